Context: an optimization exercise on an open-source flow, tuned for small area. The choices shown serve that exercise and are no tape-out recipe.
Function was checked by simulation only, so behaviour that the tests miss may differ from the original.
Order is by start time. A run may have started before the one above it ended, and the first run may already hold edits.
Not every run is shown, and edits may drop behaviour that the tests do not exercise.
The flow treats the clock pin as an ideal source, which a real chip does not have.
Power is estimated from default activity; no workload was simulated.

==> design/flow/design.v <==
module trsq_bus_fabric #(
  parameter int unsigned               ADDR_W        = 8,
  parameter int unsigned               DATA_W        = 8,
  parameter int unsigned               RAM_DEPTH     = 128,
  parameter int unsigned               NUM_SLV       = 3,
  parameter int unsigned               SLV_SPAN_LOG2 = 2,
  parameter logic [NUM_SLV*ADDR_W-1:0] SLV_BASE      = {8'h90, 8'h84, 8'h80},
  parameter logic [ADDR_W-1:0]         ERR_ADDR      = 8'hFF,
  parameter int unsigned               TIMEOUT       = 15
) (
  input  logic                      clk,
  input  logic                      reset_n,
  input  logic [ADDR_W-1:0]         cpu_addr,
  input  logic [DATA_W-1:0]         cpu_wdata,
  output logic [DATA_W-1:0]         cpu_rdata,
  input  logic                      cpu_wr_en,
  input  logic                      cpu_rd_en,
  output logic                      cpu_stall,
  input  logic [DATA_W-1:0]         cpu_status,
  output logic [ADDR_W-1:0]         slv_addr,
  output logic [DATA_W-1:0]         slv_wdata,
  output logic [NUM_SLV-1:0]        slv_wr_en,
  output logic [NUM_SLV-1:0]        slv_rd_en,
  input  logic [NUM_SLV*DATA_W-1:0] slv_rdata,
  input  logic [NUM_SLV-1:0]        slv_ready,
  output logic                      bus_err_irq
);
  localparam int unsigned      RAM_AW     = (RAM_DEPTH > 1) ? $clog2(RAM_DEPTH) : 1;
  localparam logic [ADDR_W-1:0] FADDR_ADDR = ERR_ADDR - ADDR_W'(1);
  if (TIMEOUT == 0) begin : g_timeout_chk
    $error("TIMEOUT must be at least 1");
  end
  typedef enum logic [0:0] {StIdle, StWait} state_e;
  logic access, wr_acc, rd_acc;
  assign access = cpu_wr_en | cpu_rd_en;
  assign wr_acc = cpu_wr_en;
  assign rd_acc = cpu_rd_en & ~cpu_wr_en;
  logic               ram_sel, slv_any, err_sel, faddr_sel, unmapped;
  logic [NUM_SLV-1:0] slv_sel;
  always_comb begin
    ram_sel = 32'(cpu_addr) < RAM_DEPTH;
    slv_sel = '0;
    slv_any = 1'b0;
    for (int i = 0; i < int'(NUM_SLV); i++) begin
      if (!ram_sel && !slv_any &&
          ((cpu_addr >> SLV_SPAN_LOG2) ==
           (SLV_BASE[i*ADDR_W +: ADDR_W] >> SLV_SPAN_LOG2))) begin
        slv_sel[i] = 1'b1;
        slv_any    = 1'b1;
      end
    end
    err_sel   = !ram_sel && !slv_any && (cpu_addr == ERR_ADDR);
    faddr_sel = !ram_sel && !slv_any && !err_sel && (cpu_addr == FADDR_ADDR);
    unmapped  = !(ram_sel || slv_any || err_sel || faddr_sel);
  end
  logic [DATA_W-1:0] slv_rd_mux;
  logic              sel_ready, slv_access;
  always_comb begin
    slv_rd_mux = '0;
    for (int i = 0; i < int'(NUM_SLV); i++) begin
      if (slv_sel[i]) slv_rd_mux = slv_rdata[i*DATA_W +: DATA_W];
    end
  end
  assign sel_ready  = |(slv_ready & slv_sel);
  assign slv_access = access & slv_any;
  assign slv_addr  = cpu_addr;
  assign slv_wdata = cpu_wdata;
  assign slv_wr_en = slv_sel & {NUM_SLV{wr_acc}};
  assign slv_rd_en = slv_sel & {NUM_SLV{rd_acc}};
  state_e state_q;
  logic   stall_raw, abort;
  localparam int unsigned WCNT_W = ($clog2(TIMEOUT + 1) > 4) ? $clog2(TIMEOUT + 1) : 4;
  logic [WCNT_W-1:0] wcnt_q;
  always_comb begin
    stall_raw = 1'b0;
    abort     = 1'b0;
    unique case (state_q)
      StIdle: stall_raw = slv_access & ~sel_ready;
      StWait: begin
        if (slv_access && !sel_ready) begin
          if (wcnt_q == WCNT_W'(TIMEOUT)) abort = 1'b1;
          else                            stall_raw = 1'b1;
        end
      end
      default: stall_raw = 1'b0;
    endcase
  end
  assign cpu_stall = stall_raw & reset_n;
  always_ff @(posedge clk or negedge reset_n) begin
    if (!reset_n) begin
      state_q <= StIdle;
      wcnt_q  <= '0;
    end else begin
      unique case (state_q)
        StIdle: begin
          if (slv_access && !sel_ready) begin
            state_q <= StWait;
            wcnt_q  <= WCNT_W'(1);
          end
        end
        StWait: begin
          if (!slv_access || sel_ready || abort) begin
            state_q <= StIdle;
          end
          else begin
            wcnt_q <= wcnt_q + WCNT_W'(1);
          end
        end
        default: state_q <= StIdle;
      endcase
    end
  end
  logic              unm_flag_q, unm_flag_d, to_flag, irq_q;
  logic [3:0]        ecnt_q, ecnt_d;
  logic [ADDR_W-1:0] faddr_q, faddr_d;
  logic              fault_ev, err_clr;
  assign fault_ev = (access & unmapped) | abort;
  assign err_clr  = cpu_wr_en & err_sel;
  always_comb begin
    unm_flag_d = unm_flag_q & ~err_clr;
    if (access && unmapped) unm_flag_d = 1'b1;
    ecnt_d = err_clr ? 4'd0 : ecnt_q;
    if (fault_ev && (ecnt_d != 4'hF)) ecnt_d = ecnt_d + 4'd1;
    faddr_d = fault_ev ? cpu_addr : faddr_q;
  end
  always_ff @(posedge clk or negedge reset_n) begin
    if (!reset_n) begin
      unm_flag_q <= 1'b0;
      ecnt_q     <= '0;
      faddr_q    <= '0;
      irq_q      <= 1'b0;
    end else begin
      unm_flag_q <= unm_flag_d;
      ecnt_q     <= ecnt_d;
      faddr_q    <= faddr_d;
      irq_q      <= unm_flag_q | to_flag;
    end
  end
  logic to_flag_q;
  always_ff @(posedge clk or negedge reset_n) begin
    if (!reset_n) to_flag_q <= 1'b0;
    else          to_flag_q <= abort | (to_flag_q & ~err_clr);
  end
  assign to_flag = to_flag_q;
  assign bus_err_irq = irq_q;
  logic [DATA_W-1:0] mem_q [RAM_DEPTH];
  logic [RAM_AW-1:0] ram_idx;
  assign ram_idx = cpu_addr[RAM_AW-1:0];
  always_ff @(posedge clk or negedge reset_n) begin
    if (!reset_n) begin
      for (int i = 0; i < int'(RAM_DEPTH); i++) mem_q[i] <= '0;
    end else begin
      mem_q[0] <= cpu_status;
      if (wr_acc && ram_sel && (ram_idx != '0)) mem_q[ram_idx] <= cpu_wdata;
    end
  end
  always_comb begin
    cpu_rdata = '0;
    if (ram_sel)        cpu_rdata = mem_q[ram_idx];
    else if (slv_any)   cpu_rdata = abort ? '1 : slv_rd_mux;
    else if (err_sel)   cpu_rdata = DATA_W'({ecnt_q, 2'b00, to_flag, unm_flag_q});
    else if (faddr_sel) cpu_rdata = DATA_W'(faddr_q);
  end
endmodule
==> design/flow/run.sh <==
#!/bin/bash
# synth_recipe.tcl (not shown) runs the flow's synth.tcl, then flattens the netlist and writes it again
# the make line also repeats each setting of config.mk as NAME=value (left out here)
make -C /OpenROAD-flow-scripts/flow DESIGN_CONFIG=/design/flow/config.mk WORK_HOME=/design/flow/orfs CLKGATE_MAP_FILE= SYNTH_SCRIPT=/design/flow/synth_recipe.tcl finish
==> design/flow/config.mk <==
export PLATFORM = sky130hd
export DESIGN_NAME = trsq_bus_fabric
export DESIGN_NICKNAME = trsq_bus_fabric
export VERILOG_FILES = /design/flow/design.v
export SDC_FILE = /design/flow/constraint.sdc
export NUM_CORES = 4
export LEC_CHECK = 0
export CAP_MARGIN = 20
export CORE_MARGIN = 2
export CORE_UTILIZATION = 40
export SETUP_SLACK_MARGIN = 0.3
export SLEW_MARGIN = 20
==> design/flow/constraint.sdc <==
create_clock -name core_clock -period 6.0 [get_ports {clk}]
set_input_delay 1.2000 -clock core_clock [delete_from_list [all_inputs] [get_ports {clk}]]
set_output_delay 1.2000 -clock core_clock [all_outputs]
set_load 0.01 [all_outputs]
==> results of run 1 <==
state kept, by name, summed over array words and instances, names as in the netlist:
signal,cells
ecnt_q,4
faddr_q,8
irq_q,1
mem_q,1024
state_q,1
to_flag_q,1
unm_flag_q,1
wcnt_q,4
cells in the final DEF, fill, tap and decap left out, types with 15 or more instances in the layout:
master and count:
a21oi_1 42, a221oi_1 28, a222oi_1 28, a22o_1 46, a22oi_1 209, a22oi_2 15, a31oi_1 18, a32oi_1 84
buf_12 59, buf_4 480, clkbuf_1 38, clkbuf_16 121, clkbuf_8 25, clkdlybuf4s50_1 62, dfrtp_1 1044, mux2_2 1038
mux2i_1 23, nand2_1 149, nand2_2 24, nand3_1 69, nand4_1 37, nor2_1 103, nor2_2 16, nor2b_1 17
nor3_1 27, nor4_1 18, o21ai_0 18, o22ai_1 64
stage by stage:
step	utilization, %	std cells	hold WS, ns
finish	49.3	5710	0.461
detailed placement	45.4	5477	0.461
floorplan	-	3658	0.441
CTS	49.1	5696	0.436
global route	49.2	5697	0.486
global placement	45.4	5476	0.463
routing by layer:
| metal | vias to the layer above | track usage, % | wire length (µm) |
|---|---|---|---|
| met4 | 4 | 30.3 | 22300 |
| met3 | 788 | 12.7 | 28800 |
| met5 | - | 0 | 26 |
| li1 | 14727 | - | - |
| met1 | 20337 | 52.2 | 96400 |
| met2 | 2863 | 56.9 | 102000 |
critical path: stages:
cell	delay [ns]
buf_2	0.11
buf_12	0.15
and3b_2	0.45
buf_12	0.26
buf_4	0.16
a22oi_1	0.28
o22ai_2	0.19
nor4_4	0.46
nand4_1	0.30
nor4_4	0.53
buf_4	0.19
o311ai_1	0.09
dlymetal6s2s_1	0.19
synthesized netlist by cell type, drive strengths merged (37+ instances only):
library cell  number
a22o              46
mux2            1038
dfrtp           1044
nand3             72
a21oi             46
nand2            173
a221oi            38
buf              146
nand4             37
a32oi             85
clkbuf           176
nor3              37
nor2             120
a22oi            224
o22ai             71
timing repair:
| action | in CTS | in global routing |
|---|---|---|
| endpoints found under the hold margin | 0 | 0 |
| gates resized for setup | 89 | 33 |
| setup buffers | 13 | 1 |
| cloned | 2 | 0 |
| pin swaps | 23 | 22 |
| endpoints found under the setup margin | 8 | 8 |
worst max path at each step:
stage	to	slack, ns	cells after the start
after CTS	cpu_rdata[4]	0.14	15
after floorplan	cpu_rdata[4]	1.46	11
after global placement	cpu_rdata[4]	-0.96	14
after global routing	cpu_rdata[5]	0.26	15
final	cpu_rdata[5]	0.19	13
after detailed placement	cpu_rdata[4]	-0.90	14
logic make-up after synthesis:
logic type | Yosys count | synth area share [%]
xor+xnor | 1 | 0.0183
compound gates | 636 | 10.2
simple gates | 584 | 6.62
fa+ha+maj | 2 | 0.0524
buf+inv | 328 | 3.38
flops | 1044 | 54.7
mux | 1063 | 25.0
final cells by class:
class | instances | share of cell area, %
timing repair buffer | 621 | 9.73
inverter | 6 | 0.0387
multi-input combinational | 2286 | 35.5
clock buffer | 184 | 6.03
tap | 1536 | 3.30
sequential | 1044 | 44.8
antenna | 13 | 0.0558
clock inverter | 20 | 0.485
report_power, final:
group | switching (mW) | total (mW) | internal (mW)
sequential | 0.281 | 7.67 | 7.39
combinational | 0.868 | 1.41 | 0.540
clock | 3.03 | 7.30 | 4.26
==> flow_metrics.tcl, run 1 <==
set metrics [dict create \
    cap_violations 0 \
    remaining_drc_errors 0 \
    vias_per_cell 6.78 \
    min_period_ns 5.81 \
    skew_ns 0.0113 \
    ios 87 \
    critPathArrivalTime_ns 4.61 \
    route.final.wire_length_um 249000 \
    synthFlopType "dfrtp_1" \
    insertion_delay_ns 0.74 \
    clockRootBuffer "clkbuf_16" \
    grt.total_usage_pct 40.5 \
    die_area_mm2 0.122 \
    worstMarginPinSlew_ns 1.23 \
    startpoint_type "input pin" \
    io_buffers 86 \
    cts_buffers 115 \
    fin_area_mm2 0.0583 \
    final_hold_viol_count 0 \
    power.density_mw_per_mm2 281 \
    power_mw 16.4 \
    synth_cell_types 78 \
    coreArea_mm2 0.118 \
    regArea_mm2 0.0261 \
    cts.clk_slew.worst_paths_ns 0.06 \
    grt_pass1_wl_um 334000 \
    start_util_pct 40.4 \
    hold_buffers 0 \
    avgRoutedWirePerCell_um 43.7 \
    multi_input_area_mm2 0.0207 \
    detail_route.first_pass.iterations 6 \
    overflow 0 \
    clock.fmax_mhz 172 \
    async_flop_share_pct 100 \
    antenna_found_initial 14 \
    die_x_um 349 \
    cts_tree "done" \
    dpl_cell_area_mm2 0.0537 \
    vias 38719 \
    rrSetupSlack_ns 4.10 \
    setup_tns_ns 0 \
    slew_headroom_pct 18.0 \
    ys_top_cells_by_area "dfrtp_1, mux2_2, a22oi_1, a32oi_1, clkbuf_1" \
    worst_slack_ns 0.188 \
    period_share_pct 96.9 \
    seq_area_frac_synth_pct 54.7 \
    clockBufferDepth 3 \
    finalSetupViolCount 0 \
    rsz0062_at_grt "yes" \
    ant_nets 0 \
    reg2reg_depth 8 \
    hpwl_um 181000 \
    required_ns 4.80 \
    drive_gt1_share_pct 46.0 \
    nets 4131 \
    area.growth.synth_to_final_pct 22.0 \
    slew_violations 0 \
    avgSynthCellArea_um2 13.1 \
    die_h_um 349 \
    yosys_warnings 2 \
    row_count 126 \
    timing.rr.start "wcnt_q[0]" \
    synth-seq-cells 1044 \
    cts.sinks 1044 \
    hold_class "input pin to asynchronous set/reset pin" \
    grt_max_degree 168 \
    fillCellCount 10479 \
    synthesis.area_mm2 0.0477 \
    cts_max_level 3 \
    max-vdd-ir-drop_uv 224 \
    crit_fanout 16 \
    yosysTopAreaCell "dfrtp_1" \
    criticalPathCategory "input pin to output port" \
    place_ws_ns -0.898 \
    grt_pass1_vias 37210 \
    r2r-end "ecnt_q[0]" \
    synthCells 3658 \
    synth-edff-count 0 \
    status "complete, no violations" \
    gp_congestion 1.09 \
    cp-end-kind "output port" \
    drt_iter0_drc 5277 \
    p_leak_nw 27.6 \
    yosys.area.top_type_share_pct 54.7 \
    startpoint "cpu_addr[6]" \
]
==> run 2, diff against run 1 <==
==> design/flow/design.v (replaced) <==
module trsq_bus_fabric (
  input  logic        clk,
  input  logic        reset_n,
  input  logic [7:0]  cpu_addr,
  input  logic [7:0]  cpu_wdata,
  output logic [7:0]  cpu_rdata,
  input  logic        cpu_wr_en,
  input  logic        cpu_rd_en,
  output logic        cpu_stall,
  input  logic [7:0]  cpu_status,
  output logic [7:0]  slv_addr,
  output logic [7:0]  slv_wdata,
  output logic [2:0]  slv_wr_en,
  output logic [2:0]  slv_rd_en,
  input  logic [23:0] slv_rdata,
  input  logic [2:0]  slv_ready,
  output logic        bus_err_irq
);
  logic access;
  assign access = cpu_wr_en | cpu_rd_en;
  logic       ram_sel, slv_any, err_sel, faddr_sel, unmapped;
  logic [2:0] slv_sel;
  assign ram_sel    = ~cpu_addr[7];
  assign slv_sel[0] = cpu_addr[7:2] == 6'b100000;
  assign slv_sel[1] = cpu_addr[7:2] == 6'b100001;
  assign slv_sel[2] = cpu_addr[7:2] == 6'b100100;
  assign slv_any    = |slv_sel;
  assign err_sel    = cpu_addr == 8'hFF;
  assign faddr_sel  = cpu_addr == 8'hFE;
  assign unmapped   = cpu_addr[7] & ~slv_any & ~err_sel & ~faddr_sel;
  assign slv_addr  = cpu_addr;
  assign slv_wdata = cpu_wdata;
  assign slv_wr_en = slv_sel & {3{cpu_wr_en}};
  assign slv_rd_en = slv_sel & {3{cpu_rd_en & ~cpu_wr_en}};
  logic [3:0] wcnt_q;
  logic       pend, abort;
  assign pend      = access & |(slv_sel & ~slv_ready);
  assign abort     = pend & (&wcnt_q);
  assign cpu_stall = pend & ~(&wcnt_q) & reset_n;
  always_ff @(posedge clk or negedge reset_n) begin
    if (!reset_n)                wcnt_q <= 4'd0;
    else if (pend && !(&wcnt_q)) wcnt_q <= wcnt_q + 4'd1;
    else                         wcnt_q <= 4'd0;
  end
  logic       unm_flag_q, to_flag_q, irq_q, fault_ev, err_clr;
  logic [3:0] ecnt_q, ecnt_b;
  logic [7:0] faddr_q;
  assign fault_ev = (access & unmapped) | abort;
  assign err_clr  = cpu_wr_en & err_sel;
  assign ecnt_b   = err_clr ? 4'd0 : ecnt_q;
  always_ff @(posedge clk or negedge reset_n) begin
    if (!reset_n) begin
      unm_flag_q <= 1'b0;
      to_flag_q  <= 1'b0;
      ecnt_q     <= 4'd0;
      faddr_q    <= 8'd0;
      irq_q      <= 1'b0;
    end else begin
      unm_flag_q <= (access & unmapped) | (unm_flag_q & ~err_clr);
      to_flag_q  <= abort | (to_flag_q & ~err_clr);
      ecnt_q     <= (fault_ev && ecnt_b != 4'hF) ? ecnt_b + 4'd1 : ecnt_b;
      if (fault_ev) faddr_q <= cpu_addr;
      irq_q      <= unm_flag_q | to_flag_q;
    end
  end
  assign bus_err_irq = irq_q;
  logic [6:0]    ridx;
  logic          wr_ram;
  logic [127:0]  sel_n;      
  logic [127:0]  we, we_n;   
  logic [1023:0] mem_q, mem_d;
  assign ridx   = cpu_addr[6:0];
  assign wr_ram = cpu_wr_en & ~cpu_addr[7];
  for (genvar w = 0; w < 128; w++) begin : g_word
    assign sel_n[w] = ridx != 7'(w);
    if (w == 0) begin : g_status
      assign we[w]   = 1'b0;
      assign we_n[w] = 1'b1;
      assign mem_d[7:0] = cpu_status;
    end else begin : g_rw
      assign we[w]   = wr_ram & ~sel_n[w];
      assign we_n[w] = ~we[w];
      for (genvar b = 0; b < 8; b++) begin : g_bit
        fab_hold u_hold (.q(mem_q[8*w+b]), .hold(we_n[w]), .d(cpu_wdata[b]), .load(we[w]),
                         .y(mem_d[8*w+b]));
      end
    end
  end
  always_ff @(posedge clk) mem_q <= mem_d;
  logic [7:0] ram_rd_n;
  for (genvar b = 0; b < 8; b++) begin : g_rbit
    logic [63:0] p;
    logic [31:0] q1;
    logic [7:0]  q2;
    for (genvar i = 0; i < 64; i++) begin : g_pair
      fab_rd2 u_rd2 (.d0(mem_q[8*(2*i)+b]), .s0n(sel_n[2*i]), .d1(mem_q[8*(2*i+1)+b]),
                     .s1n(sel_n[2*i+1]), .y(p[i]));
    end
    for (genvar i = 0; i < 32; i++) begin : g_l1
      fab_nor2 u_nor2 (.a(p[2*i]), .b(p[2*i+1]), .y(q1[i]));
    end
    for (genvar i = 0; i < 8; i++) begin : g_l2
      fab_nand4 u_nand4 (.a(q1[4*i]), .b(q1[4*i+1]), .c(q1[4*i+2]), .d(q1[4*i+3]), .y(q2[i]));
    end
    assign ram_rd_n[b] = |q2;
  end
  logic [7:0] slv_mux;
  always_comb begin
    slv_mux = '0;
    for (int i = 0; i < 3; i++) if (slv_sel[i]) slv_mux = slv_rdata[8*i +: 8];
  end
  always_comb begin
    cpu_rdata = '0;
    if (ram_sel)        cpu_rdata = ~ram_rd_n;
    else if (slv_any)   cpu_rdata = slv_mux | {8{abort}};
    else if (err_sel)   cpu_rdata = {ecnt_q, 2'b00, to_flag_q, unm_flag_q};
    else if (faddr_sel) cpu_rdata = faddr_q;
  end
endmodule
module fab_hold (input logic q, hold, d, load, output logic y);
  assign y = (q & hold) | (d & load);
endmodule
module fab_rd2 (input logic d0, s0n, d1, s1n, output logic y);
  assign y = ~((d0 | s0n) & (d1 | s1n));
endmodule
module fab_nor2 (input logic a, b, output logic y);
  assign y = ~(a | b);
endmodule
module fab_nand4 (input logic a, b, c, d, output logic y);
  assign y = ~(a & b & c & d);
endmodule
--- a/design/flow/config.mk
+++ b/design/flow/config.mk
@@ -11,2 +11,3 @@
 export SETUP_SLACK_MARGIN = 0.3
 export SLEW_MARGIN = 20
+export SYNTH_HIERARCHICAL = 1
==> run 2 against run 1 <==
Still clean. Clock skew is 0.0055 ns lower. Sequential power is 2% lower. Utilization is 0.67 points lower. Global-route usage is 14 points lower. Worst hold slack better by 0.0077 ns. Setup slack better by 0.16 ns. Sequential cell count is 1 lower. First-iteration DRC count is 45% lower. Synthesized cell count is 3.6% lower. Largest cell class unchanged.
==> flow_metrics.tcl, run 2 <==
set metrics [dict create \
    cts.sinks 1043 \
    die_h_um 310 \
    detail_route.first_pass.iterations 5 \
    synthesis.area_mm2 0.0374 \
    synth-seq-cells 1043 \
    insertion_delay_ns 0.67 \
    ant_nets 0 \
    overflow 0 \
    fin_cells 5166 \
    crit_fanout 17 \
    route.final.wire_length_um 129000 \
    cp-end-kind "output port" \
    row_count 112 \
    hold_class "flop to flop" \
    timing.rr.start "wcnt_q[0]" \
    startpoint_type "input pin" \
    avgRoutedWirePerCell_um 24.9 \
    cts_buffers 107 \
    switching_share_pct 23.2 \
    cell_internal_pwr_mw 11.8 \
    grt_pass1_wl_um 193000 \
    cts_max_level 3 \
    criticalPathCategory "input pin to output port" \
    start_util_pct 40.2 \
    synth-edff-count 0 \
    status "complete, no violations" \
    power.density_mw_per_mm2 340 \
    synth_compound_area_share_pct 33.1 \
    seq_area_frac_synth_pct 56.0 \
    hold_buffers 0 \
    synthTopCellsByCount "dfxtp_1, a22o_1, o22ai_1" \
    synth-simple-area-share_pct 8.13 \
    layout_commonest_cell "dfxtp_1" \
    cpMaxStageDelayCell "nor4_4" \
    worstMarginPinSlew_ns 1.03 \
    grt_pass1_vias 30628 \
    fin_util_pct 48.6 \
    hp-start "wcnt_q[0]" \
    yosys_warnings 7 \
    hold_slack_ns 0.468 \
    synthFlopType "dfxtp_1" \
    ys_top_cells_by_area "dfxtp_1, a22o_1, o22ai_1, nor2_1, nand2_1" \
    synthMuxAreaShare_pct 0.361 \
    startpoint "cpu_addr[6]" \
    power_switching_mw 3.57 \
    grt.total_usage_pct 26.1 \
    cts.clk_slew.worst_paths_ns 0.06 \
    cts_tree "done" \
    critPathArrivalTime_ns 4.46 \
    cpLargestDelayFamily "simple AND/OR/NAND/NOR gates" \
    p_leak_nw 19.2 \
    hpwl_um 83800 \
    yosys.area.top_type_share_pct 54.8 \
    drt_iter0_drc 2880 \
    nets 3886 \
    setup_tns_ns 0 \
    vias_per_cell 6.15 \
    placed_cells 4972 \
    clkPwrFrac_pct 44.2 \
    yosysMostFrequentCell "dfxtp_1" \
    io_buffers 86 \
    reg_top3 "mem_q: 1024 flops, faddr_q: 8 flops" \
    antenna_found_initial 2 \
    period_share_pct 94.3 \
    regMostFlops "mem_q" \
    n_antenna_cell 0 \
    final_hold_viol_count 0 \
    synth_xor_area_share_pct 0.0468 \
    power_mw 15.4 \
    final_cell_mix "dfxtp_1, a22o_1, o22ai_1, nor2_1, nand2_1" \
    finalSetupViolCount 0 \
    coreArea_mm2 0.0930 \
    clockRootBuffer "clkbuf_16" \
    seqPwrFrac_pct 48.9 \
    vias 31773 \
    remaining_drc_errors 0 \
    slowest_delay_ns 0.48 \
    required_ns 4.80 \
    slew_violations 0 \
    cap_violations 0 \
    crit_chain "dlygate4sd2_1, buf_4, inv_2, buf_4, nor3_2, buf_12, nand2_2, o22ai_1, nor2_1, nand4_1, nor4_4, buf_4, nand3_1, buf_4, nand3_1, o21a_1, clkbuf_2" \
    rsz0062_at_grt "yes" \
    die_area_mm2 0.0960 \
    worst-path-buf-inv 8 \
    die_x_um 310 \
    largest_register_ffs 1024 \
    min_period_ns 5.66 \
    gp_congestion 0.925 \
    max-vdd-ir-drop_uv 237 \
    synth_comb_area_leader "compound AO/OA/AOI/OAI gates" \
    area.growth.synth_to_final_pct 20.8 \
    clockBufferDepth 3 \
    synthCells 3528 \
    clock.fmax_mhz 177 \
    async_flop_share_pct 1.82 \
    synth_fa_ha_area_share_pct 0.0669 \
    slew_headroom_pct 31.1 \
    drive_gt1_share_pct 11.7 \
    worst_path_most_repeated_cell "buf_4" \
    skew_ns 0.00577 \
    synth_cell_types 49 \
    power.share.combinational_pct 6.9 \
    avgSynthCellArea_um2 10.6 \
    yosysTopAreaCell "dfxtp_1" \
    grt_max_degree 74 \
    ios 87 \
]
[run 2: path summary, 6_finish.rpt]
kind	end	slack (ns)	depth (start not counted)
max	cpu_rdata[0]	0.34	17
min	wcnt_q[0]	0.47	1
max reg2reg	faddr_q[4]	3.91	6
min reg2reg	wcnt_q[0]	0.47	1
max in group asynchronous	ecnt_q[1]	4.72	2
min in group asynchronous	faddr_q[3]	1.05	2
[run 2: cell type report]
class,count,area [µm²]
fill,8561,47800
sequential,1043,21000
multi-input combinational,2285,16100
clock buffer,148,3050
timing repair buffer,261,2510
tap,1254,1570
clock inverter,44,533
inverter,131,492
[run 2: worst reg2reg max path, delay by kind of cell, from the launching register on]
family | cells | cell delay, ns
compound gates | 1 | 0.14
mux | 1 | 0.38
flops | 1 | 0.40
fa+ha+maj | 1 | 0.24
buf+inv | 1 | 0.16
simple gates | 2 | 0.65
[run 2: logic make-up (layout without fill, tap and decap cells)]
kind of cell,count (synthesis),count (layout)
buffers and inverters,200,584
AO/OA/AOI/OAI,1564,1564
multiplexers,10,10
flip-flops,1043,1043
AND/OR/NAND/NOR,707,707
adder cells (fa/ha/maj),2,2
XOR/XNOR,2,2
[run 2: timing repair]
item,CTS,global route
gates resized for setup,79,32
setup buffers,0,2
setup endpoints to repair,8,8
pin swaps,27,18
[run 2: Yosys stat by module (local to each module, per instance)]
module | flip-flops and latches | copies in the design | area [µm²] | cells
fab_nand4 | 0 | 64 | 6.26 | 1
fab_nor2 | 0 | 256 | 3.75 | 1
trsq_bus_fabric | 1043 | 1 | 24000 | 1680
fab_rd2 | 0 | 512 | 6.26 | 1
fab_hold | 0 | 1016 | 8.76 | 1
[run 2: per-stage QoR]
step	cell area [µm²]	worst slack, ns
final	45200	0.344
after CTS	45100	0.128
after floorplan	37400	1.43
after detailed placement	41200	-0.650
after global routing	45200	0.289
after global placement	41200	-0.655
[run 2: power by group through the flow]
stage	clock [mW]	combinational (mW)	sequential, mW
after detailed placement	0	1.01	7.66
after global placement	0	0.995	7.67
after CTS	6.90	1.04	7.52
after global routing	7.19	1.12	7.56
after floorplan	0	0.537	7.59
final	6.81	1.06	7.52
[run 2: routing by layer]
| metal | track usage [%] | vias up | share of wire (%) |
|---|---|---|---|
| met5 | 0 | - | 0.020 |
| met4 | 7.99 | 4 | 2.7 |
| met3 | 4.80 | 213 | 8.0 |
| met2 | 39.7 | 1255 | 44 |
| met1 | 37.4 | 15701 | 46 |
| li1 | - | 14600 | - |
==> run 3, diff against run 2 <==
--- a/design/flow/design.v
+++ b/design/flow/design.v
@@ -65,13 +65,19 @@
   end
   assign bus_err_irq = irq_q;
-  logic [6:0]    ridx;
   logic          wr_ram;
-  logic [127:0]  sel_n;      
+  logic [15:0]   col_n;      
+  logic [7:0]    grp_n;      
+  logic [7:0]    wgrp;       
   logic [127:0]  we, we_n;   
   logic [1023:0] mem_q, mem_d;
-  assign ridx   = cpu_addr[6:0];
   assign wr_ram = cpu_wr_en & ~cpu_addr[7];
+  for (genvar i = 0; i < 16; i++) begin : g_col
+    assign col_n[i] = cpu_addr[3:0] != 4'(i);
+  end
+  for (genvar g = 0; g < 8; g++) begin : g_grp
+    assign grp_n[g] = cpu_addr[6:4] != 3'(g);
+    assign wgrp[g]  = wr_ram & ~grp_n[g];
+  end
   for (genvar w = 0; w < 128; w++) begin : g_word
-    assign sel_n[w] = ridx != 7'(w);
     if (w == 0) begin : g_status
       assign we[w]   = 1'b0;
@@ -79,6 +85,6 @@
       assign mem_d[7:0] = cpu_status;
     end else begin : g_rw
-      assign we[w]   = wr_ram & ~sel_n[w];
-      assign we_n[w] = ~we[w];
+      assign we_n[w] = ~(wgrp[w/16] & ~col_n[w%16]);
+      assign we[w]   = ~we_n[w];
       for (genvar b = 0; b < 8; b++) begin : g_bit
         fab_hold u_hold (.q(mem_q[8*w+b]), .hold(we_n[w]), .d(cpu_wdata[b]), .load(we[w]),
@@ -90,18 +96,18 @@
   logic [7:0] ram_rd_n;
   for (genvar b = 0; b < 8; b++) begin : g_rbit
-    logic [63:0] p;
-    logic [31:0] q1;
-    logic [7:0]  q2;
-    for (genvar i = 0; i < 64; i++) begin : g_pair
-      fab_rd2 u_rd2 (.d0(mem_q[8*(2*i)+b]), .s0n(sel_n[2*i]), .d1(mem_q[8*(2*i+1)+b]),
-                     .s1n(sel_n[2*i+1]), .y(p[i]));
+    logic [7:0] v;
+    for (genvar g = 0; g < 8; g++) begin : g_rgrp
+      logic [7:0] p;
+      logic [3:0] z;
+      for (genvar i = 0; i < 8; i++) begin : g_pair
+        fab_rd2 u_rd2 (.d0(mem_q[8*(16*g+2*i)+b]), .s0n(col_n[2*i]),
+                       .d1(mem_q[8*(16*g+2*i+1)+b]), .s1n(col_n[2*i+1]), .y(p[i]));
+      end
+      for (genvar i = 0; i < 4; i++) begin : g_nor
+        fab_nor2 u_nor2 (.a(p[2*i]), .b(p[2*i+1]), .y(z[i]));
+      end
+      fab_nand4 u_nand4 (.a(z[0]), .b(z[1]), .c(z[2]), .d(z[3]), .y(v[g]));
     end
-    for (genvar i = 0; i < 32; i++) begin : g_l1
-      fab_nor2 u_nor2 (.a(p[2*i]), .b(p[2*i+1]), .y(q1[i]));
-    end
-    for (genvar i = 0; i < 8; i++) begin : g_l2
-      fab_nand4 u_nand4 (.a(q1[4*i]), .b(q1[4*i+1]), .c(q1[4*i+2]), .d(q1[4*i+3]), .y(q2[i]));
-    end
-    assign ram_rd_n[b] = |q2;
+    assign ram_rd_n[b] = |(v & ~grp_n);
   end
   logic [7:0] slv_mux;
--- a/design/flow/config.mk
+++ b/design/flow/config.mk
@@ -8,5 +8,8 @@
 export CAP_MARGIN = 20
 export CORE_MARGIN = 2
-export CORE_UTILIZATION = 40
+export CORE_UTILIZATION = 65
+export CTS_BUF_LIST = sky130_fd_sc_hd__clkbuf_8
+export CTS_CLUSTER_DIAMETER = 50
+export CTS_CLUSTER_SIZE = 14
 export SETUP_SLACK_MARGIN = 0.3
 export SLEW_MARGIN = 20
==> run 3 against run 2 <==
Largest cell class unchanged. Synthesized cell count down 3.4%. Global-route usage is 15 points higher. Clock power is 39% lower. Still clean. Critical path type unchanged. Clock skew is 0.032 ns higher. Cell area fell by 6.3%. Die area fell by 38%. Worst hold slack better by 0.014 ns.
==> flow_metrics.tcl, run 3 <==
set metrics [dict create \
    r2r-end "faddr_q[3]" \
    largest_register_ffs 1024 \
    grt_pass1_vias 31507 \
    async_flop_share_pct 1.82 \
    start_util_pct 65.8 \
    reg2reg_depth 5 \
    yosys.area.top_type_share_pct 55.1 \
    ios 87 \
    timing.rr.start "wcnt_q[0]" \
    worstSetupPathDepth 14 \
    critPathArrivalTime_ns 4.54 \
    vias_per_cell 7.22 \
    yosysMostFrequentCell "dfxtp_1" \
    startpoint "cpu_addr[3]" \
    slew_violations 0 \
    synth-seq-cells 1043 \
    cts_buffers 93 \
    final_cell_mix "dfxtp_1, a22o_1, o22ai_1, nor2_1, buf_4" \
    yosys_warnings 7 \
    cap_violations 0 \
    hold_buffers 0 \
    synthFlopType "dfxtp_1" \
    cts.clk_slew.worst_paths_ns 0.07 \
    avgSynthCellArea_um2 10.9 \
    max-vdd-ir-drop_uv 244 \
    worst-path-buf-inv 6 \
    cts_max_level 3 \
    cpMaxStageDelayCell "clkdlybuf4s50_1" \
    finalSetupViolCount 0 \
    overflow 0 \
    placed_cells 4396 \
    io_buffers 86 \
    seq_area_frac_synth_pct 56.4 \
    synth-edff-count 0 \
    fin_util_pct 75.0 \
    period_share_pct 95.7 \
    final_hold_viol_count 0 \
    hpwl_um 83500 \
    nets 3793 \
    vias 32763 \
    detail_route.first_pass.iterations 12 \
    regMostFlops "mem_q" \
    clockBufferDepth 3 \
    coreArea_mm2 0.0565 \
    reg_top3 "mem_q: 1024 flops, faddr_q: 8 flops" \
    synthTopCellsByCount "dfxtp_1, a22o_1, o22ai_1" \
    area.growth.synth_to_final_pct 13.9 \
    cpLargestDelayFamily "buffers and inverters" \
    die_h_um 243 \
    layout_commonest_cell "dfxtp_1" \
    fillCellCount 3921 \
    cp-end-kind "output port" \
    grt.total_usage_pct 41.4 \
    insertion_delay_ns 0.75 \
    drt_iter0_drc 4127 \
    rsz0062_at_grt "yes" \
    drive_gt1_share_pct 10.4 \
    cts.sinks 1043 \
    row_count 87 \
    min_period_ns 5.74 \
    startpoint_type "input pin" \
    status "complete, no violations" \
    power_mw 13.0 \
    avgRoutedWirePerCell_um 27.9 \
    rrSetupSlack_ns 4.07 \
    synth_cell_types 53 \
    die_x_um 243 \
    criticalPathCategory "input pin to output port" \
    power.density_mw_per_mm2 308 \
    clock.fmax_mhz 174 \
    required_ns 4.80 \
    route.final.wire_length_um 127000 \
    grt_max_degree 75 \
    endpoint "cpu_rdata[1]" \
    crit_chain "dlygate4sd2_1, buf_4, nor3_2, inv_2, buf_12, buf_4, o22ai_1, nor2_1, nand4_1, mux2_2, a221oi_1, nand2_1, nand4_1, clkdlybuf4s50_1" \
    ant_nets 0 \
    yosysTopAreaCell "dfxtp_1" \
    worstMarginPinSlew_ns 1.15 \
    antenna_found_initial 6 \
    cts_tree "done" \
    ys_top_cells_by_area "dfxtp_1, a22o_1, o22ai_1, nor2_1, nand2_1" \
    synthCells 3408 \
    fin_cells 4539 \
    grt_pass1_wl_um 191000 \
    die_area_mm2 0.0591 \
    skew_ns 0.0381 \
    p_leak_nw 18.0 \
    slew_headroom_pct 23.2 \
    synthesis.area_mm2 0.0372 \
    crit_fanout 12 \
    remaining_drc_errors 0 \
    hold_class "flop to flop" \
    slowest_delay_ns 0.56 \
    clockRootBuffer "clkbuf_8" \
    gp_congestion 0.983 \
]
run 3: changes by cell type after synthesis, moves of 6 or more:
cell,previous run,this run
clkbuf_1,41,24
mux2_2,0,9
a221oi_1,1,8
nor2_1,282,304
nand3b_1,0,6
o21ai_0,5,11
nand3_1,22,6
nand2_1,268,137
o21a_1,6,0
nor4_1,10,2
run 3: routing by layer:
metal / wire length, µm / vias up / GRT usage [%]
li1: - / 14312 / -
met4: 7080 / 6 / 21.0
met2: 53500 / 2151 / 60.4
met3: 16100 / 403 / 11.3
met1: 49900 / 15891 / 56.5
met5: 36 / - / 0
run 3: where the power goes:
group | internal (mW) | switching [mW]
Sequential | 7.28 | 0.223
Combinational | 0.606 | 0.743
Clock | 1.79 | 2.38
Total | 9.68 | 3.35
run 3: cell families (layout without fill, tap and decap cells):
group                    after synthesis  count (layout)  synth area share [%]
AND/OR/NAND/NOR                      562             562                  6.50
adder cells (fa/ha/maj)                2               2                0.0673
multiplexers                          29              29                  1.07
AO/OA/AOI/OAI                       1589            1589                  33.9
XOR/XNOR                               1               1                0.0236
flip-flops                          1043            1043                  56.4
other                                  0               2                     0
buffers and inverters                182             555                  2.03
run 3: how the worst min path moves through the flow:
stage                           from    endpoint  slack (ns)  cells past startpoint
after global placement    faddr_q[7]  faddr_q[7]        0.46                      1
after global routing      mem_q[831]  mem_q[831]        0.50                      1
after CTS                 faddr_q[7]  faddr_q[7]        0.48                      1
final                     faddr_q[7]  faddr_q[7]        0.48                      1
after floorplan           faddr_q[7]  faddr_q[7]        0.44                      1
after detailed placement  faddr_q[7]  faddr_q[7]        0.46                      1
run 3: area by class of cell:
cell class                      instances  area (µm²)  area share, %
Timing Repair Buffer                  280        2620           6.18
Clock buffer                          102        1400           3.31
Tap cell                              756         946           2.23
Clock inverter                         38         355          0.839
Sequential cell                      1043       21000           49.5
Antenna cell                            2        5.00         0.0118
Multi-Input combinational cell       2183       15600           36.7
Inverter                              135         509           1.20
run 3: per-module statistics from Yosys, one instance, submodules excluded:
module | cell area [µm²] | flops+latches
fab_nor2 | 3.75 | 0
fab_hold | 8.76 | 0
fab_nand4 | 6.26 | 0
fab_rd2 | 6.26 | 0
trsq_bus_fabric | 23700 | 1043
run 3: repair_timing:
item,4_1_cts,5_1_grt
endpoints found under the setup margin,8,4
pin swaps,6,2
setup buffers,1,0
resized for setup,18,10
run 3: stage by stage:
step	setup TNS (ns)	instance area [µm²]	worst slack [ns]	hold slack, ns
finish	0	42400	0.259	0.483
global placement	-0.304	40500	-0.184	0.462
floorplan	0	37200	0.545	0.440
detailed placement	-0.497	40500	-0.213	0.462
CTS	0	42300	0.251	0.482
global route	0	42400	0.243	0.504
==> run 4, diff against run 3 <==
--- a/design/flow/config.mk
+++ b/design/flow/config.mk
@@ -6,5 +6,5 @@
 export NUM_CORES = 4
 export LEC_CHECK = 0
-export CAP_MARGIN = 20
+export CAP_MARGIN = 5
 export CORE_MARGIN = 2
 export CORE_UTILIZATION = 65
@@ -12,5 +12,5 @@
 export CTS_CLUSTER_DIAMETER = 50
 export CTS_CLUSTER_SIZE = 14
-export SETUP_SLACK_MARGIN = 0.3
-export SLEW_MARGIN = 20
+export SETUP_SLACK_MARGIN = 0.1
+export SLEW_MARGIN = 5
 export SYNTH_HIERARCHICAL = 1
==> run 4 against run 3 <==
Sequential cell count stayed put. Clock skew is essentially flat. Synthesized cell count is the same. Via count about the same. Combinational power barely moved. Clock power about the same. Count of clock-buffer cells in the layout is the same. Wire length about the same. Worst hold slack worse by 0.00066 ns.
==> flow_metrics.tcl, run 4 <==
set metrics [dict create \
    antenna_found_initial 6 \
    grt.total_usage_pct 41.4 \
    cts.sinks 1043 \
    min_path_cells 1 \
    p_leak_nw 18.0 \
    r2r-end "faddr_q[3]" \
    avgRoutedWirePerCell_um 27.9 \
    rrSetupSlack_ns 4.08 \
    startpoint_type "input pin" \
    grt_pass1_vias 31524 \
    synth-edff-count 0 \
    fillCellCount 3922 \
    ant_nets 0 \
    synthCells 3408 \
    cts_tree "done" \
    cts.clk_slew.worst_paths_ns 0.08 \
    clockBufferDepth 3 \
    yosysTopAreaCell "dfxtp_1" \
    vias_per_cell 7.22 \
    regArea_mm2 0.0210 \
    slew_violations 0 \
    worst_path_most_repeated_cell "clkdlybuf4s50_1" \
    power_switching_mw 3.36 \
    yosys.area.top_type_share_pct 55.1 \
    grt_pass1_wl_um 191000 \
    detail_route.first_pass.iterations 6 \
    setup_tns_ns 0 \
    nets 3793 \
    hp-start "faddr_q[7]" \
    route.final.wire_length_um 127000 \
    die_area_mm2 0.0591 \
    hpwl_um 83500 \
    overflow 0 \
    synth_cell_types 53 \
    final_cell_mix "dfxtp_1, a22o_1, o22ai_1, nor2_1, buf_4" \
    status "complete, no violations" \
    cp-end-kind "output port" \
    cpMaxStageDelayCell "or4b_4" \
    yosys_warnings 7 \
    synthesis.area_mm2 0.0372 \
    crit_chain "clkdlybuf4s50_1, or4b_4, a2111oi_4, o221ai_1, nand3b_1, clkdlybuf4s50_1" \
    row_count 87 \
    remaining_drc_errors 0 \
    finalSetupViolCount 0 \
    gp_congestion 0.983 \
    min_period_ns 5.89 \
    multi_input_area_mm2 0.0155 \
    worstMarginPinSlew_ns 1.29 \
    required_ns 4.80 \
    die_x_um 243 \
    area.growth.synth_to_final_pct 13.9 \
    power.density_mw_per_mm2 308 \
    seqPwrFrac_pct 57.6 \
    synthTopCellsByCount "dfxtp_1, a22o_1, o22ai_1" \
    ys_top_cells_by_area "dfxtp_1, a22o_1, o22ai_1, nor2_1, nand2_1" \
    crit_fanout 7 \
    switching_share_pct 25.7 \
    cap_violations 0 \
    io_buffers 86 \
    max-vdd-ir-drop_uv 244 \
    cell_internal_pwr_mw 9.69 \
    drive_gt1_share_pct 10.3 \
    final_hold_viol_count 0 \
    insertion_delay_ns 0.75 \
    grt_max_degree 75 \
    critPathArrivalTime_ns 4.69 \
    period_share_pct 98.2 \
    largest_register_ffs 1024 \
    fin_area_mm2 0.0423 \
    criticalPathCategory "input pin to output port" \
    reg_top3 "mem_q: 1024 flops, faddr_q: 8 flops" \
    hold_class "flop to flop" \
    drt_iter0_drc 4247 \
    reg2reg_depth 5 \
    slowest_delay_ns 0.67 \
    min_to "faddr_q[7]" \
    clockRootBuffer "clkbuf_8" \
    start_util_pct 65.8 \
    synth-seq-cells 1043 \
    yosysMostFrequentCell "dfxtp_1" \
    timing.rr.start "wcnt_q[0]" \
    power.share.combinational_pct 10.4 \
    clkPwrFrac_pct 32.1 \
    skew_ns 0.0384 \
    hold_buffers 0 \
    avgSynthCellArea_um2 10.9 \
    seq_area_frac_synth_pct 56.4 \
    layout_commonest_cell "dfxtp_1" \
    ios 87 \
    vias 32784 \
    slew_headroom_pct 13.9 \
    coreArea_mm2 0.0565 \
    async_flop_share_pct 1.82 \
    clock.fmax_mhz 170 \
    synthFlopType "dfxtp_1" \
    die_h_um 243 \
    dpl_cell_area_mm2 0.0405 \
    regMostFlops "mem_q" \
    rsz0062_at_grt "yes" \
    cts_max_level 3 \
    cts_buffers 93 \
]
-- run 4: cell counts after synthesis --
No cell type changed its count.
-- run 4: routing by layer --
layer | vias to the layer above | part of all wire [%] | GRT usage, %
met4 | 6 | 5.7 | 21.1
met2 | 2129 | 42 | 60.3
li1 | 14324 | - | -
met5 | - | 0.028 | 0
met1 | 15926 | 39 | 56.4
met3 | 399 | 13 | 11.7
-- run 4: cell families after synthesis --
| kind of cell | share of synthesized area, % |
|---|---|
| buffers and inverters | 2.03 |
| adders and majority gates | 0.0673 |
| xor gates and xnor gates | 0.0236 |
| AOI/OAI and AO/OA | 33.9 |
| muxes | 1.07 |
| and+or+nand+nor | 6.50 |
| DFF | 56.4 |
-- run 4: metrics by stage --
stage	util (%)	hold WS, ns	instances	setup slack, ns	total power [mW]
global placement	71.8	0.462	4396	-0.184	8.91
global route	75.0	0.504	4538	0.0777	13.4
CTS	74.9	0.482	4537	0.167	13.0
detailed placement	71.8	0.462	4396	-0.213	8.95
finish	75.0	0.482	4538	0.110	13.0
floorplan	-	0.440	3408	0.545	8.30
-- run 4: power by group through the flow --
stage / sequential, mW / clock (mW) / combinational (mW)
finish: 7.51 / 4.18 / 1.35
floorplan: 7.59 / 0 / 0.715
CTS: 7.50 / 4.19 / 1.30
global placement: 7.64 / 0 / 1.26
detailed placement: 7.65 / 0 / 1.30
global route: 7.54 / 4.45 / 1.40
-- run 4: critical path: cells and delay by family --
family	cells	cell delay (ns)
buf+inv	2	1.26
simple gates	2	1.16
compound gates	2	1.07
-- run 4: what timing repair did --
item	4_1_cts	5_1_grt
pin swaps	2	2
setup endpoints to repair	8	7
resized for setup	11	7
setup buffers	1	0
gates cloned	0	0
-- run 4: area by class of cell --
type,count,share of cell area [%]
sequential,1043,49.5
multi-input combinational,2183,36.7
timing repair buffer,280,6.20
clock buffer,102,3.32
tap,756,2.23
inverter,135,1.20
clock inverter,38,0.839
antenna,1,0.00591
-- run 4: worst max-delay path by stage --
stage / start / to / slack [ns] / cells past startpoint
floorplan: cpu_addr[2] / cpu_rdata[2] / 0.55 / 13
global placement: cpu_addr[0] / cpu_rdata[2] / -0.18 / 15
detailed placement: cpu_addr[0] / cpu_rdata[2] / -0.21 / 15
CTS: cpu_addr[0] / cpu_rdata[3] / 0.17 / 14
global route: cpu_addr[0] / cpu_rdata[2] / 0.08 / 14
finish: cpu_addr[5] / cpu_rdata[6] / 0.11 / 6
-- run 4: modules after synthesis (local to each module, per instance) --
module	cell area, µm²	cells inside	times used	flip-flops and latches
fab_nor2	3.75	1	256	0
fab_nand4	6.26	1	64	0
fab_rd2	6.26	1	512	0
trsq_bus_fabric	23700	1560	1	1043
fab_hold	8.76	1	1016	0
==> run 5, diff against run 4 <==
==> design/flow/flow/run.sh (new file) <==
#!/bin/bash
# Layout flow: the standard flow (standard synthesis unchanged) with two changes:
#  - port buffers use the smallest buffer cell (every port still gets its buffer);
#  - clock tree synthesis without dummy loads, clustered leaf buffers of clkbuf_8.
# The full output of the flow goes to standard.log; ORFS keeps each step's log under orfs/logs.
set -o pipefail
export BUFFER_PORTS_ARGS="-buffer_cell sky130_fd_sc_hd__buf_1"
export CTS_ARGS="-sink_clustering_enable -repair_clock_nets -sink_clustering_size 14 -sink_clustering_max_diameter 50 -buf_list sky130_fd_sc_hd__clkbuf_8 -dont_use_dummy_load"
bash standard.sh finish > standard.log 2>&1
==> design/flow/standard.sh (new file) <==
#!/bin/bash
# synth_recipe.tcl (not shown) runs the flow's synth.tcl, then flattens the netlist and writes it again
# the make line also repeats each setting of config.mk as NAME=value (left out here)
make -C /OpenROAD-flow-scripts/flow DESIGN_CONFIG=/design/flow/config.mk WORK_HOME=/design/flow/orfs CLKGATE_MAP_FILE= SYNTH_SCRIPT=/design/flow/synth_recipe.tcl "${@:-finish}"
removed: design/flow/run.sh
==> run 5 against run 4 <==
First-iteration DRC count shrank 4.7%. Clock power shrank 15%. Sequential share of layout area grew 2.3 points. Total power shrank 5.4%. Largest cell class unchanged. Critical path type unchanged. Clock skew grew 0.027 ns. Wire length shrank 0.57%.
==> flow_metrics.tcl, run 5 <==
set metrics [dict create \
    n_antenna_cell 0 \
    worst_slack_ns 0.0862 \
    grt.total_usage_pct 41.1 \
    synth-edff-count 0 \
    ant_nets 0 \
    yosysTopAreaCell "dfxtp_1" \
    gp_congestion 0.962 \
    seq_area_frac_synth_pct 56.4 \
    hold_buffers 0 \
    finalSetupViolCount 0 \
    final_hold_viol_count 0 \
    skew_ns 0.0657 \
    ios 87 \
    status "complete, no violations" \
    timing.rr.start "wcnt_q[0]" \
    io_buffers 86 \
    required_ns 4.80 \
    max-vdd-ir-drop_uv 219 \
    clock.fmax_mhz 169 \
    cts_tree "done" \
    detail_route.first_pass.iterations 7 \
    drive_gt1_share_pct 6.91 \
    startpoint_type "input pin" \
    cts_buffers 92 \
    die_x_um 243 \
    r2r-end "faddr_q[3]" \
    rsz0062_at_grt "no" \
    grt_pass1_wl_um 188000 \
    async_flop_share_pct 1.82 \
    rrSetupSlack_ns 4.09 \
    p_leak_nw 16.9 \
    die_h_um 243 \
    place_ws_ns 0.200 \
    overflow 0 \
    synth_cell_types 53 \
    vias_per_cell 7.40 \
    synthCells 3408 \
    final_cell_mix "dfxtp_1, a22o_1, o22ai_1, nor2_1, nand2_1" \
    power_mw 12.3 \
    coreArea_mm2 0.0565 \
    clockRootBuffer "clkbuf_8" \
    start_util_pct 65.8 \
    cts.sinks 1043 \
    synth-seq-cells 1043 \
    cp-end-kind "output port" \
    synthTopCellsByCount "dfxtp_1, a22o_1, o22ai_1" \
    reg2reg_depth 5 \
    reg_top3 "mem_q: 1024 flops, faddr_q: 8 flops" \
    yosys_warnings 7 \
    cap_violations 0 \
    avgSynthCellArea_um2 10.9 \
    crit_fanout 23 \
    period_share_pct 98.6 \
    synthesis.area_mm2 0.0372 \
    area.growth.synth_to_final_pct 8.75 \
    cts_max_level 3 \
    hold_class "input pin to asynchronous set/reset pin" \
    drt_iter0_drc 4047 \
    grt_pass1_vias 30652 \
    clockBufferDepth 3 \
    yosysMostFrequentCell "dfxtp_1" \
    regMostFlops "mem_q" \
    synthFlopType "dfxtp_1" \
    criticalPathCategory "input pin to output port" \
    insertion_delay_ns 0.73 \
    grt_max_degree 93 \
    worstMarginPinSlew_ns 1.26 \
    setup_tns_ns 0 \
    min_period_ns 5.91 \
    remaining_drc_errors 0 \
    ys_top_cells_by_area "dfxtp_1, a22o_1, o22ai_1, nor2_1, nand2_1" \
    hpwl_um 82900 \
    vias 32438 \
    cts_setup_buffers 0 \
    slew_headroom_pct 16.0 \
    yosys.area.top_type_share_pct 55.1 \
    power.density_mw_per_mm2 305 \
    slew_violations 0 \
    largest_register_ffs 1024 \
    avgRoutedWirePerCell_um 28.7 \
    route.final.wire_length_um 126000 \
    die_area_mm2 0.0591 \
    nets 3689 \
    critPathArrivalTime_ns 4.71 \
    antenna_found_initial 4 \
    row_count 87 \
    cts.clk_slew.worst_paths_ns 0.09 \
    layout_commonest_cell "dfxtp_1" \
]
run 5: logic make-up after synthesis:
group                      after synthesis  share of synthesized area, %
DFF                                   1043                          56.4
muxes                                   29                          1.07
and+or+nand+nor                        562                          6.50
AOI/OAI and AO/OA                     1589                          33.9
adders and majority gates                2                        0.0673
buffers and inverters                  182                          2.03
xor gates and xnor gates                 1                        0.0236
run 5: how the worst max path moves through the flow:
| stage | slack, ns | endpoint | startpoint | depth (start not counted) |
|---|---|---|---|---|
| finish | 0.09 | cpu_rdata[5] | cpu_addr[0] | 12 |
| global route | 0.10 | cpu_rdata[2] | cpu_addr[2] | 16 |
| CTS | 0.19 | cpu_rdata[2] | cpu_addr[1] | 15 |
| detailed placement | 0.20 | cpu_rdata[2] | cpu_addr[1] | 15 |
| global placement | 0.25 | cpu_rdata[2] | cpu_addr[3] | 15 |
| floorplan | 0.55 | cpu_rdata[2] | cpu_addr[2] | 13 |
run 5: power breakdown:
part	internal, mW	total (mW)	leakage (nW)	switching [mW]
clock	1.37	3.55	0.661	2.19
sequential	7.29	7.51	8.54	0.226
combinational	0.535	1.27	7.71	0.733
total	9.19	12.3	16.9	3.15
run 5: timing repair:
| action | CTS | global route |
|---|---|---|
| endpoints found under the setup margin | 0 | 4 |
| gates resized for setup | 0 | 3 |
| endpoints found under the hold margin | 0 | 0 |
run 5: per-module statistics from Yosys (local to each module, per instance):
module           cells inside  flip-flops and latches
fab_nand4                   1                       0
trsq_bus_fabric          1560                    1043
fab_rd2                     1                       0
fab_nor2                    1                       0
fab_hold                    1                       0
run 5: final cells by class:
class                           instances  area, µm²
Sequential cell                      1043      21000
Timing Repair Buffer                  177       1240
Fill cell                            4148      16100
Tap cell                              756        946
Clock buffer                           92       1270
Multi-Input combinational cell       2183      15500
Inverter                              135        508
run 5: per-layer routing:
| metal | wire length, µm | vias up | track usage [%] | part of all wire [%] |
|---|---|---|---|---|
| li1 | - | 14034 | - | - |
| met1 | 50100 | 15870 | 57.2 | 40 |
| met2 | 52900 | 2137 | 59.1 | 42 |
| met3 | 16100 | 395 | 11.1 | 13 |
| met4 | 6840 | 2 | 20.0 | 5.4 |
| met5 | 12 | - | 0 | 0.0095 |
run 5: per-stage QoR:
stage | util (%) | cell area [µm²] | hold WS, ns | cells
after CTS | 71.6 | 40400 | 0.446 | 4386
after global routing | 71.6 | 40400 | 0.472 | 4386
after detailed placement | 69.3 | 39200 | 0.471 | 4294
after floorplan | - | 37200 | 0.440 | 3408
final | 71.6 | 40400 | 0.449 | 4386
after global placement | 69.3 | 39200 | 0.467 | 4294
run 5: critical path: stages:
cell,delay [ns]
buf_1,0.15
buf_4,0.21
nor4_2,0.08
inv_2,0.52
buf_4,0.42
o22ai_1,0.16
nor2_1,0.25
nand4_1,0.37
mux4_2,0.64
mux2i_1,0.16
a211o_1,0.33
buf_1,0.20
==> run 6, diff against run 5 <==
==> design/flow/run.sh (new file) <==
#!/bin/bash
# synth_recipe.tcl (not shown) runs the flow's synth.tcl, then flattens the netlist and writes it again
# the make line also repeats each setting of config.mk as NAME=value (left out here)
make -C /OpenROAD-flow-scripts/flow DESIGN_CONFIG=/design/flow/config.mk WORK_HOME=/design/flow/orfs CLKGATE_MAP_FILE= SYNTH_SCRIPT=/design/flow/synth_recipe.tcl finish
--- a/design/flow/config.mk
+++ b/design/flow/config.mk
@@ -12,4 +12,5 @@
 export CTS_CLUSTER_DIAMETER = 50
 export CTS_CLUSTER_SIZE = 14
+export GPL_TIMING_DRIVEN = 0
 export SETUP_SLACK_MARGIN = 0.1
 export SLEW_MARGIN = 5
removed: design/flow/flow/run.sh
removed: design/flow/standard.sh
==> run 6 against run 5 <==
Still clean. Clock power up 17%. Wire length up 3.1%. Synthesized area unchanged. Total power up 5.6%. Fmax about the same. Sequential cell count unchanged. Non-clock buffer count up 1. Global-route usage up 1.0 points. Largest power group unchanged. Highest routed layer unchanged.
==> flow_metrics.tcl, run 6 <==
set metrics [dict create \
    overflow 0 \
    die_x_um 243 \
    fillCellCount 3888 \
    hpwl_um 80100 \
    synth_cell_types 53 \
    drt_iter0_drc 4235 \
    critPathArrivalTime_ns 4.71 \
    timing.rr.start "wcnt_q[0]" \
    synth-edff-count 0 \
    crit_chain "clkdlybuf4s18_2, clkbuf_8, nor4_4, buf_4, inv_8, buf_16, o22ai_1, nor2_1, nand4_1, mux2_2, a221oi_1, nor2_1, o311ai_4, a21o_1, dlygate4sd2_1" \
    synthTopCellsByCount "dfxtp_1, a22o_1, o22ai_1" \
    cts_buffers 93 \
    cts_tree "done" \
    final_cell_mix "dfxtp_1, a22o_1, o22ai_1, nor2_1, nand2_1" \
    power_switching_mw 3.33 \
    placed_cells 4284 \
    worstMarginPinSlew_ns 1.41 \
    slew_headroom_pct 5.73 \
    min_period_ns 5.91 \
    async_flop_share_pct 1.82 \
    switching_share_pct 25.6 \
    cpLargestDelayFamily "buffers and inverters" \
    grt_pass1_vias 31542 \
    vias 32919 \
    clkPwrFrac_pct 32.0 \
    coreArea_mm2 0.0565 \
    synth-seq-cells 1043 \
    criticalPathCategory "input pin to output port" \
    area.growth.synth_to_final_pct 13.3 \
    clockBufferDepth 3 \
    cts_max_level 3 \
    skew_ns 0.00855 \
    ios 87 \
    worst-path-buf-inv 6 \
    r2r-end "faddr_q[0]" \
    startpoint_type "input pin" \
    p_leak_nw 17.7 \
    cp-end-kind "output port" \
    reg_top3 "mem_q: 1024 flops, faddr_q: 8 flops" \
    cts.sinks 1043 \
    synthFlopType "dfxtp_1" \
    die_h_um 243 \
    crit_fanout 41 \
    status "complete, no violations" \
    start_util_pct 65.8 \
    grt.total_usage_pct 42.1 \
    final_hold_viol_count 0 \
    power.density_mw_per_mm2 309 \
    yosys_warnings 7 \
    setup_tns_ns 0 \
    ant_nets 0 \
    rrSetupSlack_ns 4.02 \
    cts.clk_slew.worst_paths_ns 0.08 \
    ys_top_cells_by_area "dfxtp_1, a22o_1, o22ai_1, nor2_1, nand2_1" \
    rsz0062_at_grt "no" \
    gp_congestion 0.975 \
    antenna_found_initial 6 \
    slew_violations 0 \
    grt_pass1_wl_um 192000 \
    cell_internal_pwr_mw 9.69 \
    max-vdd-ir-drop_uv 238 \
    vias_per_cell 7.42 \
    detail_route.first_pass.iterations 8 \
    clockRootBuffer "clkbuf_8" \
    regMostFlops "mem_q" \
    required_ns 4.80 \
    power.share.combinational_pct 10.4 \
    largest_register_ffs 1024 \
    insertion_delay_ns 0.73 \
    yosysTopAreaCell "dfxtp_1" \
    min_to "mem_q[876]" \
    layout_commonest_cell "dfxtp_1" \
    io_buffers 81 \
    hp-start "mem_q[876]" \
    synthesis.area_mm2 0.0372 \
    fin_cells 4436 \
    clock.fmax_mhz 169 \
    yosys.area.top_type_share_pct 55.1 \
    hold_buffers 0 \
    avgRoutedWirePerCell_um 29.3 \
    die_area_mm2 0.0591 \
    reg2reg_depth 5 \
    avgSynthCellArea_um2 10.9 \
    min_path_cells 1 \
    cpMaxStageDelayCell "nor4_4" \
    row_count 87 \
    finalSetupViolCount 0 \
    seqPwrFrac_pct 57.6 \
    grt_max_degree 81 \
    yosysMostFrequentCell "dfxtp_1" \
    route.final.wire_length_um 130000 \
    slowest_delay_ns 0.48 \
    period_share_pct 98.5 \
    cap_violations 0 \
    nets 3696 \
    hold_class "flop to flop" \
    synthCells 3408 \
    remaining_drc_errors 0 \
    seq_area_frac_synth_pct 56.4 \
    drive_gt1_share_pct 7.86 \
    worst_path_most_repeated_cell "nor2_1" \
]
-- run 6: cell counts after synthesis --
No cell type changed its count.
-- run 6: area by class of cell --
| class | instances | area, µm² | area share [%] |
|---|---|---|---|
| inverter | 135 | 713 | 1.69 |
| multi-input combinational | 2183 | 15600 | 37.1 |
| clock inverter | 36 | 407 | 0.965 |
| clock buffer | 97 | 1340 | 3.17 |
| antenna | 3 | 7.51 | 0.0178 |
| buffer | 47 | 284 | 0.674 |
| timing repair buffer | 131 | 1790 | 4.24 |
| tap | 756 | 946 | 2.25 |
| timing repair inverter | 5 | 61.3 | 0.146 |
| sequential | 1043 | 21000 | 49.8 |
-- run 6: worst max-delay path by stage --
stage / start / endpoint / slack, ns / cells after the start
after global routing: cpu_addr[0] / cpu_rdata[2] / 0.1 / 14
after detailed placement: cpu_addr[2] / cpu_rdata[2] / -1.92 / 17
after global placement: cpu_addr[2] / cpu_rdata[2] / -6.13 / 13
after floorplan: cpu_addr[2] / cpu_rdata[2] / 0.55 / 13
after CTS: cpu_addr[1] / cpu_rdata[7] / 0.03 / 15
final: cpu_addr[3] / cpu_rdata[2] / 0.09 / 15
-- run 6: routing by layer --
metal / track usage, % / wire (µm) / up-vias
met5: 0 / 29 / -
met1: 55.9 / 49500 / 16064
met2: 62.5 / 55600 / 2307
li1: - / - / 14120
met4: 19.7 / 6630 / 6
met3: 13.5 / 18200 / 422
-- run 6: modules after synthesis (local to each module, per instance) --
module | times used | flip-flops and latches | cell area [µm²]
trsq_bus_fabric | 1 | 1043 | 23700
fab_hold | 1016 | 0 | 8.76
fab_nand4 | 64 | 0 | 6.26
fab_rd2 | 512 | 0 | 6.26
fab_nor2 | 256 | 0 | 3.75
-- run 6: cell families (layout without fill, tap and decap cells) --
kind of cell	after synthesis	in the layout	share of synthesized area, %
DFF	1043	1043	56.4
other	0	3	0
and+or+nand+nor	562	562	6.50
adders and majority gates	2	2	0.0673
xor gates and xnor gates	1	1	0.0236
muxes	29	29	1.07
AOI/OAI and AO/OA	1589	1589	33.9
buffers and inverters	182	451	2.03
-- run 6: per-stage QoR --
stage | power (mW) | utilization (%) | hold WS (ns) | instance area (µm²) | worst slack, ns
2_1_floorplan | 8.30 | - | 0.440 | 37200 | 0.545
3_3_place_gp | 8.80 | 68.9 | 0.461 | 38900 | -6.13
3_5_place_dp | 8.89 | 70.3 | 0.471 | 39700 | -1.92
4_1_cts | 13.0 | 74.3 | 0.492 | 42000 | 0.0329
5_1_grt | 13.4 | 74.6 | 0.501 | 42100 | 0.0971
6_report | 13.0 | 74.6 | 0.490 | 42100 | 0.0897
-- run 6: what timing repair did --
item / in CTS / in global routing
pin swaps: 6 / 6
setup endpoints to repair: 8 / 7
setup buffers: 3 / 2
cloned: 9 / 2
resized for setup: 105 / 24
-- run 6: power by group through the flow --
stage                     registers, mW  clock network [mW]  logic [mW]
after floorplan                    7.59                   0       0.715
after global placement             7.62                   0        1.18
after detailed placement           7.65                   0        1.24
after CTS                          7.49                4.18        1.29
after global routing               7.53                4.45        1.39
final                              7.50                4.17        1.35
-- run 6: worst register-to-register path: stages (launching register included) --
cell,delay [ns]
dfrtp_1,0.42
ha_1,0.26
and3_1,0.25
o221a_4,0.20
nor2_4,0.40
mux2_4,0.35
==> run 7, diff against run 6 <==
==> design/flow/flow/run.sh (new file) <==
#!/bin/bash
# Layout flow: the standard flow (standard synthesis unchanged) with two changes:
#  - port buffers use the smallest buffer cell (every port still gets its buffer);
#  - clock tree synthesis without dummy loads, clustered leaf buffers of clkbuf_8.
# The full output of the flow goes to standard.log; ORFS keeps each step's log under orfs/logs.
set -o pipefail
export BUFFER_PORTS_ARGS="-buffer_cell sky130_fd_sc_hd__buf_1"
export CTS_ARGS="-sink_clustering_enable -repair_clock_nets -sink_clustering_size 14 -sink_clustering_max_diameter 50 -buf_list sky130_fd_sc_hd__clkbuf_8 -dont_use_dummy_load"
bash standard.sh finish > standard.log 2>&1
==> design/flow/standard.sh (new file) <==
#!/bin/bash
# synth_recipe.tcl (not shown) runs the flow's synth.tcl, then flattens the netlist and writes it again
# the make line also repeats each setting of config.mk as NAME=value (left out here)
make -C /OpenROAD-flow-scripts/flow DESIGN_CONFIG=/design/flow/config.mk WORK_HOME=/design/flow/orfs CLKGATE_MAP_FILE= SYNTH_SCRIPT=/design/flow/synth_recipe.tcl "${@:-finish}"
--- a/design/flow/config.mk
+++ b/design/flow/config.mk
@@ -8,9 +8,8 @@
 export CAP_MARGIN = 5
 export CORE_MARGIN = 2
-export CORE_UTILIZATION = 65
+export CORE_UTILIZATION = 72
 export CTS_BUF_LIST = sky130_fd_sc_hd__clkbuf_8
 export CTS_CLUSTER_DIAMETER = 50
 export CTS_CLUSTER_SIZE = 14
-export GPL_TIMING_DRIVEN = 0
 export SETUP_SLACK_MARGIN = 0.1
 export SLEW_MARGIN = 5
removed: design/flow/run.sh
==> run 7 against run 6 <==
Total power shrank 5.8%. Count of clock-buffer cells in the layout fell by 8. Global-route usage is 2.3 points higher. Die area down 9.6%. Worst hold slack worse by 0.034 ns. Combinational power shrank 7%. Sequential power about the same. Largest power group unchanged.
==> flow_metrics.tcl, run 7 <==
set metrics [dict create \
    synth-edff-count 0 \
    startpoint_type "input pin" \
    finalSetupViolCount 0 \
    reg_top3 "mem_q: 1024 flops, faddr_q: 8 flops" \
    critPathArrivalTime_ns 4.63 \
    vias 32669 \
    cts_setup_buffers 0 \
    p_leak_nw 16.9 \
    insertion_delay_ns 0.72 \
    slew_violations 0 \
    clockBufferDepth 3 \
    synth_cell_types 53 \
    yosysMostFrequentCell "dfxtp_1" \
    row_count 83 \
    period_share_pct 97.2 \
    yosysTopAreaCell "dfxtp_1" \
    cap_violations 0 \
    cts.sinks 1043 \
    clockRootBuffer "clkbuf_8" \
    drive_gt1_share_pct 7.22 \
    drt_iter0_drc 4879 \
    clock.fmax_mhz 171 \
    start_util_pct 72.6 \
    power.density_mw_per_mm2 304 \
    power_switching_mw 3.12 \
    largest_register_ffs 1024 \
    die_area_mm2 0.0535 \
    power.share.combinational_pct 10.3 \
    cts_tree "done" \
    rsz0062_at_grt "no" \
    cts_buffers 89 \
    async_flop_share_pct 1.82 \
    slew_headroom_pct 13.0 \
    die_h_um 231 \
    grt_max_degree 80 \
    worst-path-buf-inv 5 \
    grt.total_usage_pct 44.5 \
    synthFlopType "dfxtp_1" \
    crit_fanout 16 \
    fillCellCount 3353 \
    hold_slack_ns 0.455 \
    skew_ns 0.0220 \
    antenna_found_initial 3 \
    remaining_drc_errors 0 \
    final_cell_mix "dfxtp_1, a22o_1, o22ai_1, nor2_1, nand2_1" \
    switching_share_pct 25.5 \
    overflow 0 \
    hold_buffers 0 \
    synthCells 3408 \
    final_hold_viol_count 0 \
    ys_top_cells_by_area "dfxtp_1, a22o_1, o22ai_1, nor2_1, nand2_1" \
    detail_route.first_pass.iterations 9 \
    cpMaxStageDelayCell "inv_2" \
    ios 87 \
    vias_per_cell 7.55 \
    grt_pass1_vias 30521 \
    slowest_delay_ns 0.43 \
    setup_tns_ns 0 \
    avgRoutedWirePerCell_um 28.5 \
    cp-end-kind "output port" \
    hpwl_um 80700 \
    route.final.wire_length_um 123000 \
    regMostFlops "mem_q" \
    criticalPathCategory "input pin to output port" \
    cell_internal_pwr_mw 9.15 \
    hold_class "input pin to asynchronous set/reset pin" \
    cpLargestDelayFamily "buffers and inverters" \
    cts.clk_slew.worst_paths_ns 0.09 \
    required_ns 4.80 \
    gp_congestion 1.04 \
    die_x_um 231 \
    cts_max_level 3 \
    status "complete, no violations" \
    coreArea_mm2 0.0512 \
    yosys_warnings 7 \
    seq_area_frac_synth_pct 56.4 \
    max-vdd-ir-drop_uv 301 \
    ant_nets 0 \
    area.growth.synth_to_final_pct 8.62 \
    synthesis.area_mm2 0.0372 \
    avgSynthCellArea_um2 10.9 \
    yosys.area.top_type_share_pct 55.1 \
    timing.rr.start "wcnt_q[0]" \
    grt_pass1_wl_um 183000 \
    crit_chain "buf_1, buf_4, nand2_1, nor2_1, inv_2, buf_4, o22ai_1, nor2_1, nand4_1, mux2_2, a221oi_1, o221ai_1, nand3b_1, buf_1" \
    startpoint "cpu_addr[2]" \
    io_buffers 86 \
    synth-seq-cells 1043 \
    clkPwrFrac_pct 28.5 \
    layout_commonest_cell "dfxtp_1" \
    worstMarginPinSlew_ns 1.30 \
    seqPwrFrac_pct 61.3 \
    synthTopCellsByCount "dfxtp_1, a22o_1, o22ai_1" \
    min_period_ns 5.83 \
    nets 3703 \
]
==> run 7: cell counts after synthesis <==
No cell type changed its count.
==> run 7: worst reg2reg max path: cells and delay by family (launching register included) <==
| family | cells | cell delay [ns] |
|---|---|---|
| flops | 1 | 0.43 |
| simple gates | 2 | 0.67 |
| fa+ha+maj | 1 | 0.25 |
| mux | 1 | 0.34 |
| compound gates | 1 | 0.24 |
==> run 7: final timing paths <==
check | to | slack [ns] | cells after the start
max in group asynchronous | to_flag_q | 5.26 | 2
worst max-delay path | cpu_rdata[7] | 0.17 | 14
min in group core_clock | mem_q[217] | 0.49 | 1
worst min-delay path | irq_q | 0.46 | 2
worst min register to register | mem_q[217] | 0.49 | 1
worst max register to register | faddr_q[1] | 3.97 | 5
==> run 7: power by group through the flow <==
stage,logic (mW),registers (mW),clock network [mW]
after CTS,1.20,7.50,3.48
after floorplan,0.715,7.59,0
after global routing,1.30,7.55,3.74
final,1.26,7.52,3.49
after detailed placement,1.20,7.66,0
after global placement,1.16,7.64,0
==> run 7: metrics by stage <==
step | std cells | cell area, µm² | worst slack (ns) | util (%) | total power, mW
finish | 4328 | 40400 | 0.166 | 78.9 | 12.3
global route | 4325 | 40400 | 0.110 | 78.9 | 12.6
CTS | 4324 | 40400 | 0.192 | 78.8 | 12.2
detailed placement | 4235 | 39100 | 0.197 | 76.4 | 8.86
global placement | 4235 | 39100 | 0.319 | 76.4 | 8.80
floorplan | 3408 | 37200 | 0.545 | - | 8.30
==> run 7: area by class of cell <==
class / count / area (µm²) / share of cell area (%)
Antenna cell: 4 / 10.0 / 0.0248
Clock buffer: 89 / 1220 / 3.03
Inverter: 135 / 515 / 1.28
Multi-Input combinational cell: 2183 / 15500 / 38.4
Sequential cell: 1043 / 21000 / 51.9
Tap cell: 680 / 851 / 2.11
Timing Repair Buffer: 194 / 1310 / 3.23
==> run 7: metal layers <==
metal,vias to the layer above,global-route usage [%],routed length [µm]
met5,-,1.38,115
met1,15627,59.5,46800
met4,6,25.0,7810
li1,14062,-,-
met3,491,12.8,16700
met2,2483,64.6,51900
==> run 7: kinds of logic after synthesis <==
logic type	Yosys count	share of synthesized area [%]
compound gates	1589	33.9
flops	1043	56.4
simple gates	562	6.50
buf+inv	182	2.03
mux	29	1.07
fa+ha+maj	2	0.0673
xor+xnor	1	0.0236
==> run 7: Yosys stat by module, one instance, submodules excluded <==
| module | cells inside | cell area, µm² | copies in the design |
|---|---|---|---|
| fab_nor2 | 1 | 3.75 | 256 |
| trsq_bus_fabric | 1560 | 23700 | 1 |
| fab_rd2 | 1 | 6.26 | 512 |
| fab_nand4 | 1 | 6.26 | 64 |
| fab_hold | 1 | 8.76 | 1016 |
==> run 7: timing repair <==
item,CTS,global route
endpoints found under the setup margin,0,3
endpoints found under the hold margin,0,0
gates resized for setup,0,9
==> run 8, diff against run 7 <==
--- a/design/flow/flow/run.sh
+++ b/design/flow/flow/run.sh
@@ -6,4 +6,4 @@
 set -o pipefail
 export BUFFER_PORTS_ARGS="-buffer_cell sky130_fd_sc_hd__buf_1"
-export CTS_ARGS="-sink_clustering_enable -repair_clock_nets -sink_clustering_size 14 -sink_clustering_max_diameter 50 -buf_list sky130_fd_sc_hd__clkbuf_8 -dont_use_dummy_load"
+export CTS_ARGS="-sink_clustering_enable -repair_clock_nets -sink_clustering_size 16 -sink_clustering_max_diameter 55 -buf_list sky130_fd_sc_hd__clkbuf_8 -dont_use_dummy_load"
 bash standard.sh finish > standard.log 2>&1
--- a/design/flow/config.mk
+++ b/design/flow/config.mk
@@ -8,5 +8,5 @@
 export CAP_MARGIN = 5
 export CORE_MARGIN = 2
-export CORE_UTILIZATION = 72
+export CORE_UTILIZATION = 65
 export CTS_BUF_LIST = sky130_fd_sc_hd__clkbuf_8
 export CTS_CLUSTER_DIAMETER = 50
==> run 8 against run 7 <==
Largest cell class unchanged. Critical endpoint is now cpu_rdata[5]. Still clean on timing, DRC and antenna. Combinational power about the same. Highest routed layer is now met4. Clock power down 5%. Final cell count up 1.1%.
==> flow_metrics.tcl, run 8 <==
set metrics [dict create \
    status "complete, no violations" \
    route.final.wire_length_um 126000 \
    slowest_delay_ns 0.64 \
    p_leak_nw 16.8 \
    synthTopCellsByCount "dfxtp_1, a22o_1, o22ai_1" \
    clockBufferDepth 3 \
    yosysMostFrequentCell "dfxtp_1" \
    start_util_pct 65.8 \
    io_buffers 86 \
    cpMaxStageDelayCell "mux4_2" \
    synthCells 3408 \
    yosys_warnings 7 \
    fin_cells 4376 \
    reg2reg_depth 5 \
    die_x_um 243 \
    synthesis.area_mm2 0.0372 \
    slew_violations 0 \
    async_flop_share_pct 1.82 \
    regMostFlops "mem_q" \
    crit_fanout 23 \
    rsz0062_at_grt "no" \
    worstMarginPinSlew_ns 1.18 \
    met1_usage_pct 57.0 \
    grt_pass1_vias 30478 \
    grt_pass1_wl_um 187000 \
    clockRootBuffer "clkbuf_8" \
    dpl_cell_area_mm2 0.0392 \
    avgSynthCellArea_um2 10.9 \
    avgRoutedWirePerCell_um 28.7 \
    cap_violations 0 \
    area.growth.synth_to_final_pct 8.26 \
    antenna_found_initial 3 \
    seq_area_frac_synth_pct 56.4 \
    die_h_um 243 \
    coreArea_mm2 0.0565 \
    layout_commonest_cell "dfxtp_1" \
    reg_top3 "mem_q: 1024 flops, faddr_q: 8 flops" \
    final_cell_mix "dfxtp_1, a22o_1, o22ai_1, nor2_1, nand2_1" \
    insertion_delay_ns 0.70 \
    vias 32383 \
    startpoint "cpu_addr[0]" \
    switching_share_pct 25.6 \
    slew_headroom_pct 21.6 \
    cts_tree "done" \
    skew_ns 0.0267 \
    finalSetupViolCount 0 \
    r2r-end "faddr_q[0]" \
    clkPwrFrac_pct 27.3 \
    nets 3675 \
    criticalPathCategory "input pin to output port" \
    cts_buffers 78 \
    top_usage_layer "met2" \
    met2_usage_pct 58.8 \
    max-vdd-ir-drop_uv 239 \
    hold_buffers 0 \
    clock.fmax_mhz 169 \
    fillCellCount 4178 \
    synthFlopType "dfxtp_1" \
    hpwl_um 82900 \
    power.share.combinational_pct 10.5 \
    grt_max_degree 93 \
    ios 87 \
    die_area_mm2 0.0591 \
    rrSetupSlack_ns 4.09 \
    power.density_mw_per_mm2 300 \
    worst-path-buf-inv 5 \
    remaining_drc_errors 0 \
    endpoint "cpu_rdata[5]" \
    ant_nets 0 \
    min_period_ns 5.93 \
    cts.clk_slew.worst_paths_ns 0.10 \
    hold_class "input pin to asynchronous set/reset pin" \
    placed_cells 4294 \
    overflow 0 \
    grtUsageMet3_pct 11.6 \
    drive_gt1_share_pct 6.55 \
    setup_tns_ns 0 \
    critPathArrivalTime_ns 4.73 \
    period_share_pct 98.9 \
    fin_area_mm2 0.0403 \
    startpoint_type "input pin" \
    timing.rr.start "wcnt_q[0]" \
    synth_cell_types 53 \
    cts.sinks 1043 \
    required_ns 4.80 \
    cpLargestDelayFamily "buffers and inverters" \
    row_count 87 \
    yosys.area.top_type_share_pct 55.1 \
    largest_register_ffs 1024 \
    seqPwrFrac_pct 62.2 \
    vias_per_cell 7.40 \
    drt_iter0_drc 3887 \
    crit_chain "buf_1, buf_4, nor4_2, inv_2, buf_4, o22ai_1, nor2_1, nand4_1, mux4_2, mux2i_1, a211o_1, buf_1" \
    cp-end-kind "output port" \
    cts_max_level 3 \
    ys_top_cells_by_area "dfxtp_1, a22o_1, o22ai_1, nor2_1, nand2_1" \
    final_hold_viol_count 0 \
    power_switching_mw 3.09 \
    synth-seq-cells 1043 \
    grt.total_usage_pct 41.0 \
    cell_internal_pwr_mw 8.99 \
    yosysTopAreaCell "dfxtp_1" \
    gp_congestion 0.962 \
    synth-edff-count 0 \
    detail_route.first_pass.iterations 5 \
    worstSetupPathDepth 12 \
]
run 8: cell count changes in the layout (fill, tap and decap cells not counted), moves of 2 or more:
cell      change
buf_1         -2
buf_12        +5
buf_4        -22
clkbuf_2      +2
clkbuf_8     -11
clkinv_2      -4
inv_2         +5
nor2_1        -2
nor2_2        +2
run 8: kinds of logic (layout without fill, tap and decap cells):
logic type	count (synthesis)	count (layout)	share of synthesized area [%]
compound gates	1589	1589	33.9
xor+xnor	1	1	0.0236
fa+ha+maj	2	2	0.0673
buf+inv	182	390	2.03
flops	1043	1043	56.4
mux	29	29	1.07
other cells	0	4	0
simple gates	562	562	6.50
run 8: worst min path at each step:
stage,startpoint,end,cells past startpoint
after floorplan,faddr_q[7],faddr_q[7],1
after global placement,mem_q[60],mem_q[60],1
after detailed placement,mem_q[108],mem_q[108],1
after CTS,reset_n,ecnt_q[1],2
after global routing,reset_n,ecnt_q[0],2
final,reset_n,ecnt_q[0],2
run 8: routing by layer:
metal	routed length [µm]	part of all wire (%)
met5	0	0
met4	6600	5.3
met3	16400	13
met2	52700	42
met1	50000	40
run 8: layout make-up:
type                       count  area (µm²)  share of cell area [%]
antenna                        4        10.0                  0.0249
clock buffer                  78        1070                    2.67
inverter                     135         508                    1.26
multi-input combinational   2183       15500                    38.5
sequential                  1043       21000                    52.1
tap                          756         946                    2.35
timing repair buffer         177        1240                    3.09
run 8: repair_timing:
item / 4_1_cts / 5_1_grt
setup buffers: 0 / 0
endpoints found under the setup margin: 0 / 4
endpoints found under the hold margin: 0 / 0
resized for setup: 0 / 3
run 8: worst register-to-register path, cell delays in order (launching register included):
cell and delay [ns]:
dfrtp_1 0.41, ha_1 0.25, and3_1 0.25, o221a_4 0.19, nor2_4 0.34, mux2_4 0.35
run 8: metrics by stage:
step	hold slack (ns)	util (%)	setup slack [ns]	power, mW
after floorplan	0.440	-	0.545	8.30
after global placement	0.467	69.3	0.250	8.83
after detailed placement	0.471	69.3	0.200	8.87
after CTS	0.450	71.2	0.188	12.0
after global routing	0.491	71.2	0.102	12.4
final	0.473	71.3	0.0677	12.1
run 8: power by group through the flow:
| stage | Combinational, mW | Clock (mW) | Sequential (mW) |
|---|---|---|---|
| 4_1_cts | 1.22 | 3.31 | 7.50 |
| 3_5_place_dp | 1.21 | 0 | 7.66 |
| 3_3_place_gp | 1.18 | 0 | 7.65 |
| 6_report | 1.27 | 3.30 | 7.51 |
| 5_1_grt | 1.31 | 3.56 | 7.55 |
| 2_1_floorplan | 0.715 | 0 | 7.59 |
run 8: modules after synthesis, one instance, submodules excluded:
module / cells / copies in the design / flip-flops and latches
fab_hold: 1 / 1016 / 0
fab_nand4: 1 / 64 / 0
fab_nor2: 1 / 256 / 0
fab_rd2: 1 / 512 / 0
trsq_bus_fabric: 1560 / 1 / 1043
==> run 9, diff against run 8 <==
--- a/design/flow/design.v
+++ b/design/flow/design.v
@@ -99,15 +99,11 @@
     for (genvar g = 0; g < 8; g++) begin : g_rgrp
       logic [7:0] p;
-      logic [3:0] z;
       for (genvar i = 0; i < 8; i++) begin : g_pair
         fab_rd2 u_rd2 (.d0(mem_q[8*(16*g+2*i)+b]), .s0n(col_n[2*i]),
                        .d1(mem_q[8*(16*g+2*i+1)+b]), .s1n(col_n[2*i+1]), .y(p[i]));
       end
-      for (genvar i = 0; i < 4; i++) begin : g_nor
-        fab_nor2 u_nor2 (.a(p[2*i]), .b(p[2*i+1]), .y(z[i]));
-      end
-      fab_nand4 u_nand4 (.a(z[0]), .b(z[1]), .c(z[2]), .d(z[3]), .y(v[g]));
+      fab_grp8 u_grp8 (.p(p), .gn(grp_n[g]), .y(v[g]));
     end
-    assign ram_rd_n[b] = |(v & ~grp_n);
+    assign ram_rd_n[b] = |v;
   end
   logic [7:0] slv_mux;
@@ -133,5 +129,5 @@
   assign y = ~(a | b);
 endmodule
-module fab_nand4 (input logic a, b, c, d, output logic y);
-  assign y = ~(a & b & c & d);
+module fab_grp8 (input logic [7:0] p, input logic gn, output logic y);
+  assign y = (|p) & ~gn;
 endmodule
==> design/flow/flow/run.sh (replaced) <==
#!/bin/bash
# Layout flow: the standard flow (standard synthesis unchanged) with three changes:
#  - port buffers use the smallest buffer cell (every port still gets its buffer);
#  - clock tree synthesis without dummy loads, clustered leaf buffers of clkbuf_8;
#  - after clock tree synthesis, cells with slack to spare are downsized (flow/recover.tcl).
# The full output of the flow goes to standard.log; ORFS keeps each step's log under orfs/logs.
set -o pipefail
export BUFFER_PORTS_ARGS="-buffer_cell sky130_fd_sc_hd__buf_1"
export CTS_ARGS="-sink_clustering_enable -repair_clock_nets -sink_clustering_size 16 -sink_clustering_max_diameter 55 -buf_list sky130_fd_sc_hd__clkbuf_8 -dont_use_dummy_load"
export POST_CTS_TCL="$PWD/flow/recover.tcl"
bash standard.sh finish > standard.log 2>&1
==> design/flow/flow/recover.tcl (new file) <==
# Area recovery after clock tree synthesis: downsize cells that have timing slack to
# spare (keeping a setup margin), then legalise the placement again.
estimate_parasitics -placement
report_design_area
repair_timing -recover_power 100 -setup_margin 0.15 -match_cell_footprint -verbose
detailed_placement
check_placement -verbose
report_design_area
==> run 9 against run 8 <==
Still clean on timing, DRC and antenna. Sequential power about the same. Fmax up 2.1%. Combinational power down 5%. Wire length down 0.65%. Via count down 1.0%. Worst hold slack about the same. Synthesized cell count down 4.2%. Sequential share of layout area up 0.18 points. Global-route usage about the same. Non-clock buffer count up 46. Register-to-register slack worse by 0.62 ns. Critical endpoint is now cpu_rdata[3]. Largest cell class unchanged.
==> flow_metrics.tcl, run 9 <==
set metrics [dict create \
    status "complete, no violations" \
    ios 87 \
    die_h_um 242 \
    yosys_warnings 7 \
    cpMaxStageDelayCell "or4_1" \
    setup_tns_ns 0 \
    largest_register_ffs 1024 \
    required_ns 4.80 \
    p_leak_nw 16.8 \
    avgRoutedWirePerCell_um 29.2 \
    start_util_pct 65.4 \
    worstMarginPinSlew_ns 1.35 \
    slew_violations 0 \
    fillCellCount 4213 \
    yosysTopAreaCell "dfxtp_1" \
    r2r-end "ecnt_q[1]" \
    rsz0062_at_grt "yes" \
    criticalPathCategory "input pin to output port" \
    dpl_cell_area_mm2 0.0388 \
    rrSetupSlack_ns 3.47 \
    remaining_drc_errors 0 \
    avgSynthCellArea_um2 11.3 \
    clock.fmax_mhz 172 \
    drt_iter0_drc 4456 \
    cts.clk_slew.worst_paths_ns 0.10 \
    detail_route.first_pass.iterations 6 \
    power_mw 12.0 \
    hpwl_um 81500 \
    coreArea_mm2 0.0562 \
    cp-end-kind "output port" \
    layout_commonest_cell "dfxtp_1" \
    regArea_mm2 0.0210 \
    synthesis.area_mm2 0.0367 \
    place_ws_ns -0.247 \
    drive_gt1_share_pct 7.67 \
    timing.rr.start "wcnt_q[0]" \
    fin_area_mm2 0.0401 \
    crit_chain "clkbuf_2, buf_4, and4_1, inv_4, buf_12, o22ai_1, nor4_1, a21oi_1, or4_1, nor3_1, buf_4, a22oi_1, nand3_1, buf_1" \
    ant_nets 0 \
    grt_pass1_wl_um 187000 \
    hold_class "flop to flop" \
    die_area_mm2 0.0584 \
    overflow 0 \
    die_x_um 242 \
    synth_cell_types 56 \
    slowest_delay_ns 0.70 \
    grt.total_usage_pct 41.0 \
    reg2reg_depth 6 \
    power.density_mw_per_mm2 300 \
    area.growth.synth_to_final_pct 9.25 \
    ys_top_cells_by_area "dfxtp_1, a22o_1, o22ai_1, nor4_1, nand2_1" \
    insertion_delay_ns 0.70 \
    max-vdd-ir-drop_uv 238 \
    skew_ns 0.0414 \
    regMostFlops "mem_q" \
    multi_input_area_mm2 0.0150 \
    seq_area_frac_synth_pct 57.1 \
    slew_headroom_pct 9.41 \
    grt_max_degree 79 \
    route.final.wire_length_um 125000 \
    synth-seq-cells 1043 \
    worst_path_most_repeated_cell "buf_4" \
    gp_congestion 1.01 \
    grt_pass1_vias 30077 \
    vias 32057 \
    period_share_pct 96.8 \
    min_path_cells 1 \
    min_to "irq_q" \
    crit_fanout 18 \
    yosys.area.top_type_share_pct 55.8 \
    worst_slack_ns 0.190 \
    critPathArrivalTime_ns 4.61 \
    synthCells 3264 \
    final_cell_mix "dfxtp_1, a22o_1, o22ai_1, nand2_1, inv_1" \
    synthTopCellsByCount "dfxtp_1, a22o_1, o22ai_1" \
    hp-start "to_flag_q" \
    fin_util_pct 71.4 \
    finalSetupViolCount 0 \
    antenna_found_initial 4 \
    async_flop_share_pct 1.82 \
    yosysMostFrequentCell "dfxtp_1" \
    startpoint_type "input pin" \
    synthFlopType "dfxtp_1" \
    final_hold_viol_count 0 \
    synth-edff-count 0 \
    cts.sinks 1043 \
    nets 3581 \
    io_buffers 86 \
    vias_per_cell 7.49 \
    cap_violations 0 \
    reg_top3 "mem_q: 1024 flops, faddr_q: 8 flops" \
    row_count 87 \
    min_period_ns 5.81 \
    cts_tree "done" \
]
-- run 9: changes by cell type after synthesis, moves of 9 or more --
| cell | change |
|---|---|
| inv_1 | +11 |
| nor4_1 | +139 |
| nand4_1 | -65 |
| o21ai_0 | -9 |
| nor2_1 | -277 |
| a21oi_1 | +68 |
| nand2_1 | +12 |
| buf_2 | +9 |
| clkbuf_1 | -15 |
-- run 9: metal layers --
metal  global-route usage [%]  up-vias  wire length, µm
li1                         -    13844                -
met1                     56.4    15620            49300
met2                     59.5     2193            53100
met3                     9.87      398            15300
met4                     22.9        2             7270
met5                        0        -               11
-- run 9: through the flow --
| stage | std cells | hold WS [ns] |
|---|---|---|
| after global routing | 4279 | 0.503 |
| final | 4282 | 0.473 |
| after floorplan | 3264 | 0.439 |
| after detailed placement | 4190 | 0.462 |
| after global placement | 4190 | 0.459 |
-- run 9: modules after synthesis (local to each module, per instance) --
module           flops+latches  times used  cells inside  cell area, µm²
fab_hold                     0        1016             1            8.76
fab_rd2                      0         512             1            6.26
fab_grp8                     0          64             3            17.5
trsq_bus_fabric           1043           1          1544           23500
-- run 9: worst max path at each step --
stage           startpoint      endpoint  slack [ns]  depth (start not counted)
2_1_floorplan  cpu_addr[0]  cpu_rdata[6]        0.54                         13
6_report       cpu_addr[0]  cpu_rdata[3]        0.19                         14
3_3_place_gp   cpu_addr[1]  cpu_rdata[0]       -0.19                         15
5_1_grt        cpu_addr[0]  cpu_rdata[7]        0.07                         17
3_5_place_dp   cpu_addr[1]  cpu_rdata[0]       -0.25                         15
-- run 9: critical path: cells and delay by family --
kind / cells / cell delay [ns]
simple gates: 5 / 1.76
buf+inv: 6 / 1.13
compound gates: 3 / 0.50
-- run 9: cell type report --
class / instances / area share [%]
Antenna cell: 4 / 0.0249
Clock buffer: 78 / 2.68
Inverter: 147 / 1.41
Multi-Input combinational cell: 2031 / 37.4
Sequential cell: 1043 / 52.3
Tap cell: 756 / 2.36
Timing Repair Buffer: 223 / 3.80
-- run 9: logic make-up after synthesis --
group,after synthesis,synth area share [%]
mux,9,0.273
compound gates,1638,34.8
flops,1043,57.1
fa+ha+maj,2,0.0681
buf+inv,190,2.24
xor+xnor,2,0.0477
simple gates,380,5.48
-- run 9: power by group --
part           leakage [nW]  internal, mW  switching [mW]
Sequential             8.54          7.29           0.228
Clock                 0.561          1.17            2.15
Combinational          7.74         0.541           0.666
Total                  16.8          9.00            3.04
==> run 10, diff against run 9 <==
--- a/design/flow/design.v
+++ b/design/flow/design.v
@@ -69,5 +69,6 @@
   logic [7:0]    grp_n;      
   logic [7:0]    wgrp;       
-  logic [127:0]  we, we_n;   
+  logic [63:0]   wdg;        
+  logic [127:0]  we_n;       
   logic [1023:0] mem_q, mem_d;
   assign wr_ram = cpu_wr_en & ~cpu_addr[7];
@@ -78,15 +79,16 @@
     assign grp_n[g] = cpu_addr[6:4] != 3'(g);
     assign wgrp[g]  = wr_ram & ~grp_n[g];
+    for (genvar b = 0; b < 8; b++) begin : g_wdg
+      fab_nor2 u_wdg (.a(~cpu_wdata[b]), .b(~wgrp[g]), .y(wdg[8*g+b]));
+    end
   end
   for (genvar w = 0; w < 128; w++) begin : g_word
     if (w == 0) begin : g_status
-      assign we[w]   = 1'b0;
       assign we_n[w] = 1'b1;
       assign mem_d[7:0] = cpu_status;
     end else begin : g_rw
       assign we_n[w] = ~(wgrp[w/16] & ~col_n[w%16]);
-      assign we[w]   = ~we_n[w];
       for (genvar b = 0; b < 8; b++) begin : g_bit
-        fab_hold u_hold (.q(mem_q[8*w+b]), .hold(we_n[w]), .d(cpu_wdata[b]), .load(we[w]),
+        fab_hold u_hold (.q(mem_q[8*w+b]), .hold(we_n[w]), .d(wdg[8*(w/16)+b]), .load(~col_n[w%16]),
                          .y(mem_d[8*w+b]));
       end
==> run 10 against run 9 <==
Still clean on timing, DRC and antenna. Die area decreased by 0.57%. Non-clock buffer count increased by 18. Combinational power decreased by 5%. Critical path depth decreased by 5. Clock power decreased by 2%. Cell area about the same. First-iteration DRC count decreased by 9.5%. Synthesized cell count decreased by 1.4%. Clock skew increased by 0.033 ns. Sequential cell count unchanged. Final cell count decreased by 0.93%.
==> flow_metrics.tcl, run 10 <==
set metrics [dict create \
    avgSynthCellArea_um2 11.4 \
    hold_class "flop to flop" \
    p_leak_nw 15.6 \
    antenna_found_initial 4 \
    crit_chain "buf_1, clkdlybuf4s15_1, nor4b_4, and2_0, a22o_1, a2111oi_1, a31oi_1, buf_4, buf_1" \
    place_ws_ns -0.155 \
    async_flop_share_pct 1.82 \
    cpMaxStageDelayCell "and2_0" \
    nets 3548 \
    die_area_mm2 0.0581 \
    fin_util_pct 72.5 \
    grt.total_usage_pct 42.0 \
    final_hold_viol_count 0 \
    vias_per_cell 7.65 \
    grt_pass1_vias 30987 \
    slowest_delay_ns 0.88 \
    multi_input_area_mm2 0.0154 \
    synth_cell_types 51 \
    io_buffers 86 \
    grt_max_degree 73 \
    worstMarginPinSlew_ns 1.40 \
    yosys.area.top_type_share_pct 56.1 \
    yosysMostFrequentCell "dfxtp_1" \
    yosys_warnings 7 \
    cp-end-kind "output port" \
    cts_tree "done" \
    finalSetupViolCount 0 \
    ios 87 \
    period_share_pct 97.2 \
    largest_register_ffs 1024 \
    criticalPathCategory "input pin to output port" \
    reg_top3 "mem_q: 1024 flops, faddr_q: 8 flops" \
    drt_iter0_drc 4033 \
    route.final.wire_length_um 126000 \
    synthCells 3217 \
    area.growth.synth_to_final_pct 9.86 \
    worst_slack_ns 0.171 \
    final_cell_mix "dfxtp_1, a22o_1, o22ai_1, nand2_1, nor4_1" \
    status "complete, no violations" \
    power_mw 11.9 \
    remaining_drc_errors 0 \
    synth-edff-count 0 \
    worst_path_most_repeated_cell "buf_1" \
    seq_area_frac_synth_pct 57.4 \
    slew_violations 0 \
    rrSetupSlack_ns 3.28 \
    regMostFlops "mem_q" \
    grt_pass1_wl_um 187000 \
    start_util_pct 66.0 \
    power.density_mw_per_mm2 297 \
    fillCellCount 4093 \
    synthesis.area_mm2 0.0365 \
    skew_ns 0.0747 \
    coreArea_mm2 0.0553 \
    drive_gt1_share_pct 7.39 \
    clock.fmax_mhz 172 \
    synthFlopType "dfxtp_1" \
    cts.sinks 1043 \
    yosysTopAreaCell "dfxtp_1" \
    row_count 86 \
    crit_fanout 17 \
    die_x_um 241 \
    regArea_mm2 0.0210 \
    startpoint_type "input pin" \
    synth-seq-cells 1043 \
    detail_route.first_pass.iterations 6 \
    die_h_um 241 \
    insertion_delay_ns 0.72 \
    max-vdd-ir-drop_uv 236 \
    min_period_ns 5.83 \
    vias 32432 \
    gp_congestion 1.01 \
    overflow 0 \
    rsz0062_at_grt "yes" \
    critPathArrivalTime_ns 4.63 \
    layout_commonest_cell "dfxtp_1" \
    required_ns 4.80 \
    cap_violations 0 \
    avgRoutedWirePerCell_um 29.7 \
    ys_top_cells_by_area "dfxtp_1, a22o_1, o22ai_1, nor4_1, nand2_1" \
    cts.clk_slew.worst_paths_ns 0.07 \
    hpwl_um 82400 \
    slew_headroom_pct 6.38 \
    synthTopCellsByCount "dfxtp_1, a22o_1, o22ai_1" \
    ant_nets 0 \
]
[run 10: cell count changes after synthesis, moves of 2 or more]
| cell | previous run | this run |
|---|---|---|
| inv_1 | 146 | 37 |
| nor2_1 | 27 | 92 |
| clkbuf_1 | 9 | 12 |
| nor2_2 | 3 | 0 |
| and2_1 | 3 | 5 |
| buf_6 | 3 | 1 |
[run 10: logic make-up after synthesis]
family	count (synthesis)	share of synthesized area, %
fa+ha+maj	2	0.0685
mux	9	0.274
compound gates	1639	35.0
flops	1043	57.4
buf+inv	82	1.09
simple gates	440	6.08
xor+xnor	2	0.0480
[run 10: power breakdown]
group	switching [mW]	total [mW]	internal [mW]	leakage (nW)
Clock	2.13	3.27	1.14	0.546
Combinational	0.607	1.15	0.539	6.50
Sequential	0.222	7.51	7.29	8.54
Total	2.96	11.9	8.97	15.6
[run 10: cell type report]
cell class / instances / share of cell area [%]
inverter: 37 / 0.371
sequential: 1043 / 52.3
clock buffer: 76 / 2.61
antenna: 5 / 0.0312
timing repair buffer: 241 / 3.97
multi-input combinational: 2092 / 38.4
tap: 748 / 2.33
[run 10: per-module statistics from Yosys, one instance, submodules excluded]
module	flip-flops and latches	cells
fab_rd2	0	1
fab_grp8	0	3
fab_hold	0	1
trsq_bus_fabric	1043	1433
fab_nor2	0	1
[run 10: worst paths after layout]
path,cells after the start,endpoint,from
worst max-delay path,9,cpu_rdata[1],cpu_addr[7]
worst min-delay path,1,mem_q[912],mem_q[912]
worst max register to register,6,ecnt_q[1],wcnt_q[0]
worst min register to register,1,mem_q[912],mem_q[912]
max in group asynchronous,2,wcnt_q[3],reset_n
min in group asynchronous,2,faddr_q[1],reset_n
[run 10: per-layer routing]
metal  global-route usage (%)  up-vias  share of wire, %
li1                         -    13859                 -
met1                     58.1    15722                39
met2                     60.3     2427                42
met3                     12.0      422                14
met4                     20.9        2               5.3
met5                        0        -            0.0079
[run 10: per-stage QoR]
stage / setup TNS, ns / hold WS (ns) / area [µm²] / cells
after floorplan: -4.12 / 0.439 / 36700 / 3217
after global placement: -0.0734 / 0.452 / 39000 / 4158
after detailed placement: -0.330 / 0.471 / 39000 / 4158
after global routing: 0 / 0.502 / 40100 / 4239
final: 0 / 0.491 / 40100 / 4242
[run 10: worst max-delay path: cells and delay by family]
| kind | cells | cell delay (ns) |
|---|---|---|
| AOI/OAI and AO/OA | 3 | 0.75 |
| buffers and inverters | 4 | 1.24 |
| and+or+nand+nor | 2 | 1.44 |
==> run 11, diff against run 10 <==
--- a/design/flow/design.v
+++ b/design/flow/design.v
@@ -96,5 +96,6 @@
   end
   always_ff @(posedge clk) mem_q <= mem_d;
-  logic [7:0] ram_rd_n;
+  logic [7:0] err_q;
+  assign err_q = {ecnt_q, 2'b00, to_flag_q, unm_flag_q};
   for (genvar b = 0; b < 8; b++) begin : g_rbit
     logic [7:0] v;
@@ -107,17 +108,7 @@
       fab_grp8 u_grp8 (.p(p), .gn(grp_n[g]), .y(v[g]));
     end
-    assign ram_rd_n[b] = |v;
-  end
-  logic [7:0] slv_mux;
-  always_comb begin
-    slv_mux = '0;
-    for (int i = 0; i < 3; i++) if (slv_sel[i]) slv_mux = slv_rdata[8*i +: 8];
-  end
-  always_comb begin
-    cpu_rdata = '0;
-    if (ram_sel)        cpu_rdata = ~ram_rd_n;
-    else if (slv_any)   cpu_rdata = slv_mux | {8{abort}};
-    else if (err_sel)   cpu_rdata = {ecnt_q, 2'b00, to_flag_q, unm_flag_q};
-    else if (faddr_sel) cpu_rdata = faddr_q;
+    fab_out u_out (.v(v), .a7(cpu_addr[7]), .s(slv_sel), .r({slv_rdata[16+b], slv_rdata[8+b], slv_rdata[b]}),
+                   .ab(abort), .es(err_sel), .e(err_q[b]), .fs(faddr_sel), .f(faddr_q[b]),
+                   .y(cpu_rdata[b]));
   end
 endmodule
@@ -131,4 +122,8 @@
   assign y = ~(a | b);
 endmodule
+module fab_out (input logic [7:0] v, input logic a7, input logic [2:0] s, r,
+                input logic ab, es, e, fs, f, output logic y);
+  assign y = ~(|v | a7) | (|(s & r)) | ab | (es & e) | (fs & f);
+endmodule
 module fab_grp8 (input logic [7:0] p, input logic gn, output logic y);
   assign y = (|p) & ~gn;
==> run 11 against run 10 <==
Synthesized cell count shrank 0.31%. Still clean. Sequential power is essentially flat. Clock power is essentially flat. Non-clock buffer count shrank 4. Utilization shrank 0.55 points. Worst hold slack lost 0.0019 ns. Synthesized area is essentially flat. Sequential cell count is the same. Setup slack lost 0.036 ns. Cell area shrank 0.76%. Largest power group unchanged.
==> flow_metrics.tcl, run 11 <==
set metrics [dict create \
    slowest_delay_ns 0.67 \
    hold_class "flop to flop" \
    final_hold_viol_count 0 \
    p_leak_nw 15.4 \
    cp-end-kind "output port" \
    finalSetupViolCount 0 \
    worst_path_most_repeated_cell "buf_1" \
    cts_tree "done" \
    synth-edff-count 0 \
    regArea_mm2 0.0210 \
    reg2reg_depth 5 \
    detail_route.first_pass.iterations 6 \
    hpwl_um 82000 \
    cts.sinks 1043 \
    setup_tns_ns 0 \
    yosys_warnings 7 \
    coreArea_mm2 0.0553 \
    clock.fmax_mhz 170 \
    worstMarginPinSlew_ns 1.38 \
    endpoint "cpu_rdata[3]" \
    synthCells 3207 \
    async_flop_share_pct 1.82 \
    clkPwrFrac_pct 27.5 \
    hold_slack_ns 0.489 \
    slew_violations 0 \
    insertion_delay_ns 0.70 \
    timing.rr.start "wcnt_q[0]" \
    io_buffers 86 \
    rsz0062_at_grt "no" \
    drive_gt1_share_pct 6.66 \
    fillCellCount 4195 \
    power.share.combinational_pct 9.3 \
    switching_share_pct 24.8 \
    rrSetupSlack_ns 3.38 \
    power_switching_mw 2.95 \
    cpMaxStageDelayCell "nor4_1" \
    critPathArrivalTime_ns 4.67 \
    crit_fanout 53 \
    remaining_drc_errors 0 \
    cap_violations 0 \
    start_util_pct 66.1 \
    skew_ns 0.0493 \
    startpoint "cpu_addr[0]" \
    yosysMostFrequentCell "dfxtp_1" \
    cts.clk_slew.worst_paths_ns 0.05 \
    route.final.wire_length_um 125000 \
    avgRoutedWirePerCell_um 29.5 \
    synth-seq-cells 1043 \
    ant_nets 0 \
    largest_register_ffs 1024 \
    max-vdd-ir-drop_uv 237 \
    reg_top3 "mem_q: 1024 flops, faddr_q: 8 flops" \
    ios 87 \
    drt_iter0_drc 3822 \
    area.growth.synth_to_final_pct 8.96 \
    avgSynthCellArea_um2 11.4 \
    overflow 0 \
    criticalPathCategory "input pin to output port" \
    yosysTopAreaCell "dfxtp_1" \
    grt_max_degree 55 \
    dpl_cell_area_mm2 0.0390 \
    fin_area_mm2 0.0398 \
    gp_congestion 0.979 \
    synth_cell_types 57 \
    startpoint_type "input pin" \
    status "complete, no violations" \
    grt_pass1_wl_um 187000 \
    die_x_um 241 \
    row_count 86 \
    grt.total_usage_pct 42.1 \
    vias 32269 \
    die_h_um 241 \
    ys_top_cells_by_area "dfxtp_1, a22o_1, o22ai_1, nor4_1, nand2_1" \
    antenna_found_initial 2 \
    power.density_mw_per_mm2 299 \
    nets 3542 \
    synthTopCellsByCount "dfxtp_1, a22o_1, o22ai_1" \
    multi_input_area_mm2 0.0152 \
    period_share_pct 97.8 \
    r2r-end "faddr_q[0]" \
    die_area_mm2 0.0581 \
    crit_chain "buf_1, nand2b_1, nor3_4, inv_2, buf_12, o22ai_1, nor4_1, a21oi_1, nor4_2, nand3_1, nand4_1, buf_1" \
    final_cell_mix "dfxtp_1, a22o_1, o22ai_1, buf_1, nand2_1" \
    required_ns 4.80 \
    grt_pass1_vias 30686 \
    min_period_ns 5.87 \
    seqPwrFrac_pct 63.1 \
    fin_cells 4233 \
    slew_headroom_pct 7.45 \
    synthFlopType "dfxtp_1" \
    cell_internal_pwr_mw 8.96 \
    placed_cells 4152 \
    yosys.area.top_type_share_pct 56.1 \
    regMostFlops "mem_q" \
    layout_commonest_cell "dfxtp_1" \
    synthesis.area_mm2 0.0365 \
    vias_per_cell 7.62 \
    seq_area_frac_synth_pct 57.4 \
]
==> run 11: changes by cell type after synthesis, moves of 5 or more <==
cell       change
mux2_1         -8
nor4_1        -11
nand2_1       -13
nand3_1       +11
a31oi_1        -5
nor3_1         +7
nor4_2         +8
a22o_1         -7
mux2_4         +7
a22oi_1       +10
nand4_1        +8
a2111oi_1      -5
==> run 11: per-layer routing <==
layer	part of all wire, %	track usage (%)	wire [µm]
met2	43	63.4	53900
met5	0.010	0	13
met3	12	10.4	15400
met4	6.2	22.8	7700
met1	38	56.0	48000
==> run 11: Yosys stat by module, one instance, submodules excluded <==
| module | area, µm² | cells inside |
|---|---|---|
| fab_grp8 | 17.5 | 3 |
| fab_hold | 8.76 | 1 |
| fab_nor2 | 3.75 | 1 |
| fab_out | 52.6 | 8 |
| fab_rd2 | 6.26 | 1 |
| trsq_bus_fabric | 22700 | 1359 |
==> run 11: final cells by class <==
class	instances	share of cell area [%]
Sequential cell	1043	52.7
Inverter	35	0.336
Multi-Input combinational cell	2091	38.3
Clock buffer	77	2.66
Timing Repair Buffer	237	3.65
Antenna cell	2	0.0126
Tap cell	748	2.35
==> run 11: worst min path at each step <==
stage,startpoint,endpoint,cells after the start
6_report,mem_q[1010],mem_q[1010],1
5_1_grt,mem_q[946],mem_q[946],1
3_5_place_dp,mem_q[901],mem_q[901],1
2_1_floorplan,faddr_q[7],faddr_q[7],1
3_3_place_gp,mem_q[863],mem_q[863],1
==> run 11: cell families after synthesis <==
family / Yosys count / share of synthesized area (%)
buffers and inverters: 74 / 0.979
other: 1 / 0.0103
multiplexers: 10 / 0.370
AO/OA/AOI/OAI: 1634 / 34.8
adder cells (fa/ha/maj): 2 / 0.0685
XOR/XNOR: 1 / 0.0240
flip-flops: 1043 / 57.4
AND/OR/NAND/NOR: 442 / 6.29
==> run 11: critical path, delay by kind of cell <==
kind,cells,cell delay (ns)
AO/OA/AOI/OAI,2,0.37
buffers and inverters,4,0.96
AND/OR/NAND/NOR,6,2.10
==> run 11: through the flow <==
step	total power [mW]	util (%)	setup slack, ns
2_1_floorplan	8.32	-	-0.263
3_3_place_gp	8.69	70.5	0.284
3_5_place_dp	8.74	70.5	0.188
5_1_grt	12.2	72.0	0.161
6_report	11.9	72.0	0.135
==> run 11: power groups by stage <==
| stage | Clock [mW] | Combinational (mW) | Sequential [mW] |
|---|---|---|---|
| 2_1_floorplan | 0 | 0.733 | 7.59 |
| 3_3_place_gp | 0 | 1.05 | 7.64 |
| 3_5_place_dp | 0 | 1.08 | 7.66 |
| 5_1_grt | 3.53 | 1.16 | 7.55 |
| 6_report | 3.28 | 1.11 | 7.51 |
==> run 12, diff against run 11 <==
--- a/design/flow/design.v
+++ b/design/flow/design.v
@@ -96,6 +96,5 @@
   end
   always_ff @(posedge clk) mem_q <= mem_d;
-  logic [7:0] err_q;
-  assign err_q = {ecnt_q, 2'b00, to_flag_q, unm_flag_q};
+  logic [7:0] ram_rd_n;
   for (genvar b = 0; b < 8; b++) begin : g_rbit
     logic [7:0] v;
@@ -108,7 +107,17 @@
       fab_grp8 u_grp8 (.p(p), .gn(grp_n[g]), .y(v[g]));
     end
-    fab_out u_out (.v(v), .a7(cpu_addr[7]), .s(slv_sel), .r({slv_rdata[16+b], slv_rdata[8+b], slv_rdata[b]}),
-                   .ab(abort), .es(err_sel), .e(err_q[b]), .fs(faddr_sel), .f(faddr_q[b]),
-                   .y(cpu_rdata[b]));
+    assign ram_rd_n[b] = |v;
+  end
+  logic [7:0] slv_mux;
+  always_comb begin
+    slv_mux = '0;
+    for (int i = 0; i < 3; i++) if (slv_sel[i]) slv_mux = slv_rdata[8*i +: 8];
+  end
+  always_comb begin
+    cpu_rdata = '0;
+    if (ram_sel)        cpu_rdata = ~ram_rd_n;
+    else if (slv_any)   cpu_rdata = slv_mux | {8{abort}};
+    else if (err_sel)   cpu_rdata = {ecnt_q, 2'b00, to_flag_q, unm_flag_q};
+    else if (faddr_sel) cpu_rdata = faddr_q;
   end
 endmodule
@@ -122,8 +131,4 @@
   assign y = ~(a | b);
 endmodule
-module fab_out (input logic [7:0] v, input logic a7, input logic [2:0] s, r,
-                input logic ab, es, e, fs, f, output logic y);
-  assign y = ~(|v | a7) | (|(s & r)) | ab | (es & e) | (fs & f);
-endmodule
 module fab_grp8 (input logic [7:0] p, input logic gn, output logic y);
   assign y = (|p) & ~gn;
==> design/flow/flow/run.sh (replaced) <==
#!/bin/bash
# Layout flow: the standard flow (standard synthesis unchanged) with two changes:
#  - port buffers use the smallest buffer cell (every port still gets its buffer);
#  - clock tree synthesis without dummy loads, clustered leaf buffers of clkbuf_8.
# The full output of the flow goes to standard.log; ORFS keeps each step's log under orfs/logs.
set -o pipefail
export BUFFER_PORTS_ARGS="-buffer_cell sky130_fd_sc_hd__buf_1"
export CTS_ARGS="-sink_clustering_enable -repair_clock_nets -sink_clustering_size 16 -sink_clustering_max_diameter 55 -buf_list sky130_fd_sc_hd__clkbuf_8 -dont_use_dummy_load"
bash standard.sh finish > standard.log 2>&1
removed: design/flow/flow/recover.tcl
==> run 12 against run 11 <==
Global-route usage fell by 0.090 points. Count of clock-buffer cells in the layout fell by 1. Largest cell class unchanged. Clock skew rose by 0.025 ns.
==> flow_metrics.tcl, run 12 <==
set metrics [dict create \
    synthCells 3217 \
    power.density_mw_per_mm2 296 \
    io_buffers 86 \
    clockRootBuffer "clkbuf_8" \
    clock.fmax_mhz 171 \
    worstMarginPinSlew_ns 1.36 \
    reg_top3 "mem_q: 1024 flops, faddr_q: 8 flops" \
    route.final.wire_length_um 126000 \
    ys_top_cells_by_area "dfxtp_1, a22o_1, o22ai_1, nor4_1, nand2_1" \
    slowest_delay_ns 0.29 \
    coreArea_mm2 0.0553 \
    detail_route.first_pass.iterations 6 \
    vias_per_cell 7.67 \
    avgSynthCellArea_um2 11.4 \
    cpMaxStageDelayCell "buf_6" \
    yosysMostFrequentCell "dfxtp_1" \
    multi_input_area_mm2 0.0154 \
    largest_register_ffs 1024 \
    clkPwrFrac_pct 27.4 \
    final_cell_mix "dfxtp_1, a22o_1, o22ai_1, nand2_1, buf_4" \
    regMostFlops "mem_q" \
    avgRoutedWirePerCell_um 29.8 \
    seq_area_frac_synth_pct 57.4 \
    synthFlopType "dfxtp_1" \
    criticalPathCategory "input pin to output port" \
    async_flop_share_pct 1.82 \
    layout_commonest_cell "dfxtp_1" \
    synth-seq-cells 1043 \
    ant_nets 0 \
    overflow 0 \
    skew_ns 0.0743 \
    critPathArrivalTime_ns 4.66 \
    area.growth.synth_to_final_pct 10.2 \
    hpwl_um 82400 \
    required_ns 4.80 \
    min_period_ns 5.86 \
    vias 32501 \
    row_count 86 \
    finalSetupViolCount 0 \
    cts.sinks 1043 \
    hold_buffers 0 \
    synthesis.area_mm2 0.0365 \
    antenna_found_initial 4 \
    cts_buffers 76 \
    cts_tree "done" \
    seqPwrFrac_pct 63.0 \
    cap_violations 0 \
    period_share_pct 97.7 \
    crit_fanout 22 \
    fillCellCount 4069 \
    grt_pass1_wl_um 187000 \
    grt_max_degree 73 \
    slew_violations 0 \
    die_h_um 241 \
    start_util_pct 66.0 \
    nets 3546 \
    cts_setup_buffers 0 \
    status "complete, no violations" \
    startpoint_type "input pin" \
    drt_iter0_drc 4250 \
    ios 87 \
    hold_slack_ns 0.491 \
    yosys.area.top_type_share_pct 56.1 \
    gp_congestion 1.01 \
    slew_headroom_pct 8.98 \
    cp-end-kind "output port" \
    die_x_um 241 \
    die_area_mm2 0.0581 \
    hold_class "flop to flop" \
    cts.clk_slew.worst_paths_ns 0.07 \
    synthTopCellsByCount "dfxtp_1, a22o_1, o22ai_1" \
    yosys_warnings 7 \
    final_hold_viol_count 0 \
    cell_internal_pwr_mw 8.97 \
    grt_pass1_vias 30975 \
    fin_util_pct 72.8 \
    cts_max_level 3 \
    yosysTopAreaCell "dfxtp_1" \
    grt.total_usage_pct 42.0 \
    rsz0062_at_grt "yes" \
    synth-edff-count 0 \
    crit_chain "clkbuf_2, buf_4, nand2_1, nor2_4, inv_2, buf_6, buf_6, o22ai_1, nor4_2, a21oi_1, nor2_2, nand2_1, nor4_1, buf_4, a2111oi_1, a31oi_1, buf_1" \
    p_leak_nw 15.7 \
    remaining_drc_errors 0 \
    insertion_delay_ns 0.72 \
    power_switching_mw 2.96 \
    synth_cell_types 51 \
    regArea_mm2 0.0210 \
    clockBufferDepth 3 \
    max-vdd-ir-drop_uv 234 \
    switching_share_pct 24.8 \
    drive_gt1_share_pct 8.57 \
    power.share.combinational_pct 9.6 \
]
-- run 12: timing repair --
| item | 4_1_cts | 5_1_grt |
|---|---|---|
| setup endpoints to repair | 6 | 7 |
| endpoints found under the hold margin | 0 | 0 |
| gates resized for setup | 14 | 34 |
| pin swaps | 0 | 1 |
| cloned | 0 | 1 |
-- run 12: cell families (layout without fill, tap and decap cells) --
| kind of cell | after synthesis | count (layout) | synth area share [%] |
|---|---|---|---|
| buffers and inverters | 82 | 352 | 1.09 |
| AO/OA/AOI/OAI | 1639 | 1639 | 35.0 |
| AND/OR/NAND/NOR | 440 | 440 | 6.08 |
| flip-flops | 1043 | 1043 | 57.4 |
| XOR/XNOR | 2 | 2 | 0.0480 |
| other | 0 | 4 | 0 |
| adder cells (fa/ha/maj) | 2 | 2 | 0.0685 |
| multiplexers | 9 | 9 | 0.274 |
-- run 12: power by group through the flow --
stage | sequential [mW] | combinational (mW) | clock, mW
2_1_floorplan | 7.59 | 0.729 | 0
3_3_place_gp | 7.64 | 1.05 | 0
3_5_place_dp | 7.65 | 1.09 | 0
4_1_cts | 7.50 | 1.09 | 3.27
5_1_grt | 7.54 | 1.20 | 3.51
6_report | 7.51 | 1.15 | 3.27
-- run 12: modules after synthesis (local to each module, per instance) --
module,flops+latches,cells inside
fab_grp8,0,3
fab_nor2,0,1
fab_rd2,0,1
fab_hold,0,1
trsq_bus_fabric,1043,1433
-- run 12: worst paths after layout --
check / start / end / slack [ns] / cells after the start
max in group asynchronous: reset_n / wcnt_q[3] / 5.10 / 2
hold reg to reg: mem_q[912] / mem_q[912] / 0.49 / 1
min in group asynchronous: reset_n / faddr_q[3] / 0.52 / 2
hold / removal: mem_q[912] / mem_q[912] / 0.49 / 1
setup reg to reg: wcnt_q[0] / ecnt_q[1] / 3.29 / 6
setup / recovery: cpu_addr[0] / cpu_rdata[4] / 0.14 / 17
-- run 12: cell type report --
| class | count | area share, % |
|---|---|---|
| clock buffer | 76 | 2.60 |
| inverter | 37 | 0.364 |
| tap | 748 | 2.33 |
| sequential | 1043 | 52.1 |
| multi-input combinational | 2092 | 38.3 |
| timing repair buffer | 239 | 4.26 |
| antenna | 4 | 0.0249 |
-- run 12: metrics by stage --
stage          total power, mW  setup slack (ns)  instance area (µm²)  instances  TNS [ns]
2_1_floorplan             8.32            -0.572                36700       3217     -4.12
3_3_place_gp              8.69           -0.0734                39000       4158   -0.0734
3_5_place_dp              8.74            -0.155                39000       4158    -0.330
4_1_cts                   11.9             0.103                40100       4234         0
5_1_grt                   12.3            0.0292                40200       4237         0
6_report                  11.9             0.139                40200       4239         0
-- run 12: routing by layer --
| metal | GRT usage [%] | wire (µm) |
|---|---|---|
| met1 | 58.1 | 49000 |
| met2 | 60.3 | 52900 |
| met3 | 12.0 | 17600 |
| met4 | 21.0 | 6680 |
| met5 | 0 | 23 |
-- run 12: worst max-delay path: cells and delay by family --
kind	cells	cell delay [ns]
buf+inv	7	1.46
simple gates	6	1.30
compound gates	4	0.64
==> run 13, diff against run 12 <==
--- a/design/flow/design.v
+++ b/design/flow/design.v
@@ -96,5 +96,6 @@
   end
   always_ff @(posedge clk) mem_q <= mem_d;
-  logic [7:0] ram_rd_n;
+  logic [7:0] err_q;
+  assign err_q = {ecnt_q, 2'b00, to_flag_q, unm_flag_q};
   for (genvar b = 0; b < 8; b++) begin : g_rbit
     logic [7:0] v;
@@ -107,17 +108,7 @@
       fab_grp8 u_grp8 (.p(p), .gn(grp_n[g]), .y(v[g]));
     end
-    assign ram_rd_n[b] = |v;
-  end
-  logic [7:0] slv_mux;
-  always_comb begin
-    slv_mux = '0;
-    for (int i = 0; i < 3; i++) if (slv_sel[i]) slv_mux = slv_rdata[8*i +: 8];
-  end
-  always_comb begin
-    cpu_rdata = '0;
-    if (ram_sel)        cpu_rdata = ~ram_rd_n;
-    else if (slv_any)   cpu_rdata = slv_mux | {8{abort}};
-    else if (err_sel)   cpu_rdata = {ecnt_q, 2'b00, to_flag_q, unm_flag_q};
-    else if (faddr_sel) cpu_rdata = faddr_q;
+    fab_out u_out (.v(v), .a7(cpu_addr[7]), .s(slv_sel), .r({slv_rdata[16+b], slv_rdata[8+b], slv_rdata[b]}),
+                   .ab(abort), .es(err_sel), .e(err_q[b]), .fs(faddr_sel), .f(faddr_q[b]),
+                   .y(cpu_rdata[b]));
   end
 endmodule
@@ -131,4 +122,8 @@
   assign y = ~(a | b);
 endmodule
+module fab_out (input logic [7:0] v, input logic a7, input logic [2:0] s, r,
+                input logic ab, es, e, fs, f, output logic y);
+  assign y = ~(|v | a7) | (|(s & r)) | ab | (es & e) | (fs & f);
+endmodule
 module fab_grp8 (input logic [7:0] p, input logic gn, output logic y);
   assign y = (|p) & ~gn;
==> design/flow/flow/run.sh (replaced) <==
#!/bin/bash
# Layout flow: the standard flow (standard synthesis unchanged) with three changes:
#  - port buffers use the smallest buffer cell (every port still gets its buffer);
#  - clock tree synthesis without dummy loads, clustered leaf buffers of clkbuf_8;
#  - after clock tree synthesis, cells with slack to spare are downsized (flow/recover.tcl).
# The full output of the flow goes to standard.log; ORFS keeps each step's log under orfs/logs.
set -o pipefail
export BUFFER_PORTS_ARGS="-buffer_cell sky130_fd_sc_hd__buf_1"
export CTS_ARGS="-sink_clustering_enable -repair_clock_nets -sink_clustering_size 16 -sink_clustering_max_diameter 55 -buf_list sky130_fd_sc_hd__clkbuf_8 -dont_use_dummy_load"
export POST_CTS_TCL="$PWD/flow/recover.tcl"
bash standard.sh finish > standard.log 2>&1
==> design/flow/flow/recover.tcl (new file) <==
# Area recovery after clock tree synthesis: downsize cells that have timing slack to
# spare (keeping a setup margin), then legalise the placement again.
estimate_parasitics -placement
report_design_area
repair_timing -recover_power 100 -setup_margin 0.15 -match_cell_footprint -verbose
detailed_placement
check_placement -verbose
report_design_area
--- a/design/flow/config.mk
+++ b/design/flow/config.mk
@@ -12,4 +12,5 @@
 export CTS_CLUSTER_DIAMETER = 50
 export CTS_CLUSTER_SIZE = 14
+export GPL_TIMING_DRIVEN = 0
 export SETUP_SLACK_MARGIN = 0.1
 export SLEW_MARGIN = 5
==> run 13 against run 12 <==
Largest power group unchanged. Register-to-register slack worse by 0.09 ns. Critical endpoint is now cpu_rdata[5]. Sequential power hardly changed. Cell area is 1.6% higher. Largest cell class unchanged. Critical path type unchanged. The layout now fails its checks (negative setup slack). Global-route usage is 0.60 points higher. Critical path depth is 2 lower.
==> flow_metrics.tcl, run 13 <==
set metrics [dict create \
    synth_cell_types 57 \
    fillCellCount 3892 \
    hold_slack_ns 0.484 \
    grt_pass1_vias 31464 \
    synthMuxAreaShare_pct 0.370 \
    avgSynthCellArea_um2 11.4 \
    hpwl_um 78600 \
    route.final.wire_length_um 128000 \
    criticalPathCategory "input pin to output port" \
    die_area_mm2 0.0581 \
    placed_cells 4101 \
    cts_tree "done" \
    gp_congestion 0.894 \
    worstMarginPinSlew_ns 1.39 \
    status "complete, but fails checks" \
    avgRoutedWirePerCell_um 30.6 \
    drt_iter0_drc 4095 \
    power_switching_mw 2.96 \
    antenna_found_initial 2 \
    power.share.combinational_pct 9.8 \
    io_buffers 83 \
    ios 87 \
    finalSetupViolCount 2 \
    synthFlopType "dfxtp_1" \
    vias 32572 \
    reg2reg_depth 5 \
    grt_pass1_wl_um 189000 \
    cp-end-kind "output port" \
    clock.fmax_mhz 166 \
    synthesis.area_mm2 0.0365 \
    slew_headroom_pct 7.26 \
    ys_top_cells_by_area "dfxtp_1, a22o_1, o22ai_1, nor4_1, nand2_1" \
    synth_fa_ha_area_share_pct 0.0685 \
    synthCells 3207 \
    final_hold_viol_count 0 \
    cell_internal_pwr_mw 9.00 \
    synth_xor_area_share_pct 0.0240 \
    p_leak_nw 15.8 \
    area.growth.synth_to_final_pct 11.9 \
    slew_violations 0 \
    synth-edff-count 0 \
    coreArea_mm2 0.0553 \
    fin_area_mm2 0.0409 \
    cts.sinks 1043 \
    insertion_delay_ns 0.70 \
    die_h_um 241 \
    synth-simple-area-share_pct 6.29 \
    so_faults "negative setup slack" \
    synth_compound_area_share_pct 34.8 \
    regMostFlops "mem_q" \
    timing.rr.start "wcnt_q[0]" \
    grt.total_usage_pct 42.6 \
    dpl_cell_area_mm2 0.0393 \
    layout_commonest_cell "dfxtp_1" \
    cap_violations 0 \
    yosys.area.top_type_share_pct 56.1 \
    fin_cells 4196 \
    ant_nets 0 \
    critPathArrivalTime_ns 4.82 \
    clkPwrFrac_pct 27.5 \
    grt_max_degree 66 \
    synth-seq-cells 1043 \
    period_share_pct 100 \
    crit_fanout 30 \
    final_cell_mix "dfxtp_1, a22o_1, o22ai_1, nand2_1, buf_1" \
    hp-start "faddr_q[7]" \
    max-vdd-ir-drop_uv 225 \
    row_count 86 \
    startpoint "cpu_addr[2]" \
    yosysMostFrequentCell "dfxtp_1" \
    worst_slack_ns -0.0164 \
    largest_register_ffs 1024 \
    drive_gt1_share_pct 8.47 \
    overflow 0 \
    yosysTopAreaCell "dfxtp_1" \
    skew_ns 0.0408 \
    startpoint_type "input pin" \
    min_path_cells 1 \
    hold_class "flop to flop" \
    vias_per_cell 7.76 \
    seqPwrFrac_pct 62.7 \
    cts.clk_slew.worst_paths_ns 0.10 \
    detail_route.first_pass.iterations 6 \
    switching_share_pct 24.8 \
    min_period_ns 6.02 \
    nets 3505 \
    required_ns 4.80 \
    start_util_pct 66.1 \
    yosys_warnings 7 \
    reg_top3 "mem_q: 1024 flops, faddr_q: 8 flops" \
    seq_area_frac_synth_pct 57.4 \
    async_flop_share_pct 1.82 \
    remaining_drc_errors 0 \
    rsz0062_at_grt "no" \
    setup_tns_ns -0.0314 \
    synth_comb_area_leader "compound AO/OA/AOI/OAI gates" \
    power.density_mw_per_mm2 293 \
    synthTopCellsByCount "dfxtp_1, a22o_1, o22ai_1" \
    die_x_um 241 \
]
## run 13: cell types whose count changed after synthesis, moves of 4 or more
cell | previous run | this run
a2111oi_1 | 5 | 0
a22o_1 | 1023 | 1016
a22oi_1 | 6 | 16
a31oi_1 | 7 | 2
and3_1 | 6 | 2
clkbuf_1 | 12 | 8
mux2_1 | 8 | 0
mux2_4 | 0 | 7
nand2_1 | 149 | 136
nand3_1 | 4 | 15
nand4_1 | 1 | 9
nor3_1 | 5 | 12
nor4_1 | 140 | 129
nor4_2 | 1 | 9
## run 13: cell families after synthesis
logic type,count (synthesis)
multiplexers,10
flip-flops,1043
XOR/XNOR,1
AO/OA/AOI/OAI,1634
buffers and inverters,74
AND/OR/NAND/NOR,442
adder cells (fa/ha/maj),2
other,1
## run 13: power by group through the flow
stage	registers (mW)	logic, mW	clock network (mW)
detailed placement	7.65	1.08	0
global placement	7.62	1.01	0
floorplan	7.59	0.733	0
finish	7.50	1.17	3.28
global route	7.54	1.22	3.54
## run 13: area by class of cell
| class | instances | area, µm² | area share [%] |
|---|---|---|---|
| multi-input combinational | 2094 | 15600 | 38.2 |
| antenna | 2 | 5.00 | 0.0122 |
| clock buffer | 77 | 1060 | 2.59 |
| inverter | 35 | 221 | 0.542 |
| buffer | 39 | 265 | 0.649 |
| timing repair buffer | 158 | 1820 | 4.44 |
| tap | 748 | 936 | 2.29 |
| sequential | 1043 | 21000 | 51.3 |
## run 13: Yosys stat by module (local to each module, per instance)
| module | flops+latches | times used | cells inside | area (µm²) |
|---|---|---|---|---|
| fab_grp8 | 0 | 64 | 3 | 17.5 |
| fab_hold | 0 | 1016 | 1 | 8.76 |
| fab_nor2 | 0 | 64 | 1 | 3.75 |
| fab_out | 0 | 8 | 8 | 52.6 |
| fab_rd2 | 0 | 512 | 1 | 6.26 |
| trsq_bus_fabric | 1043 | 1 | 1359 | 22700 |
## run 13: critical path, cell delays in order
cell and delay [ns]:
buf_2 0.21, buf_8 0.19, nand2b_1 0.12, clkbuf_2 0.27
nor2_4 0.19, buf_6 0.25, inv_4 0.20, buf_16 0.27
o22ai_1 0.12, nor4_1 0.47, a21oi_1 0.25, nor3_2 0.39
nand3_1 0.31, nand4_1 0.15, buf_1 0.16
## run 13: metal layers
layer	part of all wire [%]	vias up	global-route usage [%]
li1	-	13726	-
met4	6.5	4	25.5
met3	13	531	11.8
met5	0.018	-	0
met2	43	2434	64.9
met1	37	15877	54.2
## run 13: worst paths after layout
kind | end | slack, ns
setup / recovery | cpu_rdata[5] | -0.02
hold / removal | faddr_q[7] | 0.48
setup reg to reg | faddr_q[1] | 3.20
hold reg to reg | faddr_q[7] | 0.48
max in group asynchronous | ecnt_q[2] | 5.07
min in group asynchronous | faddr_q[3] | 0.49
## run 13: through the flow
| step | util [%] | worst slack (ns) | total power, mW |
|---|---|---|---|
| finish | 73.9 | -0.0164 | 12.0 |
| global route | 73.9 | 0.0442 | 12.3 |
| detailed placement | 71.0 | -0.600 | 8.73 |
| global placement | 68.6 | -5.39 | 8.63 |
| floorplan | - | -0.263 | 8.32 |
==> run 14, diff against run 13 <==
==> design/flow/flow/run.sh (replaced) <==
#!/bin/bash
# Layout flow: the standard flow (standard synthesis unchanged) with three changes:
#  - port buffers use the smallest buffer cell (every port still gets its buffer);
#  - clock tree synthesis without dummy loads, clustered leaf buffers of clkbuf_8;
#  - after clock tree synthesis and after global routing, cells with slack to spare are
#    downsized (flow/recover.tcl, flow/recover_grt.tcl).
# The full output of the flow goes to standard.log; ORFS keeps each step's log under orfs/logs.
set -o pipefail
export BUFFER_PORTS_ARGS="-buffer_cell sky130_fd_sc_hd__buf_1"
export CTS_ARGS="-sink_clustering_enable -repair_clock_nets -sink_clustering_size 16 -sink_clustering_max_diameter 55 -buf_list sky130_fd_sc_hd__clkbuf_8 -dont_use_dummy_load"
export POST_CTS_TCL="$PWD/flow/recover.tcl"
export POST_GLOBAL_ROUTE_TCL="$PWD/flow/recover_grt.tcl"
bash standard.sh finish > standard.log 2>&1
==> design/flow/flow/recover_grt.tcl (new file) <==
# Area recovery after global routing (with global-route parasitics): downsize cells that
# keep a setup margin, repair any slew or capacitance the downsizing broke, legalise,
# reroute the changed nets and rewrite the route guides.
global_route -start_incremental
estimate_parasitics -global_routing
report_design_area
repair_timing -recover_power 100 -setup_margin 0.15 -match_cell_footprint -verbose
repair_design -slew_margin 5 -cap_margin 5 -match_cell_footprint -verbose
detailed_placement
check_placement -verbose
global_route -end_incremental
estimate_parasitics -global_routing
report_worst_slack -max
report_design_area
write_guides $::env(RESULTS_DIR)/route.guide
--- a/design/flow/config.mk
+++ b/design/flow/config.mk
@@ -12,5 +12,4 @@
 export CTS_CLUSTER_DIAMETER = 50
 export CTS_CLUSTER_SIZE = 14
-export GPL_TIMING_DRIVEN = 0
 export SETUP_SLACK_MARGIN = 0.1
 export SLEW_MARGIN = 5
==> run 14 against run 13 <==
Now clean on timing, DRC and antenna. Sequential share of layout area is 1.4 points higher. Total power is 0.52% lower. Wire length is 2.8% lower. Non-clock buffer count is 40 higher. Final cell count is 0.88% higher. Utilization is 2.0 points lower. Synthesized cell count stayed put. Clock power hardly changed. First-iteration DRC count is 6.5% lower. Setup slack better by 0.16 ns. Via count is 0.89% lower. Register-to-register slack better by 0.22 ns. Largest power group unchanged.
==> flow_metrics.tcl, run 14 <==
set metrics [dict create \
    worstMarginPinSlew_ns 1.39 \
    status "complete, no violations" \
    insertion_delay_ns 0.70 \
    io_buffers 86 \
    grt.total_usage_pct 42.1 \
    critPathArrivalTime_ns 4.66 \
    reg_top3 "mem_q: 1024 flops, faddr_q: 8 flops" \
    avgRoutedWirePerCell_um 29.5 \
    row_count 86 \
    cap_violations 0 \
    synth_fa_ha_area_share_pct 0.0685 \
    min_period_ns 5.86 \
    start_util_pct 66.1 \
    synth_compound_area_share_pct 34.8 \
    drive_gt1_share_pct 6.60 \
    reg2reg_depth 5 \
    coreArea_mm2 0.0553 \
    hpwl_um 82000 \
    cts.clk_slew.worst_paths_ns 0.05 \
    seq_area_frac_synth_pct 57.4 \
    final_cell_mix "dfxtp_1, a22o_1, o22ai_1, buf_1, nand2_1" \
    synth_cell_types 57 \
    die_area_mm2 0.0581 \
    yosysMostFrequentCell "dfxtp_1" \
    min_to "mem_q[946]" \
    layout_commonest_cell "dfxtp_1" \
    grt_max_degree 55 \
    slew_violations 0 \
    synthMuxAreaShare_pct 0.370 \
    area.growth.synth_to_final_pct 8.90 \
    power.density_mw_per_mm2 299 \
    slew_headroom_pct 7.22 \
    vias 32282 \
    synthCells 3207 \
    drt_iter0_drc 3828 \
    synth_xor_area_share_pct 0.0240 \
    ant_nets 0 \
    r2r-end "faddr_q[0]" \
    route.final.wire_length_um 125000 \
    cpLargestDelayFamily "simple AND/OR/NAND/NOR gates" \
    synthFlopType "dfxtp_1" \
    placed_cells 4152 \
    vias_per_cell 7.63 \
    grt_pass1_vias 30686 \
    worst_path_most_repeated_cell "buf_1" \
    yosys_warnings 7 \
    crit_fanout 16 \
    synthTopCellsByCount "dfxtp_1, a22o_1, o22ai_1" \
    crit_chain "buf_1, buf_1, nand2_1, nor2_4, inv_2, buf_4, o22ai_1, nor4_1, a21oi_1, nor4_2, nand3_1, nand4_1, buf_1" \
    regMostFlops "mem_q" \
    synth-seq-cells 1043 \
    cts.sinks 1043 \
    timing.rr.start "wcnt_q[0]" \
    antenna_found_initial 2 \
    dpl_cell_area_mm2 0.0390 \
    synthesis.area_mm2 0.0365 \
    die_h_um 241 \
    async_flop_share_pct 1.82 \
    remaining_drc_errors 0 \
    yosys.area.top_type_share_pct 56.1 \
    grt_pass1_wl_um 187000 \
    slowest_delay_ns 0.45 \
    avgSynthCellArea_um2 11.4 \
    cts_tree "done" \
    largest_register_ffs 1024 \
    cp-end-kind "output port" \
    skew_ns 0.0472 \
    nets 3542 \
    synth-edff-count 0 \
    min_path_cells 1 \
    startpoint_type "input pin" \
    overflow 0 \
    finalSetupViolCount 0 \
    max-vdd-ir-drop_uv 237 \
    setup_tns_ns 0 \
    detail_route.first_pass.iterations 6 \
    required_ns 4.80 \
    fin_area_mm2 0.0398 \
    period_share_pct 97.6 \
    hp-start "mem_q[946]" \
    rrSetupSlack_ns 3.42 \
    yosysTopAreaCell "dfxtp_1" \
    ios 87 \
    synth-simple-area-share_pct 6.29 \
    die_x_um 241 \
    cpMaxStageDelayCell "inv_2" \
    p_leak_nw 15.4 \
    gp_congestion 0.979 \
    synth_comb_area_leader "compound AO/OA/AOI/OAI gates" \
    hold_class "flop to flop" \
    ys_top_cells_by_area "dfxtp_1, a22o_1, o22ai_1, nor4_1, nand2_1" \
    worst-path-buf-inv 5 \
    final_hold_viol_count 0 \
    fin_cells 4233 \
    criticalPathCategory "input pin to output port" \
    clock.fmax_mhz 171 \
]
==> run 14: cell counts after synthesis <==
No cell type changed its count.
==> run 14: worst max path at each step <==
stage / from / end / slack (ns) / cells past startpoint
final: cpu_addr[3] / cpu_rdata[1] / 0.14 / 13
after detailed placement: cpu_addr[2] / cpu_rdata[1] / 0.19 / 12
after global placement: cpu_addr[2] / cpu_rdata[1] / 0.28 / 12
after floorplan: cpu_addr[1] / cpu_rdata[0] / -0.26 / 9
==> run 14: power breakdown <==
part           switching [mW]  internal [mW]
registers               0.227           7.29
clock network            2.12           1.16
logic                   0.597          0.512
==> run 14: cells by family (layout without fill, tap and decap cells) <==
| group | Yosys count | in the layout |
|---|---|---|
| DFF | 1043 | 1043 |
| muxes | 10 | 10 |
| and+or+nand+nor | 442 | 442 |
| buffers and inverters | 74 | 349 |
| AOI/OAI and AO/OA | 1634 | 1634 |
| other | 1 | 4 |
| xor gates and xnor gates | 1 | 1 |
| adders and majority gates | 2 | 2 |
==> run 14: worst reg2reg max path, cell delays in order (launching register included) <==
cell and delay [ns]:
dfrtp_1 0.40, ha_1 0.24, o2111ai_1 0.24, a21oi_2 0.72, nor2_1 0.46, mux2_2 0.40
==> run 14: per-layer routing <==
| metal | GRT usage (%) | part of all wire [%] | wire length, µm | vias to the layer above |
|---|---|---|---|---|
| met5 | 0 | 0.010 | 13 | - |
| met4 | 22.8 | 6.3 | 7830 | 2 |
| met3 | 10.4 | 12 | 15400 | 481 |
| met2 | 63.4 | 43 | 53600 | 2357 |
| met1 | 56.0 | 38 | 47900 | 15640 |
| li1 | - | - | - | 13802 |
==> run 14: final cells by class <==
cell class                      count  area, µm²
Sequential cell                  1043      21000
Fill cell                        4200      15500
Multi-Input combinational cell   2091      15200
Timing Repair Buffer              237       1450
Clock buffer                       77       1060
Tap cell                          748        936
Inverter                           35        134
Antenna cell                        2       5.00
==> run 14: per-module statistics from Yosys (local to each module, per instance) <==
module,flip-flops and latches,times used
trsq_bus_fabric,1043,1
fab_hold,0,1016
fab_nor2,0,64
fab_out,0,8
fab_grp8,0,64
fab_rd2,0,512
==> run 14: through the flow <==
step	setup slack, ns	total power [mW]	util [%]	hold WS (ns)
after floorplan	-0.263	8.32	-	0.440
after detailed placement	0.188	8.74	70.5	0.471
after global placement	0.284	8.69	70.5	0.466
final	0.145	11.9	71.9	0.488
==> run 15, diff against run 14 <==
==> design/flow/flow/run.sh (replaced) <==
#!/bin/bash
# Layout flow: the standard flow (standard synthesis unchanged) with three changes:
#  - port buffers use the smallest buffer cell (every port still gets its buffer);
#  - clock tree synthesis without dummy loads, clustered leaf buffers of clkbuf_8;
#  - after clock tree synthesis, cells with slack to spare are downsized (flow/recover.tcl).
# The full output of the flow goes to standard.log; ORFS keeps each step's log under orfs/logs.
set -o pipefail
export BUFFER_PORTS_ARGS="-buffer_cell sky130_fd_sc_hd__buf_1"
export CTS_ARGS="-sink_clustering_enable -repair_clock_nets -sink_clustering_size 18 -sink_clustering_max_diameter 60 -buf_list sky130_fd_sc_hd__clkbuf_8 -dont_use_dummy_load"
export POST_CTS_TCL="$PWD/flow/recover.tcl"
bash standard.sh finish > standard.log 2>&1
removed: design/flow/flow/recover_grt.tcl
==> run 15 against run 14 <==
Via count fell by 0.24%. Wire length barely moved. First-iteration DRC count rose by 5.2%. Sequential share of layout area rose by 0.14 points. Still clean. Synthesized cell count did not move. Largest power group unchanged. Clock power fell by 5%. Final cell count fell by 0.24%.
==> flow_metrics.tcl, run 15 <==
set metrics [dict create \
    setup_tns_ns 0 \
    ant_nets 0 \
    yosys_warnings 7 \
    vias_per_cell 7.63 \
    slew_headroom_pct 8.24 \
    grt_pass1_wl_um 187000 \
    area.growth.synth_to_final_pct 8.62 \
    slew_violations 0 \
    ios 87 \
    hold_class "flop to flop" \
    min_period_ns 5.89 \
    row_count 86 \
    critPathArrivalTime_ns 4.69 \
    rsz0062_at_grt "no" \
    synthFlopType "dfxtp_1" \
    synth-simple-area-share_pct 6.29 \
    p_leak_nw 15.3 \
    synth_compound_area_share_pct 34.8 \
    gp_congestion 0.979 \
    antenna_found_initial 1 \
    nets 3533 \
    yosysMostFrequentCell "dfxtp_1" \
    avgRoutedWirePerCell_um 29.6 \
    coreArea_mm2 0.0553 \
    synthTopCellsByCount "dfxtp_1, a22o_1, o22ai_1" \
    reg_top3 "mem_q: 1024 flops, faddr_q: 8 flops" \
    synthCells 3207 \
    skew_ns 0.0336 \
    async_flop_share_pct 1.82 \
    remaining_drc_errors 0 \
    die_x_um 241 \
    final_cell_mix "dfxtp_1, a22o_1, o22ai_1, buf_1, nand2_1" \
    io_buffers 86 \
    fillCellCount 4183 \
    cts.clk_slew.worst_paths_ns 0.08 \
    synth_cell_types 57 \
    finalSetupViolCount 0 \
    synth_fa_ha_area_share_pct 0.0685 \
    vias 32206 \
    avgSynthCellArea_um2 11.4 \
    yosysTopAreaCell "dfxtp_1" \
    fin_util_pct 71.7 \
    final_hold_viol_count 0 \
    synth-edff-count 0 \
    crit_fanout 21 \
    synthMuxAreaShare_pct 0.370 \
    die_area_mm2 0.0581 \
    insertion_delay_ns 0.69 \
    criticalPathCategory "input pin to output port" \
    die_h_um 241 \
    yosys.area.top_type_share_pct 56.1 \
    synth_xor_area_share_pct 0.0240 \
    overflow 0 \
    status "complete, no violations" \
    synth-seq-cells 1043 \
    synth_comb_area_leader "compound AO/OA/AOI/OAI gates" \
    max-vdd-ir-drop_uv 224 \
    hpwl_um 82000 \
    period_share_pct 98.1 \
    worst_slack_ns 0.113 \
    power.density_mw_per_mm2 296 \
    place_ws_ns 0.188 \
    cp-end-kind "output port" \
    synthesis.area_mm2 0.0365 \
    grt_max_degree 55 \
    worstMarginPinSlew_ns 1.37 \
    route.final.wire_length_um 125000 \
    power_mw 11.7 \
    required_ns 4.80 \
    cts.sinks 1043 \
    grt.total_usage_pct 42.1 \
    cap_violations 0 \
    ys_top_cells_by_area "dfxtp_1, a22o_1, o22ai_1, nor4_1, nand2_1" \
    clock.fmax_mhz 170 \
    cts_tree "done" \
    regMostFlops "mem_q" \
    start_util_pct 66.1 \
    drt_iter0_drc 4028 \
    largest_register_ffs 1024 \
    hold_slack_ns 0.492 \
    drive_gt1_share_pct 6.39 \
    layout_commonest_cell "dfxtp_1" \
    detail_route.first_pass.iterations 8 \
    startpoint_type "input pin" \
    seq_area_frac_synth_pct 57.4 \
    grt_pass1_vias 30680 \
]
-- run 15: area by class of cell --
| type | instances | area (µm²) | area share (%) |
|---|---|---|---|
| antenna | 1 | 2.50 | 0.00631 |
| clock buffer | 68 | 936 | 2.36 |
| sequential | 1043 | 21000 | 52.9 |
| tap | 748 | 936 | 2.36 |
| multi-input combinational | 2091 | 15200 | 38.4 |
| inverter | 35 | 134 | 0.337 |
| timing repair buffer | 237 | 1460 | 3.67 |
-- run 15: metrics by stage --
| stage | instance area (µm²) | instances |
|---|---|---|
| 2_1_floorplan | 36700 | 3208 |
| 3_3_place_gp | 39000 | 4152 |
| 3_5_place_dp | 39000 | 4152 |
| 5_1_grt | 39700 | 4223 |
| 6_report | 39700 | 4223 |
-- run 15: kinds of logic after synthesis --
logic type / after synthesis
compound gates: 1634
xor+xnor: 1
fa+ha+maj: 2
buf+inv: 74
flops: 1043
mux: 10
other cells: 1
simple gates: 442
-- run 15: final timing paths --
kind | start | endpoint | slack [ns] | cells past startpoint
min in group asynchronous | reset_n | faddr_q[1] | 0.58 | 2
max in group asynchronous | reset_n | faddr_q[7] | 4.94 | 2
worst min register to register | faddr_q[7] | faddr_q[7] | 0.49 | 1
worst max-delay path | cpu_addr[2] | cpu_rdata[1] | 0.11 | 14
worst min-delay path | faddr_q[7] | faddr_q[7] | 0.49 | 1
worst max register to register | wcnt_q[0] | faddr_q[4] | 3.33 | 5
-- run 15: worst max-delay path: stages --
cell,delay [ns]
buf_1,0.25
buf_1,0.27
nand2b_1,0.38
nor2_4,0.08
clkinv_2,0.33
buf_12,0.26
buf_4,0.17
o22ai_1,0.08
nor4_1,0.46
a21oi_2,0.22
nor4_2,0.41
nand3_1,0.25
nand4_1,0.14
buf_1,0.15
-- run 15: power by group --
group / total, mW / switching, mW / leakage [nW] / internal [mW]
combinational: 1.11 / 0.598 / 6.30 / 0.513
sequential: 7.51 / 0.225 / 8.54 / 7.29
clock: 3.11 / 2.09 / 0.489 / 1.03
-- run 15: per-layer routing --
metal	up-vias	part of all wire, %	global-route usage, %
met5	-	0	0
met4	0	5.9	22.6
met3	472	12	10.5
met2	2370	43	63.2
met1	15594	38	56.0
li1	13770	-	-
-- run 15: Yosys stat by module (local to each module, per instance) --
module           times used  cell area, µm²  flip-flops and latches  cells inside
fab_hold               1016            8.76                       0             1
fab_out                   8            52.6                       0             8
fab_grp8                 64            17.5                       0             3
fab_rd2                 512            6.26                       0             1
fab_nor2                 64            3.75                       0             1
trsq_bus_fabric           1           22700                    1043          1359
==> run 16, diff against run 15 <==
--- a/design/flow/flow/run.sh
+++ b/design/flow/flow/run.sh
@@ -7,5 +7,5 @@
 set -o pipefail
 export BUFFER_PORTS_ARGS="-buffer_cell sky130_fd_sc_hd__buf_1"
-export CTS_ARGS="-sink_clustering_enable -repair_clock_nets -sink_clustering_size 18 -sink_clustering_max_diameter 60 -buf_list sky130_fd_sc_hd__clkbuf_8 -dont_use_dummy_load"
+export CTS_ARGS="-sink_clustering_enable -repair_clock_nets -sink_clustering_size 16 -sink_clustering_max_diameter 55 -buf_list sky130_fd_sc_hd__clkbuf_8 -dont_use_dummy_load"
 export POST_CTS_TCL="$PWD/flow/recover.tcl"
 bash standard.sh finish > standard.log 2>&1
==> design/flow/flow/recover.tcl (replaced) <==
# Area recovery after clock tree synthesis: downsize cells that have timing slack to
# spare (keeping a setup margin), then legalise the placement again.
estimate_parasitics -placement
report_design_area
repair_timing -recover_power 100 -setup_margin 0.12 -match_cell_footprint -verbose
detailed_placement
check_placement -verbose
report_design_area
==> run 16 against run 15 <==
Utilization is 0.23 points higher. Combinational power hardly changed. Sequential cell count stayed put. Clock skew is 0.016 ns higher. Global-route usage is 0.057 points higher. Synthesized area stayed put. Critical endpoint is now cpu_rdata[3].
==> flow_metrics.tcl, run 16 <==
set metrics [dict create \
    status "complete, no violations" \
    route.final.wire_length_um 125000 \
    reg_top3 "mem_q: 1024 flops, faddr_q: 8 flops" \
    cts.sinks 1043 \
    cap_violations 0 \
    finalSetupViolCount 0 \
    drt_iter0_drc 3822 \
    grt_max_degree 55 \
    clock.fmax_mhz 170 \
    rsz0062_at_grt "no" \
    synth-edff-count 0 \
    grt.total_usage_pct 42.1 \
    critPathArrivalTime_ns 4.67 \
    synthFlopType "dfxtp_1" \
    detail_route.first_pass.iterations 6 \
    antenna_found_initial 2 \
    min_period_ns 5.87 \
    gp_congestion 0.979 \
    die_area_mm2 0.0581 \
    yosysTopAreaCell "dfxtp_1" \
    die_x_um 241 \
    worstMarginPinSlew_ns 1.38 \
    yosys.area.top_type_share_pct 56.1 \
    ios 87 \
    async_flop_share_pct 1.82 \
    avgSynthCellArea_um2 11.4 \
    slew_headroom_pct 7.45 \
    synth-seq-cells 1043 \
    seq_area_frac_synth_pct 57.4 \
    avgRoutedWirePerCell_um 29.5 \
    p_leak_nw 15.4 \
    area.growth.synth_to_final_pct 8.96 \
    drive_gt1_share_pct 6.66 \
    yosysMostFrequentCell "dfxtp_1" \
    power.density_mw_per_mm2 299 \
    crit_fanout 53 \
    regMostFlops "mem_q" \
    startpoint_type "input pin" \
    grt_pass1_vias 30686 \
    fin_cells 4233 \
    required_ns 4.80 \
    remaining_drc_errors 0 \
    final_hold_viol_count 0 \
    nets 3542 \
    yosys_warnings 7 \
    cts_tree "done" \
    final_cell_mix "dfxtp_1, a22o_1, o22ai_1, buf_1, nand2_1" \
    skew_ns 0.0493 \
    cp-end-kind "output port" \
    dpl_cell_area_mm2 0.0390 \
    grt_pass1_wl_um 187000 \
    overflow 0 \
    ant_nets 0 \
    die_h_um 241 \
    vias 32269 \
    criticalPathCategory "input pin to output port" \
    synthesis.area_mm2 0.0365 \
    ys_top_cells_by_area "dfxtp_1, a22o_1, o22ai_1, nor4_1, nand2_1" \
    max-vdd-ir-drop_uv 237 \
    layout_commonest_cell "dfxtp_1" \
    synthTopCellsByCount "dfxtp_1, a22o_1, o22ai_1" \
    start_util_pct 66.1 \
    row_count 86 \
    coreArea_mm2 0.0553 \
    synthCells 3207 \
    insertion_delay_ns 0.70 \
    cts.clk_slew.worst_paths_ns 0.05 \
    largest_register_ffs 1024 \
    hold_class "flop to flop" \
    synth_cell_types 57 \
    period_share_pct 97.8 \
    vias_per_cell 7.62 \
    io_buffers 86 \
    hpwl_um 82000 \
    placed_cells 4152 \
    fin_area_mm2 0.0398 \
    slew_violations 0 \
]
[run 16: cell type report]
cell class / count / area (µm²)
inverters: 35 / 134
repair buffers: 237 / 1450
multi-input cells: 2091 / 15200
flip-flops and latches: 1043 / 21000
clock buffers: 77 / 1060
fillers: 4195 / 15500
diodes: 2 / 5.00
well taps: 748 / 936
[run 16: modules after synthesis (local to each module, per instance)]
module / cell area, µm² / times used / cells inside
fab_hold: 8.76 / 1016 / 1
fab_out: 52.6 / 8 / 8
fab_grp8: 17.5 / 64 / 3
fab_rd2: 6.26 / 512 / 1
trsq_bus_fabric: 22700 / 1 / 1359
fab_nor2: 3.75 / 64 / 1
[run 16: final timing paths]
check | endpoint | slack, ns | start | cells after the start
worst min-delay path | mem_q[1010] | 0.49 | mem_q[1010] | 1
max in group asynchronous | faddr_q[0] | 4.93 | reset_n | 2
worst max-delay path | cpu_rdata[3] | 0.13 | cpu_addr[0] | 12
worst min register to register | mem_q[1010] | 0.49 | mem_q[1010] | 1
min in group asynchronous | faddr_q[1] | 0.59 | reset_n | 2
worst max register to register | faddr_q[0] | 3.38 | wcnt_q[0] | 5
[run 16: where the power goes]
part           internal [mW]  switching, mW  leakage [nW]
Clock                   1.16           2.12         0.554
Combinational          0.513          0.598          6.30
Sequential              7.29          0.227          8.54
Total                   8.96           2.95          15.4
[run 16: cell families after synthesis]
logic type | share of synthesized area [%]
muxes | 0.370
xor gates and xnor gates | 0.0240
DFF | 57.4
other | 0.0103
adders and majority gates | 0.0685
AOI/OAI and AO/OA | 34.8
buffers and inverters | 0.979
and+or+nand+nor | 6.29
[run 16: worst max-delay path, stage by stage]
cell      delay, ns
buf_1          0.27
nand2b_1       0.43
nor3_4         0.11
inv_2          0.22
buf_12         0.31
o22ai_1        0.14
nor4_1         0.67
a21oi_1        0.23
nor4_2         0.50
nand3_1        0.25
nand4_1        0.14
buf_1          0.16
[run 16: metrics by stage]
| stage | hold slack, ns | TNS (ns) | util [%] | worst slack, ns | total power, mW |
|---|---|---|---|---|---|
| finish | 0.489 | 0 | 72.0 | 0.135 | 11.9 |
| global route | 0.497 | 0 | 72.0 | 0.161 | 12.2 |
| detailed placement | 0.471 | 0 | 70.5 | 0.188 | 8.74 |
| global placement | 0.466 | 0 | 70.5 | 0.284 | 8.69 |
| floorplan | 0.440 | -2.10 | - | -0.263 | 8.32 |
[run 16: metal layers]
layer / track usage, % / share of wire, % / wire, µm
met4: 22.8 / 6.2 / 7700
met3: 10.4 / 12 / 15400
met2: 63.4 / 43 / 53900
met5: 0 / 0.010 / 13
met1: 56.0 / 38 / 48000

afterwards: timing with drivers on the ports:
In the flow no input, the clock included, has a driving cell. The finished layouts below were timed again as built, in two steps.
Step 1, drivers: a clkbuf_16 drives clk and a buf_2 each remaining input, both assumed.
Step 2, shift: input delay + t, output delay - t, t = (earliest + latest rising clock arrival at the registers) / 2. This alone moves slack from input paths to output paths.
Three values: ideal ports, drivers, drivers and shift; two values: the first two.
run | shift t [ns] | slack for setup (ns) | hold WS [ns] | latest minus earliest clock arrival (ns)
run 1 | 0.815 | 0.188 / 0.162 / 0.162 | 0.461 / 0.426 / 0.478 | 0.038 / 0.038
run 2 | 0.736 | 0.344 / 0.325 / 0.325 | 0.468 / 0.468 / 0.468 | 0.036 / 0.035
run 3 | 0.790 | 0.259 / 0.228 / 0.228 | 0.483 / 0.483 / 0.483 | 0.043 / 0.043
run 4 | 0.791 | 0.110 / 0.089 / 0.089 | 0.482 / 0.482 / 0.482 | 0.043 / 0.043
run 5 | 0.756 | 0.086 / 0.062 / 0.062 | 0.449 / 0.413 / 0.483 | 0.081 / 0.082
run 6 | 0.792 | 0.090 / 0.067 / 0.067 | 0.490 / 0.490 / 0.490 | 0.037 / 0.037
run 7 | 0.750 | 0.166 / 0.145 / 0.145 | 0.455 / 0.414 / 0.486 | 0.087 / 0.087
run 8 | 0.742 | 0.068 / 0.044 / 0.044 | 0.473 / 0.436 / 0.489 | 0.063 / 0.063
run 9 | 0.758 | 0.190 / 0.146 / 0.146 | 0.473 / 0.473 / 0.473 | 0.065 / 0.066
run 10 | 0.750 | 0.171 / 0.148 / 0.148 | 0.491 / 0.491 / 0.491 | 0.077 / 0.076
run 11 | 0.739 | 0.135 / 0.113 / 0.113 | 0.489 / 0.489 / 0.489 | 0.071 / 0.070
run 12 | 0.747 | 0.139 / 0.063 / 0.063 | 0.491 / 0.478 / 0.491 | 0.076 / 0.076
run 13 | 0.738 | -0.016 / -0.210 / -0.210 | 0.484 / 0.455 / 0.484 | 0.056 / 0.056
run 14 | 0.739 | 0.145 / 0.123 / 0.123 | 0.488 / 0.488 / 0.488 | 0.063 / 0.062
run 15 | 0.745 | 0.113 / 0.092 / 0.092 | 0.492 / 0.492 / 0.492 | 0.050 / 0.050
run 16 | 0.739 | 0.135 / 0.113 / 0.113 | 0.489 / 0.489 / 0.489 | 0.071 / 0.070
For run 13, which loses most, drivers alone change the setup slack by -0.194 ns; drivers and shift together by -0.194 ns.
